What follows belongs to an exercise in optimizing a design on an open flow for small area; a production flow would make more cautious choices.
In this exercise RTL edits were held to simulation tests only and were not proved equivalent to the original.
The runs stand in the order in which they began. Some may have run side by side, so a run need not build on the results above it, and the first need not be the original design.
Some runs may be left out. An edit can pass the tests and still lose a function that they never use. The flow treats the clock pin as an ideal source, which a real chip does not have.

$ cat design/flow/design.v
`timescale 1ns/1ps
`default_nettype none
module conv_core (
  input  wire                                  clk,
  input  wire                                  rst_n,
  input  wire [16-1:0]               ifmap_dat,
  input  wire                                  ifmap_vld,
  input  wire [16-1:0]              weights_dat,
  input  wire                                  weights_vld,
  output wire [4*32-1:0]  ofmap_dat,
  output wire                                  ofmap_vld
);
  localparam integer D  = 11;    
  localparam integer NS = 7;     
  reg  [3:0]   widx;           
  reg          wloaded;        
  reg  [15:0]  wr0 [0:3];
  reg  [15:0]  wr1 [0:3];
  reg  [15:0]  wr2 [0:3];
  reg  [15:0]  wr3 [0:3];
  always @(posedge clk or negedge rst_n) begin
    if (!rst_n) begin
      widx    <= 4'd0;
      wloaded <= 1'b0;
    end else if (weights_vld) begin
      widx <= widx + 4'd1;
      if (widx == 4'd15) wloaded <= 1'b1;
    end
  end
  reg  [15:0]  dl_d [0:D-1];
  reg  [D-1:0] dl_v;
  integer k;
  always @(posedge clk) begin
    dl_d[0] <= ifmap_dat;
    for (k = 1; k < D; k = k + 1) dl_d[k] <= dl_d[k-1];
  end
  always @(posedge clk or negedge rst_n) begin
    if (!rst_n) dl_v <= {D{1'b0}};
    else        dl_v <= {dl_v[D-2:0], ifmap_vld};
  end
  wire        pv = dl_v[D-1];                   
  wire [15:0] px = dl_d[D-1] & {16{wloaded && pv}};   
  wire [16:0] pxe = {px, 1'b0};
  wire [7:0]  b_one, b_two, b_neg;
  wire [31:0] negs;
  genvar j;
  generate
    for (j = 0; j < 8; j = j + 1) begin : g_enc
      assign b_one[j] = pxe[2*j+1] ^ pxe[2*j];
      assign b_two[j] = (pxe[2*j+2] & ~pxe[2*j+1] & ~pxe[2*j]) |
                        (~pxe[2*j+2] & pxe[2*j+1] & pxe[2*j]);
      assign b_neg[j] = pxe[2*j+2];
      assign negs[2*j]   = b_neg[j];
      assign negs[2*j+1] = 1'b0;
    end
  endgenerate
  assign negs[31:16] = 16'd0;
  reg  [4:0]   pcnt;           
  wire         pfirst = (pcnt[1:0] == 2'd0);
  wire         plast  = (pcnt[1:0] == 2'd3);
  wire         pbank  = pv && (pcnt == 5'd31);
  always @(posedge clk or negedge rst_n) begin
    if (!rst_n) pcnt <= 5'd0;
    else if (pv) pcnt <= pcnt + 5'd1;
  end
  genvar c;
  reg  [31:0]  acc  [0:3];
  wire [127:0] sum;
  generate
    for (c = 0; c < 4; c = c + 1) begin : g_col
      wire wload = weights_vld && (widx[1:0] == c);
      always @(posedge clk) begin
        if (wload || pv) begin
          wr0[c] <= wload ? weights_dat : wr3[c];
          wr1[c] <= wr0[c];
          wr2[c] <= wr1[c];
          wr3[c] <= wr2[c];
        end
      end
      wire [16:0] wx = {wr3[c][15], wr3[c]};
      wire [31:0] row [0:7];
      genvar i;
      for (i = 0; i < 8; i = i + 1) begin : g_row
        wire [16:0] m = b_one[i] ? wx : b_two[i] ? {wr3[c], 1'b0} : 17'd0;
        wire [16:0] p = m ^ {17{b_neg[i]}};
        assign row[i] = {{(15-2*i){1'b0}}, ~p[16], p[15:0], {(2*i){1'b0}}};
      end
      wire [31:0] base = pfirst ? 32'd0 : acc[c];
      assign sum[32*c +: 32] = base + 32'hAAAB0000 + negs
                             + row[0] + row[1] + row[2] + row[3]
                             + row[4] + row[5] + row[6] + row[7];
      always @(posedge clk) begin
        acc[c] <= sum[32*c +: 32];    
      end
    end
  endgenerate
  reg  [127:0] slot [0:NS-1];
  reg  [2:0]   wp, rp;
  reg  [2:0]   ocnt;
  reg          oact;
  always @(posedge clk) begin
    if (pv && plast) slot[wp] <= sum;
  end
  always @(posedge clk or negedge rst_n) begin
    if (!rst_n) begin
      wp   <= 3'd0;
      rp   <= 3'd0;
      ocnt <= 3'd0;
      oact <= 1'b0;
    end else begin
      if (pv && plast) wp <= (wp == NS-1) ? 3'd0 : wp + 3'd1;
      if (ofmap_vld) begin
        rp   <= (rp == NS-1) ? 3'd0 : rp + 3'd1;
        ocnt <= ocnt + 3'd1;
        oact <= (ocnt != 3'd7);
      end
    end
  end
  assign ofmap_vld = pbank || oact;
  assign ofmap_dat = slot[rp];
endmodule
`default_nettype wire
$ cat design/flow/run.sh
#!/bin/bash
# synth_recipe.tcl (not shown) runs the flow's synth.tcl, then flattens the netlist and writes it again
# the make line also repeats each setting of config.mk as NAME=value (left out here)
make -C /OpenROAD-flow-scripts/flow DESIGN_CONFIG=/design/flow/config.mk WORK_HOME=/design/flow/orfs CLKGATE_MAP_FILE= SYNTH_SCRIPT=/design/flow/synth_recipe.tcl finish
$ cat design/flow/config.mk
export PLATFORM = sky130hd
export DESIGN_NAME = conv_core
export DESIGN_NICKNAME = conv_core
export VERILOG_FILES = /design/flow/design.v
export SDC_FILE = /design/flow/constraint.sdc
export NUM_CORES = 4
export LEC_CHECK = 0
export CAP_MARGIN = 20
export CORE_MARGIN = 2
export CORE_UTILIZATION = 40
export SLEW_MARGIN = 20
$ cat design/flow/constraint.sdc
create_clock -name core_clock -period 10.0 [get_ports {clk}]
set_input_delay 2.0000 -clock core_clock [delete_from_list [all_inputs] [get_ports {clk}]]
set_output_delay 2.0000 -clock core_clock [all_outputs]
set_load 0.01 [all_outputs]
==> metrics.md, run 1 <==
| Metric | Value |
|---|---|
| Status | timing/DRC/antenna clean |
| Final #Nets | between 7,000 and 8,000 |
| # DRC | 0 |
| Fraction of layout cells with a size suffix above 1 | about 11% |
| Worst Setup SP | dl_d[10][9] |
| Seq cells post-synth | 1,487 |
| CTS max path bufs | 3 |
| Setup TNS | 0 ns |
| First-pass GRT wire length | 316,000 um |
| Netlist cell types | 73 |
| Vias per cell | between 5 and 6 |
| Initial core utilization | approximately two fifths |
| Hold Slack | just over 0.3 ns |
| Antenna violations before repair | 14 |
| Die width | roughly 460 um |
| Slew headroom | between 15 and 20% |
| 1st-iter DRT viols | about 4,600 |
| Yosys warning total | 7 |
| Top FF cell, synth | edfxtp_1 |
| RSZ-0062 raised after global routing | no |
| Largest area contributor in the synthesized netlist | edfxtp_1 |
| # Max-Cap Violations | 0 |
| Post_cts resized | 0 |
| Final setup vio count | 0 |
| Hold Startpoint | dl_d[7][11] |
| Root Buffer | clkbuf_16 |
| CP endpoint kind | register |
| Setup bufs post-CTS | 0 |
| Vias after detailed routing | between 50,000 and 60,000 |
| HPWL Detailed | around 140,000 um |
| Max Slew Vio Count | 0 |
| Clock Pin Slew Worst Setup and Hold Paths | roughly 0.06 ns |
| Total CTS buffers | 160 |
| Post-Syn Nets | around 7,500 |
| Area grow syn2layout | 11.9% |
| CTS tree | done |
| Die H | approximately 460 um |
| GR Overflow Total | 0 |
| Fin crit share | a little over four fifths |
| Mapped Cells | roughly 6,600 |
| Row cnt | around 170 |
| Top cells by area, synth | edfxtp_1 (42%), fa_1 (11%), dfxtp_1 (7.4%) |
| H-tree level count | 4 |
| Vias in the first global route | 51,456 |
| Fmax | around 120 MHz |
| Synth Cell Area | approximately 80,000 um^2 |
| Worst reg2reg path startpoint | dl_d[10][9] |
| Clk_skew | around 0.06 ns |
| I/O pin count | between 150 and 200 |
| Clock sink total | roughly 1,500 |
| Avg WL per Cell | 22.1 um |
| PortBufs | around 160 |
| Antenna Violating Nets Remaining | 0 |
| Endpoints failing hold | 0 |
| Die area | around 210,000 um^2 |
| Synth top area share | 42.0% |
| Critical path peak fanout | 60 |
| Worst setup SP type | register |
| Ys async rst share | under 10% |
| Hold Buf Count CTS | 0 |
| GRT Overall Usage | between 10% and 20% |
| Placer congestion estimate | just under 0.9 |
| Largest net degree at the start of global routing | approximately 160 |
| TritonRoute pass-1 iters | 6 |
| Final WL | 207,000 um |
| Clk latency of the worst-skew pair | between 0.8 and 0.9 ns |
| Sequential area share after synthesis | between 50% and 60% |
| Syn avg cell area | roughly 13 um^2 |
| CP required | between 10 and 15 ns |
| Number of synthesized flops with an enable pin | 1,152 |
| Setup CP Type | register to register |
| CP Data Arrival Time | roughly 8.9 ns |
| Core Region | around 200,000 um^2 |
| Min Tclk post-route | between 8 and 9 ns |
| Worst-Margin Slew | 1.19 ns |
| Worst hold path class | register to register |
## synth_stat cells (55+ instances only)
library cell  number
fa_1             440
o21ai_0          210
buf_1             70
inv_1            474
nand2_1          791
xor2_1            94
buf_2             59
xnor2_1          495
mux2i_1          159
nor2b_1          121
clkbuf_1         313
ha_1             421
a21oi_1          362
mux2_2           197
dfxtp_1          304
mux4_2           128
edfxtp_1        1152
a22oi_1          196
nand2b_1          70
nor2_1           126
nand3_1           55
## routing by layer
metal | vias up | wire length, um | global-route usage, %
li1 | 22806 | - | -
met1 | 25517 | 88600 | 26.7
met2 | 1657 | 97900 | 31.8
met3 | 348 | 15000 | 4.07
met4 | 8 | 5660 | 5.88
met5 | - | 46 | 0
## logic make-up after synthesis
family / share of synthesized area [%]
AND/OR/NAND/NOR: 6.58
AO/OA/AOI/OAI: 7.30
multiplexers: 8.12
buffers and inverters: 4.35
adder cells (fa/ha/maj): 17.1
flip-flops: 50.3
XOR/XNOR: 6.26
## state kept, by name (all words and copies together), names as in the netlist
name     count
acc        128
dl_d       176
dl_v        11
oact         1
ocnt         3
pcnt         5
rp           3
slot       896
widx         4
wloaded      1
wp           3
wr0         64
wr1         64
wr2         64
wr3         64
## stage by stage
step / setup WS (ns) / instances / area, um^2 / util, %
after floorplan: 1.47 / 6572 / 82400 / -
after CTS: 1.78 / 9378 / 92100 / 45.0
after global routing: 1.21 / 9382 / 92200 / 45.0
after detailed placement: 1.80 / 9079 / 86800 / 42.4
after global placement: 1.92 / 9079 / 86800 / 42.4
final: 1.65 / 9384 / 92200 / 45.0
## worst max-delay path, cell delays in order (launching register included)
cell      delay, ns
dfxtp_1        0.75
inv_1          0.48
or3_1          0.48
a21oi_4        0.15
buf_4          0.70
a22oi_1        0.18
xnor2_1        0.21
fa_1           0.62
inv_1          0.07
fa_1           0.48
fa_1           0.49
inv_1          0.05
fa_1           0.47
inv_1          0.04
ha_1           0.27
ha_1           0.36
a41o_1         0.24
a21oi_1        0.21
o31ai_4        0.13
a41oi_1        0.39
a31oi_1        0.20
o21ai_1        0.24
a21o_1         0.16
a21boi_0       0.64
## cell type report
cell class                      count  area, um^2
Sequential cell                  1487       41500
Fill cell                       18434      113000
Timing Repair Buffer              272        2550
Inverter                          477        1790
Clock inverter                     89        1070
Clock buffer                      210        4300
Antenna cell                        4        10.0
Tap cell                         2688        3360
Multi-Input combinational cell   4157       37600
## layout by cell type, fill, tap and decap left out, types with 197 or more instances in the layout
master,count
edfxtp_1,1152
nand2_1,779
xnor2_1,493
inv_1,474
fa_1,440
ha_1,420
a21oi_1,359
dfxtp_1,302
o21ai_0,210
mux2_2,197
## worst paths after layout
path / slack, ns / end / depth (start not counted)
max: 1.65 / slot[4][60] / 23
min: 0.31 / dl_d[8][11] / 0
max reg2reg: 1.65 / slot[4][60] / 23
min reg2reg: 0.31 / dl_d[8][11] / 0
max in group asynchronous: 8.21 / rp[1] / 1
min in group asynchronous: 1.24 / dl_v[0] / 1
Power of run 1 is left out: the tool's default activity adds up to more than one toggle a clock period on the data nets, which glitch-free logic cannot reach.
==> run 2: changes to the inputs <==
--- a/design/flow/design.v
+++ b/design/flow/design.v
@@ -1,5 +1,868 @@
 `timescale 1ns/1ps
 `default_nettype none
+module booth_mac (
+  input  wire [7:0]  b_one,
+  input  wire [7:0]  b_two,
+  input  wire [7:0]  b_neg,
+  input  wire [15:0] w,
+  input  wire [31:0] base,
+  output wire [31:0] sum
+);
+  wire pp0_0;
+  assign pp0_0 = (b_one[0] & w[0]) ^ b_neg[0];
+  wire pp0_1;
+  assign pp0_1 = ((b_one[0] & w[1]) | (b_two[0] & w[0])) ^ b_neg[0];
+  wire pp0_2;
+  assign pp0_2 = ((b_one[0] & w[2]) | (b_two[0] & w[1])) ^ b_neg[0];
+  wire pp0_3;
+  assign pp0_3 = ((b_one[0] & w[3]) | (b_two[0] & w[2])) ^ b_neg[0];
+  wire pp0_4;
+  assign pp0_4 = ((b_one[0] & w[4]) | (b_two[0] & w[3])) ^ b_neg[0];
+  wire pp0_5;
+  assign pp0_5 = ((b_one[0] & w[5]) | (b_two[0] & w[4])) ^ b_neg[0];
+  wire pp0_6;
+  assign pp0_6 = ((b_one[0] & w[6]) | (b_two[0] & w[5])) ^ b_neg[0];
+  wire pp0_7;
+  assign pp0_7 = ((b_one[0] & w[7]) | (b_two[0] & w[6])) ^ b_neg[0];
+  wire pp0_8;
+  assign pp0_8 = ((b_one[0] & w[8]) | (b_two[0] & w[7])) ^ b_neg[0];
+  wire pp0_9;
+  assign pp0_9 = ((b_one[0] & w[9]) | (b_two[0] & w[8])) ^ b_neg[0];
+  wire pp0_10;
+  assign pp0_10 = ((b_one[0] & w[10]) | (b_two[0] & w[9])) ^ b_neg[0];
+  wire pp0_11;
+  assign pp0_11 = ((b_one[0] & w[11]) | (b_two[0] & w[10])) ^ b_neg[0];
+  wire pp0_12;
+  assign pp0_12 = ((b_one[0] & w[12]) | (b_two[0] & w[11])) ^ b_neg[0];
+  wire pp0_13;
+  assign pp0_13 = ((b_one[0] & w[13]) | (b_two[0] & w[12])) ^ b_neg[0];
+  wire pp0_14;
+  assign pp0_14 = ((b_one[0] & w[14]) | (b_two[0] & w[13])) ^ b_neg[0];
+  wire pp0_15;
+  assign pp0_15 = ((b_one[0] & w[15]) | (b_two[0] & w[14])) ^ b_neg[0];
+  wire pp0_16;
+  assign pp0_16 = ~(((b_one[0] | b_two[0]) & w[15]) ^ b_neg[0]);
+  wire pp1_0;
+  assign pp1_0 = (b_one[1] & w[0]) ^ b_neg[1];
+  wire pp1_1;
+  assign pp1_1 = ((b_one[1] & w[1]) | (b_two[1] & w[0])) ^ b_neg[1];
+  wire pp1_2;
+  assign pp1_2 = ((b_one[1] & w[2]) | (b_two[1] & w[1])) ^ b_neg[1];
+  wire pp1_3;
+  assign pp1_3 = ((b_one[1] & w[3]) | (b_two[1] & w[2])) ^ b_neg[1];
+  wire pp1_4;
+  assign pp1_4 = ((b_one[1] & w[4]) | (b_two[1] & w[3])) ^ b_neg[1];
+  wire pp1_5;
+  assign pp1_5 = ((b_one[1] & w[5]) | (b_two[1] & w[4])) ^ b_neg[1];
+  wire pp1_6;
+  assign pp1_6 = ((b_one[1] & w[6]) | (b_two[1] & w[5])) ^ b_neg[1];
+  wire pp1_7;
+  assign pp1_7 = ((b_one[1] & w[7]) | (b_two[1] & w[6])) ^ b_neg[1];
+  wire pp1_8;
+  assign pp1_8 = ((b_one[1] & w[8]) | (b_two[1] & w[7])) ^ b_neg[1];
+  wire pp1_9;
+  assign pp1_9 = ((b_one[1] & w[9]) | (b_two[1] & w[8])) ^ b_neg[1];
+  wire pp1_10;
+  assign pp1_10 = ((b_one[1] & w[10]) | (b_two[1] & w[9])) ^ b_neg[1];
+  wire pp1_11;
+  assign pp1_11 = ((b_one[1] & w[11]) | (b_two[1] & w[10])) ^ b_neg[1];
+  wire pp1_12;
+  assign pp1_12 = ((b_one[1] & w[12]) | (b_two[1] & w[11])) ^ b_neg[1];
+  wire pp1_13;
+  assign pp1_13 = ((b_one[1] & w[13]) | (b_two[1] & w[12])) ^ b_neg[1];
+  wire pp1_14;
+  assign pp1_14 = ((b_one[1] & w[14]) | (b_two[1] & w[13])) ^ b_neg[1];
+  wire pp1_15;
+  assign pp1_15 = ((b_one[1] & w[15]) | (b_two[1] & w[14])) ^ b_neg[1];
+  wire pp1_16;
+  assign pp1_16 = ~(((b_one[1] | b_two[1]) & w[15]) ^ b_neg[1]);
+  wire pp2_0;
+  assign pp2_0 = (b_one[2] & w[0]) ^ b_neg[2];
+  wire pp2_1;
+  assign pp2_1 = ((b_one[2] & w[1]) | (b_two[2] & w[0])) ^ b_neg[2];
+  wire pp2_2;
+  assign pp2_2 = ((b_one[2] & w[2]) | (b_two[2] & w[1])) ^ b_neg[2];
+  wire pp2_3;
+  assign pp2_3 = ((b_one[2] & w[3]) | (b_two[2] & w[2])) ^ b_neg[2];
+  wire pp2_4;
+  assign pp2_4 = ((b_one[2] & w[4]) | (b_two[2] & w[3])) ^ b_neg[2];
+  wire pp2_5;
+  assign pp2_5 = ((b_one[2] & w[5]) | (b_two[2] & w[4])) ^ b_neg[2];
+  wire pp2_6;
+  assign pp2_6 = ((b_one[2] & w[6]) | (b_two[2] & w[5])) ^ b_neg[2];
+  wire pp2_7;
+  assign pp2_7 = ((b_one[2] & w[7]) | (b_two[2] & w[6])) ^ b_neg[2];
+  wire pp2_8;
+  assign pp2_8 = ((b_one[2] & w[8]) | (b_two[2] & w[7])) ^ b_neg[2];
+  wire pp2_9;
+  assign pp2_9 = ((b_one[2] & w[9]) | (b_two[2] & w[8])) ^ b_neg[2];
+  wire pp2_10;
+  assign pp2_10 = ((b_one[2] & w[10]) | (b_two[2] & w[9])) ^ b_neg[2];
+  wire pp2_11;
+  assign pp2_11 = ((b_one[2] & w[11]) | (b_two[2] & w[10])) ^ b_neg[2];
+  wire pp2_12;
+  assign pp2_12 = ((b_one[2] & w[12]) | (b_two[2] & w[11])) ^ b_neg[2];
+  wire pp2_13;
+  assign pp2_13 = ((b_one[2] & w[13]) | (b_two[2] & w[12])) ^ b_neg[2];
+  wire pp2_14;
+  assign pp2_14 = ((b_one[2] & w[14]) | (b_two[2] & w[13])) ^ b_neg[2];
+  wire pp2_15;
+  assign pp2_15 = ((b_one[2] & w[15]) | (b_two[2] & w[14])) ^ b_neg[2];
+  wire pp2_16;
+  assign pp2_16 = ~(((b_one[2] | b_two[2]) & w[15]) ^ b_neg[2]);
+  wire pp3_0;
+  assign pp3_0 = (b_one[3] & w[0]) ^ b_neg[3];
+  wire pp3_1;
+  assign pp3_1 = ((b_one[3] & w[1]) | (b_two[3] & w[0])) ^ b_neg[3];
+  wire pp3_2;
+  assign pp3_2 = ((b_one[3] & w[2]) | (b_two[3] & w[1])) ^ b_neg[3];
+  wire pp3_3;
+  assign pp3_3 = ((b_one[3] & w[3]) | (b_two[3] & w[2])) ^ b_neg[3];
+  wire pp3_4;
+  assign pp3_4 = ((b_one[3] & w[4]) | (b_two[3] & w[3])) ^ b_neg[3];
+  wire pp3_5;
+  assign pp3_5 = ((b_one[3] & w[5]) | (b_two[3] & w[4])) ^ b_neg[3];
+  wire pp3_6;
+  assign pp3_6 = ((b_one[3] & w[6]) | (b_two[3] & w[5])) ^ b_neg[3];
+  wire pp3_7;
+  assign pp3_7 = ((b_one[3] & w[7]) | (b_two[3] & w[6])) ^ b_neg[3];
+  wire pp3_8;
+  assign pp3_8 = ((b_one[3] & w[8]) | (b_two[3] & w[7])) ^ b_neg[3];
+  wire pp3_9;
+  assign pp3_9 = ((b_one[3] & w[9]) | (b_two[3] & w[8])) ^ b_neg[3];
+  wire pp3_10;
+  assign pp3_10 = ((b_one[3] & w[10]) | (b_two[3] & w[9])) ^ b_neg[3];
+  wire pp3_11;
+  assign pp3_11 = ((b_one[3] & w[11]) | (b_two[3] & w[10])) ^ b_neg[3];
+  wire pp3_12;
+  assign pp3_12 = ((b_one[3] & w[12]) | (b_two[3] & w[11])) ^ b_neg[3];
+  wire pp3_13;
+  assign pp3_13 = ((b_one[3] & w[13]) | (b_two[3] & w[12])) ^ b_neg[3];
+  wire pp3_14;
+  assign pp3_14 = ((b_one[3] & w[14]) | (b_two[3] & w[13])) ^ b_neg[3];
+  wire pp3_15;
+  assign pp3_15 = ((b_one[3] & w[15]) | (b_two[3] & w[14])) ^ b_neg[3];
+  wire pp3_16;
+  assign pp3_16 = ~(((b_one[3] | b_two[3]) & w[15]) ^ b_neg[3]);
+  wire pp4_0;
+  assign pp4_0 = (b_one[4] & w[0]) ^ b_neg[4];
+  wire pp4_1;
+  assign pp4_1 = ((b_one[4] & w[1]) | (b_two[4] & w[0])) ^ b_neg[4];
+  wire pp4_2;
+  assign pp4_2 = ((b_one[4] & w[2]) | (b_two[4] & w[1])) ^ b_neg[4];
+  wire pp4_3;
+  assign pp4_3 = ((b_one[4] & w[3]) | (b_two[4] & w[2])) ^ b_neg[4];
+  wire pp4_4;
+  assign pp4_4 = ((b_one[4] & w[4]) | (b_two[4] & w[3])) ^ b_neg[4];
+  wire pp4_5;
+  assign pp4_5 = ((b_one[4] & w[5]) | (b_two[4] & w[4])) ^ b_neg[4];
+  wire pp4_6;
+  assign pp4_6 = ((b_one[4] & w[6]) | (b_two[4] & w[5])) ^ b_neg[4];
+  wire pp4_7;
+  assign pp4_7 = ((b_one[4] & w[7]) | (b_two[4] & w[6])) ^ b_neg[4];
+  wire pp4_8;
+  assign pp4_8 = ((b_one[4] & w[8]) | (b_two[4] & w[7])) ^ b_neg[4];
+  wire pp4_9;
+  assign pp4_9 = ((b_one[4] & w[9]) | (b_two[4] & w[8])) ^ b_neg[4];
+  wire pp4_10;
+  assign pp4_10 = ((b_one[4] & w[10]) | (b_two[4] & w[9])) ^ b_neg[4];
+  wire pp4_11;
+  assign pp4_11 = ((b_one[4] & w[11]) | (b_two[4] & w[10])) ^ b_neg[4];
+  wire pp4_12;
+  assign pp4_12 = ((b_one[4] & w[12]) | (b_two[4] & w[11])) ^ b_neg[4];
+  wire pp4_13;
+  assign pp4_13 = ((b_one[4] & w[13]) | (b_two[4] & w[12])) ^ b_neg[4];
+  wire pp4_14;
+  assign pp4_14 = ((b_one[4] & w[14]) | (b_two[4] & w[13])) ^ b_neg[4];
+  wire pp4_15;
+  assign pp4_15 = ((b_one[4] & w[15]) | (b_two[4] & w[14])) ^ b_neg[4];
+  wire pp4_16;
+  assign pp4_16 = ~(((b_one[4] | b_two[4]) & w[15]) ^ b_neg[4]);
+  wire pp5_0;
+  assign pp5_0 = (b_one[5] & w[0]) ^ b_neg[5];
+  wire pp5_1;
+  assign pp5_1 = ((b_one[5] & w[1]) | (b_two[5] & w[0])) ^ b_neg[5];
+  wire pp5_2;
+  assign pp5_2 = ((b_one[5] & w[2]) | (b_two[5] & w[1])) ^ b_neg[5];
+  wire pp5_3;
+  assign pp5_3 = ((b_one[5] & w[3]) | (b_two[5] & w[2])) ^ b_neg[5];
+  wire pp5_4;
+  assign pp5_4 = ((b_one[5] & w[4]) | (b_two[5] & w[3])) ^ b_neg[5];
+  wire pp5_5;
+  assign pp5_5 = ((b_one[5] & w[5]) | (b_two[5] & w[4])) ^ b_neg[5];
+  wire pp5_6;
+  assign pp5_6 = ((b_one[5] & w[6]) | (b_two[5] & w[5])) ^ b_neg[5];
+  wire pp5_7;
+  assign pp5_7 = ((b_one[5] & w[7]) | (b_two[5] & w[6])) ^ b_neg[5];
+  wire pp5_8;
+  assign pp5_8 = ((b_one[5] & w[8]) | (b_two[5] & w[7])) ^ b_neg[5];
+  wire pp5_9;
+  assign pp5_9 = ((b_one[5] & w[9]) | (b_two[5] & w[8])) ^ b_neg[5];
+  wire pp5_10;
+  assign pp5_10 = ((b_one[5] & w[10]) | (b_two[5] & w[9])) ^ b_neg[5];
+  wire pp5_11;
+  assign pp5_11 = ((b_one[5] & w[11]) | (b_two[5] & w[10])) ^ b_neg[5];
+  wire pp5_12;
+  assign pp5_12 = ((b_one[5] & w[12]) | (b_two[5] & w[11])) ^ b_neg[5];
+  wire pp5_13;
+  assign pp5_13 = ((b_one[5] & w[13]) | (b_two[5] & w[12])) ^ b_neg[5];
+  wire pp5_14;
+  assign pp5_14 = ((b_one[5] & w[14]) | (b_two[5] & w[13])) ^ b_neg[5];
+  wire pp5_15;
+  assign pp5_15 = ((b_one[5] & w[15]) | (b_two[5] & w[14])) ^ b_neg[5];
+  wire pp5_16;
+  assign pp5_16 = ~(((b_one[5] | b_two[5]) & w[15]) ^ b_neg[5]);
+  wire pp6_0;
+  assign pp6_0 = (b_one[6] & w[0]) ^ b_neg[6];
+  wire pp6_1;
+  assign pp6_1 = ((b_one[6] & w[1]) | (b_two[6] & w[0])) ^ b_neg[6];
+  wire pp6_2;
+  assign pp6_2 = ((b_one[6] & w[2]) | (b_two[6] & w[1])) ^ b_neg[6];
+  wire pp6_3;
+  assign pp6_3 = ((b_one[6] & w[3]) | (b_two[6] & w[2])) ^ b_neg[6];
+  wire pp6_4;
+  assign pp6_4 = ((b_one[6] & w[4]) | (b_two[6] & w[3])) ^ b_neg[6];
+  wire pp6_5;
+  assign pp6_5 = ((b_one[6] & w[5]) | (b_two[6] & w[4])) ^ b_neg[6];
+  wire pp6_6;
+  assign pp6_6 = ((b_one[6] & w[6]) | (b_two[6] & w[5])) ^ b_neg[6];
+  wire pp6_7;
+  assign pp6_7 = ((b_one[6] & w[7]) | (b_two[6] & w[6])) ^ b_neg[6];
+  wire pp6_8;
+  assign pp6_8 = ((b_one[6] & w[8]) | (b_two[6] & w[7])) ^ b_neg[6];
+  wire pp6_9;
+  assign pp6_9 = ((b_one[6] & w[9]) | (b_two[6] & w[8])) ^ b_neg[6];
+  wire pp6_10;
+  assign pp6_10 = ((b_one[6] & w[10]) | (b_two[6] & w[9])) ^ b_neg[6];
+  wire pp6_11;
+  assign pp6_11 = ((b_one[6] & w[11]) | (b_two[6] & w[10])) ^ b_neg[6];
+  wire pp6_12;
+  assign pp6_12 = ((b_one[6] & w[12]) | (b_two[6] & w[11])) ^ b_neg[6];
+  wire pp6_13;
+  assign pp6_13 = ((b_one[6] & w[13]) | (b_two[6] & w[12])) ^ b_neg[6];
+  wire pp6_14;
+  assign pp6_14 = ((b_one[6] & w[14]) | (b_two[6] & w[13])) ^ b_neg[6];
+  wire pp6_15;
+  assign pp6_15 = ((b_one[6] & w[15]) | (b_two[6] & w[14])) ^ b_neg[6];
+  wire pp6_16;
+  assign pp6_16 = ~(((b_one[6] | b_two[6]) & w[15]) ^ b_neg[6]);
+  wire pp7_0;
+  assign pp7_0 = (b_one[7] & w[0]) ^ b_neg[7];
+  wire pp7_1;
+  assign pp7_1 = ((b_one[7] & w[1]) | (b_two[7] & w[0])) ^ b_neg[7];
+  wire pp7_2;
+  assign pp7_2 = ((b_one[7] & w[2]) | (b_two[7] & w[1])) ^ b_neg[7];
+  wire pp7_3;
+  assign pp7_3 = ((b_one[7] & w[3]) | (b_two[7] & w[2])) ^ b_neg[7];
+  wire pp7_4;
+  assign pp7_4 = ((b_one[7] & w[4]) | (b_two[7] & w[3])) ^ b_neg[7];
+  wire pp7_5;
+  assign pp7_5 = ((b_one[7] & w[5]) | (b_two[7] & w[4])) ^ b_neg[7];
+  wire pp7_6;
+  assign pp7_6 = ((b_one[7] & w[6]) | (b_two[7] & w[5])) ^ b_neg[7];
+  wire pp7_7;
+  assign pp7_7 = ((b_one[7] & w[7]) | (b_two[7] & w[6])) ^ b_neg[7];
+  wire pp7_8;
+  assign pp7_8 = ((b_one[7] & w[8]) | (b_two[7] & w[7])) ^ b_neg[7];
+  wire pp7_9;
+  assign pp7_9 = ((b_one[7] & w[9]) | (b_two[7] & w[8])) ^ b_neg[7];
+  wire pp7_10;
+  assign pp7_10 = ((b_one[7] & w[10]) | (b_two[7] & w[9])) ^ b_neg[7];
+  wire pp7_11;
+  assign pp7_11 = ((b_one[7] & w[11]) | (b_two[7] & w[10])) ^ b_neg[7];
+  wire pp7_12;
+  assign pp7_12 = ((b_one[7] & w[12]) | (b_two[7] & w[11])) ^ b_neg[7];
+  wire pp7_13;
+  assign pp7_13 = ((b_one[7] & w[13]) | (b_two[7] & w[12])) ^ b_neg[7];
+  wire pp7_14;
+  assign pp7_14 = ((b_one[7] & w[14]) | (b_two[7] & w[13])) ^ b_neg[7];
+  wire pp7_15;
+  assign pp7_15 = ((b_one[7] & w[15]) | (b_two[7] & w[14])) ^ b_neg[7];
+  wire pp7_16;
+  assign pp7_16 = ~(((b_one[7] | b_two[7]) & w[15]) ^ b_neg[7]);
+  wire s0;
+  wire c0;
+  assign s0 = pp0_14 ^ pp1_12;
+  assign c0 = pp0_14 & pp1_12;
+  wire s1;
+  wire c1;
+  assign s1 = pp0_15 ^ pp1_13;
+  assign c1 = pp0_15 & pp1_13;
+  wire s2;
+  wire c2;
+  assign s2 = pp0_16 ^ pp1_14 ^ pp2_12;
+  assign c2 = (pp0_16 & pp1_14) | (pp0_16 & pp2_12) | (pp1_14 & pp2_12);
+  wire s3;
+  wire c3;
+  assign s3 = pp1_15 ^ pp2_13;
+  assign c3 = pp1_15 & pp2_13;
+  wire s4;
+  wire c4;
+  assign s4 = pp0_8 ^ pp1_6;
+  assign c4 = pp0_8 & pp1_6;
+  wire s5;
+  wire c5;
+  assign s5 = pp0_9 ^ pp1_7;
+  assign c5 = pp0_9 & pp1_7;
+  wire s6;
+  wire c6;
+  assign s6 = pp0_10 ^ pp1_8 ^ pp2_6;
+  assign c6 = (pp0_10 & pp1_8) | (pp0_10 & pp2_6) | (pp1_8 & pp2_6);
+  wire s7;
+  wire c7;
+  assign s7 = pp3_4 ^ pp4_2;
+  assign c7 = pp3_4 & pp4_2;
+  wire s8;
+  wire c8;
+  assign s8 = pp0_11 ^ pp1_9 ^ pp2_7;
+  assign c8 = (pp0_11 & pp1_9) | (pp0_11 & pp2_7) | (pp1_9 & pp2_7);
+  wire s9;
+  wire c9;
+  assign s9 = pp3_5 ^ pp4_3;
+  assign c9 = pp3_5 & pp4_3;
+  wire s10;
+  wire c10;
+  assign s10 = pp0_12 ^ pp1_10 ^ pp2_8;
+  assign c10 = (pp0_12 & pp1_10) | (pp0_12 & pp2_8) | (pp1_10 & pp2_8);
+  wire s11;
+  wire c11;
+  assign s11 = pp3_6 ^ pp4_4 ^ pp5_2;
+  assign c11 = (pp3_6 & pp4_4) | (pp3_6 & pp5_2) | (pp4_4 & pp5_2);
+  wire s12;
+  wire c12;
+  assign s12 = pp6_0 ^ b_neg[6];
+  assign c12 = pp6_0 & b_neg[6];
+  wire s13;
+  wire c13;
+  assign s13 = pp0_13 ^ pp1_11 ^ pp2_9;
+  assign c13 = (pp0_13 & pp1_11) | (pp0_13 & pp2_9) | (pp1_11 & pp2_9);
+  wire s14;
+  wire c14;
+  assign s14 = pp3_7 ^ pp4_5 ^ pp5_3;
+  assign c14 = (pp3_7 & pp4_5) | (pp3_7 & pp5_3) | (pp4_5 & pp5_3);
+  wire s15;
+  wire c15;
+  assign s15 = pp6_1 ^ base[13];
+  assign c15 = pp6_1 & base[13];
+  wire s16;
+  wire c16;
+  assign s16 = s0 ^ pp2_10 ^ pp3_8;
+  assign c16 = (s0 & pp2_10) | (s0 & pp3_8) | (pp2_10 & pp3_8);
+  wire s17;
+  wire c17;
+  assign s17 = pp4_6 ^ pp5_4 ^ pp6_2;
+  assign c17 = (pp4_6 & pp5_4) | (pp4_6 & pp6_2) | (pp5_4 & pp6_2);
+  wire s18;
+  wire c18;
+  assign s18 = pp7_0 ^ b_neg[7] ^ base[14];
+  assign c18 = (pp7_0 & b_neg[7]) | (pp7_0 & base[14]) | (b_neg[7] & base[14]);
+  wire s19;
+  wire c19;
+  assign s19 = c0 ^ s1 ^ pp2_11;
+  assign c19 = (c0 & s1) | (c0 & pp2_11) | (s1 & pp2_11);
+  wire s20;
+  wire c20;
+  assign s20 = pp3_9 ^ pp4_7 ^ pp5_5;
+  assign c20 = (pp3_9 & pp4_7) | (pp3_9 & pp5_5) | (pp4_7 & pp5_5);
+  wire s21;
+  wire c21;
+  assign s21 = pp6_3 ^ pp7_1 ^ base[15];
+  assign c21 = (pp6_3 & pp7_1) | (pp6_3 & base[15]) | (pp7_1 & base[15]);
+  wire s22;
+  wire c22;
+  assign s22 = c1 ^ s2 ^ pp3_10;
+  assign c22 = (c1 & s2) | (c1 & pp3_10) | (s2 & pp3_10);
+  wire s23;
+  wire c23;
+  assign s23 = pp4_8 ^ pp5_6 ^ pp6_4;
+  assign c23 = (pp4_8 & pp5_6) | (pp4_8 & pp6_4) | (pp5_6 & pp6_4);
+  wire s24;
+  wire c24;
+  assign s24 = pp7_2 ^ 1'b1 ^ base[16];
+  assign c24 = (pp7_2 & 1'b1) | (pp7_2 & base[16]) | (1'b1 & base[16]);
+  wire s25;
+  wire c25;
+  assign s25 = c2 ^ s3 ^ pp3_11;
+  assign c25 = (c2 & s3) | (c2 & pp3_11) | (s3 & pp3_11);
+  wire s26;
+  wire c26;
+  assign s26 = pp4_9 ^ pp5_7 ^ pp6_5;
+  assign c26 = (pp4_9 & pp5_7) | (pp4_9 & pp6_5) | (pp5_7 & pp6_5);
+  wire s27;
+  wire c27;
+  assign s27 = pp7_3 ^ 1'b1 ^ base[17];
+  assign c27 = (pp7_3 & 1'b1) | (pp7_3 & base[17]) | (1'b1 & base[17]);
+  wire s28;
+  wire c28;
+  assign s28 = c3 ^ pp1_16 ^ pp2_14;
+  assign c28 = (c3 & pp1_16) | (c3 & pp2_14) | (pp1_16 & pp2_14);
+  wire s29;
+  wire c29;
+  assign s29 = pp3_12 ^ pp4_10 ^ pp5_8;
+  assign c29 = (pp3_12 & pp4_10) | (pp3_12 & pp5_8) | (pp4_10 & pp5_8);
+  wire s30;
+  wire c30;
+  assign s30 = pp6_6 ^ pp7_4 ^ base[18];
+  assign c30 = (pp6_6 & pp7_4) | (pp6_6 & base[18]) | (pp7_4 & base[18]);
+  wire s31;
+  wire c31;
+  assign s31 = pp2_15 ^ pp3_13 ^ pp4_11;
+  assign c31 = (pp2_15 & pp3_13) | (pp2_15 & pp4_11) | (pp3_13 & pp4_11);
+  wire s32;
+  wire c32;
+  assign s32 = pp5_9 ^ pp6_7 ^ pp7_5;
+  assign c32 = (pp5_9 & pp6_7) | (pp5_9 & pp7_5) | (pp6_7 & pp7_5);
+  wire s33;
+  wire c33;
+  assign s33 = 1'b1 ^ base[19];
+  assign c33 = 1'b1 & base[19];
+  wire s34;
+  wire c34;
+  assign s34 = pp2_16 ^ pp3_14 ^ pp4_12;
+  assign c34 = (pp2_16 & pp3_14) | (pp2_16 & pp4_12) | (pp3_14 & pp4_12);
+  wire s35;
+  wire c35;
+  assign s35 = pp5_10 ^ pp6_8 ^ pp7_6;
+  assign c35 = (pp5_10 & pp6_8) | (pp5_10 & pp7_6) | (pp6_8 & pp7_6);
+  wire s36;
+  wire c36;
+  assign s36 = pp3_15 ^ pp4_13 ^ pp5_11;
+  assign c36 = (pp3_15 & pp4_13) | (pp3_15 & pp5_11) | (pp4_13 & pp5_11);
+  wire s37;
+  wire c37;
+  assign s37 = pp6_9 ^ pp7_7;
+  assign c37 = pp6_9 & pp7_7;
+  wire s38;
+  wire c38;
+  assign s38 = pp3_16 ^ pp4_14 ^ pp5_12;
+  assign c38 = (pp3_16 & pp4_14) | (pp3_16 & pp5_12) | (pp4_14 & pp5_12);
+  wire s39;
+  wire c39;
+  assign s39 = pp4_15 ^ pp5_13;
+  assign c39 = pp4_15 & pp5_13;
+  wire s40;
+  wire c40;
+  assign s40 = pp0_4 ^ pp1_2;
+  assign c40 = pp0_4 & pp1_2;
+  wire s41;
+  wire c41;
+  assign s41 = pp0_5 ^ pp1_3;
+  assign c41 = pp0_5 & pp1_3;
+  wire s42;
+  wire c42;
+  assign s42 = pp0_6 ^ pp1_4 ^ pp2_2;
+  assign c42 = (pp0_6 & pp1_4) | (pp0_6 & pp2_2) | (pp1_4 & pp2_2);
+  wire s43;
+  wire c43;
+  assign s43 = pp3_0 ^ b_neg[3];
+  assign c43 = pp3_0 & b_neg[3];
+  wire s44;
+  wire c44;
+  assign s44 = pp0_7 ^ pp1_5 ^ pp2_3;
+  assign c44 = (pp0_7 & pp1_5) | (pp0_7 & pp2_3) | (pp1_5 & pp2_3);
+  wire s45;
+  wire c45;
+  assign s45 = pp3_1 ^ base[7];
+  assign c45 = pp3_1 & base[7];
+  wire s46;
+  wire c46;
+  assign s46 = s4 ^ pp2_4 ^ pp3_2;
+  assign c46 = (s4 & pp2_4) | (s4 & pp3_2) | (pp2_4 & pp3_2);
+  wire s47;
+  wire c47;
+  assign s47 = pp4_0 ^ b_neg[4] ^ base[8];
+  assign c47 = (pp4_0 & b_neg[4]) | (pp4_0 & base[8]) | (b_neg[4] & base[8]);
+  wire s48;
+  wire c48;
+  assign s48 = c4 ^ s5 ^ pp2_5;
+  assign c48 = (c4 & s5) | (c4 & pp2_5) | (s5 & pp2_5);
+  wire s49;
+  wire c49;
+  assign s49 = pp3_3 ^ pp4_1 ^ base[9];
+  assign c49 = (pp3_3 & pp4_1) | (pp3_3 & base[9]) | (pp4_1 & base[9]);
+  wire s50;
+  wire c50;
+  assign s50 = c5 ^ s6 ^ s7;
+  assign c50 = (c5 & s6) | (c5 & s7) | (s6 & s7);
+  wire s51;
+  wire c51;
+  assign s51 = pp5_0 ^ b_neg[5] ^ base[10];
+  assign c51 = (pp5_0 & b_neg[5]) | (pp5_0 & base[10]) | (b_neg[5] & base[10]);
+  wire s52;
+  wire c52;
+  assign s52 = c6 ^ c7 ^ s8;
+  assign c52 = (c6 & c7) | (c6 & s8) | (c7 & s8);
+  wire s53;
+  wire c53;
+  assign s53 = s9 ^ pp5_1 ^ base[11];
+  assign c53 = (s9 & pp5_1) | (s9 & base[11]) | (pp5_1 & base[11]);
+  wire s54;
+  wire c54;
+  assign s54 = c8 ^ c9 ^ s10;
+  assign c54 = (c8 & c9) | (c8 & s10) | (c9 & s10);
+  wire s55;
+  wire c55;
+  assign s55 = s11 ^ s12 ^ base[12];
+  assign c55 = (s11 & s12) | (s11 & base[12]) | (s12 & base[12]);
+  wire s56;
+  wire c56;
+  assign s56 = c10 ^ c11 ^ c12;
+  assign c56 = (c10 & c11) | (c10 & c12) | (c11 & c12);
+  wire s57;
+  wire c57;
+  assign s57 = s13 ^ s14 ^ s15;
+  assign c57 = (s13 & s14) | (s13 & s15) | (s14 & s15);
+  wire s58;
+  wire c58;
+  assign s58 = c13 ^ c14 ^ c15;
+  assign c58 = (c13 & c14) | (c13 & c15) | (c14 & c15);
+  wire s59;
+  wire c59;
+  assign s59 = s16 ^ s17 ^ s18;
+  assign c59 = (s16 & s17) | (s16 & s18) | (s17 & s18);
+  wire s60;
+  wire c60;
+  assign s60 = c16 ^ c17 ^ c18;
+  assign c60 = (c16 & c17) | (c16 & c18) | (c17 & c18);
+  wire s61;
+  wire c61;
+  assign s61 = s19 ^ s20 ^ s21;
+  assign c61 = (s19 & s20) | (s19 & s21) | (s20 & s21);
+  wire s62;
+  wire c62;
+  assign s62 = c19 ^ c20 ^ c21;
+  assign c62 = (c19 & c20) | (c19 & c21) | (c20 & c21);
+  wire s63;
+  wire c63;
+  assign s63 = s22 ^ s23 ^ s24;
+  assign c63 = (s22 & s23) | (s22 & s24) | (s23 & s24);
+  wire s64;
+  wire c64;
+  assign s64 = c22 ^ c23 ^ c24;
+  assign c64 = (c22 & c23) | (c22 & c24) | (c23 & c24);
+  wire s65;
+  wire c65;
+  assign s65 = s25 ^ s26 ^ s27;
+  assign c65 = (s25 & s26) | (s25 & s27) | (s26 & s27);
+  wire s66;
+  wire c66;
+  assign s66 = c25 ^ c26 ^ c27;
+  assign c66 = (c25 & c26) | (c25 & c27) | (c26 & c27);
+  wire s67;
+  wire c67;
+  assign s67 = s28 ^ s29 ^ s30;
+  assign c67 = (s28 & s29) | (s28 & s30) | (s29 & s30);
+  wire s68;
+  wire c68;
+  assign s68 = c28 ^ c29 ^ c30;
+  assign c68 = (c28 & c29) | (c28 & c30) | (c29 & c30);
+  wire s69;
+  wire c69;
+  assign s69 = s31 ^ s32 ^ s33;
+  assign c69 = (s31 & s32) | (s31 & s33) | (s32 & s33);
+  wire s70;
+  wire c70;
+  assign s70 = c31 ^ c32 ^ c33;
+  assign c70 = (c31 & c32) | (c31 & c33) | (c32 & c33);
+  wire s71;
+  wire c71;
+  assign s71 = s34 ^ s35 ^ base[20];
+  assign c71 = (s34 & s35) | (s34 & base[20]) | (s35 & base[20]);
+  wire s72;
+  wire c72;
+  assign s72 = c34 ^ c35 ^ s36;
+  assign c72 = (c34 & c35) | (c34 & s36) | (c35 & s36);
+  wire s73;
+  wire c73;
+  assign s73 = s37 ^ 1'b1 ^ base[21];
+  assign c73 = (s37 & 1'b1) | (s37 & base[21]) | (1'b1 & base[21]);
+  wire s74;
+  wire c74;
+  assign s74 = c36 ^ c37 ^ s38;
+  assign c74 = (c36 & c37) | (c36 & s38) | (c37 & s38);
+  wire s75;
+  wire c75;
+  assign s75 = pp6_10 ^ pp7_8 ^ base[22];
+  assign c75 = (pp6_10 & pp7_8) | (pp6_10 & base[22]) | (pp7_8 & base[22]);
+  wire s76;
+  wire c76;
+  assign s76 = c38 ^ s39 ^ pp6_11;
+  assign c76 = (c38 & s39) | (c38 & pp6_11) | (s39 & pp6_11);
+  wire s77;
+  wire c77;
+  assign s77 = pp7_9 ^ 1'b1 ^ base[23];
+  assign c77 = (pp7_9 & 1'b1) | (pp7_9 & base[23]) | (1'b1 & base[23]);
+  wire s78;
+  wire c78;
+  assign s78 = c39 ^ pp4_16 ^ pp5_14;
+  assign c78 = (c39 & pp4_16) | (c39 & pp5_14) | (pp4_16 & pp5_14);
+  wire s79;
+  wire c79;
+  assign s79 = pp6_12 ^ pp7_10 ^ base[24];
+  assign c79 = (pp6_12 & pp7_10) | (pp6_12 & base[24]) | (pp7_10 & base[24]);
+  wire s80;
+  wire c80;
+  assign s80 = pp5_15 ^ pp6_13 ^ pp7_11;
+  assign c80 = (pp5_15 & pp6_13) | (pp5_15 & pp7_11) | (pp6_13 & pp7_11);
+  wire s81;
+  wire c81;
+  assign s81 = 1'b1 ^ base[25];
+  assign c81 = 1'b1 & base[25];
+  wire s82;
+  wire c82;
+  assign s82 = pp5_16 ^ pp6_14 ^ pp7_12;
+  assign c82 = (pp5_16 & pp6_14) | (pp5_16 & pp7_12) | (pp6_14 & pp7_12);
+  wire s83;
+  wire c83;
+  assign s83 = pp6_15 ^ pp7_13;
+  assign c83 = pp6_15 & pp7_13;
+  wire s84;
+  wire c84;
+  assign s84 = pp0_2 ^ pp1_0;
+  assign c84 = pp0_2 & pp1_0;
+  wire s85;
+  wire c85;
+  assign s85 = pp0_3 ^ pp1_1;
+  assign c85 = pp0_3 & pp1_1;
+  wire s86;
+  wire c86;
+  assign s86 = s40 ^ pp2_0 ^ b_neg[2];
+  assign c86 = (s40 & pp2_0) | (s40 & b_neg[2]) | (pp2_0 & b_neg[2]);
+  wire s87;
+  wire c87;
+  assign s87 = c40 ^ s41 ^ pp2_1;
+  assign c87 = (c40 & s41) | (c40 & pp2_1) | (s41 & pp2_1);
+  wire s88;
+  wire c88;
+  assign s88 = c41 ^ s42 ^ s43;
+  assign c88 = (c41 & s42) | (c41 & s43) | (s42 & s43);
+  wire s89;
+  wire c89;
+  assign s89 = c42 ^ c43 ^ s44;
+  assign c89 = (c42 & c43) | (c42 & s44) | (c43 & s44);
+  wire s90;
+  wire c90;
+  assign s90 = c44 ^ c45 ^ s46;
+  assign c90 = (c44 & c45) | (c44 & s46) | (c45 & s46);
+  wire s91;
+  wire c91;
+  assign s91 = c46 ^ c47 ^ s48;
+  assign c91 = (c46 & c47) | (c46 & s48) | (c47 & s48);
+  wire s92;
+  wire c92;
+  assign s92 = c48 ^ c49 ^ s50;
+  assign c92 = (c48 & c49) | (c48 & s50) | (c49 & s50);
+  wire s93;
+  wire c93;
+  assign s93 = c50 ^ c51 ^ s52;
+  assign c93 = (c50 & c51) | (c50 & s52) | (c51 & s52);
+  wire s94;
+  wire c94;
+  assign s94 = c52 ^ c53 ^ s54;
+  assign c94 = (c52 & c53) | (c52 & s54) | (c53 & s54);
+  wire s95;
+  wire c95;
+  assign s95 = c54 ^ c55 ^ s56;
+  assign c95 = (c54 & c55) | (c54 & s56) | (c55 & s56);
+  wire s96;
+  wire c96;
+  assign s96 = c56 ^ c57 ^ s58;
+  assign c96 = (c56 & c57) | (c56 & s58) | (c57 & s58);
+  wire s97;
+  wire c97;
+  assign s97 = c58 ^ c59 ^ s60;
+  assign c97 = (c58 & c59) | (c58 & s60) | (c59 & s60);
+  wire s98;
+  wire c98;
+  assign s98 = c60 ^ c61 ^ s62;
+  assign c98 = (c60 & c61) | (c60 & s62) | (c61 & s62);
+  wire s99;
+  wire c99;
+  assign s99 = c62 ^ c63 ^ s64;
+  assign c99 = (c62 & c63) | (c62 & s64) | (c63 & s64);
+  wire s100;
+  wire c100;
+  assign s100 = c64 ^ c65 ^ s66;
+  assign c100 = (c64 & c65) | (c64 & s66) | (c65 & s66);
+  wire s101;
+  wire c101;
+  assign s101 = c66 ^ c67 ^ s68;
+  assign c101 = (c66 & c67) | (c66 & s68) | (c67 & s68);
+  wire s102;
+  wire c102;
+  assign s102 = c68 ^ c69 ^ s70;
+  assign c102 = (c68 & c69) | (c68 & s70) | (c69 & s70);
+  wire s103;
+  wire c103;
+  assign s103 = c70 ^ c71 ^ s72;
+  assign c103 = (c70 & c71) | (c70 & s72) | (c71 & s72);
+  wire s104;
+  wire c104;
+  assign s104 = c72 ^ c73 ^ s74;
+  assign c104 = (c72 & c73) | (c72 & s74) | (c73 & s74);
+  wire s105;
+  wire c105;
+  assign s105 = c74 ^ c75 ^ s76;
+  assign c105 = (c74 & c75) | (c74 & s76) | (c75 & s76);
+  wire s106;
+  wire c106;
+  assign s106 = c76 ^ c77 ^ s78;
+  assign c106 = (c76 & c77) | (c76 & s78) | (c77 & s78);
+  wire s107;
+  wire c107;
+  assign s107 = c78 ^ c79 ^ s80;
+  assign c107 = (c78 & c79) | (c78 & s80) | (c79 & s80);
+  wire s108;
+  wire c108;
+  assign s108 = c80 ^ c81 ^ s82;
+  assign c108 = (c80 & c81) | (c80 & s82) | (c81 & s82);
+  wire s109;
+  wire c109;
+  assign s109 = c82 ^ s83 ^ 1'b1;
+  assign c109 = (c82 & s83) | (c82 & 1'b1) | (s83 & 1'b1);
+  wire s110;
+  wire c110;
+  assign s110 = c83 ^ pp6_16 ^ pp7_14;
+  assign c110 = (c83 & pp6_16) | (c83 & pp7_14) | (pp6_16 & pp7_14);
+  wire s111;
+  wire c111;
+  assign s111 = pp7_15 ^ 1'b1;
+  assign c111 = pp7_15 & 1'b1;
+  wire s112;
+  wire c112;
+  assign s112 = pp0_0 ^ b_neg[0];
+  assign c112 = pp0_0 & b_neg[0];
+  wire s113;
+  wire c113;
+  assign s113 = pp0_1 ^ base[1];
+  assign c113 = pp0_1 & base[1];
+  wire s114;
+  wire c114;
+  assign s114 = s84 ^ b_neg[1] ^ base[2];
+  assign c114 = (s84 & b_neg[1]) | (s84 & base[2]) | (b_neg[1] & base[2]);
+  wire s115;
+  wire c115;
+  assign s115 = c84 ^ s85 ^ base[3];
+  assign c115 = (c84 & s85) | (c84 & base[3]) | (s85 & base[3]);
+  wire s116;
+  wire c116;
+  assign s116 = c85 ^ s86 ^ base[4];
+  assign c116 = (c85 & s86) | (c85 & base[4]) | (s86 & base[4]);
+  wire s117;
+  wire c117;
+  assign s117 = c86 ^ s87 ^ base[5];
+  assign c117 = (c86 & s87) | (c86 & base[5]) | (s87 & base[5]);
+  wire s118;
+  wire c118;
+  assign s118 = c87 ^ s88 ^ base[6];
+  assign c118 = (c87 & s88) | (c87 & base[6]) | (s88 & base[6]);
+  wire s119;
+  wire c119;
+  assign s119 = c88 ^ s89 ^ s45;
+  assign c119 = (c88 & s89) | (c88 & s45) | (s89 & s45);
+  wire s120;
+  wire c120;
+  assign s120 = c89 ^ s90 ^ s47;
+  assign c120 = (c89 & s90) | (c89 & s47) | (s90 & s47);
+  wire s121;
+  wire c121;
+  assign s121 = c90 ^ s91 ^ s49;
+  assign c121 = (c90 & s91) | (c90 & s49) | (s91 & s49);
+  wire s122;
+  wire c122;
+  assign s122 = c91 ^ s92 ^ s51;
+  assign c122 = (c91 & s92) | (c91 & s51) | (s92 & s51);
+  wire s123;
+  wire c123;
+  assign s123 = c92 ^ s93 ^ s53;
+  assign c123 = (c92 & s93) | (c92 & s53) | (s93 & s53);
+  wire s124;
+  wire c124;
+  assign s124 = c93 ^ s94 ^ s55;
+  assign c124 = (c93 & s94) | (c93 & s55) | (s94 & s55);
+  wire s125;
+  wire c125;
+  assign s125 = c94 ^ s95 ^ s57;
+  assign c125 = (c94 & s95) | (c94 & s57) | (s95 & s57);
+  wire s126;
+  wire c126;
+  assign s126 = c95 ^ s96 ^ s59;
+  assign c126 = (c95 & s96) | (c95 & s59) | (s96 & s59);
+  wire s127;
+  wire c127;
+  assign s127 = c96 ^ s97 ^ s61;
+  assign c127 = (c96 & s97) | (c96 & s61) | (s97 & s61);
+  wire s128;
+  wire c128;
+  assign s128 = c97 ^ s98 ^ s63;
+  assign c128 = (c97 & s98) | (c97 & s63) | (s98 & s63);
+  wire s129;
+  wire c129;
+  assign s129 = c98 ^ s99 ^ s65;
+  assign c129 = (c98 & s99) | (c98 & s65) | (s99 & s65);
+  wire s130;
+  wire c130;
+  assign s130 = c99 ^ s100 ^ s67;
+  assign c130 = (c99 & s100) | (c99 & s67) | (s100 & s67);
+  wire s131;
+  wire c131;
+  assign s131 = c100 ^ s101 ^ s69;
+  assign c131 = (c100 & s101) | (c100 & s69) | (s101 & s69);
+  wire s132;
+  wire c132;
+  assign s132 = c101 ^ s102 ^ s71;
+  assign c132 = (c101 & s102) | (c101 & s71) | (s102 & s71);
+  wire s133;
+  wire c133;
+  assign s133 = c102 ^ s103 ^ s73;
+  assign c133 = (c102 & s103) | (c102 & s73) | (s103 & s73);
+  wire s134;
+  wire c134;
+  assign s134 = c103 ^ s104 ^ s75;
+  assign c134 = (c103 & s104) | (c103 & s75) | (s104 & s75);
+  wire s135;
+  wire c135;
+  assign s135 = c104 ^ s105 ^ s77;
+  assign c135 = (c104 & s105) | (c104 & s77) | (s105 & s77);
+  wire s136;
+  wire c136;
+  assign s136 = c105 ^ s106 ^ s79;
+  assign c136 = (c105 & s106) | (c105 & s79) | (s106 & s79);
+  wire s137;
+  wire c137;
+  assign s137 = c106 ^ s107 ^ s81;
+  assign c137 = (c106 & s107) | (c106 & s81) | (s107 & s81);
+  wire s138;
+  wire c138;
+  assign s138 = c107 ^ s108 ^ base[26];
+  assign c138 = (c107 & s108) | (c107 & base[26]) | (s108 & base[26]);
+  wire s139;
+  wire c139;
+  assign s139 = c108 ^ s109 ^ base[27];
+  assign c139 = (c108 & s109) | (c108 & base[27]) | (s109 & base[27]);
+  wire s140;
+  wire c140;
+  assign s140 = c109 ^ s110 ^ base[28];
+  assign c140 = (c109 & s110) | (c109 & base[28]) | (s110 & base[28]);
+  wire s141;
+  wire c141;
+  assign s141 = c110 ^ s111 ^ base[29];
+  assign c141 = (c110 & s111) | (c110 & base[29]) | (s111 & base[29]);
+  wire s142;
+  wire c142;
+  assign s142 = c111 ^ pp7_16 ^ base[30];
+  assign c142 = (c111 & pp7_16) | (c111 & base[30]) | (pp7_16 & base[30]);
+  wire s143;
+  wire c143;
+  assign s143 = 1'b1 ^ base[31];
+  assign c143 = 1'b1 & base[31];
+  wire [31:0] ra = {c142, c141, c140, c139, c138, c137, c136, c135, c134, c133, c132, c131, c130, c129, c128, c127, c126, c125, c124, c123, c122, c121, c120, c119, c118, c117, c116, c115, c114, c113, c112, s112};
+  wire [31:0] rb = {s143, s142, s141, s140, s139, s138, s137, s136, s135, s134, s133, s132, s131, s130, s129, s128, s127, s126, s125, s124, s123, s122, s121, s120, s119, s118, s117, s116, s115, s114, s113, base[0]};
+  assign sum = ra + rb;
+endmodule
+`default_nettype wire
+`timescale 1ns/1ps
+`default_nettype none
 module conv_core (
   input  wire                                  clk,
   input  wire                                  rst_n,
@@ -42,7 +905,6 @@
   wire [15:0] px = dl_d[D-1] & {16{wloaded && pv}};   
   wire [16:0] pxe = {px, 1'b0};
   wire [7:0]  b_one, b_two, b_neg;
-  wire [31:0] negs;
   genvar j;
   generate
     for (j = 0; j < 8; j = j + 1) begin : g_enc
@@ -50,11 +912,8 @@
       assign b_two[j] = (pxe[2*j+2] & ~pxe[2*j+1] & ~pxe[2*j]) |
                         (~pxe[2*j+2] & pxe[2*j+1] & pxe[2*j]);
       assign b_neg[j] = pxe[2*j+2];
-      assign negs[2*j]   = b_neg[j];
-      assign negs[2*j+1] = 1'b0;
     end
   endgenerate
-  assign negs[31:16] = 16'd0;
   reg  [4:0]   pcnt;           
   wire         pfirst = (pcnt[1:0] == 2'd0);
   wire         plast  = (pcnt[1:0] == 2'd3);
@@ -77,18 +936,15 @@
           wr3[c] <= wr2[c];
         end
       end
-      wire [16:0] wx = {wr3[c][15], wr3[c]};
-      wire [31:0] row [0:7];
-      genvar i;
-      for (i = 0; i < 8; i = i + 1) begin : g_row
-        wire [16:0] m = b_one[i] ? wx : b_two[i] ? {wr3[c], 1'b0} : 17'd0;
-        wire [16:0] p = m ^ {17{b_neg[i]}};
-        assign row[i] = {{(15-2*i){1'b0}}, ~p[16], p[15:0], {(2*i){1'b0}}};
-      end
       wire [31:0] base = pfirst ? 32'd0 : acc[c];
-      assign sum[32*c +: 32] = base + 32'hAAAB0000 + negs
-                             + row[0] + row[1] + row[2] + row[3]
-                             + row[4] + row[5] + row[6] + row[7];
+      booth_mac u_mac (
+        .b_one (b_one),
+        .b_two (b_two),
+        .b_neg (b_neg),
+        .w     (wr3[c]),
+        .base  (base),
+        .sum   (sum[32*c +: 32])
+      );
       always @(posedge clk) begin
         acc[c] <= sum[32*c +: 32];    
       end
==> run 2 against run 1 <==
Worst hold slack gained 0.010 ns. First-iteration DRC count shrank 7.0%. Maximum frequency grew 0.40%. Non-clock buffer count shrank 15. Final cell count shrank 5.7%. Critical path type unchanged. Critical endpoint is now slot[2][63].
==> metrics.md, run 2 <==
| Metric | Value |
|---|---|
| Status | timing/DRC/antenna clean |
| Biggest regs | slot (896), dl_d (176), acc (128) |
| 1st-iter DRT viols | about 4,300 |
| Initial core utilization | between 40% and 50% |
| I/O pin count | 165 |
| Commonest non-fill, non-tap cell in the layout | edfxtp_1 |
| Clock sink total | between 1,000 and 1,500 |
| CP endpoint kind | register |
| TritonRoute pass-1 iters | 5 |
| Die H | 451 um |
| RSZ-0062 raised after global routing | no |
| # Max-Cap Violations | 0 |
| Top FF cell, synth | edfxtp_1 |
| Count leader, synth | edfxtp_1 |
| Worst-Margin Slew | ~1.1 ns |
| Endpoints failing hold | 0 |
| Vias per cell | 5.33 |
| Setup bufs post-CTS | 0 |
| Top cells by area, synth | edfxtp_1 (43%), fa_1 (11%), dfxtp_1 (7.6%) |
| HPWL Detailed | around 120,000 um |
| Fmax | 120 MHz |
| Yosys warning total | 13 |
| Clk_skew | between 0.03 and 0.04 ns |
| CP required | around 11 ns |
| Worst setup SP type | register |
| Final non-filler cell total | 8,846 |
| # DRC | 0 |
| CP Data Arrival Time | between 8 and 9 ns |
| Sequential area share after synthesis | 51.9% |
| Setup CP Type | register to register |
| Placer congestion estimate | roughly 0.85 |
| Critical path peak fanout | 40 |
| Antenna violations before repair | 18 |
| PortBufs | 164 |
| Die area | 203,000 um^2 |
| GR Overflow Total | 0 |
| Hold Buf Count CTS | 0 |
| Vias after detailed routing | around 47,000 |
| GRT Overall Usage | 19.0% |
| Final setup vio count | 0 |
| Die width | ~450 um |
| Biggest register | slot |
| Seq cells post-synth | approximately 1,500 |
| Final #Nets | a little under 7,000 |
| Row cnt | 164 |
| Fin util | between 40 and 50% |
| Post-Syn Nets | just under 7,000 |
| Number of synthesized flops with an enable pin | 1,152 |
| Fin crit share | 83.2% |
| Placed Instances | 8,559 |
| Fraction of layout cells with a size suffix above 1 | 11.6% |
| Mapped Cells | between 6,000 and 7,000 |
| Final WL | slightly below 200,000 um |
| Clock Pin Slew Worst Setup and Hold Paths | ~0.06 ns |
| Clk latency of the worst-skew pair | 0.81 ns |
| Slew headroom | slightly below 30% |
| CTS max path bufs | 3 |
| Max Slew Vio Count | 0 |
| Synth top cells by count | edfxtp_1 (1,152), inv_1 (582), xnor2_1 (464) |
| Min Tclk post-route | around 8.3 ns |
| H-tree level count | 4 |
| Largest net degree at the start of global routing | 172 |
| Largest area contributor in the synthesized netlist | edfxtp_1 |
| Setup TNS | 0 ns |
| Total CTS buffers | approximately 160 |
| Ys async rst share | 2.08% |
| Root Buffer | clkbuf_16 |
| Netlist cell types | 78 |
| Worst hold path class | register to register |
| First-pass GRT wire length | a little under 300,000 um |
| Synth top area share | a little over two fifths |
| Area grow syn2layout | 11.9% |
| CTS tree | done |
| Avg WL per Cell | between 20 and 25 um |
| Syn avg cell area | 13.1 um^2 |
| Core Region | ~200,000 um^2 |
| Antenna Violating Nets Remaining | 0 |
| Most frequent cells in the layout | edfxtp_1 (1,152), inv_1 (582), xnor2_1 (464) |
| Vias in the first global route | 48,375 |
| Synth Cell Area | roughly 80,000 um^2 |
| Post_cts resized | 0 |
| Max reg flops | ~900 |
[run 2: routing by layer]
layer / wire length [um] / global-route usage [%] / part of all wire [%]
met1: 85300 / 26.1 / 44
met2: 92200 / 30.9 / 48
met3: 11800 / 3.21 / 6.1
met4: 4410 / 5.28 / 2.3
met5: 34 / 0 / 0.018
[run 2: stage by stage]
stage               setup slack [ns]  hold slack, ns  cell area (um^2)
floorplan                       2.94           0.310             79900
global placement                1.86           0.311             84200
detailed placement              1.86           0.312             84200
CTS                             1.82           0.318             89400
global route                    1.23           0.326             89400
finish                          1.68           0.315             89400
[run 2: path summary, 6_finish.rpt]
kind	end	slack [ns]	cells after the start	startpoint
worst max register to register	slot[2][63]	1.68	21	dl_v[10]
worst max-delay path	slot[2][63]	1.68	21	dl_v[10]
min in group asynchronous	dl_v[0]	1.26	1	rst_n
max in group asynchronous	rp[2]	8.19	1	rst_n
worst min-delay path	dl_d[2][8]	0.32	0	dl_d[1][8]
worst min register to register	dl_d[2][8]	0.32	0	dl_d[1][8]
[run 2: kinds of logic after synthesis]
group	share of synthesized area, %
flip-flops	51.9
multiplexers	8.04
AO/OA/AOI/OAI	8.59
adder cells (fa/ha/maj)	14.8
XOR/XNOR	7.42
AND/OR/NAND/NOR	4.25
buffers and inverters	4.94
[run 2: final cells by class]
cell class / count / area, um^2
fillers: 17799 / 110000
flip-flops and latches: 1487 / 41500
multi-input cells: 3574 / 34700
clock buffers: 208 / 4400
well taps: 2656 / 3320
repair buffers: 257 / 2540
inverters: 585 / 2200
clock inverters: 75 / 751
diodes: 4 / 10.0
[run 2: critical path, stage by stage (launching register included)]
cell,delay (ns)
dfrtp_1,0.71
nand2_4,0.59
buf_4,0.46
nor2_4,0.43
buf_12,0.28
a22oi_1,0.12
xnor2_1,0.25
fa_1,0.49
fa_1,0.51
fa_1,0.55
inv_1,0.06
fa_1,0.45
ha_1,0.38
and4_1,0.23
nand2_1,0.06
a211oi_1,0.54
o21ai_0,0.30
a31oi_1,0.45
a2111oi_2,0.19
o31ai_1,0.33
a21oi_1,0.12
xnor2_1,0.46
Power of run 2 is left out for the same reason.
==> run 3: changes to the inputs <==
--- a/design/flow/design.v
+++ b/design/flow/design.v
@@ -858,7 +858,154 @@
   assign c143 = 1'b1 & base[31];
   wire [31:0] ra = {c142, c141, c140, c139, c138, c137, c136, c135, c134, c133, c132, c131, c130, c129, c128, c127, c126, c125, c124, c123, c122, c121, c120, c119, c118, c117, c116, c115, c114, c113, c112, s112};
   wire [31:0] rb = {s143, s142, s141, s140, s139, s138, s137, s136, s135, s134, s133, s132, s131, s130, s129, s128, s127, s126, s125, s124, s123, s122, s121, s120, s119, s118, s117, s116, s115, s114, s113, base[0]};
-  assign sum = ra + rb;
+  wire [31:0] g0 = ra & rb;
+  wire [31:0] p0 = ra ^ rb;
+  wire bg0 = g0[1] | (p0[1] & g0[0]);
+  wire bp0 = p0[1] & p0[0];
+  wire bg1 = g0[3] | (p0[3] & g0[2]);
+  wire bp1 = p0[3] & p0[2];
+  wire bg2 = g0[5] | (p0[5] & g0[4]);
+  wire bp2 = p0[5] & p0[4];
+  wire bg3 = g0[7] | (p0[7] & g0[6]);
+  wire bp3 = p0[7] & p0[6];
+  wire bg4 = g0[9] | (p0[9] & g0[8]);
+  wire bp4 = p0[9] & p0[8];
+  wire bg5 = g0[11] | (p0[11] & g0[10]);
+  wire bp5 = p0[11] & p0[10];
+  wire bg6 = g0[13] | (p0[13] & g0[12]);
+  wire bp6 = p0[13] & p0[12];
+  wire bg7 = g0[15] | (p0[15] & g0[14]);
+  wire bp7 = p0[15] & p0[14];
+  wire bg8 = g0[17] | (p0[17] & g0[16]);
+  wire bp8 = p0[17] & p0[16];
+  wire bg9 = g0[19] | (p0[19] & g0[18]);
+  wire bp9 = p0[19] & p0[18];
+  wire bg10 = g0[21] | (p0[21] & g0[20]);
+  wire bp10 = p0[21] & p0[20];
+  wire bg11 = g0[23] | (p0[23] & g0[22]);
+  wire bp11 = p0[23] & p0[22];
+  wire bg12 = g0[25] | (p0[25] & g0[24]);
+  wire bp12 = p0[25] & p0[24];
+  wire bg13 = g0[27] | (p0[27] & g0[26]);
+  wire bp13 = p0[27] & p0[26];
+  wire bg14 = g0[29] | (p0[29] & g0[28]);
+  wire bp14 = p0[29] & p0[28];
+  wire bg15 = g0[31] | (p0[31] & g0[30]);
+  wire bp15 = p0[31] & p0[30];
+  wire bg16 = bg1 | (bp1 & bg0);
+  wire bp16 = bp1 & bp0;
+  wire bg17 = bg3 | (bp3 & bg2);
+  wire bp17 = bp3 & bp2;
+  wire bg18 = bg5 | (bp5 & bg4);
+  wire bp18 = bp5 & bp4;
+  wire bg19 = bg7 | (bp7 & bg6);
+  wire bp19 = bp7 & bp6;
+  wire bg20 = bg9 | (bp9 & bg8);
+  wire bp20 = bp9 & bp8;
+  wire bg21 = bg11 | (bp11 & bg10);
+  wire bp21 = bp11 & bp10;
+  wire bg22 = bg13 | (bp13 & bg12);
+  wire bp22 = bp13 & bp12;
+  wire bg23 = bg15 | (bp15 & bg14);
+  wire bp23 = bp15 & bp14;
+  wire bg24 = bg17 | (bp17 & bg16);
+  wire bp24 = bp17 & bp16;
+  wire bg25 = bg19 | (bp19 & bg18);
+  wire bp25 = bp19 & bp18;
+  wire bg26 = bg21 | (bp21 & bg20);
+  wire bp26 = bp21 & bp20;
+  wire bg27 = bg23 | (bp23 & bg22);
+  wire bp27 = bp23 & bp22;
+  wire bg28 = bg25 | (bp25 & bg24);
+  wire bp28 = bp25 & bp24;
+  wire bg29 = bg27 | (bp27 & bg26);
+  wire bp29 = bp27 & bp26;
+  wire bg30 = bg29 | (bp29 & bg28);
+  wire bp30 = bp29 & bp28;
+  wire bg31 = bg26 | (bp26 & bg28);
+  wire bp31 = bp26 & bp28;
+  wire bg32 = bg18 | (bp18 & bg24);
+  wire bp32 = bp18 & bp24;
+  wire bg33 = bg20 | (bp20 & bg28);
+  wire bp33 = bp20 & bp28;
+  wire bg34 = bg22 | (bp22 & bg31);
+  wire bp34 = bp22 & bp31;
+  wire bg35 = bg2 | (bp2 & bg16);
+  wire bp35 = bp2 & bp16;
+  wire bg36 = bg4 | (bp4 & bg24);
+  wire bp36 = bp4 & bp24;
+  wire bg37 = bg6 | (bp6 & bg32);
+  wire bp37 = bp6 & bp32;
+  wire bg38 = bg8 | (bp8 & bg28);
+  wire bp38 = bp8 & bp28;
+  wire bg39 = bg10 | (bp10 & bg33);
+  wire bp39 = bp10 & bp33;
+  wire bg40 = bg12 | (bp12 & bg31);
+  wire bp40 = bp12 & bp31;
+  wire bg41 = bg14 | (bp14 & bg34);
+  wire bp41 = bp14 & bp34;
+  wire bg42 = g0[2] | (p0[2] & bg0);
+  wire bp42 = p0[2] & bp0;
+  wire bg43 = g0[4] | (p0[4] & bg16);
+  wire bp43 = p0[4] & bp16;
+  wire bg44 = g0[6] | (p0[6] & bg35);
+  wire bp44 = p0[6] & bp35;
+  wire bg45 = g0[8] | (p0[8] & bg24);
+  wire bp45 = p0[8] & bp24;
+  wire bg46 = g0[10] | (p0[10] & bg36);
+  wire bp46 = p0[10] & bp36;
+  wire bg47 = g0[12] | (p0[12] & bg32);
+  wire bp47 = p0[12] & bp32;
+  wire bg48 = g0[14] | (p0[14] & bg37);
+  wire bp48 = p0[14] & bp37;
+  wire bg49 = g0[16] | (p0[16] & bg28);
+  wire bp49 = p0[16] & bp28;
+  wire bg50 = g0[18] | (p0[18] & bg38);
+  wire bp50 = p0[18] & bp38;
+  wire bg51 = g0[20] | (p0[20] & bg33);
+  wire bp51 = p0[20] & bp33;
+  wire bg52 = g0[22] | (p0[22] & bg39);
+  wire bp52 = p0[22] & bp39;
+  wire bg53 = g0[24] | (p0[24] & bg31);
+  wire bp53 = p0[24] & bp31;
+  wire bg54 = g0[26] | (p0[26] & bg40);
+  wire bp54 = p0[26] & bp40;
+  wire bg55 = g0[28] | (p0[28] & bg34);
+  wire bp55 = p0[28] & bp34;
+  wire bg56 = g0[30] | (p0[30] & bg41);
+  wire bp56 = p0[30] & bp41;
+  assign sum[0] = p0[0];
+  assign sum[1] = p0[1] ^ g0[0];
+  assign sum[2] = p0[2] ^ bg0;
+  assign sum[3] = p0[3] ^ bg42;
+  assign sum[4] = p0[4] ^ bg16;
+  assign sum[5] = p0[5] ^ bg43;
+  assign sum[6] = p0[6] ^ bg35;
+  assign sum[7] = p0[7] ^ bg44;
+  assign sum[8] = p0[8] ^ bg24;
+  assign sum[9] = p0[9] ^ bg45;
+  assign sum[10] = p0[10] ^ bg36;
+  assign sum[11] = p0[11] ^ bg46;
+  assign sum[12] = p0[12] ^ bg32;
+  assign sum[13] = p0[13] ^ bg47;
+  assign sum[14] = p0[14] ^ bg37;
+  assign sum[15] = p0[15] ^ bg48;
+  assign sum[16] = p0[16] ^ bg28;
+  assign sum[17] = p0[17] ^ bg49;
+  assign sum[18] = p0[18] ^ bg38;
+  assign sum[19] = p0[19] ^ bg50;
+  assign sum[20] = p0[20] ^ bg33;
+  assign sum[21] = p0[21] ^ bg51;
+  assign sum[22] = p0[22] ^ bg39;
+  assign sum[23] = p0[23] ^ bg52;
+  assign sum[24] = p0[24] ^ bg31;
+  assign sum[25] = p0[25] ^ bg53;
+  assign sum[26] = p0[26] ^ bg40;
+  assign sum[27] = p0[27] ^ bg54;
+  assign sum[28] = p0[28] ^ bg34;
+  assign sum[29] = p0[29] ^ bg55;
+  assign sum[30] = p0[30] ^ bg41;
+  assign sum[31] = p0[31] ^ bg56;
 endmodule
 `default_nettype wire
 `timescale 1ns/1ps
@@ -950,29 +1097,37 @@
       end
     end
   endgenerate
-  reg  [127:0] slot [0:NS-1];
-  reg  [2:0]   wp, rp;
-  reg  [2:0]   ocnt;
-  reg          oact;
+  reg  [127:0]   slot [0:NS-1];
+  reg  [NS-1:0]  wp, rp;
+  reg  [2:0]     ocnt;
+  reg            oact;
+  reg  [127:0]   rd;
+  integer        s;
   always @(posedge clk) begin
-    if (pv && plast) slot[wp] <= sum;
+    for (s = 0; s < NS; s = s + 1)
+      if (pv && plast && wp[s]) slot[s] <= sum;
+  end
+  always @(*) begin
+    rd = 128'd0;
+    for (s = 0; s < NS; s = s + 1)
+      rd = rd | (slot[s] & {128{rp[s]}});
   end
   always @(posedge clk or negedge rst_n) begin
     if (!rst_n) begin
-      wp   <= 3'd0;
-      rp   <= 3'd0;
+      wp   <= {{(NS-1){1'b0}}, 1'b1};
+      rp   <= {{(NS-1){1'b0}}, 1'b1};
       ocnt <= 3'd0;
       oact <= 1'b0;
     end else begin
-      if (pv && plast) wp <= (wp == NS-1) ? 3'd0 : wp + 3'd1;
+      if (pv && plast) wp <= {wp[NS-2:0], wp[NS-1]};
       if (ofmap_vld) begin
-        rp   <= (rp == NS-1) ? 3'd0 : rp + 3'd1;
+        rp   <= {rp[NS-2:0], rp[NS-1]};
         ocnt <= ocnt + 3'd1;
         oact <= (ocnt != 3'd7);
       end
     end
   end
   assign ofmap_vld = pbank || oact;
-  assign ofmap_dat = slot[rp];
+  assign ofmap_dat = rd;
 endmodule
 `default_nettype wire
--- a/design/flow/config.mk
+++ b/design/flow/config.mk
@@ -8,4 +8,6 @@
 export CAP_MARGIN = 20
 export CORE_MARGIN = 2
 export CORE_UTILIZATION = 40
+export CTS_CLUSTER_DIAMETER = 100
+export CTS_CLUSTER_SIZE = 20
 export SLEW_MARGIN = 20
==> run 3 against run 2 <==
Global-route usage rose by 1.2 points. Critical path depth is 1 higher. Sequential cell count is 8 higher. Highest routed layer unchanged. Worst hold slack got worse by 0.0026 ns. Critical endpoint is now slot[6][31]. Final area decreased by 7.3%. Routed wire length grew 1.1%.
==> metrics.md, run 3 <==
| Metric | Value |
|---|---|
| Worst Setup SP | dl_v[10] |
| Fmax | ~120 MHz |
| Hold Startpoint | dl_d[7][7] |
| Worst reg2reg path startpoint | dl_v[10] |
| Mapped Cells | roughly 5,600 |
| Antenna violations before repair | 13 |
| CTS max path bufs | 3 |
| Final non-filler cell total | 8,101 |
| GRT Overall Usage | roughly a fifth |
| Max Slew Vio Count | 0 |
| Status | timing/DRC/antenna clean |
| Critical path peak fanout | 32 |
| Count leader, synth | edfxtp_1 |
| First-pass GRT wire length | roughly 300,000 um |
| Die width | 440 um |
| Final WL | ~200,000 um |
| Post-Syn Nets | 6,377 |
| RSZ-0062 raised after global routing | no |
| Max incr delay on CP | between 0.8 and 0.9 ns |
| Max reg flops | roughly 900 |
| Setup TNS | 0 ns |
| Final setup vio count | 0 |
| Slowest CP cell | dfrtp_1 |
| I/O pin count | ~170 |
| TritonRoute pass-1 iters | 9 |
| CTS tree | done |
| CP Data Arrival Time | 9.00 ns |
| Die area | between 150,000 and 200,000 um^2 |
| Fin crit share | between 80 and 90% |
| Fraction of layout cells with a size suffix above 1 | between 5 and 6% |
| Root Buffer | clkbuf_16 |
| Placed Instances | roughly 7,900 |
| Setup CP Type | register to register |
| Setup bufs post-CTS | 0 |
| Syn avg cell area | 13.5 um^2 |
| Final instance area | ~83,000 um^2 |
| CP endpoint kind | register |
| Largest area contributor in the synthesized netlist | edfxtp_1 |
| Clk_skew | 0.0347 ns |
| Most numerous cell on the critical path | fa_1 |
| Vias in the first global route | 45,341 |
| Netlist cell types | 56 |
| Worst-Margin Slew | roughly 1.1 ns |
| Number of synthesized flops with an enable pin | 1,152 |
| Placer congestion estimate | 0.848 |
| Min Tclk post-route | approximately 8.5 ns |
| Biggest regs | slot (896), dl_d (176), acc (128) |
| Row cnt | roughly 160 |
| Avg WL per Cell | 24.2 um |
| Final #Nets | around 6,300 |
| DP Worst Slack | 1.61 ns |
| Area grow syn2layout | 9.13% |
| H-tree level count | 3 |
| Antenna Violating Nets Remaining | 0 |
| GR Overflow Total | 0 |
| Total CTS buffers | 89 |
| Post_cts resized | 0 |
| Dpl cell area | 80,200 um^2 |
| Worst hold path class | register to register |
| Biggest register | slot |
| Synth Cell Area | 75,900 um^2 |
| Largest net degree at the start of global routing | between 100 and 150 |
| PortBufs | ~160 |
| Die H | 440 um |
| Core Region | roughly 190,000 um^2 |
| Clock sink total | approximately 1,500 |
| Synth top cells by count | edfxtp_1 (1,152), a22oi_1 (713), inv_1 (650) |
| CP required | approximately 10 ns |
| Top cells by area, synth | edfxtp_1 (46%), fa_1 (13%), dfxtp_1 (8.0%) |
| Vias after detailed routing | approximately 45,000 |
| Initial core utilization | about two fifths |
| Vias per cell | 5.53 |
| # DRC | 0 |
| Crit path cell chain | and2_2 -> buf_4 -> nand2_1 -> inv_2 -> buf_4 -> xnor2_1 -> fa_1 -> inv_1 -> fa_1 -> fa_1 -> inv_1 -> fa_1 -> ha_1 -> a21oi_1 -> o21ai_0 -> a211oi_1 -> a21o_1 -> o21ai_1 -> a31o_1 -> fa_1 -> xor2_1 -> xnor2_1 |
| Clk latency of the worst-skew pair | 0.76 ns |
| Most frequent cells in the layout | edfxtp_1 (1,152), a22oi_1 (713), inv_1 (650) |
| Top FF cell, synth | edfxtp_1 |
| Endpoints failing hold | 0 |
| Slew headroom | 23.6% |
| Yosys warning total | 15 |
| Synth top area share | a little under half |
| # Max-Cap Violations | 0 |
| 1st-iter DRT viols | just over 5,000 |
| Setup WS post-layout | approximately 1.5 ns |
| Commonest non-fill, non-tap cell in the layout | edfxtp_1 |
| Ys async rst share | 2.61% |
| Clock Pin Slew Worst Setup and Hold Paths | 0.08 ns |
| HPWL Detailed | 127,000 um |
| Seq cells post-synth | roughly 1,500 |
| Hold Buf Count CTS | 0 |
| Sequential area share after synthesis | around 55% |
| Worst setup SP type | register |
==> run 3: cell type report <==
type                    instances  area [um^2]
inverters                     652         2450
multi-input cells            3041        30400
diodes                          1         2.50
repair buffers                260         2500
flip-flops and latches       1495        41700
well taps                    2495         3120
clock inverters                14          220
clock buffers                 143         2470
fillers                     16938       105000
==> run 3: cell families after synthesis <==
| family | Yosys count | share of synthesized area (%) |
|---|---|---|
| xor gates and xnor gates | 566 | 6.53 |
| adders and majority gates | 733 | 17.1 |
| AOI/OAI and AO/OA | 1093 | 10.9 |
| DFF | 1495 | 54.9 |
| buffers and inverters | 1076 | 5.37 |
| and+or+nand+nor | 511 | 3.38 |
| muxes | 138 | 1.94 |
==> run 3: worst paths after layout <==
path / cells after the start / slack, ns / to
setup / recovery: 22 / 1.48 / slot[6][31]
hold / removal: 0 / 0.31 / dl_d[8][7]
setup reg to reg: 22 / 1.48 / slot[6][31]
hold reg to reg: 0 / 0.31 / dl_d[8][7]
max in group asynchronous: 1 / 8.29 / rp[4]
min in group asynchronous: 1 / 1.23 / widx[0]
==> run 3: critical path, delay by kind of cell (launching register included) <==
family / cells / cell delay, ns
buffers and inverters: 5 / 1.67
AOI/OAI and AO/OA: 6 / 1.71
DFF: 1 / 0.81
and+or+nand+nor: 2 / 0.56
xor gates and xnor gates: 3 / 0.72
adders and majority gates: 6 / 2.74
==> run 3: through the flow <==
stage               utilization [%]  hold slack (ns)
finish                         44.0            0.312
global placement               42.6            0.311
global route                   44.0            0.314
floorplan                         -            0.310
CTS                            44.0            0.312
detailed placement             42.6            0.312
==> run 3: per-layer routing <==
layer | vias to the layer above | global-route usage, % | wire [um]
li1 | 19747 | - | -
met3 | 212 | 2.91 | 14300
met2 | 1723 | 30.8 | 88100
met1 | 23092 | 30.3 | 89500
met5 | - | 0 | 92
met4 | 14 | 4.97 | 3970
Power of run 3 is left out for the same reason.
==> run 4: changes to the inputs <==
==> design/flow/flow/run.sh (new file) <==
#!/bin/bash
set -e
cp standard.sh standard_sh_copy.log
export CTS_ARGS="-sink_clustering_enable -repair_clock_nets -sink_clustering_size 20 -sink_clustering_max_diameter 100 -dont_use_dummy_load"
export BUFFER_PORTS_ARGS="-buffer_cell sky130_fd_sc_hd__buf_1"
bash standard.sh > standard_flow.log 2>&1
==> design/flow/standard.sh (new file) <==
#!/bin/bash
# synth_recipe.tcl (not shown) runs the flow's synth.tcl, then flattens the netlist and writes it again
# the make line also repeats each setting of config.mk as NAME=value (left out here)
make -C /OpenROAD-flow-scripts/flow DESIGN_CONFIG=/design/flow/config.mk WORK_HOME=/design/flow/orfs CLKGATE_MAP_FILE= SYNTH_SCRIPT=/design/flow/synth_recipe.tcl "${@:-finish}"
removed: design/flow/run.sh
==> run 4 against run 3 <==
Area after synthesis is the same. Synthesized cell count unchanged. Final cell count decreased by 0.68%. Sequential share of layout area rose by 0.80 points. Sequential cell count unchanged.
==> metrics.md, run 4 <==
| Metric | Value |
|---|---|
| Synth Cell Area | between 70,000 and 80,000 um^2 |
| Final WL | 196,000 um |
| Count leader, synth | edfxtp_1 |
| Antenna violations before repair | 23 |
| Commonest non-fill, non-tap cell in the layout | edfxtp_1 |
| Die width | about 440 um |
| RSZ-0062 raised after global routing | no |
| Fmax | about 120 MHz |
| Max Slew Vio Count | 0 |
| # DRC | 0 |
| Post-synthesis mux area share | 1.94% |
| Syn avg cell area | approximately 14 um^2 |
| Fin util | 43.3% |
| Vias per cell | about 5.6 |
| Setup CP Type | register to register |
| # Max-Cap Violations | 0 |
| Clock sink total | about 1,500 |
| DP Worst Slack | approximately 1.5 ns |
| TritonRoute pass-1 iters | 6 |
| Fraction of layout cells with a size suffix above 1 | slightly below 6% |
| Slew headroom | 33.2% |
| GRT Overall Usage | approximately a fifth |
| Hold Buf Count CTS | 0 |
| 1st-iter DRT viols | around 4,600 |
| Post-Syn Nets | between 6,000 and 7,000 |
| Adder-Cell Fraction of Synth Area | roughly 17% |
| First-pass GRT wire length | about 300,000 um |
| HPWL Detailed | 126,000 um |
| Clk_skew | roughly 0.092 ns |
| CTS max path bufs | 3 |
| Root Buffer | clkbuf_16 |
| Biggest register | slot |
| Largest area contributor in the synthesized netlist | edfxtp_1 |
| Mapped Cells | ~5,600 |
| GR Overflow Total | 0 |
| CP endpoint kind | register |
| Vias after detailed routing | between 40,000 and 50,000 |
| Die H | about 440 um |
| Core Region | 188,000 um^2 |
| Die area | approximately 190,000 um^2 |
| Biggest regs | slot (896), dl_d (176), acc (128) |
| Worst setup SP type | register |
| Critical path peak fanout | 27 |
| H-tree level count | 3 |
| PortBufs | ~160 |
| Fraction of the mapped netlist area in compound gates | between 10 and 15% |
| Final setup vio count | 0 |
| CP required | ~10 ns |
| CP Data Arrival Time | approximately 9.0 ns |
| Netlist cell types | 56 |
| Status | timing/DRC/antenna clean |
| Max reg flops | ~900 |
| Setup bufs post-CTS | 0 |
| Ys async rst share | 2.61% |
| Total CTS buffers | 90 |
| Endpoints failing hold | 0 |
| Worst-Margin Slew | about 1.0 ns |
| Simple-Gate Fraction of Synth Area | under 10% |
| Setup TNS | 0 ns |
| Clk latency of the worst-skew pair | 0.74 ns |
| Number of synthesized flops with an enable pin | ~1,200 |
| Main combinational cell family by area after synthesis | adder cells |
| Vias in the first global route | ~46,000 |
| Top FF cell, synth | edfxtp_1 |
| # fillers | approximately 17,000 |
| CTS tree | done |
| Post_cts resized | 0 |
| Fin crit share | between 80% and 90% |
| Initial core utilization | between 40% and 50% |
| Final #Nets | roughly 6,300 |
| Largest net degree at the start of global routing | between 100 and 150 |
| Yosys warning total | 15 |
| Most frequent cells in the layout | edfxtp_1 (1,152), a22oi_1 (713), inv_1 (650) |
| Antenna Violating Nets Remaining | 0 |
| Top cells by area, synth | edfxtp_1 (46%), fa_1 (13%), dfxtp_1 (8.0%) |
| Hold Slack | 0.287 ns |
| Xor/xnor share of the synthesized area | under 10% |
| Area grow syn2layout | 7.42% |
| Avg WL per Cell | 24.3 um |
| Sequential area share after synthesis | a little over half |
| Clock Pin Slew Worst Setup and Hold Paths | ~0.080 ns |
| Min Tclk post-route | 8.56 ns |
| Synth top cells by count | edfxtp_1 (1,152), a22oi_1 (713), inv_1 (650) |
| I/O pin count | between 150 and 200 |
| Seq cells post-synth | around 1,500 |
| Synth top area share | a little under half |
| Row cnt | ~160 |
| Placer congestion estimate | just under 0.9 |
| Setup WS post-layout | ~1.4 ns |
| Worst hold path class | register to register |
==> run 4: final cells by class <==
type	count	area, um^2	share of cell area [%]
flip-flops and latches	1495	41700	51.1
diodes	4	10.0	0.0123
clock buffers	90	2250	2.76
repair buffers	269	1630	2.00
well taps	2495	3120	3.83
inverters	652	2450	3.00
multi-input cells	3041	30400	37.3
==> run 4: metal layers <==
layer	wire, um	global-route usage, %
met1	87600	29.5
met2	86200	30.5
met3	17200	4.23
met4	4710	5.30
met5	161	0
==> run 4: path summary, 6_finish.rpt <==
check | start | to | slack [ns] | cells past startpoint
setup / recovery | dl_v[10] | slot[6][31] | 1.44 | 21
hold / removal | dl_d[9][15] | dl_d[10][15] | 0.29 | 0
setup reg to reg | dl_v[10] | slot[6][31] | 1.44 | 21
hold reg to reg | dl_d[9][15] | dl_d[10][15] | 0.29 | 0
max in group asynchronous | rst_n | rp[2] | 8.12 | 2
min in group asynchronous | rst_n | widx[2] | 1.35 | 2
==> run 4: worst max-delay path: stages, from the launching register on <==
cell and delay [ns]:
dfrtp_1 0.81, nand2_4 0.54, nor2_4 0.83, buf_4 0.38, a22oi_1 0.12, xnor2_1 0.20, fa_1 0.53, fa_1 0.52
fa_1 0.55, inv_1 0.05, fa_1 0.45, ha_1 0.37, a21o_1 0.18, a31oi_1 0.22, nor2_1 0.06, a211oi_1 0.69
a21o_1 0.33, o21ai_1 0.15, a31o_1 0.26, fa_1 0.43, xor2_1 0.16, xnor2_1 0.44
==> run 4: cell families (layout without fill, tap and decap cells) <==
group / Yosys count / after routing
AOI/OAI and AO/OA: 1093 / 1093
xor gates and xnor gates: 566 / 566
adders and majority gates: 733 / 733
buffers and inverters: 1076 / 1011
DFF: 1495 / 1495
muxes: 138 / 138
other: 0 / 4
and+or+nand+nor: 511 / 511
==> run 4: through the flow <==
| step | instance area, um^2 | cells |
|---|---|---|
| 2_1_floorplan | 75900 | 5612 |
| 4_1_cts | 81500 | 8041 |
| 3_3_place_gp | 79300 | 7951 |
| 3_5_place_dp | 79300 | 7951 |
| 6_report | 81600 | 8046 |
| 5_1_grt | 81500 | 8043 |
Power of run 4 is left out for the same reason.
==> run 5: changes to the inputs <==
--- a/design/flow/design.v
+++ b/design/flow/design.v
@@ -861,45 +861,37 @@
   wire [31:0] g0 = ra & rb;
   wire [31:0] p0 = ra ^ rb;
   wire bg0 = g0[1] | (p0[1] & g0[0]);
-  wire bp0 = p0[1] & p0[0];
-  wire bg1 = g0[3] | (p0[3] & g0[2]);
-  wire bp1 = p0[3] & p0[2];
-  wire bg2 = g0[5] | (p0[5] & g0[4]);
-  wire bp2 = p0[5] & p0[4];
-  wire bg3 = g0[7] | (p0[7] & g0[6]);
-  wire bp3 = p0[7] & p0[6];
-  wire bg4 = g0[9] | (p0[9] & g0[8]);
-  wire bp4 = p0[9] & p0[8];
-  wire bg5 = g0[11] | (p0[11] & g0[10]);
-  wire bp5 = p0[11] & p0[10];
-  wire bg6 = g0[13] | (p0[13] & g0[12]);
-  wire bp6 = p0[13] & p0[12];
-  wire bg7 = g0[15] | (p0[15] & g0[14]);
-  wire bp7 = p0[15] & p0[14];
-  wire bg8 = g0[17] | (p0[17] & g0[16]);
-  wire bp8 = p0[17] & p0[16];
-  wire bg9 = g0[19] | (p0[19] & g0[18]);
-  wire bp9 = p0[19] & p0[18];
-  wire bg10 = g0[21] | (p0[21] & g0[20]);
-  wire bp10 = p0[21] & p0[20];
-  wire bg11 = g0[23] | (p0[23] & g0[22]);
-  wire bp11 = p0[23] & p0[22];
-  wire bg12 = g0[25] | (p0[25] & g0[24]);
-  wire bp12 = p0[25] & p0[24];
-  wire bg13 = g0[27] | (p0[27] & g0[26]);
-  wire bp13 = p0[27] & p0[26];
-  wire bg14 = g0[29] | (p0[29] & g0[28]);
-  wire bp14 = p0[29] & p0[28];
-  wire bg15 = g0[31] | (p0[31] & g0[30]);
-  wire bp15 = p0[31] & p0[30];
-  wire bg16 = bg1 | (bp1 & bg0);
-  wire bp16 = bp1 & bp0;
-  wire bg17 = bg3 | (bp3 & bg2);
-  wire bp17 = bp3 & bp2;
-  wire bg18 = bg5 | (bp5 & bg4);
-  wire bp18 = bp5 & bp4;
-  wire bg19 = bg7 | (bp7 & bg6);
-  wire bp19 = bp7 & bp6;
+  wire bg1 = g0[2] | (p0[2] & bg0);
+  wire bg2 = g0[3] | (p0[3] & bg1);
+  wire bg3 = g0[4] | (p0[4] & bg2);
+  wire bg4 = g0[5] | (p0[5] & bg3);
+  wire bg5 = g0[6] | (p0[6] & bg4);
+  wire bg6 = g0[7] | (p0[7] & bg5);
+  wire bg7 = g0[8] | (p0[8] & bg6);
+  wire bg8 = g0[9] | (p0[9] & bg7);
+  wire bp8 = p0[9] & p0[8];
+  wire bg9 = g0[11] | (p0[11] & g0[10]);
+  wire bp9 = p0[11] & p0[10];
+  wire bg10 = g0[13] | (p0[13] & g0[12]);
+  wire bp10 = p0[13] & p0[12];
+  wire bg11 = g0[15] | (p0[15] & g0[14]);
+  wire bp11 = p0[15] & p0[14];
+  wire bg12 = g0[17] | (p0[17] & g0[16]);
+  wire bp12 = p0[17] & p0[16];
+  wire bg13 = g0[19] | (p0[19] & g0[18]);
+  wire bp13 = p0[19] & p0[18];
+  wire bg14 = g0[21] | (p0[21] & g0[20]);
+  wire bp14 = p0[21] & p0[20];
+  wire bg15 = g0[23] | (p0[23] & g0[22]);
+  wire bp15 = p0[23] & p0[22];
+  wire bg16 = g0[25] | (p0[25] & g0[24]);
+  wire bp16 = p0[25] & p0[24];
+  wire bg17 = g0[27] | (p0[27] & g0[26]);
+  wire bp17 = p0[27] & p0[26];
+  wire bg18 = g0[29] | (p0[29] & g0[28]);
+  wire bp18 = p0[29] & p0[28];
+  wire bg19 = g0[31] | (p0[31] & g0[30]);
+  wire bp19 = p0[31] & p0[30];
   wire bg20 = bg9 | (bp9 & bg8);
   wire bp20 = bp9 & bp8;
   wire bg21 = bg11 | (bp11 & bg10);
@@ -920,92 +912,76 @@
   wire bp28 = bp25 & bp24;
   wire bg29 = bg27 | (bp27 & bg26);
   wire bp29 = bp27 & bp26;
-  wire bg30 = bg29 | (bp29 & bg28);
-  wire bp30 = bp29 & bp28;
-  wire bg31 = bg26 | (bp26 & bg28);
-  wire bp31 = bp26 & bp28;
-  wire bg32 = bg18 | (bp18 & bg24);
-  wire bp32 = bp18 & bp24;
-  wire bg33 = bg20 | (bp20 & bg28);
-  wire bp33 = bp20 & bp28;
-  wire bg34 = bg22 | (bp22 & bg31);
-  wire bp34 = bp22 & bp31;
-  wire bg35 = bg2 | (bp2 & bg16);
-  wire bp35 = bp2 & bp16;
-  wire bg36 = bg4 | (bp4 & bg24);
-  wire bp36 = bp4 & bp24;
-  wire bg37 = bg6 | (bp6 & bg32);
-  wire bp37 = bp6 & bp32;
-  wire bg38 = bg8 | (bp8 & bg28);
-  wire bp38 = bp8 & bp28;
-  wire bg39 = bg10 | (bp10 & bg33);
-  wire bp39 = bp10 & bp33;
-  wire bg40 = bg12 | (bp12 & bg31);
-  wire bp40 = bp12 & bp31;
-  wire bg41 = bg14 | (bp14 & bg34);
-  wire bp41 = bp14 & bp34;
-  wire bg42 = g0[2] | (p0[2] & bg0);
-  wire bp42 = p0[2] & bp0;
-  wire bg43 = g0[4] | (p0[4] & bg16);
-  wire bp43 = p0[4] & bp16;
-  wire bg44 = g0[6] | (p0[6] & bg35);
-  wire bp44 = p0[6] & bp35;
-  wire bg45 = g0[8] | (p0[8] & bg24);
-  wire bp45 = p0[8] & bp24;
-  wire bg46 = g0[10] | (p0[10] & bg36);
-  wire bp46 = p0[10] & bp36;
-  wire bg47 = g0[12] | (p0[12] & bg32);
-  wire bp47 = p0[12] & bp32;
-  wire bg48 = g0[14] | (p0[14] & bg37);
-  wire bp48 = p0[14] & bp37;
-  wire bg49 = g0[16] | (p0[16] & bg28);
-  wire bp49 = p0[16] & bp28;
-  wire bg50 = g0[18] | (p0[18] & bg38);
-  wire bp50 = p0[18] & bp38;
-  wire bg51 = g0[20] | (p0[20] & bg33);
-  wire bp51 = p0[20] & bp33;
-  wire bg52 = g0[22] | (p0[22] & bg39);
-  wire bp52 = p0[22] & bp39;
-  wire bg53 = g0[24] | (p0[24] & bg31);
-  wire bp53 = p0[24] & bp31;
-  wire bg54 = g0[26] | (p0[26] & bg40);
-  wire bp54 = p0[26] & bp40;
-  wire bg55 = g0[28] | (p0[28] & bg34);
-  wire bp55 = p0[28] & bp34;
-  wire bg56 = g0[30] | (p0[30] & bg41);
-  wire bp56 = p0[30] & bp41;
+  wire bg30 = bg28 | (bp28 & bg29);
+  wire bp30 = bp28 & bp29;
+  wire bg31 = bg22 | (bp22 & bg26);
+  wire bp31 = bp22 & bp26;
+  wire bg32 = bg24 | (bp24 & bg29);
+  wire bp32 = bp24 & bp29;
+  wire bg33 = bg10 | (bp10 & bg20);
+  wire bp33 = bp10 & bp20;
+  wire bg34 = bg12 | (bp12 & bg26);
+  wire bp34 = bp12 & bp26;
+  wire bg35 = bg14 | (bp14 & bg31);
+  wire bp35 = bp14 & bp31;
+  wire bg36 = bg16 | (bp16 & bg29);
+  wire bp36 = bp16 & bp29;
+  wire bg37 = bg18 | (bp18 & bg32);
+  wire bp37 = bp18 & bp32;
+  wire bg38 = g0[10] | (p0[10] & bg8);
+  wire bp38 = p0[10] & bp8;
+  wire bg39 = g0[12] | (p0[12] & bg20);
+  wire bp39 = p0[12] & bp20;
+  wire bg40 = g0[14] | (p0[14] & bg33);
+  wire bp40 = p0[14] & bp33;
+  wire bg41 = g0[16] | (p0[16] & bg26);
+  wire bp41 = p0[16] & bp26;
+  wire bg42 = g0[18] | (p0[18] & bg34);
+  wire bp42 = p0[18] & bp34;
+  wire bg43 = g0[20] | (p0[20] & bg31);
+  wire bp43 = p0[20] & bp31;
+  wire bg44 = g0[22] | (p0[22] & bg35);
+  wire bp44 = p0[22] & bp35;
+  wire bg45 = g0[24] | (p0[24] & bg29);
+  wire bp45 = p0[24] & bp29;
+  wire bg46 = g0[26] | (p0[26] & bg36);
+  wire bp46 = p0[26] & bp36;
+  wire bg47 = g0[28] | (p0[28] & bg32);
+  wire bp47 = p0[28] & bp32;
+  wire bg48 = g0[30] | (p0[30] & bg37);
+  wire bp48 = p0[30] & bp37;
   assign sum[0] = p0[0];
   assign sum[1] = p0[1] ^ g0[0];
   assign sum[2] = p0[2] ^ bg0;
-  assign sum[3] = p0[3] ^ bg42;
-  assign sum[4] = p0[4] ^ bg16;
-  assign sum[5] = p0[5] ^ bg43;
-  assign sum[6] = p0[6] ^ bg35;
-  assign sum[7] = p0[7] ^ bg44;
-  assign sum[8] = p0[8] ^ bg24;
-  assign sum[9] = p0[9] ^ bg45;
-  assign sum[10] = p0[10] ^ bg36;
-  assign sum[11] = p0[11] ^ bg46;
-  assign sum[12] = p0[12] ^ bg32;
-  assign sum[13] = p0[13] ^ bg47;
-  assign sum[14] = p0[14] ^ bg37;
-  assign sum[15] = p0[15] ^ bg48;
-  assign sum[16] = p0[16] ^ bg28;
-  assign sum[17] = p0[17] ^ bg49;
-  assign sum[18] = p0[18] ^ bg38;
-  assign sum[19] = p0[19] ^ bg50;
-  assign sum[20] = p0[20] ^ bg33;
-  assign sum[21] = p0[21] ^ bg51;
-  assign sum[22] = p0[22] ^ bg39;
-  assign sum[23] = p0[23] ^ bg52;
-  assign sum[24] = p0[24] ^ bg31;
-  assign sum[25] = p0[25] ^ bg53;
-  assign sum[26] = p0[26] ^ bg40;
-  assign sum[27] = p0[27] ^ bg54;
-  assign sum[28] = p0[28] ^ bg34;
-  assign sum[29] = p0[29] ^ bg55;
-  assign sum[30] = p0[30] ^ bg41;
-  assign sum[31] = p0[31] ^ bg56;
+  assign sum[3] = p0[3] ^ bg1;
+  assign sum[4] = p0[4] ^ bg2;
+  assign sum[5] = p0[5] ^ bg3;
+  assign sum[6] = p0[6] ^ bg4;
+  assign sum[7] = p0[7] ^ bg5;
+  assign sum[8] = p0[8] ^ bg6;
+  assign sum[9] = p0[9] ^ bg7;
+  assign sum[10] = p0[10] ^ bg8;
+  assign sum[11] = p0[11] ^ bg38;
+  assign sum[12] = p0[12] ^ bg20;
+  assign sum[13] = p0[13] ^ bg39;
+  assign sum[14] = p0[14] ^ bg33;
+  assign sum[15] = p0[15] ^ bg40;
+  assign sum[16] = p0[16] ^ bg26;
+  assign sum[17] = p0[17] ^ bg41;
+  assign sum[18] = p0[18] ^ bg34;
+  assign sum[19] = p0[19] ^ bg42;
+  assign sum[20] = p0[20] ^ bg31;
+  assign sum[21] = p0[21] ^ bg43;
+  assign sum[22] = p0[22] ^ bg35;
+  assign sum[23] = p0[23] ^ bg44;
+  assign sum[24] = p0[24] ^ bg29;
+  assign sum[25] = p0[25] ^ bg45;
+  assign sum[26] = p0[26] ^ bg36;
+  assign sum[27] = p0[27] ^ bg46;
+  assign sum[28] = p0[28] ^ bg32;
+  assign sum[29] = p0[29] ^ bg47;
+  assign sum[30] = p0[30] ^ bg37;
+  assign sum[31] = p0[31] ^ bg48;
 endmodule
 `default_nettype wire
 `timescale 1ns/1ps
==> design/flow/run.sh (new file) <==
#!/bin/bash
# synth_recipe.tcl (not shown) runs the flow's synth.tcl, then flattens the netlist and writes it again
# the make line also repeats each setting of config.mk as NAME=value (left out here)
make -C /OpenROAD-flow-scripts/flow DESIGN_CONFIG=/design/flow/config.mk WORK_HOME=/design/flow/orfs CLKGATE_MAP_FILE= SYNTH_SCRIPT=/design/flow/synth_recipe.tcl finish
--- a/design/flow/config.mk
+++ b/design/flow/config.mk
@@ -5,9 +5,9 @@
 export SDC_FILE = /design/flow/constraint.sdc
 export NUM_CORES = 4
 export LEC_CHECK = 0
-export CAP_MARGIN = 20
+export CAP_MARGIN = 10
 export CORE_MARGIN = 2
 export CORE_UTILIZATION = 40
 export CTS_CLUSTER_DIAMETER = 100
 export CTS_CLUSTER_SIZE = 20
-export SLEW_MARGIN = 20
+export SLEW_MARGIN = 10
removed: design/flow/flow/run.sh
removed: design/flow/standard.sh
==> run 5 against run 4 <==
Sequential share of layout area is 0.65 points lower. Worst setup slack worse by 0.75 ns. Worst hold slack better by 0.030 ns. Via count down 1.3%. Critical endpoint is now slot[5][63].
==> metrics.md, run 5 <==
| Metric | Value |
|---|---|
| Total CTS buffers | around 90 |
| Slew headroom | between 20% and 30% |
| # DRC | 0 |
| Top cells by area, synth | edfxtp_1 (46%), fa_1 (14%), dfxtp_1 (8.1%) |
| Vias in the first global route | about 45,000 |
| CTS max path bufs | 3 |
| TritonRoute pass-1 iters | 6 |
| Number of synthesized flops with an enable pin | ~1,200 |
| Vias per cell | between 5 and 6 |
| Worst-Margin Slew | between 1 and 1.5 ns |
| Final instance area | 82,600 um^2 |
| Status | timing/DRC/antenna clean |
| Worst setup SP type | register |
| Fmax | 107 MHz |
| Count leader, synth | edfxtp_1 |
| Fin crit share | between 90% and 100% |
| WHS Path Cells | 0 |
| Top FF cell, synth | edfxtp_1 |
| Critical path peak fanout | 21 |
| Main combinational cell family by area after synthesis | adder cells |
| Post-Syn Nets | between 6,000 and 7,000 |
| Fraction of layout cells with a size suffix above 1 | 6.51% |
| Max incr delay on CP | roughly 0.53 ns |
| R2R cell count | 26 |
| Seq cells post-synth | ~1,500 |
| Die H | approximately 440 um |
| Simple-Gate Fraction of Synth Area | around 3.8% |
| Avg WL per Cell | 24.5 um |
| Worst hold endpoint | dl_d[2][7] |
| Setup bufs post-CTS | 0 |
| Core Region | between 150,000 and 200,000 um^2 |
| Antenna Violating Nets Remaining | 0 |
| HPWL Detailed | roughly 130,000 um |
| Die area | 192,000 um^2 |
| Fraction of the mapped netlist area in compound gates | approximately 10% |
| Clk_skew | about 0.044 ns |
| Setup CP Type | register to register |
| Dpl cell area | ~80,000 um^2 |
| # Max-Cap Violations | 0 |
| Worst Setup SP | dl_v[10] |
| Worst R2R End | slot[5][63] |
| Sequential area share after synthesis | a little under three fifths |
| Syn avg cell area | roughly 14 um^2 |
| Slowest CP cell | a41oi_1 |
| Biggest regs | slot (896), dl_d (176), acc (128) |
| Initial core utilization | between 40% and 50% |
| Max reg flops | about 900 |
| Most numerous cell on the critical path | fa_1 |
| Final #Nets | 6,230 |
| Area grow syn2layout | 9.41% |
| Hold Startpoint | dl_d[1][7] |
| Post_cts resized | 0 |
| Die width | ~440 um |
| Vias after detailed routing | roughly 44,000 |
| Worst reg2reg path startpoint | dl_v[10] |
| GR Overflow Total | 0 |
| Placed Instances | 7,882 |
| First-pass GRT wire length | 296,000 um |
| I/O pin count | roughly 170 |
| PortBufs | around 160 |
| CP endpoint kind | register |
| Post-synthesis mux area share | ~1.3% |
| Mapped Cells | 5,541 |
| Final non-filler cell total | between 8,000 and 9,000 |
| Setup TNS | 0 ns |
| Placer congestion estimate | between 0.8 and 0.9 |
| Largest area contributor in the synthesized netlist | edfxtp_1 |
| CP Data Arrival Time | between 9 and 10 ns |
| Min Tclk post-route | slightly above 9 ns |
| Yosys warning total | 15 |
| Xor/xnor share of the synthesized area | roughly 7.1% |
| Max Slew Vio Count | 0 |
| Largest net degree at the start of global routing | between 100 and 150 |
| Endpoints failing hold | 0 |
| Biggest register | slot |
| Synth top area share | between 40% and 50% |
| Root Buffer | clkbuf_16 |
| 1st-iter DRT viols | 4,831 |
| Hold Buf Count CTS | 0 |
| Ys async rst share | under 10% |
| Clk latency of the worst-skew pair | 0.77 ns |
| Clock Pin Slew Worst Setup and Hold Paths | roughly 0.08 ns |
| Final WL | 198,000 um |
| Antenna violations before repair | 16 |
| Worst hold path class | register to register |
| CP required | between 10 and 15 ns |
| Fin util | about 44% |
| Adder-Cell Fraction of Synth Area | between 10% and 20% |
| H-tree level count | 3 |
| Commonest non-fill, non-tap cell in the layout | edfxtp_1 |
| RSZ-0062 raised after global routing | no |
| Flop2flop setup slack | 0.69 ns |
| CTS tree | done |
| GRT Overall Usage | 20.5% |
| Most frequent cells in the layout | edfxtp_1 (1,152), a22oi_1 (677), inv_1 (641) |
| Final setup vio count | 0 |
| Synth Cell Area | around 75,000 um^2 |
| Clock sink total | ~1,500 |
| Netlist cell types | 51 |
| Row cnt | about 160 |
| Synth top cells by count | edfxtp_1 (1,152), a22oi_1 (677), inv_1 (641) |
[run 5: metrics by stage]
| stage | hold WS (ns) | setup slack, ns |
|---|---|---|
| final | 0.316 | 0.688 |
| after CTS | 0.312 | 0.619 |
| after global routing | 0.311 | 0.137 |
| after detailed placement | 0.312 | 0.683 |
| after global placement | 0.313 | 0.866 |
| after floorplan | 0.310 | 2.03 |
[run 5: layout make-up]
type,instances,area [um^2]
clock inverter,23,287
multi-input combinational,2974,29900
antenna,3,7.51
inverter,643,2410
clock buffer,149,2560
sequential,1495,41700
timing repair buffer,275,2650
tap,2495,3120
fill,16774,105000
[run 5: routing by layer]
| layer | routed length (um) | GRT usage, % | share of wire, % | vias up |
|---|---|---|---|---|
| met5 | 95 | 0 | 0.048 | - |
| met4 | 5110 | 5.93 | 2.6 | 16 |
| met3 | 14900 | 3.52 | 7.5 | 270 |
| met2 | 89000 | 31.6 | 45 | 1686 |
| met1 | 88500 | 29.7 | 45 | 22839 |
| li1 | - | - | - | 19411 |
[run 5: kinds of logic (layout without fill, tap and decap cells)]
kind of cell / Yosys count / after routing
compound gates: 1022 / 1022
xor+xnor: 610 / 610
fa+ha+maj: 717 / 717
buf+inv: 1072 / 1090
flops: 1495 / 1495
mux: 86 / 86
other cells: 0 / 3
simple gates: 539 / 539
[run 5: worst max path at each step]
stage / depth (start not counted) / slack [ns] / to
final: 26 / 0.69 / slot[5][63]
after global routing: 26 / 0.14 / slot[6][63]
after CTS: 26 / 0.62 / slot[2][63]
after detailed placement: 26 / 0.68 / slot[5][63]
after global placement: 26 / 0.87 / slot[4][63]
after floorplan: 26 / 2.03 / slot[0][31]
[run 5: worst max-delay path: cells and delay by family, from the launching register on]
family                   cells  cell delay [ns]
adder cells (fa/ha/maj)     12             4.95
buffers and inverters        3             0.55
AND/OR/NAND/NOR              3             0.98
XOR/XNOR                     3             0.78
flip-flops                   1             0.33
AO/OA/AOI/OAI                5             1.42
Power of run 5 is left out for the same reason.
==> run 6: changes to the inputs <==
--- a/design/flow/design.v
+++ b/design/flow/design.v
@@ -282,580 +282,445 @@
   assign pp7_16 = ~(((b_one[7] | b_two[7]) & w[15]) ^ b_neg[7]);
   wire s0;
   wire c0;
-  assign s0 = pp0_14 ^ pp1_12;
-  assign c0 = pp0_14 & pp1_12;
+  ha1 u_s0 (.a(pp0_14), .b(pp1_12), .s(s0), .co(c0));
   wire s1;
   wire c1;
-  assign s1 = pp0_15 ^ pp1_13;
-  assign c1 = pp0_15 & pp1_13;
+  ha1 u_s1 (.a(pp0_15), .b(pp1_13), .s(s1), .co(c1));
   wire s2;
   wire c2;
-  assign s2 = pp0_16 ^ pp1_14 ^ pp2_12;
-  assign c2 = (pp0_16 & pp1_14) | (pp0_16 & pp2_12) | (pp1_14 & pp2_12);
+  fa1 u_s2 (.a(pp0_16), .b(pp1_14), .c(pp2_12), .s(s2), .co(c2));
   wire s3;
   wire c3;
-  assign s3 = pp1_15 ^ pp2_13;
-  assign c3 = pp1_15 & pp2_13;
+  ha1 u_s3 (.a(pp1_15), .b(pp2_13), .s(s3), .co(c3));
   wire s4;
   wire c4;
-  assign s4 = pp0_8 ^ pp1_6;
-  assign c4 = pp0_8 & pp1_6;
+  ha1 u_s4 (.a(pp0_8), .b(pp1_6), .s(s4), .co(c4));
   wire s5;
   wire c5;
-  assign s5 = pp0_9 ^ pp1_7;
-  assign c5 = pp0_9 & pp1_7;
+  ha1 u_s5 (.a(pp0_9), .b(pp1_7), .s(s5), .co(c5));
   wire s6;
   wire c6;
-  assign s6 = pp0_10 ^ pp1_8 ^ pp2_6;
-  assign c6 = (pp0_10 & pp1_8) | (pp0_10 & pp2_6) | (pp1_8 & pp2_6);
+  fa1 u_s6 (.a(pp0_10), .b(pp1_8), .c(pp2_6), .s(s6), .co(c6));
   wire s7;
   wire c7;
-  assign s7 = pp3_4 ^ pp4_2;
-  assign c7 = pp3_4 & pp4_2;
+  ha1 u_s7 (.a(pp3_4), .b(pp4_2), .s(s7), .co(c7));
   wire s8;
   wire c8;
-  assign s8 = pp0_11 ^ pp1_9 ^ pp2_7;
-  assign c8 = (pp0_11 & pp1_9) | (pp0_11 & pp2_7) | (pp1_9 & pp2_7);
+  fa1 u_s8 (.a(pp0_11), .b(pp1_9), .c(pp2_7), .s(s8), .co(c8));
   wire s9;
   wire c9;
-  assign s9 = pp3_5 ^ pp4_3;
-  assign c9 = pp3_5 & pp4_3;
+  ha1 u_s9 (.a(pp3_5), .b(pp4_3), .s(s9), .co(c9));
   wire s10;
   wire c10;
-  assign s10 = pp0_12 ^ pp1_10 ^ pp2_8;
-  assign c10 = (pp0_12 & pp1_10) | (pp0_12 & pp2_8) | (pp1_10 & pp2_8);
+  fa1 u_s10 (.a(pp0_12), .b(pp1_10), .c(pp2_8), .s(s10), .co(c10));
   wire s11;
   wire c11;
-  assign s11 = pp3_6 ^ pp4_4 ^ pp5_2;
-  assign c11 = (pp3_6 & pp4_4) | (pp3_6 & pp5_2) | (pp4_4 & pp5_2);
+  fa1 u_s11 (.a(pp3_6), .b(pp4_4), .c(pp5_2), .s(s11), .co(c11));
   wire s12;
   wire c12;
-  assign s12 = pp6_0 ^ b_neg[6];
-  assign c12 = pp6_0 & b_neg[6];
+  ha1 u_s12 (.a(pp6_0), .b(b_neg[6]), .s(s12), .co(c12));
   wire s13;
   wire c13;
-  assign s13 = pp0_13 ^ pp1_11 ^ pp2_9;
-  assign c13 = (pp0_13 & pp1_11) | (pp0_13 & pp2_9) | (pp1_11 & pp2_9);
+  fa1 u_s13 (.a(pp0_13), .b(pp1_11), .c(pp2_9), .s(s13), .co(c13));
   wire s14;
   wire c14;
-  assign s14 = pp3_7 ^ pp4_5 ^ pp5_3;
-  assign c14 = (pp3_7 & pp4_5) | (pp3_7 & pp5_3) | (pp4_5 & pp5_3);
+  fa1 u_s14 (.a(pp3_7), .b(pp4_5), .c(pp5_3), .s(s14), .co(c14));
   wire s15;
   wire c15;
-  assign s15 = pp6_1 ^ base[13];
-  assign c15 = pp6_1 & base[13];
+  ha1 u_s15 (.a(pp6_1), .b(base[13]), .s(s15), .co(c15));
   wire s16;
   wire c16;
-  assign s16 = s0 ^ pp2_10 ^ pp3_8;
-  assign c16 = (s0 & pp2_10) | (s0 & pp3_8) | (pp2_10 & pp3_8);
+  fa1 u_s16 (.a(s0), .b(pp2_10), .c(pp3_8), .s(s16), .co(c16));
   wire s17;
   wire c17;
-  assign s17 = pp4_6 ^ pp5_4 ^ pp6_2;
-  assign c17 = (pp4_6 & pp5_4) | (pp4_6 & pp6_2) | (pp5_4 & pp6_2);
+  fa1 u_s17 (.a(pp4_6), .b(pp5_4), .c(pp6_2), .s(s17), .co(c17));
   wire s18;
   wire c18;
-  assign s18 = pp7_0 ^ b_neg[7] ^ base[14];
-  assign c18 = (pp7_0 & b_neg[7]) | (pp7_0 & base[14]) | (b_neg[7] & base[14]);
+  fa1 u_s18 (.a(pp7_0), .b(b_neg[7]), .c(base[14]), .s(s18), .co(c18));
   wire s19;
   wire c19;
-  assign s19 = c0 ^ s1 ^ pp2_11;
-  assign c19 = (c0 & s1) | (c0 & pp2_11) | (s1 & pp2_11);
+  fa1 u_s19 (.a(c0), .b(s1), .c(pp2_11), .s(s19), .co(c19));
   wire s20;
   wire c20;
-  assign s20 = pp3_9 ^ pp4_7 ^ pp5_5;
-  assign c20 = (pp3_9 & pp4_7) | (pp3_9 & pp5_5) | (pp4_7 & pp5_5);
+  fa1 u_s20 (.a(pp3_9), .b(pp4_7), .c(pp5_5), .s(s20), .co(c20));
   wire s21;
   wire c21;
-  assign s21 = pp6_3 ^ pp7_1 ^ base[15];
-  assign c21 = (pp6_3 & pp7_1) | (pp6_3 & base[15]) | (pp7_1 & base[15]);
+  fa1 u_s21 (.a(pp6_3), .b(pp7_1), .c(base[15]), .s(s21), .co(c21));
   wire s22;
   wire c22;
-  assign s22 = c1 ^ s2 ^ pp3_10;
-  assign c22 = (c1 & s2) | (c1 & pp3_10) | (s2 & pp3_10);
+  fa1 u_s22 (.a(c1), .b(s2), .c(pp3_10), .s(s22), .co(c22));
   wire s23;
   wire c23;
-  assign s23 = pp4_8 ^ pp5_6 ^ pp6_4;
-  assign c23 = (pp4_8 & pp5_6) | (pp4_8 & pp6_4) | (pp5_6 & pp6_4);
+  fa1 u_s23 (.a(pp4_8), .b(pp5_6), .c(pp6_4), .s(s23), .co(c23));
   wire s24;
   wire c24;
-  assign s24 = pp7_2 ^ 1'b1 ^ base[16];
-  assign c24 = (pp7_2 & 1'b1) | (pp7_2 & base[16]) | (1'b1 & base[16]);
+  assign s24 = ~(pp7_2 ^ base[16]);
+  assign c24 = pp7_2 | base[16];
   wire s25;
   wire c25;
-  assign s25 = c2 ^ s3 ^ pp3_11;
-  assign c25 = (c2 & s3) | (c2 & pp3_11) | (s3 & pp3_11);
+  fa1 u_s25 (.a(c2), .b(s3), .c(pp3_11), .s(s25), .co(c25));
   wire s26;
   wire c26;
-  assign s26 = pp4_9 ^ pp5_7 ^ pp6_5;
-  assign c26 = (pp4_9 & pp5_7) | (pp4_9 & pp6_5) | (pp5_7 & pp6_5);
+  fa1 u_s26 (.a(pp4_9), .b(pp5_7), .c(pp6_5), .s(s26), .co(c26));
   wire s27;
   wire c27;
-  assign s27 = pp7_3 ^ 1'b1 ^ base[17];
-  assign c27 = (pp7_3 & 1'b1) | (pp7_3 & base[17]) | (1'b1 & base[17]);
+  assign s27 = ~(pp7_3 ^ base[17]);
+  assign c27 = pp7_3 | base[17];
   wire s28;
   wire c28;
-  assign s28 = c3 ^ pp1_16 ^ pp2_14;
-  assign c28 = (c3 & pp1_16) | (c3 & pp2_14) | (pp1_16 & pp2_14);
+  fa1 u_s28 (.a(c3), .b(pp1_16), .c(pp2_14), .s(s28), .co(c28));
   wire s29;
   wire c29;
-  assign s29 = pp3_12 ^ pp4_10 ^ pp5_8;
-  assign c29 = (pp3_12 & pp4_10) | (pp3_12 & pp5_8) | (pp4_10 & pp5_8);
+  fa1 u_s29 (.a(pp3_12), .b(pp4_10), .c(pp5_8), .s(s29), .co(c29));
   wire s30;
   wire c30;
-  assign s30 = pp6_6 ^ pp7_4 ^ base[18];
-  assign c30 = (pp6_6 & pp7_4) | (pp6_6 & base[18]) | (pp7_4 & base[18]);
+  fa1 u_s30 (.a(pp6_6), .b(pp7_4), .c(base[18]), .s(s30), .co(c30));
   wire s31;
   wire c31;
-  assign s31 = pp2_15 ^ pp3_13 ^ pp4_11;
-  assign c31 = (pp2_15 & pp3_13) | (pp2_15 & pp4_11) | (pp3_13 & pp4_11);
+  fa1 u_s31 (.a(pp2_15), .b(pp3_13), .c(pp4_11), .s(s31), .co(c31));
   wire s32;
   wire c32;
-  assign s32 = pp5_9 ^ pp6_7 ^ pp7_5;
-  assign c32 = (pp5_9 & pp6_7) | (pp5_9 & pp7_5) | (pp6_7 & pp7_5);
+  fa1 u_s32 (.a(pp5_9), .b(pp6_7), .c(pp7_5), .s(s32), .co(c32));
   wire s33;
   wire c33;
-  assign s33 = 1'b1 ^ base[19];
-  assign c33 = 1'b1 & base[19];
+  assign s33 = ~base[19];
+  assign c33 = base[19];
   wire s34;
   wire c34;
-  assign s34 = pp2_16 ^ pp3_14 ^ pp4_12;
-  assign c34 = (pp2_16 & pp3_14) | (pp2_16 & pp4_12) | (pp3_14 & pp4_12);
+  fa1 u_s34 (.a(pp2_16), .b(pp3_14), .c(pp4_12), .s(s34), .co(c34));
   wire s35;
   wire c35;
-  assign s35 = pp5_10 ^ pp6_8 ^ pp7_6;
-  assign c35 = (pp5_10 & pp6_8) | (pp5_10 & pp7_6) | (pp6_8 & pp7_6);
+  fa1 u_s35 (.a(pp5_10), .b(pp6_8), .c(pp7_6), .s(s35), .co(c35));
   wire s36;
   wire c36;
-  assign s36 = pp3_15 ^ pp4_13 ^ pp5_11;
-  assign c36 = (pp3_15 & pp4_13) | (pp3_15 & pp5_11) | (pp4_13 & pp5_11);
+  fa1 u_s36 (.a(pp3_15), .b(pp4_13), .c(pp5_11), .s(s36), .co(c36));
   wire s37;
   wire c37;
-  assign s37 = pp6_9 ^ pp7_7;
-  assign c37 = pp6_9 & pp7_7;
+  ha1 u_s37 (.a(pp6_9), .b(pp7_7), .s(s37), .co(c37));
   wire s38;
   wire c38;
-  assign s38 = pp3_16 ^ pp4_14 ^ pp5_12;
-  assign c38 = (pp3_16 & pp4_14) | (pp3_16 & pp5_12) | (pp4_14 & pp5_12);
+  fa1 u_s38 (.a(pp3_16), .b(pp4_14), .c(pp5_12), .s(s38), .co(c38));
   wire s39;
   wire c39;
-  assign s39 = pp4_15 ^ pp5_13;
-  assign c39 = pp4_15 & pp5_13;
+  ha1 u_s39 (.a(pp4_15), .b(pp5_13), .s(s39), .co(c39));
   wire s40;
   wire c40;
-  assign s40 = pp0_4 ^ pp1_2;
-  assign c40 = pp0_4 & pp1_2;
+  ha1 u_s40 (.a(pp0_4), .b(pp1_2), .s(s40), .co(c40));
   wire s41;
   wire c41;
-  assign s41 = pp0_5 ^ pp1_3;
-  assign c41 = pp0_5 & pp1_3;
+  ha1 u_s41 (.a(pp0_5), .b(pp1_3), .s(s41), .co(c41));
   wire s42;
   wire c42;
-  assign s42 = pp0_6 ^ pp1_4 ^ pp2_2;
-  assign c42 = (pp0_6 & pp1_4) | (pp0_6 & pp2_2) | (pp1_4 & pp2_2);
+  fa1 u_s42 (.a(pp0_6), .b(pp1_4), .c(pp2_2), .s(s42), .co(c42));
   wire s43;
   wire c43;
-  assign s43 = pp3_0 ^ b_neg[3];
-  assign c43 = pp3_0 & b_neg[3];
+  ha1 u_s43 (.a(pp3_0), .b(b_neg[3]), .s(s43), .co(c43));
   wire s44;
   wire c44;
-  assign s44 = pp0_7 ^ pp1_5 ^ pp2_3;
-  assign c44 = (pp0_7 & pp1_5) | (pp0_7 & pp2_3) | (pp1_5 & pp2_3);
+  fa1 u_s44 (.a(pp0_7), .b(pp1_5), .c(pp2_3), .s(s44), .co(c44));
   wire s45;
   wire c45;
-  assign s45 = pp3_1 ^ base[7];
-  assign c45 = pp3_1 & base[7];
+  ha1 u_s45 (.a(pp3_1), .b(base[7]), .s(s45), .co(c45));
   wire s46;
   wire c46;
-  assign s46 = s4 ^ pp2_4 ^ pp3_2;
-  assign c46 = (s4 & pp2_4) | (s4 & pp3_2) | (pp2_4 & pp3_2);
+  fa1 u_s46 (.a(s4), .b(pp2_4), .c(pp3_2), .s(s46), .co(c46));
   wire s47;
   wire c47;
-  assign s47 = pp4_0 ^ b_neg[4] ^ base[8];
-  assign c47 = (pp4_0 & b_neg[4]) | (pp4_0 & base[8]) | (b_neg[4] & base[8]);
+  fa1 u_s47 (.a(pp4_0), .b(b_neg[4]), .c(base[8]), .s(s47), .co(c47));
   wire s48;
   wire c48;
-  assign s48 = c4 ^ s5 ^ pp2_5;
-  assign c48 = (c4 & s5) | (c4 & pp2_5) | (s5 & pp2_5);
+  fa1 u_s48 (.a(c4), .b(s5), .c(pp2_5), .s(s48), .co(c48));
   wire s49;
   wire c49;
-  assign s49 = pp3_3 ^ pp4_1 ^ base[9];
-  assign c49 = (pp3_3 & pp4_1) | (pp3_3 & base[9]) | (pp4_1 & base[9]);
+  fa1 u_s49 (.a(pp3_3), .b(pp4_1), .c(base[9]), .s(s49), .co(c49));
   wire s50;
   wire c50;
-  assign s50 = c5 ^ s6 ^ s7;
-  assign c50 = (c5 & s6) | (c5 & s7) | (s6 & s7);
+  fa1 u_s50 (.a(c5), .b(s6), .c(s7), .s(s50), .co(c50));
   wire s51;
   wire c51;
-  assign s51 = pp5_0 ^ b_neg[5] ^ base[10];
-  assign c51 = (pp5_0 & b_neg[5]) | (pp5_0 & base[10]) | (b_neg[5] & base[10]);
+  fa1 u_s51 (.a(pp5_0), .b(b_neg[5]), .c(base[10]), .s(s51), .co(c51));
   wire s52;
   wire c52;
-  assign s52 = c6 ^ c7 ^ s8;
-  assign c52 = (c6 & c7) | (c6 & s8) | (c7 & s8);
+  fa1 u_s52 (.a(c6), .b(c7), .c(s8), .s(s52), .co(c52));
   wire s53;
   wire c53;
-  assign s53 = s9 ^ pp5_1 ^ base[11];
-  assign c53 = (s9 & pp5_1) | (s9 & base[11]) | (pp5_1 & base[11]);
+  fa1 u_s53 (.a(s9), .b(pp5_1), .c(base[11]), .s(s53), .co(c53));
   wire s54;
   wire c54;
-  assign s54 = c8 ^ c9 ^ s10;
-  assign c54 = (c8 & c9) | (c8 & s10) | (c9 & s10);
+  fa1 u_s54 (.a(c8), .b(c9), .c(s10), .s(s54), .co(c54));
   wire s55;
   wire c55;
-  assign s55 = s11 ^ s12 ^ base[12];
-  assign c55 = (s11 & s12) | (s11 & base[12]) | (s12 & base[12]);
+  fa1 u_s55 (.a(s11), .b(s12), .c(base[12]), .s(s55), .co(c55));
   wire s56;
   wire c56;
-  assign s56 = c10 ^ c11 ^ c12;
-  assign c56 = (c10 & c11) | (c10 & c12) | (c11 & c12);
+  fa1 u_s56 (.a(c10), .b(c11), .c(c12), .s(s56), .co(c56));
   wire s57;
   wire c57;
-  assign s57 = s13 ^ s14 ^ s15;
-  assign c57 = (s13 & s14) | (s13 & s15) | (s14 & s15);
+  fa1 u_s57 (.a(s13), .b(s14), .c(s15), .s(s57), .co(c57));
   wire s58;
   wire c58;
-  assign s58 = c13 ^ c14 ^ c15;
-  assign c58 = (c13 & c14) | (c13 & c15) | (c14 & c15);
+  fa1 u_s58 (.a(c13), .b(c14), .c(c15), .s(s58), .co(c58));
   wire s59;
   wire c59;
-  assign s59 = s16 ^ s17 ^ s18;
-  assign c59 = (s16 & s17) | (s16 & s18) | (s17 & s18);
+  fa1 u_s59 (.a(s16), .b(s17), .c(s18), .s(s59), .co(c59));
   wire s60;
   wire c60;
-  assign s60 = c16 ^ c17 ^ c18;
-  assign c60 = (c16 & c17) | (c16 & c18) | (c17 & c18);
+  fa1 u_s60 (.a(c16), .b(c17), .c(c18), .s(s60), .co(c60));
   wire s61;
   wire c61;
-  assign s61 = s19 ^ s20 ^ s21;
-  assign c61 = (s19 & s20) | (s19 & s21) | (s20 & s21);
+  fa1 u_s61 (.a(s19), .b(s20), .c(s21), .s(s61), .co(c61));
   wire s62;
   wire c62;
-  assign s62 = c19 ^ c20 ^ c21;
-  assign c62 = (c19 & c20) | (c19 & c21) | (c20 & c21);
+  fa1 u_s62 (.a(c19), .b(c20), .c(c21), .s(s62), .co(c62));
   wire s63;
   wire c63;
-  assign s63 = s22 ^ s23 ^ s24;
-  assign c63 = (s22 & s23) | (s22 & s24) | (s23 & s24);
+  fa1 u_s63 (.a(s22), .b(s23), .c(s24), .s(s63), .co(c63));
   wire s64;
   wire c64;
-  assign s64 = c22 ^ c23 ^ c24;
-  assign c64 = (c22 & c23) | (c22 & c24) | (c23 & c24);
+  fa1 u_s64 (.a(c22), .b(c23), .c(c24), .s(s64), .co(c64));
   wire s65;
   wire c65;
-  assign s65 = s25 ^ s26 ^ s27;
-  assign c65 = (s25 & s26) | (s25 & s27) | (s26 & s27);
+  fa1 u_s65 (.a(s25), .b(s26), .c(s27), .s(s65), .co(c65));
   wire s66;
   wire c66;
-  assign s66 = c25 ^ c26 ^ c27;
-  assign c66 = (c25 & c26) | (c25 & c27) | (c26 & c27);
+  fa1 u_s66 (.a(c25), .b(c26), .c(c27), .s(s66), .co(c66));
   wire s67;
   wire c67;
-  assign s67 = s28 ^ s29 ^ s30;
-  assign c67 = (s28 & s29) | (s28 & s30) | (s29 & s30);
+  fa1 u_s67 (.a(s28), .b(s29), .c(s30), .s(s67), .co(c67));
   wire s68;
   wire c68;
-  assign s68 = c28 ^ c29 ^ c30;
-  assign c68 = (c28 & c29) | (c28 & c30) | (c29 & c30);
+  fa1 u_s68 (.a(c28), .b(c29), .c(c30), .s(s68), .co(c68));
   wire s69;
   wire c69;
-  assign s69 = s31 ^ s32 ^ s33;
-  assign c69 = (s31 & s32) | (s31 & s33) | (s32 & s33);
+  fa1 u_s69 (.a(s31), .b(s32), .c(s33), .s(s69), .co(c69));
   wire s70;
   wire c70;
-  assign s70 = c31 ^ c32 ^ c33;
-  assign c70 = (c31 & c32) | (c31 & c33) | (c32 & c33);
+  fa1 u_s70 (.a(c31), .b(c32), .c(c33), .s(s70), .co(c70));
   wire s71;
   wire c71;
-  assign s71 = s34 ^ s35 ^ base[20];
-  assign c71 = (s34 & s35) | (s34 & base[20]) | (s35 & base[20]);
+  fa1 u_s71 (.a(s34), .b(s35), .c(base[20]), .s(s71), .co(c71));
   wire s72;
   wire c72;
-  assign s72 = c34 ^ c35 ^ s36;
-  assign c72 = (c34 & c35) | (c34 & s36) | (c35 & s36);
+  fa1 u_s72 (.a(c34), .b(c35), .c(s36), .s(s72), .co(c72));
   wire s73;
   wire c73;
-  assign s73 = s37 ^ 1'b1 ^ base[21];
-  assign c73 = (s37 & 1'b1) | (s37 & base[21]) | (1'b1 & base[21]);
+  assign s73 = ~(s37 ^ base[21]);
+  assign c73 = s37 | base[21];
   wire s74;
   wire c74;
-  assign s74 = c36 ^ c37 ^ s38;
-  assign c74 = (c36 & c37) | (c36 & s38) | (c37 & s38);
+  fa1 u_s74 (.a(c36), .b(c37), .c(s38), .s(s74), .co(c74));
   wire s75;
   wire c75;
-  assign s75 = pp6_10 ^ pp7_8 ^ base[22];
-  assign c75 = (pp6_10 & pp7_8) | (pp6_10 & base[22]) | (pp7_8 & base[22]);
+  fa1 u_s75 (.a(pp6_10), .b(pp7_8), .c(base[22]), .s(s75), .co(c75));
   wire s76;
   wire c76;
-  assign s76 = c38 ^ s39 ^ pp6_11;
-  assign c76 = (c38 & s39) | (c38 & pp6_11) | (s39 & pp6_11);
+  fa1 u_s76 (.a(c38), .b(s39), .c(pp6_11), .s(s76), .co(c76));
   wire s77;
   wire c77;
-  assign s77 = pp7_9 ^ 1'b1 ^ base[23];
-  assign c77 = (pp7_9 & 1'b1) | (pp7_9 & base[23]) | (1'b1 & base[23]);
+  assign s77 = ~(pp7_9 ^ base[23]);
+  assign c77 = pp7_9 | base[23];
   wire s78;
   wire c78;
-  assign s78 = c39 ^ pp4_16 ^ pp5_14;
-  assign c78 = (c39 & pp4_16) | (c39 & pp5_14) | (pp4_16 & pp5_14);
+  fa1 u_s78 (.a(c39), .b(pp4_16), .c(pp5_14), .s(s78), .co(c78));
   wire s79;
   wire c79;
-  assign s79 = pp6_12 ^ pp7_10 ^ base[24];
-  assign c79 = (pp6_12 & pp7_10) | (pp6_12 & base[24]) | (pp7_10 & base[24]);
+  fa1 u_s79 (.a(pp6_12), .b(pp7_10), .c(base[24]), .s(s79), .co(c79));
   wire s80;
   wire c80;
-  assign s80 = pp5_15 ^ pp6_13 ^ pp7_11;
-  assign c80 = (pp5_15 & pp6_13) | (pp5_15 & pp7_11) | (pp6_13 & pp7_11);
+  fa1 u_s80 (.a(pp5_15), .b(pp6_13), .c(pp7_11), .s(s80), .co(c80));
   wire s81;
   wire c81;
-  assign s81 = 1'b1 ^ base[25];
-  assign c81 = 1'b1 & base[25];
+  assign s81 = ~base[25];
+  assign c81 = base[25];
   wire s82;
   wire c82;
-  assign s82 = pp5_16 ^ pp6_14 ^ pp7_12;
-  assign c82 = (pp5_16 & pp6_14) | (pp5_16 & pp7_12) | (pp6_14 & pp7_12);
+  fa1 u_s82 (.a(pp5_16), .b(pp6_14), .c(pp7_12), .s(s82), .co(c82));
   wire s83;
   wire c83;
-  assign s83 = pp6_15 ^ pp7_13;
-  assign c83 = pp6_15 & pp7_13;
+  ha1 u_s83 (.a(pp6_15), .b(pp7_13), .s(s83), .co(c83));
   wire s84;
   wire c84;
-  assign s84 = pp0_2 ^ pp1_0;
-  assign c84 = pp0_2 & pp1_0;
+  ha1 u_s84 (.a(pp0_2), .b(pp1_0), .s(s84), .co(c84));
   wire s85;
   wire c85;
-  assign s85 = pp0_3 ^ pp1_1;
-  assign c85 = pp0_3 & pp1_1;
+  ha1 u_s85 (.a(pp0_3), .b(pp1_1), .s(s85), .co(c85));
   wire s86;
   wire c86;
-  assign s86 = s40 ^ pp2_0 ^ b_neg[2];
-  assign c86 = (s40 & pp2_0) | (s40 & b_neg[2]) | (pp2_0 & b_neg[2]);
+  fa1 u_s86 (.a(s40), .b(pp2_0), .c(b_neg[2]), .s(s86), .co(c86));
   wire s87;
   wire c87;
-  assign s87 = c40 ^ s41 ^ pp2_1;
-  assign c87 = (c40 & s41) | (c40 & pp2_1) | (s41 & pp2_1);
+  fa1 u_s87 (.a(c40), .b(s41), .c(pp2_1), .s(s87), .co(c87));
   wire s88;
   wire c88;
-  assign s88 = c41 ^ s42 ^ s43;
-  assign c88 = (c41 & s42) | (c41 & s43) | (s42 & s43);
+  fa1 u_s88 (.a(c41), .b(s42), .c(s43), .s(s88), .co(c88));
   wire s89;
   wire c89;
-  assign s89 = c42 ^ c43 ^ s44;
-  assign c89 = (c42 & c43) | (c42 & s44) | (c43 & s44);
+  fa1 u_s89 (.a(c42), .b(c43), .c(s44), .s(s89), .co(c89));
   wire s90;
   wire c90;
-  assign s90 = c44 ^ c45 ^ s46;
-  assign c90 = (c44 & c45) | (c44 & s46) | (c45 & s46);
+  fa1 u_s90 (.a(c44), .b(c45), .c(s46), .s(s90), .co(c90));
   wire s91;
   wire c91;
-  assign s91 = c46 ^ c47 ^ s48;
-  assign c91 = (c46 & c47) | (c46 & s48) | (c47 & s48);
+  fa1 u_s91 (.a(c46), .b(c47), .c(s48), .s(s91), .co(c91));
   wire s92;
   wire c92;
-  assign s92 = c48 ^ c49 ^ s50;
-  assign c92 = (c48 & c49) | (c48 & s50) | (c49 & s50);
+  fa1 u_s92 (.a(c48), .b(c49), .c(s50), .s(s92), .co(c92));
   wire s93;
   wire c93;
-  assign s93 = c50 ^ c51 ^ s52;
-  assign c93 = (c50 & c51) | (c50 & s52) | (c51 & s52);
+  fa1 u_s93 (.a(c50), .b(c51), .c(s52), .s(s93), .co(c93));
   wire s94;
   wire c94;
-  assign s94 = c52 ^ c53 ^ s54;
-  assign c94 = (c52 & c53) | (c52 & s54) | (c53 & s54);
+  fa1 u_s94 (.a(c52), .b(c53), .c(s54), .s(s94), .co(c94));
   wire s95;
   wire c95;
-  assign s95 = c54 ^ c55 ^ s56;
-  assign c95 = (c54 & c55) | (c54 & s56) | (c55 & s56);
+  fa1 u_s95 (.a(c54), .b(c55), .c(s56), .s(s95), .co(c95));
   wire s96;
   wire c96;
-  assign s96 = c56 ^ c57 ^ s58;
-  assign c96 = (c56 & c57) | (c56 & s58) | (c57 & s58);
+  fa1 u_s96 (.a(c56), .b(c57), .c(s58), .s(s96), .co(c96));
   wire s97;
   wire c97;
-  assign s97 = c58 ^ c59 ^ s60;
-  assign c97 = (c58 & c59) | (c58 & s60) | (c59 & s60);
+  fa1 u_s97 (.a(c58), .b(c59), .c(s60), .s(s97), .co(c97));
   wire s98;
   wire c98;
-  assign s98 = c60 ^ c61 ^ s62;
-  assign c98 = (c60 & c61) | (c60 & s62) | (c61 & s62);
+  fa1 u_s98 (.a(c60), .b(c61), .c(s62), .s(s98), .co(c98));
   wire s99;
   wire c99;
-  assign s99 = c62 ^ c63 ^ s64;
-  assign c99 = (c62 & c63) | (c62 & s64) | (c63 & s64);
+  fa1 u_s99 (.a(c62), .b(c63), .c(s64), .s(s99), .co(c99));
   wire s100;
   wire c100;
-  assign s100 = c64 ^ c65 ^ s66;
-  assign c100 = (c64 & c65) | (c64 & s66) | (c65 & s66);
+  fa1 u_s100 (.a(c64), .b(c65), .c(s66), .s(s100), .co(c100));
   wire s101;
   wire c101;
-  assign s101 = c66 ^ c67 ^ s68;
-  assign c101 = (c66 & c67) | (c66 & s68) | (c67 & s68);
+  fa1 u_s101 (.a(c66), .b(c67), .c(s68), .s(s101), .co(c101));
   wire s102;
   wire c102;
-  assign s102 = c68 ^ c69 ^ s70;
-  assign c102 = (c68 & c69) | (c68 & s70) | (c69 & s70);
+  fa1 u_s102 (.a(c68), .b(c69), .c(s70), .s(s102), .co(c102));
   wire s103;
   wire c103;
-  assign s103 = c70 ^ c71 ^ s72;
-  assign c103 = (c70 & c71) | (c70 & s72) | (c71 & s72);
+  fa1 u_s103 (.a(c70), .b(c71), .c(s72), .s(s103), .co(c103));
   wire s104;
   wire c104;
-  assign s104 = c72 ^ c73 ^ s74;
-  assign c104 = (c72 & c73) | (c72 & s74) | (c73 & s74);
+  fa1 u_s104 (.a(c72), .b(c73), .c(s74), .s(s104), .co(c104));
   wire s105;
   wire c105;
-  assign s105 = c74 ^ c75 ^ s76;
-  assign c105 = (c74 & c75) | (c74 & s76) | (c75 & s76);
+  fa1 u_s105 (.a(c74), .b(c75), .c(s76), .s(s105), .co(c105));
   wire s106;
   wire c106;
-  assign s106 = c76 ^ c77 ^ s78;
-  assign c106 = (c76 & c77) | (c76 & s78) | (c77 & s78);
+  fa1 u_s106 (.a(c76), .b(c77), .c(s78), .s(s106), .co(c106));
   wire s107;
   wire c107;
-  assign s107 = c78 ^ c79 ^ s80;
-  assign c107 = (c78 & c79) | (c78 & s80) | (c79 & s80);
+  fa1 u_s107 (.a(c78), .b(c79), .c(s80), .s(s107), .co(c107));
   wire s108;
   wire c108;
-  assign s108 = c80 ^ c81 ^ s82;
-  assign c108 = (c80 & c81) | (c80 & s82) | (c81 & s82);
+  fa1 u_s108 (.a(c80), .b(c81), .c(s82), .s(s108), .co(c108));
   wire s109;
   wire c109;
-  assign s109 = c82 ^ s83 ^ 1'b1;
-  assign c109 = (c82 & s83) | (c82 & 1'b1) | (s83 & 1'b1);
+  assign s109 = ~(c82 ^ s83);
+  assign c109 = c82 | s83;
   wire s110;
   wire c110;
-  assign s110 = c83 ^ pp6_16 ^ pp7_14;
-  assign c110 = (c83 & pp6_16) | (c83 & pp7_14) | (pp6_16 & pp7_14);
+  fa1 u_s110 (.a(c83), .b(pp6_16), .c(pp7_14), .s(s110), .co(c110));
   wire s111;
   wire c111;
-  assign s111 = pp7_15 ^ 1'b1;
-  assign c111 = pp7_15 & 1'b1;
+  assign s111 = ~pp7_15;
+  assign c111 = pp7_15;
   wire s112;
   wire c112;
-  assign s112 = pp0_0 ^ b_neg[0];
-  assign c112 = pp0_0 & b_neg[0];
+  ha1 u_s112 (.a(pp0_0), .b(b_neg[0]), .s(s112), .co(c112));
   wire s113;
   wire c113;
-  assign s113 = pp0_1 ^ base[1];
-  assign c113 = pp0_1 & base[1];
+  ha1 u_s113 (.a(pp0_1), .b(base[1]), .s(s113), .co(c113));
   wire s114;
   wire c114;
-  assign s114 = s84 ^ b_neg[1] ^ base[2];
-  assign c114 = (s84 & b_neg[1]) | (s84 & base[2]) | (b_neg[1] & base[2]);
+  fa1 u_s114 (.a(s84), .b(b_neg[1]), .c(base[2]), .s(s114), .co(c114));
   wire s115;
   wire c115;
-  assign s115 = c84 ^ s85 ^ base[3];
-  assign c115 = (c84 & s85) | (c84 & base[3]) | (s85 & base[3]);
+  fa1 u_s115 (.a(c84), .b(s85), .c(base[3]), .s(s115), .co(c115));
   wire s116;
   wire c116;
-  assign s116 = c85 ^ s86 ^ base[4];
-  assign c116 = (c85 & s86) | (c85 & base[4]) | (s86 & base[4]);
+  fa1 u_s116 (.a(c85), .b(s86), .c(base[4]), .s(s116), .co(c116));
   wire s117;
   wire c117;
-  assign s117 = c86 ^ s87 ^ base[5];
-  assign c117 = (c86 & s87) | (c86 & base[5]) | (s87 & base[5]);
+  fa1 u_s117 (.a(c86), .b(s87), .c(base[5]), .s(s117), .co(c117));
   wire s118;
   wire c118;
-  assign s118 = c87 ^ s88 ^ base[6];
-  assign c118 = (c87 & s88) | (c87 & base[6]) | (s88 & base[6]);
+  fa1 u_s118 (.a(c87), .b(s88), .c(base[6]), .s(s118), .co(c118));
   wire s119;
   wire c119;
-  assign s119 = c88 ^ s89 ^ s45;
-  assign c119 = (c88 & s89) | (c88 & s45) | (s89 & s45);
+  fa1 u_s119 (.a(c88), .b(s89), .c(s45), .s(s119), .co(c119));
   wire s120;
   wire c120;
-  assign s120 = c89 ^ s90 ^ s47;
-  assign c120 = (c89 & s90) | (c89 & s47) | (s90 & s47);
+  fa1 u_s120 (.a(c89), .b(s90), .c(s47), .s(s120), .co(c120));
   wire s121;
   wire c121;
-  assign s121 = c90 ^ s91 ^ s49;
-  assign c121 = (c90 & s91) | (c90 & s49) | (s91 & s49);
+  fa1 u_s121 (.a(c90), .b(s91), .c(s49), .s(s121), .co(c121));
   wire s122;
   wire c122;
-  assign s122 = c91 ^ s92 ^ s51;
-  assign c122 = (c91 & s92) | (c91 & s51) | (s92 & s51);
+  fa1 u_s122 (.a(c91), .b(s92), .c(s51), .s(s122), .co(c122));
   wire s123;
   wire c123;
-  assign s123 = c92 ^ s93 ^ s53;
-  assign c123 = (c92 & s93) | (c92 & s53) | (s93 & s53);
+  fa1 u_s123 (.a(c92), .b(s93), .c(s53), .s(s123), .co(c123));
   wire s124;
   wire c124;
-  assign s124 = c93 ^ s94 ^ s55;
-  assign c124 = (c93 & s94) | (c93 & s55) | (s94 & s55);
+  fa1 u_s124 (.a(c93), .b(s94), .c(s55), .s(s124), .co(c124));
   wire s125;
   wire c125;
-  assign s125 = c94 ^ s95 ^ s57;
-  assign c125 = (c94 & s95) | (c94 & s57) | (s95 & s57);
+  fa1 u_s125 (.a(c94), .b(s95), .c(s57), .s(s125), .co(c125));
   wire s126;
   wire c126;
-  assign s126 = c95 ^ s96 ^ s59;
-  assign c126 = (c95 & s96) | (c95 & s59) | (s96 & s59);
+  fa1 u_s126 (.a(c95), .b(s96), .c(s59), .s(s126), .co(c126));
   wire s127;
   wire c127;
-  assign s127 = c96 ^ s97 ^ s61;
-  assign c127 = (c96 & s97) | (c96 & s61) | (s97 & s61);
+  fa1 u_s127 (.a(c96), .b(s97), .c(s61), .s(s127), .co(c127));
   wire s128;
   wire c128;
-  assign s128 = c97 ^ s98 ^ s63;
-  assign c128 = (c97 & s98) | (c97 & s63) | (s98 & s63);
+  fa1 u_s128 (.a(c97), .b(s98), .c(s63), .s(s128), .co(c128));
   wire s129;
   wire c129;
-  assign s129 = c98 ^ s99 ^ s65;
-  assign c129 = (c98 & s99) | (c98 & s65) | (s99 & s65);
+  fa1 u_s129 (.a(c98), .b(s99), .c(s65), .s(s129), .co(c129));
   wire s130;
   wire c130;
-  assign s130 = c99 ^ s100 ^ s67;
-  assign c130 = (c99 & s100) | (c99 & s67) | (s100 & s67);
+  fa1 u_s130 (.a(c99), .b(s100), .c(s67), .s(s130), .co(c130));
   wire s131;
   wire c131;
-  assign s131 = c100 ^ s101 ^ s69;
-  assign c131 = (c100 & s101) | (c100 & s69) | (s101 & s69);
+  fa1 u_s131 (.a(c100), .b(s101), .c(s69), .s(s131), .co(c131));
   wire s132;
   wire c132;
-  assign s132 = c101 ^ s102 ^ s71;
-  assign c132 = (c101 & s102) | (c101 & s71) | (s102 & s71);
+  fa1 u_s132 (.a(c101), .b(s102), .c(s71), .s(s132), .co(c132));
   wire s133;
   wire c133;
-  assign s133 = c102 ^ s103 ^ s73;
-  assign c133 = (c102 & s103) | (c102 & s73) | (s103 & s73);
+  fa1 u_s133 (.a(c102), .b(s103), .c(s73), .s(s133), .co(c133));
   wire s134;
   wire c134;
-  assign s134 = c103 ^ s104 ^ s75;
-  assign c134 = (c103 & s104) | (c103 & s75) | (s104 & s75);
+  fa1 u_s134 (.a(c103), .b(s104), .c(s75), .s(s134), .co(c134));
   wire s135;
   wire c135;
-  assign s135 = c104 ^ s105 ^ s77;
-  assign c135 = (c104 & s105) | (c104 & s77) | (s105 & s77);
+  fa1 u_s135 (.a(c104), .b(s105), .c(s77), .s(s135), .co(c135));
   wire s136;
   wire c136;
-  assign s136 = c105 ^ s106 ^ s79;
-  assign c136 = (c105 & s106) | (c105 & s79) | (s106 & s79);
+  fa1 u_s136 (.a(c105), .b(s106), .c(s79), .s(s136), .co(c136));
   wire s137;
   wire c137;
-  assign s137 = c106 ^ s107 ^ s81;
-  assign c137 = (c106 & s107) | (c106 & s81) | (s107 & s81);
+  fa1 u_s137 (.a(c106), .b(s107), .c(s81), .s(s137), .co(c137));
   wire s138;
   wire c138;
-  assign s138 = c107 ^ s108 ^ base[26];
-  assign c138 = (c107 & s108) | (c107 & base[26]) | (s108 & base[26]);
+  fa1 u_s138 (.a(c107), .b(s108), .c(base[26]), .s(s138), .co(c138));
   wire s139;
   wire c139;
-  assign s139 = c108 ^ s109 ^ base[27];
-  assign c139 = (c108 & s109) | (c108 & base[27]) | (s109 & base[27]);
+  fa1 u_s139 (.a(c108), .b(s109), .c(base[27]), .s(s139), .co(c139));
   wire s140;
   wire c140;
-  assign s140 = c109 ^ s110 ^ base[28];
-  assign c140 = (c109 & s110) | (c109 & base[28]) | (s110 & base[28]);
+  fa1 u_s140 (.a(c109), .b(s110), .c(base[28]), .s(s140), .co(c140));
   wire s141;
   wire c141;
-  assign s141 = c110 ^ s111 ^ base[29];
-  assign c141 = (c110 & s111) | (c110 & base[29]) | (s111 & base[29]);
+  fa1 u_s141 (.a(c110), .b(s111), .c(base[29]), .s(s141), .co(c141));
   wire s142;
   wire c142;
-  assign s142 = c111 ^ pp7_16 ^ base[30];
-  assign c142 = (c111 & pp7_16) | (c111 & base[30]) | (pp7_16 & base[30]);
+  fa1 u_s142 (.a(c111), .b(pp7_16), .c(base[30]), .s(s142), .co(c142));
   wire s143;
   wire c143;
-  assign s143 = 1'b1 ^ base[31];
-  assign c143 = 1'b1 & base[31];
+  assign s143 = ~base[31];
+  assign c143 = base[31];
   wire [31:0] ra = {c142, c141, c140, c139, c138, c137, c136, c135, c134, c133, c132, c131, c130, c129, c128, c127, c126, c125, c124, c123, c122, c121, c120, c119, c118, c117, c116, c115, c114, c113, c112, s112};
   wire [31:0] rb = {s143, s142, s141, s140, s139, s138, s137, s136, s135, s134, s133, s132, s131, s130, s129, s128, s127, s126, s125, s124, s123, s122, s121, s120, s119, s118, s117, s116, s115, s114, s113, base[0]};
   wire [31:0] g0 = ra & rb;
@@ -983,6 +848,14 @@
   assign sum[30] = p0[30] ^ bg37;
   assign sum[31] = p0[31] ^ bg48;
 endmodule
+module fa1 (input wire a, input wire b, input wire c, output wire s, output wire co);
+  assign s = a ^ b ^ c;
+  assign co = (a & b) | (a & c) | (b & c);
+endmodule
+module ha1 (input wire a, input wire b, output wire s, output wire co);
+  assign s = a ^ b;
+  assign co = a & b;
+endmodule
 `default_nettype wire
 `timescale 1ns/1ps
 `default_nettype none
==> design/flow/flow/run.sh (new file) <==
#!/bin/bash
set -e
cp standard.sh standard_sh_copy.log
export CTS_ARGS="-sink_clustering_enable -repair_clock_nets -sink_clustering_size 20 -sink_clustering_max_diameter 100 -dont_use_dummy_load"
export BUFFER_PORTS_ARGS="-buffer_cell sky130_fd_sc_hd__buf_1"
bash standard.sh > standard_flow.log 2>&1
==> design/flow/standard.sh (new file) <==
#!/bin/bash
# synth_recipe.tcl (not shown) runs the flow's synth.tcl, then flattens the netlist and writes it again
# the make line also repeats each setting of config.mk as NAME=value (left out here)
make -C /OpenROAD-flow-scripts/flow DESIGN_CONFIG=/design/flow/config.mk WORK_HOME=/design/flow/orfs CLKGATE_MAP_FILE= SYNTH_SCRIPT=/design/flow/synth_recipe.tcl "${@:-finish}"
--- a/design/flow/config.mk
+++ b/design/flow/config.mk
@@ -5,9 +5,11 @@
 export SDC_FILE = /design/flow/constraint.sdc
 export NUM_CORES = 4
 export LEC_CHECK = 0
-export CAP_MARGIN = 10
+export CAP_MARGIN = 20
 export CORE_MARGIN = 2
 export CORE_UTILIZATION = 40
 export CTS_CLUSTER_DIAMETER = 100
 export CTS_CLUSTER_SIZE = 20
-export SLEW_MARGIN = 10
+export SLEW_MARGIN = 20
+export SYNTH_HIERARCHICAL = 1
+export SYNTH_MINIMUM_KEEP_SIZE = 0
removed: design/flow/run.sh
==> run 6 against run 5 <==
Via count shrank 6.2%. Register-to-register slack gained 1.1 ns. Clock skew grew 0.034 ns. Routed wire length shrank 6.4%. Synthesized cell count shrank 11%. Global-route usage shrank 0.90 points. Final cell count shrank 8.9%. Non-clock buffer count shrank 8. Critical path depth shrank 2. Highest routed layer unchanged.
==> metrics.md, run 6 <==
| Metric | Value |
|---|---|
| Status | timing/DRC/antenna clean |
| Worst-Margin Slew | about 1.1 ns |
| Hold Buf Count CTS | 0 |
| Count leader, synth | edfxtp_1 |
| I/O pin count | ~170 |
| Crit path cell chain | buf_4 -> and3_4 -> nor2b_4 -> buf_4 -> a22oi_1 -> xnor2_1 -> ha_1 -> fa_1 -> fa_1 -> fa_1 -> fa_1 -> fa_1 -> fa_1 -> fa_1 -> fa_1 -> inv_1 -> fa_1 -> nor2b_4 -> o31ai_2 -> a31oi_2 -> nor4b_2 -> nor2_1 -> fa_1 -> xor2_1 |
| Synth top cells by count | edfxtp_1 (1,152), a22oi_1 (736), fa_1 (540) |
| RSZ-0062 raised after global routing | no |
| CP endpoint kind | register |
| Vias per cell | 5.66 |
| # Max-Cap Violations | 0 |
| PortBufs | approximately 160 |
| TritonRoute pass-1 iters | 8 |
| Netlist cell types | 51 |
| Yosys warning total | 21 |
| Clock Pin Slew Worst Setup and Hold Paths | approximately 0.080 ns |
| Biggest regs | slot (896), dl_d (176), acc (128) |
| Endpoints failing hold | 0 |
| Met3 WL | ~13,000 um |
| Fraction of the mapped netlist area in compound gates | a little over a tenth |
| CTS max path bufs | 3 |
| Vias after detailed routing | approximately 41,000 |
| Met2 WL | about 87,000 um |
| Root Buffer | clkbuf_16 |
| Setup CP Type | register to register |
| Synth Cell Area | around 74,000 um^2 |
| GR Overflow Total | 0 |
| Antenna Violating Nets Remaining | 0 |
| Adder-Cell Fraction of Synth Area | between 10% and 20% |
| Largest area contributor in the synthesized netlist | edfxtp_1 |
| Vias in the first global route | 43,155 |
| HPWL Detailed | 119,000 um |
| Clk latency of the worst-skew pair | around 0.75 ns |
| Most numerous cell on the critical path | fa_1 |
| Main combinational cell family by area after synthesis | adder cells |
| Commonest non-fill, non-tap cell in the layout | edfxtp_1 |
| Area grow syn2layout | 6.79% |
| Max incr delay on CP | ~0.58 ns |
| Largest net degree at the start of global routing | 69 |
| Core Region | ~180,000 um^2 |
| Max reg flops | 896 |
| Number of synthesized flops with an enable pin | roughly 1,200 |
| Synth top area share | between 40 and 50% |
| Die width | ~430 um |
| # fillers | roughly 16,000 |
| Setup WS post-layout | about 1.7 ns |
| Total CTS buffers | 90 |
| Initial core utilization | about 40% |
| Die area | approximately 190,000 um^2 |
| Area of the multi-input gates | approximately 30,000 um^2 |
| Avg WL per Cell | around 25 um |
| DP Worst Slack | 1.84 ns |
| GRT Overall Usage | approximately a fifth |
| Final instance area | between 70,000 and 80,000 um^2 |
| Simple-Gate Fraction of Synth Area | 3.28% |
| Row cnt | 157 |
| Most frequent cells in the layout | edfxtp_1 (1,152), a22oi_1 (736), fa_1 (540) |
| Register area | roughly 42,000 um^2 |
| 1st-iter DRT viols | 4,155 |
| Biggest register | slot |
| Slew headroom | between 20% and 30% |
| Critical path peak fanout | 28 |
| Min Tclk post-route | approximately 8.3 ns |
| CP required | 10.40 ns |
| Final #Nets | around 5,600 |
| Syn avg cell area | 15.0 um^2 |
| Antenna violations before repair | 18 |
| Fmax | roughly 120 MHz |
| Post-synthesis mux area share | ~1.3% |
| Die H | ~430 um |
| Clock sink total | between 1,000 and 1,500 |
| Hold Slack | between 0.2 and 0.3 ns |
| Slowest CP cell | nor2b_4 |
| First-pass GRT wire length | about 280,000 um |
| Max Slew Vio Count | 0 |
| Xor/xnor share of the synthesized area | between 7 and 8% |
| Top FF cell, synth | edfxtp_1 |
| Sequential area share after synthesis | a little under three fifths |
| Post_cts resized | 0 |
| CP Data Arrival Time | a little under 9 ns |
| Dpl cell area | 76,700 um^2 |
| Post-Syn Nets | roughly 5,700 |
| Setup TNS | 0 ns |
| Setup bufs post-CTS | 0 |
| Ys async rst share | between 2 and 3% |
| Placer congestion estimate | about 0.84 |
| Top layer in use | met5 |
| CTS tree | done |
| Mapped Cells | ~4,900 |
| Worst hold path class | register to register |
| Top cells by area, synth | edfxtp_1 (47%), fa_1 (15%), dfxtp_1 (8.2%) |
| Final setup vio count | 0 |
| Clk_skew | ~0.08 ns |
| Worst setup SP type | register |
| Fraction of layout cells with a size suffix above 1 | between 7 and 8% |
| H-tree level count | 3 |
| Seq cells post-synth | about 1,500 |
| # DRC | 0 |
| M1 wire length | roughly 80,000 um |
| Fin crit share | between 80 and 90% |
| Final WL | between 150,000 and 200,000 um |
[run 6: changes by cell type after synthesis, moves of 47 or more]
cell / previous run / this run
xor2_1: 218 / 74
buf_2: 116 / 223
a22oi_1: 677 / 736
nand2b_1: 79 / 8
mux2_2: 86 / 39
xnor2_1: 392 / 532
a21oi_1: 103 / 43
inv_1: 641 / 153
clkbuf_1: 290 / 160
nor2_1: 90 / 40
nor3b_1: 52 / 0
[run 6: kinds of logic (layout without fill, tap and decap cells)]
kind of cell    count (synthesis)  count (layout)
compound gates               1022            1022
xor+xnor                      606             606
fa+ha+maj                     733             733
buf+inv                       560             510
flops                        1495            1495
mux                            74              74
other cells                     0               2
simple gates                  430             430
[run 6: final timing paths]
kind,startpoint,endpoint,slack [ns],depth (start not counted)
max reg2reg,dl_v[10],slot[2][85],1.75,24
max in group asynchronous,rst_n,rp[1],7.98,1
max,dl_v[10],slot[2][85],1.75,24
min in group asynchronous,rst_n,dl_v[0],1.37,1
min,dl_d[4][7],dl_d[5][7],0.29,0
min reg2reg,dl_d[4][7],dl_d[5][7],0.29,0
[run 6: through the flow]
stage / util (%) / std cells
global route: 43.0 / 7335
CTS: 43.0 / 7334
detailed placement: 41.8 / 7244
floorplan: - / 4920
finish: 43.0 / 7336
global placement: 41.8 / 7244
[run 6: cell type report]
class	instances	area share, %
repair buffers	267	1.78
diodes	2	0.00634
multi-input cells	2865	38.0
clock buffers	90	2.85
inverters	153	0.727
well taps	2464	3.90
flip-flops and latches	1495	52.8
[run 6: Yosys stat by module, one instance, submodules excluded]
module     times used  flip-flops and latches  cells  area [um^2]
booth_mac           4                       0    487         3750
conv_core           1                    1495   2432        48800
fa1               460                       0      1         20.0
ha1                80                       0      1         12.5
[run 6: worst max-delay path, delay by kind of cell (launching register included)]
| kind | cells | cell delay (ns) |
|---|---|---|
| fa+ha+maj | 11 | 4.27 |
| flops | 1 | 0.33 |
| simple gates | 5 | 1.33 |
| xor+xnor | 2 | 0.64 |
| buf+inv | 3 | 0.71 |
| compound gates | 3 | 0.64 |
[run 6: metal layers]
layer / vias to the layer above / track usage [%]
li1: 17969 / -
met1: 21687 / 27.4
met2: 1552 / 31.5
met3: 267 / 2.98
met4: 20 / 6.08
met5: - / 0
Power of run 6 is left out for the same reason.
==> run 7: changes to the inputs <==
==> design/flow/flow/run.sh (replaced) <==
#!/bin/bash
set -e
cp standard.sh standard_sh_copy.log
export CTS_ARGS="-sink_clustering_enable -repair_clock_nets -sink_clustering_size 24 -sink_clustering_max_diameter 90 -dont_use_dummy_load"
export BUFFER_PORTS_ARGS="-buffer_cell sky130_fd_sc_hd__buf_1"
bash standard.sh > standard_flow.log 2>&1
--- a/design/flow/config.mk
+++ b/design/flow/config.mk
@@ -7,9 +7,9 @@
 export LEC_CHECK = 0
 export CAP_MARGIN = 20
 export CORE_MARGIN = 2
-export CORE_UTILIZATION = 40
-export CTS_CLUSTER_DIAMETER = 100
-export CTS_CLUSTER_SIZE = 20
+export CORE_UTILIZATION = 55
+export CTS_CLUSTER_DIAMETER = 90
+export CTS_CLUSTER_SIZE = 24
 export SLEW_MARGIN = 20
 export SYNTH_HIERARCHICAL = 1
 export SYNTH_MINIMUM_KEEP_SIZE = 0
==> run 7 against run 6 <==
Area after synthesis is the same. Sequential cell count is the same. Clock skew shrank 0.025 ns. Critical endpoint is now slot[3][123].
==> metrics.md, run 7 <==
| Metric | Value |
|---|---|
| Flop2flop setup slack | ~1.7 ns |
| Count leader, synth | edfxtp_1 |
| Antenna violations before repair | 3 |
| Avg WL per Cell | about 27 um |
| WHS Path Cells | 0 |
| Buf/Inv on CP | 4 |
| # DRC | 0 |
| Met3 WL | 9690 um |
| WP depth | 24 |
| Slowest CP cell | buf_4 |
| Core Region | approximately 130,000 um^2 |
| Area grow syn2layout | 5.05% |
| CP endpoint kind | register |
| I/O pin count | between 150 and 200 |
| Fin util | just under 60% |
| Max Slew Vio Count | 0 |
| Sequential area share after synthesis | between 50% and 60% |
| HPWL Detailed | around 110,000 um |
| Synth Cell Area | approximately 74,000 um^2 |
| Die width | 371 um |
| Slew headroom | between 30 and 40% |
| Hold Buf Count CTS | 0 |
| 1st-iter DRT viols | between 4,000 and 5,000 |
| Endpoints failing hold | 0 |
| TritonRoute pass-1 iters | 6 |
| Largest net degree at the start of global routing | just under 80 |
| Clk latency of the worst-skew pair | ~0.7 ns |
| Placed Instances | 6,533 |
| Root Buffer | clkbuf_16 |
| Row cnt | ~130 |
| Setup TNS | 0 ns |
| Most frequent cells in the layout | edfxtp_1 (1,152), a22oi_1 (736), fa_1 (540) |
| CTS tree | done |
| RSZ-0062 raised after global routing | no |
| PortBufs | between 150 and 200 |
| Ys async rst share | under 10% |
| Final setup vio count | 0 |
| GR Overflow Total | 0 |
| Biggest register | slot |
| Synth top area share | 46.8% |
| Final WL | 176,000 um |
| Die area | about 140,000 um^2 |
| Synth top cells by count | edfxtp_1 (1,152), a22oi_1 (736), fa_1 (540) |
| Worst hold path class | register to register |
| Clock Pin Slew Worst Setup and Hold Paths | about 0.090 ns |
| Status | timing/DRC/antenna clean |
| Mapped Cells | 4,920 |
| CTS max path bufs | 3 |
| Top FF cell, synth | edfxtp_1 |
| Critical path peak fanout | 37 |
| Number of synthesized flops with an enable pin | roughly 1,200 |
| Post_cts resized | 0 |
| Max incr delay on CP | approximately 0.6 ns |
| Post-Syn Nets | 5,689 |
| CP Data Arrival Time | slightly below 9 ns |
| Antenna Violating Nets Remaining | 0 |
| Vias in the first global route | 42,108 |
| Vias per cell | 6.18 |
| R2R cell count | 24 |
| Commonest non-fill, non-tap cell in the layout | edfxtp_1 |
| Worst setup SP type | register |
| Setup bufs post-CTS | 0 |
| Biggest regs | slot (896), dl_d (176), acc (128) |
| Crit path cell chain | buf_4 -> and3_4 -> buf_4 -> buf_4 -> xnor2_1 -> ha_1 -> ha_1 -> fa_1 -> fa_1 -> fa_1 -> fa_1 -> fa_1 -> fa_1 -> fa_1 -> fa_1 -> inv_1 -> fa_1 -> nor2b_4 -> o31ai_2 -> a31oi_2 -> a21boi_2 -> o21ai_1 -> fa_1 -> xor2_1 |
| Fmax | ~120 MHz |
| Top layer in use | met4 |
| Initial core utilization | 55.4% |
| Met2 WL | between 80,000 and 90,000 um |
| Setup CP Type | register to register |
| Syn avg cell area | between 15 and 20 um^2 |
| Min Tclk post-route | just over 8 ns |
| Largest area contributor in the synthesized netlist | edfxtp_1 |
| # fillers | 10,546 |
| Vias after detailed routing | about 41,000 |
| Clk_skew | 0.0531 ns |
| GRT Overall Usage | approximately 26% |
| Final non-filler cell total | approximately 6,600 |
| Max reg flops | roughly 900 |
| Yosys warning total | 21 |
| Fin crit share | around 83% |
| # Max-Cap Violations | 0 |
| Most numerous cell on the critical path | fa_1 |
| Register area | 41,700 um^2 |
| H-tree level count | 3 |
| Top cells by area, synth | edfxtp_1 (47%), fa_1 (15%), dfxtp_1 (8.2%) |
| Clock sink total | around 1,500 |
| CP required | slightly above 10 ns |
| Netlist cell types | 51 |
| Cell family with most CP delay | adder cells |
| Final #Nets | approximately 5,600 |
| Fraction of layout cells with a size suffix above 1 | roughly 6.5% |
| Total CTS buffers | 75 |
| Worst-Margin Slew | around 1.0 ns |
| Placer congestion estimate | slightly above 0.8 |
| M1 wire length | around 80,000 um |
| Area of the multi-input gates | roughly 30,000 um^2 |
| Die H | about 370 um |
| Seq cells post-synth | 1,495 |
| First-pass GRT wire length | between 200,000 and 300,000 um |
-- run 7: worst paths after layout --
| kind | startpoint | end |
|---|---|---|
| max | dl_v[10] | slot[3][123] |
| min | dl_d[8][6] | dl_d[9][6] |
| max reg2reg | dl_v[10] | slot[3][123] |
| min reg2reg | dl_d[8][6] | dl_d[9][6] |
| max in group asynchronous | rst_n | rp[4] |
| min in group asynchronous | rst_n | ocnt[0] |
-- run 7: cell type report --
type                    instances  area share, %
well taps                    1768           2.85
repair buffers                252           1.76
multi-input cells            2865           38.6
clock buffers                  75           2.42
flip-flops and latches       1495           53.6
inverters                     153          0.739
diodes                          1        0.00322
-- run 7: modules after synthesis (local to each module, per instance) --
module     cells inside  copies in the design
conv_core          2432                     1
fa1                   1                   460
ha1                   1                    80
booth_mac           487                     4
-- run 7: cells by family (layout without fill, tap and decap cells) --
kind of cell / after synthesis / count (layout) / share of synthesized area (%)
AOI/OAI and AO/OA: 1022 / 1022 / 10.6
xor gates and xnor gates: 606 / 606 / 7.18
adders and majority gates: 733 / 733 / 17.9
buffers and inverters: 560 / 480 / 3.46
DFF: 1495 / 1495 / 56.3
muxes: 74 / 74 / 1.30
other: 0 / 1 / 0
and+or+nand+nor: 430 / 430 / 3.28
-- run 7: per-layer routing --
metal,vias up,global-route usage [%]
li1,17910,-
met1,21571,39.1
met2,1249,41.5
met3,134,2.76
met4,0,4.42
met5,-,0
-- run 7: metrics by stage --
step | area [um^2] | hold WS (ns) | setup WS [ns]
after detailed placement | 75800 | 0.312 | 1.68
after CTS | 77700 | 0.324 | 1.61
after floorplan | 74000 | 0.310 | 2.28
after global routing | 77700 | 0.329 | 1.17
final | 77700 | 0.319 | 1.68
after global placement | 75800 | 0.310 | 1.81
Power of run 7 is left out for the same reason.
==> run 8: changes to the inputs <==
==> design/flow/flow/run.sh (replaced) <==
#!/bin/bash
set -e
cp standard.sh standard_sh_copy.log
export CTS_ARGS="-sink_clustering_enable -repair_clock_nets -sink_clustering_size 24 -sink_clustering_max_diameter 90 -dont_use_dummy_load"
export BUFFER_PORTS_ARGS="-buffer_cell sky130_fd_sc_hd__buf_1"
bash standard.sh RECOVER_POWER=100 MATCH_CELL_FOOTPRINT=0 finish > standard_flow.log 2>&1
--- a/design/flow/config.mk
+++ b/design/flow/config.mk
@@ -7,7 +7,7 @@
 export LEC_CHECK = 0
 export CAP_MARGIN = 20
 export CORE_MARGIN = 2
-export CORE_UTILIZATION = 55
+export CORE_UTILIZATION = 60
 export CTS_CLUSTER_DIAMETER = 90
 export CTS_CLUSTER_SIZE = 24
 export SLEW_MARGIN = 20
==> run 8 against run 7 <==
Now fails the layout checks on capacitance limit, slew limit. Final area is 0.67% lower. Die area is 8.2% lower. Core utilization increased by 5.0 points. Area after synthesis unchanged. Count of clock-buffer cells in the layout increased by 1. First-iteration DRC count up 14%. Largest cell class unchanged.
==> metrics.md, run 8 <==
| Metric | Value |
|---|---|
| Worst hold path class | register to register |
| Final WL | around 180,000 um |
| Ys async rst share | ~2.6% |
| Die width | 355 um |
| Top FF cell, synth | edfxtp_1 |
| Worst setup SP type | register |
| Hold Buf Count CTS | 0 |
| Fin util | between 60% and 70% |
| Clock sink total | roughly 1,500 |
| # Max-Cap Violations | 30 |
| Row cnt | 128 |
| Status | failed layout checks |
| HPWL Detailed | about 110,000 um |
| Endpoints failing hold | 0 |
| CP endpoint kind | register |
| PortBufs | roughly 160 |
| Total CTS buffers | 76 |
| Seq cells post-synth | approximately 1,500 |
| I/O pin count | around 170 |
| Avg WL per Cell | 27.5 um |
| Max incr delay on CP | ~0.97 ns |
| Clock Pin Slew Worst Setup and Hold Paths | roughly 0.090 ns |
| Area grow syn2layout | 4.35% |
| Vias per cell | about 6.4 |
| Mapped Cells | approximately 5,000 |
| Fraction of layout cells with a size suffix above 1 | approximately 5.0% |
| Antenna violations before repair | 12 |
| Min Tclk post-route | 8.93 ns |
| Top cells by area, synth | edfxtp_1 (47%), fa_1 (15%), dfxtp_1 (8.2%) |
| Worst-Margin Slew | just under 4 ns |
| Root Buffer | clkbuf_16 |
| Vias after detailed routing | approximately 41,000 |
| Syn avg cell area | about 15 um^2 |
| CTS max path bufs | 3 |
| Yosys warning total | 21 |
| Most numerous cell on the critical path | fa_1 |
| Most frequent cells in the layout | edfxtp_1 (1,152), a22oi_1 (736), fa_1 (540) |
| Clk_skew | a little under 0.07 ns |
| Cell family with most CP delay | adder cells |
| TritonRoute pass-1 iters | 7 |
| Layout check failures | capacitance limit, slew limit |
| DP Worst Slack | about 1.6 ns |
| 1st-iter DRT viols | about 4,800 |
| Netlist cell types | a little over 50 |
| Buf/Inv on CP | 2 |
| Post_cts resized | 0 |
| Core Region | between 100,000 and 150,000 um^2 |
| CP Data Arrival Time | 9.33 ns |
| Critical path peak fanout | 38 |
| H-tree level count | 3 |
| # DRC | 0 |
| Antenna Violating Nets Remaining | 0 |
| Die H | approximately 360 um |
| Fin crit share | ~89% |
| Die area | 126,000 um^2 |
| Biggest register | slot |
| Post-Syn Nets | about 5,700 |
| Setup bufs post-CTS | 0 |
| Vias in the first global route | 42,207 |
| Initial core utilization | 60.6% |
| GR Overflow Total | 0 |
| Crit path cell chain | clkbuf_1 -> and3_2 -> a22oi_1 -> xnor2_1 -> ha_1 -> fa_1 -> fa_1 -> fa_1 -> fa_1 -> fa_1 -> fa_1 -> fa_1 -> fa_1 -> inv_1 -> fa_1 -> nor2b_1 -> o31ai_2 -> a31oi_1 -> nor4b_1 -> nor2_1 -> fa_1 -> xor2_1 |
| Synth top area share | between 40% and 50% |
| Slowest CP cell | and3_2 |
| Commonest non-fill, non-tap cell in the layout | edfxtp_1 |
| # fillers | 9,262 |
| Final setup vio count | 0 |
| Biggest regs | slot (896), dl_d (176), acc (128) |
| Setup TNS | 0 ns |
| Setup WS post-layout | 1.07 ns |
| Clk latency of the worst-skew pair | approximately 0.7 ns |
| Count leader, synth | edfxtp_1 |
| Synth top cells by count | edfxtp_1 (1,152), a22oi_1 (736), fa_1 (540) |
| RSZ-0062 raised after global routing | no |
| Max Slew Vio Count | 1,357 |
| CTS tree | done |
| GRT Overall Usage | 28.6% |
| Synth Cell Area | about 74,000 um^2 |
| Slew headroom | -156% |
| Setup CP Type | register to register |
| First-pass GRT wire length | between 200,000 and 300,000 um |
| Largest net degree at the start of global routing | 65 |
| Number of synthesized flops with an enable pin | between 1,000 and 1,500 |
| Final #Nets | ~5,600 |
| Placer congestion estimate | a little over 0.8 |
| Fmax | about 110 MHz |
| Sequential area share after synthesis | 56.3% |
| Max reg flops | 896 |
| Largest area contributor in the synthesized netlist | edfxtp_1 |
| CP required | 10.40 ns |
==> run 8: changes by cell type in the layout (fill, tap and decap cells not counted), sizes merged <==
cell    previous run  this run
clkbuf            76       110
diode              1         2
buf              251       231
==> run 8: Yosys stat by module, one instance, submodules excluded <==
module     cells  times used  cell area [um^2]  flip-flops and latches
ha1            1          80              12.5                       0
conv_core   2432           1             48800                    1495
fa1            1         460              20.0                       0
booth_mac    487           4              3750                       0
==> run 8: through the flow <==
stage / hold slack (ns) / area, um^2 / std cells
after floorplan: 0.310 / 74000 / 4920
after global placement: 0.310 / 75700 / 6403
after detailed placement: 0.312 / 75700 / 6403
after CTS: 0.325 / 77600 / 6479
after global routing: 0.331 / 77200 / 6479
final: 0.326 / 77200 / 6481
==> run 8: final cells by class <==
type	count	area (um^2)	area share [%]
Antenna cell	2	5.00	0.00648
Clock buffer	76	1900	2.46
Multi-Input combinational cell	2865	29700	38.4
Timing Repair Buffer	265	1310	1.70
Tap cell	1625	2030	2.63
Sequential cell	1495	41700	54.0
Inverter	153	574	0.744
==> run 8: path summary, 6_finish.rpt <==
check	from	end	slack [ns]	depth (start not counted)
min in group asynchronous	rst_n	dl_v[3]	1.94	1
worst min register to register	dl_d[8][6]	dl_d[9][6]	0.33	0
worst max register to register	dl_v[10]	slot[3][21]	1.07	22
max in group asynchronous	rst_n	rp[1]	6.51	1
worst min-delay path	dl_d[8][6]	dl_d[9][6]	0.33	0
worst max-delay path	dl_v[10]	slot[3][21]	1.07	22
==> run 8: worst reg2reg max path: cells and delay by family (launching register included) <==
kind,cells,cell delay [ns]
AO/OA/AOI/OAI,3,0.85
XOR/XNOR,2,0.66
adder cells (fa/ha/maj),11,4.25
buffers and inverters,2,0.92
flip-flops,1,0.35
AND/OR/NAND/NOR,4,1.60
==> run 8: cell families (layout without fill, tap and decap cells) <==
logic type,Yosys count,count (layout),share of synthesized area [%]
xor+xnor,606,606,7.18
fa+ha+maj,733,733,17.9
flops,1495,1495,56.3
other cells,0,2,0
buf+inv,560,494,3.46
simple gates,430,430,3.28
mux,74,74,1.30
compound gates,1022,1022,10.6
==> run 8: routing by layer <==
layer / vias up / share of wire (%) / GRT usage [%]
met4: 4 / 1.6 / 4.76
met2: 1497 / 47 / 45.2
met3: 166 / 6.9 / 3.38
met5: - / 0.015 / 0
li1: 17921 / - / -
met1: 21679 / 44 / 43.7
Power of run 8 is left out for the same reason.
==> run 9: changes to the inputs <==
==> design/flow/flow/run.sh (replaced) <==
#!/bin/bash
set -e
cp standard.sh standard_sh_copy.log
export CTS_ARGS="-sink_clustering_enable -repair_clock_nets -sink_clustering_size 26 -sink_clustering_max_diameter 85 -dont_use_dummy_load"
export BUFFER_PORTS_ARGS="-buffer_cell sky130_fd_sc_hd__buf_1"
bash standard.sh finish > standard_flow.log 2>&1
--- a/design/flow/config.mk
+++ b/design/flow/config.mk
@@ -7,9 +7,9 @@
 export LEC_CHECK = 0
 export CAP_MARGIN = 20
 export CORE_MARGIN = 2
-export CORE_UTILIZATION = 60
-export CTS_CLUSTER_DIAMETER = 90
-export CTS_CLUSTER_SIZE = 24
+export CORE_UTILIZATION = 70
+export CTS_CLUSTER_DIAMETER = 85
+export CTS_CLUSTER_SIZE = 26
 export SLEW_MARGIN = 20
 export SYNTH_HIERARCHICAL = 1
 export SYNTH_MINIMUM_KEEP_SIZE = 0
==> run 9 against run 8 <==
Maximum frequency up 3.2%. Critical path depth up 2. Worst setup slack better by 0.28 ns. Sequential share of layout area up 0.12 points. Critical endpoint is now slot[4][53]. Core utilization up 10 points. Critical path type unchanged. Register-to-register slack better by 0.28 ns. Count of clock-buffer cells in the layout down 6. First-iteration DRC count up 9.0%. Now clean on timing, DRC and antenna. Via count up 0.84%.
==> metrics.md, run 9 <==
| Metric | Value |
|---|---|
| Status | timing/DRC/antenna clean |
| Worst setup SP type | register |
| Largest net degree at the start of global routing | 69 |
| Die area | roughly 110,000 um^2 |
| Vias after detailed routing | between 40,000 and 50,000 |
| Fraction of the mapped netlist area in compound gates | about a tenth |
| # DRC | 0 |
| Clk_skew | around 0.057 ns |
| Top cells by area, synth | edfxtp_1 (47%), fa_1 (15%), dfxtp_1 (8.2%) |
| # Max-Cap Violations | 0 |
| Worst hold path class | register to register |
| Avg WL per Cell | ~27 um |
| PortBufs | about 160 |
| CP required | roughly 10 ns |
| Post_cts resized | 0 |
| Seq cells post-synth | ~1,500 |
| Worst-Margin Slew | 0.982 ns |
| Placer congestion estimate | approximately 0.86 |
| Main combinational cell family by area after synthesis | adder cells |
| Netlist cell types | 51 |
| RSZ-0062 raised after global routing | no |
| GRT Overall Usage | 32.1% |
| CTS tree | done |
| TritonRoute pass-1 iters | 8 |
| Top layer in use | met4 |
| Yosys warning total | 21 |
| Max Slew Vio Count | 0 |
| H-tree level count | 3 |
| Min Tclk post-route | around 8.7 ns |
| Synth top area share | 46.8% |
| Syn avg cell area | roughly 15 um^2 |
| Fmax | about 120 MHz |
| Initial core utilization | between 70 and 80% |
| # fillers | about 6,800 |
| Setup CP Type | register to register |
| Endpoints failing hold | 0 |
| Final setup vio count | 0 |
| Most numerous cell on the critical path | fa_1 |
| Adder-Cell Fraction of Synth Area | between 10% and 20% |
| Setup TNS | 0 ns |
| Fin crit share | just under 90% |
| Diode count | 0 |
| Antenna Violating Nets Remaining | 0 |
| Number of synthesized flops with an enable pin | roughly 1,200 |
| Sequential area share after synthesis | approximately 56% |
| Antenna violations before repair | 7 |
| Clk latency of the worst-skew pair | between 0.6 and 0.7 ns |
| Area grow syn2layout | 4.13% |
| Mapped Cells | ~5,000 |
| Flop2flop setup slack | 1.34 ns |
| Count leader, synth | edfxtp_1 |
| Die width | 329 um |
| Ys async rst share | roughly 2.6% |
| Slowest CP cell | nor2b_4 |
| Core Region | between 100,000 and 150,000 um^2 |
| Vias in the first global route | roughly 43,000 |
| Setup bufs post-CTS | 0 |
| Met3 WL | between 15,000 and 20,000 um |
| Largest area contributor in the synthesized netlist | edfxtp_1 |
| Final #Nets | between 5,000 and 6,000 |
| Met2 WL | just over 80,000 um |
| Fraction of layout cells with a size suffix above 1 | 6.37% |
| First-pass GRT wire length | ~260,000 um |
| 1st-iter DRT viols | between 5,000 and 6,000 |
| CP Data Arrival Time | 9.04 ns |
| Synth Cell Area | ~74,000 um^2 |
| Xor/xnor share of the synthesized area | approximately 7.2% |
| Root Buffer | clkbuf_16 |
| Slew headroom | around 35% |
| Top FF cell, synth | edfxtp_1 |
| CP endpoint kind | register |
| Vias per cell | between 6 and 7 |
| Post-Syn Nets | approximately 5,700 |
| CTS max path bufs | 3 |
| Post-synthesis mux area share | under 10% |
| Final WL | approximately 170,000 um |
| Clock sink total | between 1,000 and 1,500 |
| Biggest register | slot |
| Clock Pin Slew Worst Setup and Hold Paths | ~0.090 ns |
| Commonest non-fill, non-tap cell in the layout | edfxtp_1 |
| Total CTS buffers | 70 |
| Die H | 329 um |
| Simple-Gate Fraction of Synth Area | approximately 3.3% |
| Synth top cells by count | edfxtp_1 (1,152), a22oi_1 (736), fa_1 (540) |
| HPWL Detailed | between 100,000 and 150,000 um |
| Hold Slack | 0.304 ns |
| GR Overflow Total | 0 |
| Critical path peak fanout | 28 |
| Hold Buf Count CTS | 0 |
| Row cnt | 119 |
| Biggest regs | slot (896), dl_d (176), acc (128) |
| M1 wire length | 70,700 um |
| Max reg flops | about 900 |
| Max incr delay on CP | roughly 0.58 ns |
| Crit path cell chain | buf_4 -> and3_4 -> nor2b_4 -> buf_4 -> a22oi_1 -> xnor2_1 -> ha_1 -> fa_1 -> fa_1 -> fa_1 -> fa_1 -> fa_1 -> fa_1 -> fa_1 -> fa_1 -> inv_1 -> fa_1 -> nor2b_4 -> o31ai_2 -> a31oi_2 -> nor4b_2 -> nor2_1 -> fa_1 -> xor2_1 |
| I/O pin count | around 170 |
| Most frequent cells in the layout | edfxtp_1 (1,152), a22oi_1 (736), fa_1 (540) |
run 9: cell counts after synthesis:
Identical to the previous run, type by type.
run 9: logic make-up after synthesis:
logic type,after synthesis
fa+ha+maj,733
compound gates,1022
xor+xnor,606
flops,1495
buf+inv,560
simple gates,430
mux,74
run 9: final cells by class:
| cell class | instances | area, um^2 | area share, % |
|---|---|---|---|
| well taps | 1391 | 1740 | 2.26 |
| multi-input cells | 2865 | 30000 | 38.9 |
| repair buffers | 251 | 1280 | 1.67 |
| flip-flops and latches | 1495 | 41700 | 54.1 |
| inverters | 153 | 574 | 0.746 |
| clock buffers | 70 | 1750 | 2.27 |
run 9: per-layer routing:
layer	up-vias	GRT usage (%)
met1	21499	48.0
met4	0	7.90
li1	17890	-
met3	199	4.65
met2	2025	50.7
met5	-	0
run 9: path summary, 6_finish.rpt:
kind                               end  depth (start not counted)   startpoint
setup / recovery           slot[4][53]                         24     dl_v[10]
hold / removal             dl_d[7][13]                          0  dl_d[6][13]
hold reg to reg            dl_d[7][13]                          0  dl_d[6][13]
min in group asynchronous        wp[4]                          1        rst_n
max in group asynchronous        rp[6]                          1        rst_n
setup reg to reg           slot[4][53]                         24     dl_v[10]
run 9: per-module statistics from Yosys (local to each module, per instance):
module | cells | flops+latches
fa1 | 1 | 0
conv_core | 2432 | 1495
ha1 | 1 | 0
booth_mac | 487 | 0
run 9: worst max-delay path: cells and delay by family (launching register included):
kind / cells / cell delay (ns)
AOI/OAI and AO/OA: 3 / 0.66
buffers and inverters: 3 / 0.69
xor gates and xnor gates: 2 / 0.66
adders and majority gates: 11 / 4.39
DFF: 1 / 0.34
and+or+nand+nor: 5 / 1.61
run 9: stage by stage:
step	instances	instance area, um^2	setup slack [ns]	utilization, %
final	6225	77000	1.34	73.4
after global routing	6225	77000	0.977	73.4
after CTS	6225	77000	1.40	73.4
after detailed placement	6155	75300	1.47	71.7
after global placement	6155	75300	1.59	71.7
after floorplan	4920	74000	2.28	-
Power of run 9 is left out for the same reason.
==> run 10: changes to the inputs <==
==> design/flow/flow/run.sh (replaced) <==
#!/bin/bash
set -e
cp standard.sh standard_sh_copy.log
export CTS_ARGS="-sink_clustering_enable -repair_clock_nets -sink_clustering_size 32 -sink_clustering_max_diameter 75 -dont_use_dummy_load"
export BUFFER_PORTS_ARGS="-buffer_cell sky130_fd_sc_hd__buf_1"
bash standard.sh finish > standard_flow.log 2>&1
--- a/design/flow/config.mk
+++ b/design/flow/config.mk
@@ -8,8 +8,8 @@
 export CAP_MARGIN = 20
 export CORE_MARGIN = 2
 export CORE_UTILIZATION = 70
-export CTS_CLUSTER_DIAMETER = 85
-export CTS_CLUSTER_SIZE = 26
+export CTS_CLUSTER_DIAMETER = 75
+export CTS_CLUSTER_SIZE = 32
 export SLEW_MARGIN = 20
 export SYNTH_HIERARCHICAL = 1
 export SYNTH_MINIMUM_KEEP_SIZE = 0
==> run 10 against run 9 <==
Critical endpoint unchanged. Worst hold slack better by 0.019 ns. Routed wire length about the same. Clock skew up 0.019 ns. Final cell count down 0.18%. Sequential share of layout area up 0.19 points.
==> metrics.md, run 10 <==
| Metric | Value |
|---|---|
| Status | timing/DRC/antenna clean |
| Avg WL per Cell | between 20 and 30 um |
| Sequential area share after synthesis | 56.3% |
| Fmax | around 120 MHz |
| Slew headroom | between 30 and 40% |
| Top FF cell, synth | edfxtp_1 |
| Clk latency of the worst-skew pair | about 0.75 ns |
| Max Slew Vio Count | 0 |
| Largest area contributor in the synthesized netlist | edfxtp_1 |
| Endpoints failing hold | 0 |
| Min Tclk post-route | approximately 8.7 ns |
| Area of the multi-input gates | ~30,000 um^2 |
| TritonRoute pass-1 iters | 8 |
| PortBufs | about 160 |
| Number of synthesized flops with an enable pin | 1,152 |
| Die width | 329 um |
| # DRC | 0 |
| Largest net degree at the start of global routing | 69 |
| Antenna violations before repair | 4 |
| Syn avg cell area | 15.0 um^2 |
| I/O pin count | roughly 170 |
| Worst hold path class | register to register |
| Biggest register | slot |
| # Max-Cap Violations | 0 |
| GR Overflow Total | 0 |
| Synth Cell Area | between 70,000 and 80,000 um^2 |
| Clock Pin Slew Worst Setup and Hold Paths | about 0.12 ns |
| Synth top area share | approximately 47% |
| Biggest regs | slot (896), dl_d (176), acc (128) |
| Setup WS post-layout | 1.32 ns |
| Count leader, synth | edfxtp_1 |
| H-tree level count | 2 |
| Post_cts resized | 0 |
| Yosys warning total | 21 |
| Fraction of layout cells with a size suffix above 1 | 6.16% |
| CP Data Arrival Time | 9.13 ns |
| Max reg flops | around 900 |
| Placer congestion estimate | between 0.8 and 0.9 |
| Mapped Cells | roughly 4,900 |
| Critical path peak fanout | 28 |
| Post-Syn Nets | approximately 5,700 |
| CTS tree | done |
| Setup bufs post-CTS | 0 |
| Vias per cell | between 6 and 7 |
| Final WL | 171,000 um |
| Antenna Violating Nets Remaining | 0 |
| Clk_skew | roughly 0.076 ns |
| Fin crit share | 86.8% |
| Setup CP Type | register to register |
| DP Worst Slack | between 1 and 1.5 ns |
| Root Buffer | clkbuf_16 |
| Hold Buf Count CTS | 0 |
| First-pass GRT wire length | roughly 260,000 um |
| 1st-iter DRT viols | ~5,300 |
| Ys async rst share | under 10% |
| Netlist cell types | 51 |
| Diode count | 0 |
| Most frequent cells in the layout | edfxtp_1 (1,152), a22oi_1 (736), fa_1 (540) |
| Total CTS buffers | 59 |
| Worst setup SP type | register |
| Seq cells post-synth | 1,495 |
| Vias after detailed routing | between 40,000 and 50,000 |
| Area grow syn2layout | 3.76% |
| GRT Overall Usage | between 30 and 40% |
| Setup TNS | 0 ns |
| Initial core utilization | about 70% |
| # fillers | slightly below 7,000 |
| Worst-Margin Slew | 0.984 ns |
| Register area | 41,700 um^2 |
| Hold Slack | ~0.32 ns |
| CP endpoint kind | register |
| CTS max path bufs | 3 |
| Final #Nets | 5,594 |
| Clock sink total | ~1,500 |
| CP required | roughly 10 ns |
| Synth top cells by count | edfxtp_1 (1,152), a22oi_1 (736), fa_1 (540) |
| Core Region | 105,000 um^2 |
| Die H | 329 um |
| Vias in the first global route | about 43,000 |
| Die area | around 110,000 um^2 |
| Top cells by area, synth | edfxtp_1 (47%), fa_1 (15%), dfxtp_1 (8.2%) |
| RSZ-0062 raised after global routing | no |
| HPWL Detailed | roughly 110,000 um |
| Final setup vio count | 0 |
| Commonest non-fill, non-tap cell in the layout | edfxtp_1 |
| Row cnt | 119 |
==> run 10: routing by layer <==
metal	GRT usage (%)	vias to the layer above	share of wire, %
li1	-	17867	-
met1	47.8	21606	41
met2	51.3	1937	48
met3	4.46	192	8.8
met4	7.16	0	2.0
met5	0	-	0
==> run 10: layout make-up <==
type                            instances  area share (%)
Sequential cell                      1495            54.3
Multi-Input combinational cell       2865            39.1
Tap cell                             1391            2.27
Clock buffer                           59            1.92
Timing Repair Buffer                  251            1.67
Inverter                              153           0.748
==> run 10: worst max-delay path: stages, from the launching register on <==
cell and delay, ns:
dfrtp_1 0.35, buf_4 0.30, and3_4 0.52, nor2b_4 0.59
buf_4 0.32, a22oi_1 0.12, xnor2_1 0.19, ha_1 0.37
fa_1 0.53, fa_1 0.42, fa_1 0.40, fa_1 0.40
fa_1 0.39, fa_1 0.42, fa_1 0.42, fa_1 0.38
inv_1 0.08, fa_1 0.27, nor2b_4 0.07, o31ai_2 0.29
a31oi_2 0.26, nor4b_2 0.34, nor2_1 0.10, fa_1 0.40
xor2_1 0.45
==> run 10: final timing paths <==
path / from / end / slack, ns / depth (start not counted)
max in group asynchronous: rst_n / rp[1] / 7.93 / 1
setup reg to reg: dl_v[10] / slot[4][53] / 1.32 / 24
hold reg to reg: dl_d[7][9] / dl_d[8][9] / 0.32 / 0
hold / removal: dl_d[7][9] / dl_d[8][9] / 0.32 / 0
min in group asynchronous: rst_n / wp[4] / 1.38 / 1
setup / recovery: dl_v[10] / slot[4][53] / 1.32 / 24
==> run 10: kinds of logic after synthesis <==
logic type | share of synthesized area, %
fa+ha+maj | 17.9
buf+inv | 3.46
flops | 56.3
xor+xnor | 7.18
simple gates | 3.28
compound gates | 10.6
mux | 1.30
==> run 10: through the flow <==
stage          area [um^2]  cells  util [%]
2_1_floorplan        74000   4920         -
3_3_place_gp         75300   6155      71.7
3_5_place_dp         75300   6155      71.7
4_1_cts              76700   6214      73.1
5_1_grt              76700   6214      73.1
6_report             76700   6214      73.1
==> run 10: per-module statistics from Yosys, one instance, submodules excluded <==
| module | flip-flops and latches | times used |
|---|---|---|
| booth_mac | 0 | 4 |
| fa1 | 0 | 460 |
| conv_core | 1495 | 1 |
| ha1 | 0 | 80 |
Power of run 10 is left out for the same reason.
==> run 11: changes to the inputs <==
--- a/design/flow/design.v
+++ b/design/flow/design.v
@@ -9,7 +9,9 @@
   output wire [31:0] sum
 );
   wire pp0_0;
-  assign pp0_0 = (b_one[0] & w[0]) ^ b_neg[0];
+  assign pp0_0 = (b_one[0] & w[0]);
+  wire pn0;
+  assign pn0 = b_neg[0] & ~(b_one[0] & w[0]);
   wire pp0_1;
   assign pp0_1 = ((b_one[0] & w[1]) | (b_two[0] & w[0])) ^ b_neg[0];
   wire pp0_2;
@@ -43,7 +45,9 @@
   wire pp0_16;
   assign pp0_16 = ~(((b_one[0] | b_two[0]) & w[15]) ^ b_neg[0]);
   wire pp1_0;
-  assign pp1_0 = (b_one[1] & w[0]) ^ b_neg[1];
+  assign pp1_0 = (b_one[1] & w[0]);
+  wire pn1;
+  assign pn1 = b_neg[1] & ~(b_one[1] & w[0]);
   wire pp1_1;
   assign pp1_1 = ((b_one[1] & w[1]) | (b_two[1] & w[0])) ^ b_neg[1];
   wire pp1_2;
@@ -77,7 +81,9 @@
   wire pp1_16;
   assign pp1_16 = ~(((b_one[1] | b_two[1]) & w[15]) ^ b_neg[1]);
   wire pp2_0;
-  assign pp2_0 = (b_one[2] & w[0]) ^ b_neg[2];
+  assign pp2_0 = (b_one[2] & w[0]);
+  wire pn2;
+  assign pn2 = b_neg[2] & ~(b_one[2] & w[0]);
   wire pp2_1;
   assign pp2_1 = ((b_one[2] & w[1]) | (b_two[2] & w[0])) ^ b_neg[2];
   wire pp2_2;
@@ -111,7 +117,9 @@
   wire pp2_16;
   assign pp2_16 = ~(((b_one[2] | b_two[2]) & w[15]) ^ b_neg[2]);
   wire pp3_0;
-  assign pp3_0 = (b_one[3] & w[0]) ^ b_neg[3];
+  assign pp3_0 = (b_one[3] & w[0]);
+  wire pn3;
+  assign pn3 = b_neg[3] & ~(b_one[3] & w[0]);
   wire pp3_1;
   assign pp3_1 = ((b_one[3] & w[1]) | (b_two[3] & w[0])) ^ b_neg[3];
   wire pp3_2;
@@ -145,7 +153,9 @@
   wire pp3_16;
   assign pp3_16 = ~(((b_one[3] | b_two[3]) & w[15]) ^ b_neg[3]);
   wire pp4_0;
-  assign pp4_0 = (b_one[4] & w[0]) ^ b_neg[4];
+  assign pp4_0 = (b_one[4] & w[0]);
+  wire pn4;
+  assign pn4 = b_neg[4] & ~(b_one[4] & w[0]);
   wire pp4_1;
   assign pp4_1 = ((b_one[4] & w[1]) | (b_two[4] & w[0])) ^ b_neg[4];
   wire pp4_2;
@@ -179,7 +189,9 @@
   wire pp4_16;
   assign pp4_16 = ~(((b_one[4] | b_two[4]) & w[15]) ^ b_neg[4]);
   wire pp5_0;
-  assign pp5_0 = (b_one[5] & w[0]) ^ b_neg[5];
+  assign pp5_0 = (b_one[5] & w[0]);
+  wire pn5;
+  assign pn5 = b_neg[5] & ~(b_one[5] & w[0]);
   wire pp5_1;
   assign pp5_1 = ((b_one[5] & w[1]) | (b_two[5] & w[0])) ^ b_neg[5];
   wire pp5_2;
@@ -213,7 +225,9 @@
   wire pp5_16;
   assign pp5_16 = ~(((b_one[5] | b_two[5]) & w[15]) ^ b_neg[5]);
   wire pp6_0;
-  assign pp6_0 = (b_one[6] & w[0]) ^ b_neg[6];
+  assign pp6_0 = (b_one[6] & w[0]);
+  wire pn6;
+  assign pn6 = b_neg[6] & ~(b_one[6] & w[0]);
   wire pp6_1;
   assign pp6_1 = ((b_one[6] & w[1]) | (b_two[6] & w[0])) ^ b_neg[6];
   wire pp6_2;
@@ -247,7 +261,9 @@
   wire pp6_16;
   assign pp6_16 = ~(((b_one[6] | b_two[6]) & w[15]) ^ b_neg[6]);
   wire pp7_0;
-  assign pp7_0 = (b_one[7] & w[0]) ^ b_neg[7];
+  assign pp7_0 = (b_one[7] & w[0]);
+  wire pn7;
+  assign pn7 = b_neg[7] & ~(b_one[7] & w[0]);
   wire pp7_1;
   assign pp7_1 = ((b_one[7] & w[1]) | (b_two[7] & w[0])) ^ b_neg[7];
   wire pp7_2;
@@ -282,447 +298,423 @@
   assign pp7_16 = ~(((b_one[7] | b_two[7]) & w[15]) ^ b_neg[7]);
   wire s0;
   wire c0;
-  ha1 u_s0 (.a(pp0_14), .b(pp1_12), .s(s0), .co(c0));
+  ha1 u_s0 (.a(pp0_15), .b(pp1_13), .s(s0), .co(c0));
   wire s1;
   wire c1;
-  ha1 u_s1 (.a(pp0_15), .b(pp1_13), .s(s1), .co(c1));
+  fa1 u_s1 (.a(pp0_16), .b(pp1_14), .c(pp2_12), .s(s1), .co(c1));
   wire s2;
   wire c2;
-  fa1 u_s2 (.a(pp0_16), .b(pp1_14), .c(pp2_12), .s(s2), .co(c2));
+  ha1 u_s2 (.a(pp1_15), .b(pp2_13), .s(s2), .co(c2));
   wire s3;
   wire c3;
-  ha1 u_s3 (.a(pp1_15), .b(pp2_13), .s(s3), .co(c3));
+  ha1 u_s3 (.a(pp0_9), .b(pp1_7), .s(s3), .co(c3));
   wire s4;
   wire c4;
-  ha1 u_s4 (.a(pp0_8), .b(pp1_6), .s(s4), .co(c4));
+  fa1 u_s4 (.a(pp0_10), .b(pp1_8), .c(pp2_6), .s(s4), .co(c4));
   wire s5;
   wire c5;
-  ha1 u_s5 (.a(pp0_9), .b(pp1_7), .s(s5), .co(c5));
+  fa1 u_s5 (.a(pp0_11), .b(pp1_9), .c(pp2_7), .s(s5), .co(c5));
   wire s6;
   wire c6;
-  fa1 u_s6 (.a(pp0_10), .b(pp1_8), .c(pp2_6), .s(s6), .co(c6));
+  ha1 u_s6 (.a(pp3_5), .b(pp4_3), .s(s6), .co(c6));
   wire s7;
   wire c7;
-  ha1 u_s7 (.a(pp3_4), .b(pp4_2), .s(s7), .co(c7));
+  fa1 u_s7 (.a(pp0_12), .b(pp1_10), .c(pp2_8), .s(s7), .co(c7));
   wire s8;
   wire c8;
-  fa1 u_s8 (.a(pp0_11), .b(pp1_9), .c(pp2_7), .s(s8), .co(c8));
+  fa1 u_s8 (.a(pp3_6), .b(pp4_4), .c(pp5_2), .s(s8), .co(c8));
   wire s9;
   wire c9;
-  ha1 u_s9 (.a(pp3_5), .b(pp4_3), .s(s9), .co(c9));
+  fa1 u_s9 (.a(pp0_13), .b(pp1_11), .c(pp2_9), .s(s9), .co(c9));
   wire s10;
   wire c10;
-  fa1 u_s10 (.a(pp0_12), .b(pp1_10), .c(pp2_8), .s(s10), .co(c10));
+  fa1 u_s10 (.a(pp3_7), .b(pp4_5), .c(pp5_3), .s(s10), .co(c10));
   wire s11;
   wire c11;
-  fa1 u_s11 (.a(pp3_6), .b(pp4_4), .c(pp5_2), .s(s11), .co(c11));
+  ha1 u_s11 (.a(pn6), .b(pp6_1), .s(s11), .co(c11));
   wire s12;
   wire c12;
-  ha1 u_s12 (.a(pp6_0), .b(b_neg[6]), .s(s12), .co(c12));
+  fa1 u_s12 (.a(pp0_14), .b(pp1_12), .c(pp2_10), .s(s12), .co(c12));
   wire s13;
   wire c13;
-  fa1 u_s13 (.a(pp0_13), .b(pp1_11), .c(pp2_9), .s(s13), .co(c13));
+  fa1 u_s13 (.a(pp3_8), .b(pp4_6), .c(pp5_4), .s(s13), .co(c13));
   wire s14;
   wire c14;
-  fa1 u_s14 (.a(pp3_7), .b(pp4_5), .c(pp5_3), .s(s14), .co(c14));
+  fa1 u_s14 (.a(pp6_2), .b(pp7_0), .c(base[14]), .s(s14), .co(c14));
   wire s15;
   wire c15;
-  ha1 u_s15 (.a(pp6_1), .b(base[13]), .s(s15), .co(c15));
+  fa1 u_s15 (.a(s0), .b(pp2_11), .c(pp3_9), .s(s15), .co(c15));
   wire s16;
   wire c16;
-  fa1 u_s16 (.a(s0), .b(pp2_10), .c(pp3_8), .s(s16), .co(c16));
+  fa1 u_s16 (.a(pp4_7), .b(pp5_5), .c(pp6_3), .s(s16), .co(c16));
   wire s17;
   wire c17;
-  fa1 u_s17 (.a(pp4_6), .b(pp5_4), .c(pp6_2), .s(s17), .co(c17));
+  fa1 u_s17 (.a(pn7), .b(pp7_1), .c(base[15]), .s(s17), .co(c17));
   wire s18;
   wire c18;
-  fa1 u_s18 (.a(pp7_0), .b(b_neg[7]), .c(base[14]), .s(s18), .co(c18));
+  fa1 u_s18 (.a(c0), .b(s1), .c(pp3_10), .s(s18), .co(c18));
   wire s19;
   wire c19;
-  fa1 u_s19 (.a(c0), .b(s1), .c(pp2_11), .s(s19), .co(c19));
+  fa1 u_s19 (.a(pp4_8), .b(pp5_6), .c(pp6_4), .s(s19), .co(c19));
   wire s20;
   wire c20;
-  fa1 u_s20 (.a(pp3_9), .b(pp4_7), .c(pp5_5), .s(s20), .co(c20));
+  assign s20 = ~(pp7_2 ^ base[16]);
+  assign c20 = pp7_2 | base[16];
   wire s21;
   wire c21;
-  fa1 u_s21 (.a(pp6_3), .b(pp7_1), .c(base[15]), .s(s21), .co(c21));
+  fa1 u_s21 (.a(c1), .b(s2), .c(pp3_11), .s(s21), .co(c21));
   wire s22;
   wire c22;
-  fa1 u_s22 (.a(c1), .b(s2), .c(pp3_10), .s(s22), .co(c22));
+  fa1 u_s22 (.a(pp4_9), .b(pp5_7), .c(pp6_5), .s(s22), .co(c22));
   wire s23;
   wire c23;
-  fa1 u_s23 (.a(pp4_8), .b(pp5_6), .c(pp6_4), .s(s23), .co(c23));
+  assign s23 = ~(pp7_3 ^ base[17]);
+  assign c23 = pp7_3 | base[17];
   wire s24;
   wire c24;
-  assign s24 = ~(pp7_2 ^ base[16]);
-  assign c24 = pp7_2 | base[16];
+  fa1 u_s24 (.a(c2), .b(pp1_16), .c(pp2_14), .s(s24), .co(c24));
   wire s25;
   wire c25;
-  fa1 u_s25 (.a(c2), .b(s3), .c(pp3_11), .s(s25), .co(c25));
+  fa1 u_s25 (.a(pp3_12), .b(pp4_10), .c(pp5_8), .s(s25), .co(c25));
   wire s26;
   wire c26;
-  fa1 u_s26 (.a(pp4_9), .b(pp5_7), .c(pp6_5), .s(s26), .co(c26));
+  fa1 u_s26 (.a(pp6_6), .b(pp7_4), .c(base[18]), .s(s26), .co(c26));
   wire s27;
   wire c27;
-  assign s27 = ~(pp7_3 ^ base[17]);
-  assign c27 = pp7_3 | base[17];
+  fa1 u_s27 (.a(pp2_15), .b(pp3_13), .c(pp4_11), .s(s27), .co(c27));
   wire s28;
   wire c28;
-  fa1 u_s28 (.a(c3), .b(pp1_16), .c(pp2_14), .s(s28), .co(c28));
+  fa1 u_s28 (.a(pp5_9), .b(pp6_7), .c(pp7_5), .s(s28), .co(c28));
   wire s29;
   wire c29;
-  fa1 u_s29 (.a(pp3_12), .b(pp4_10), .c(pp5_8), .s(s29), .co(c29));
+  assign s29 = ~base[19];
+  assign c29 = base[19];
   wire s30;
   wire c30;
-  fa1 u_s30 (.a(pp6_6), .b(pp7_4), .c(base[18]), .s(s30), .co(c30));
+  fa1 u_s30 (.a(pp2_16), .b(pp3_14), .c(pp4_12), .s(s30), .co(c30));
   wire s31;
   wire c31;
-  fa1 u_s31 (.a(pp2_15), .b(pp3_13), .c(pp4_11), .s(s31), .co(c31));
+  fa1 u_s31 (.a(pp5_10), .b(pp6_8), .c(pp7_6), .s(s31), .co(c31));
   wire s32;
   wire c32;
-  fa1 u_s32 (.a(pp5_9), .b(pp6_7), .c(pp7_5), .s(s32), .co(c32));
+  fa1 u_s32 (.a(pp3_15), .b(pp4_13), .c(pp5_11), .s(s32), .co(c32));
   wire s33;
   wire c33;
-  assign s33 = ~base[19];
-  assign c33 = base[19];
+  ha1 u_s33 (.a(pp6_9), .b(pp7_7), .s(s33), .co(c33));
   wire s34;
   wire c34;
-  fa1 u_s34 (.a(pp2_16), .b(pp3_14), .c(pp4_12), .s(s34), .co(c34));
+  fa1 u_s34 (.a(pp3_16), .b(pp4_14), .c(pp5_12), .s(s34), .co(c34));
   wire s35;
   wire c35;
-  fa1 u_s35 (.a(pp5_10), .b(pp6_8), .c(pp7_6), .s(s35), .co(c35));
+  ha1 u_s35 (.a(pp4_15), .b(pp5_13), .s(s35), .co(c35));
   wire s36;
   wire c36;
-  fa1 u_s36 (.a(pp3_15), .b(pp4_13), .c(pp5_11), .s(s36), .co(c36));
+  ha1 u_s36 (.a(pp0_5), .b(pp1_3), .s(s36), .co(c36));
   wire s37;
   wire c37;
-  ha1 u_s37 (.a(pp6_9), .b(pp7_7), .s(s37), .co(c37));
+  fa1 u_s37 (.a(pp0_6), .b(pp1_4), .c(pp2_2), .s(s37), .co(c37));
   wire s38;
   wire c38;
-  fa1 u_s38 (.a(pp3_16), .b(pp4_14), .c(pp5_12), .s(s38), .co(c38));
+  fa1 u_s38 (.a(pp0_7), .b(pp1_5), .c(pp2_3), .s(s38), .co(c38));
   wire s39;
   wire c39;
-  ha1 u_s39 (.a(pp4_15), .b(pp5_13), .s(s39), .co(c39));
+  ha1 u_s39 (.a(pn3), .b(pp3_1), .s(s39), .co(c39));
   wire s40;
   wire c40;
-  ha1 u_s40 (.a(pp0_4), .b(pp1_2), .s(s40), .co(c40));
+  fa1 u_s40 (.a(pp0_8), .b(pp1_6), .c(pp2_4), .s(s40), .co(c40));
   wire s41;
   wire c41;
-  ha1 u_s41 (.a(pp0_5), .b(pp1_3), .s(s41), .co(c41));
+  fa1 u_s41 (.a(pp3_2), .b(pp4_0), .c(base[8]), .s(s41), .co(c41));
   wire s42;
   wire c42;
-  fa1 u_s42 (.a(pp0_6), .b(pp1_4), .c(pp2_2), .s(s42), .co(c42));
+  fa1 u_s42 (.a(s3), .b(pp2_5), .c(pp3_3), .s(s42), .co(c42));
   wire s43;
   wire c43;
-  ha1 u_s43 (.a(pp3_0), .b(b_neg[3]), .s(s43), .co(c43));
+  fa1 u_s43 (.a(pn4), .b(pp4_1), .c(base[9]), .s(s43), .co(c43));
   wire s44;
   wire c44;
-  fa1 u_s44 (.a(pp0_7), .b(pp1_5), .c(pp2_3), .s(s44), .co(c44));
+  fa1 u_s44 (.a(c3), .b(s4), .c(pp3_4), .s(s44), .co(c44));
   wire s45;
   wire c45;
-  ha1 u_s45 (.a(pp3_1), .b(base[7]), .s(s45), .co(c45));
+  fa1 u_s45 (.a(pp4_2), .b(pp5_0), .c(base[10]), .s(s45), .co(c45));
   wire s46;
   wire c46;
-  fa1 u_s46 (.a(s4), .b(pp2_4), .c(pp3_2), .s(s46), .co(c46));
+  fa1 u_s46 (.a(c4), .b(s5), .c(s6), .s(s46), .co(c46));
   wire s47;
   wire c47;
-  fa1 u_s47 (.a(pp4_0), .b(b_neg[4]), .c(base[8]), .s(s47), .co(c47));
+  fa1 u_s47 (.a(pn5), .b(pp5_1), .c(base[11]), .s(s47), .co(c47));
   wire s48;
   wire c48;
-  fa1 u_s48 (.a(c4), .b(s5), .c(pp2_5), .s(s48), .co(c48));
+  fa1 u_s48 (.a(c5), .b(c6), .c(s7), .s(s48), .co(c48));
   wire s49;
   wire c49;
-  fa1 u_s49 (.a(pp3_3), .b(pp4_1), .c(base[9]), .s(s49), .co(c49));
+  fa1 u_s49 (.a(s8), .b(pp6_0), .c(base[12]), .s(s49), .co(c49));
   wire s50;
   wire c50;
-  fa1 u_s50 (.a(c5), .b(s6), .c(s7), .s(s50), .co(c50));
+  fa1 u_s50 (.a(c7), .b(c8), .c(s9), .s(s50), .co(c50));
   wire s51;
   wire c51;
-  fa1 u_s51 (.a(pp5_0), .b(b_neg[5]), .c(base[10]), .s(s51), .co(c51));
+  fa1 u_s51 (.a(s10), .b(s11), .c(base[13]), .s(s51), .co(c51));
   wire s52;
   wire c52;
-  fa1 u_s52 (.a(c6), .b(c7), .c(s8), .s(s52), .co(c52));
+  fa1 u_s52 (.a(c9), .b(c10), .c(c11), .s(s52), .co(c52));
   wire s53;
   wire c53;
-  fa1 u_s53 (.a(s9), .b(pp5_1), .c(base[11]), .s(s53), .co(c53));
+  fa1 u_s53 (.a(s12), .b(s13), .c(s14), .s(s53), .co(c53));
   wire s54;
   wire c54;
-  fa1 u_s54 (.a(c8), .b(c9), .c(s10), .s(s54), .co(c54));
+  fa1 u_s54 (.a(c12), .b(c13), .c(c14), .s(s54), .co(c54));
   wire s55;
   wire c55;
-  fa1 u_s55 (.a(s11), .b(s12), .c(base[12]), .s(s55), .co(c55));
+  fa1 u_s55 (.a(s15), .b(s16), .c(s17), .s(s55), .co(c55));
   wire s56;
   wire c56;
-  fa1 u_s56 (.a(c10), .b(c11), .c(c12), .s(s56), .co(c56));
+  fa1 u_s56 (.a(c15), .b(c16), .c(c17), .s(s56), .co(c56));
   wire s57;
   wire c57;
-  fa1 u_s57 (.a(s13), .b(s14), .c(s15), .s(s57), .co(c57));
+  fa1 u_s57 (.a(s18), .b(s19), .c(s20), .s(s57), .co(c57));
   wire s58;
   wire c58;
-  fa1 u_s58 (.a(c13), .b(c14), .c(c15), .s(s58), .co(c58));
+  fa1 u_s58 (.a(c18), .b(c19), .c(c20), .s(s58), .co(c58));
   wire s59;
   wire c59;
-  fa1 u_s59 (.a(s16), .b(s17), .c(s18), .s(s59), .co(c59));
+  fa1 u_s59 (.a(s21), .b(s22), .c(s23), .s(s59), .co(c59));
   wire s60;
   wire c60;
-  fa1 u_s60 (.a(c16), .b(c17), .c(c18), .s(s60), .co(c60));
+  fa1 u_s60 (.a(c21), .b(c22), .c(c23), .s(s60), .co(c60));
   wire s61;
   wire c61;
-  fa1 u_s61 (.a(s19), .b(s20), .c(s21), .s(s61), .co(c61));
+  fa1 u_s61 (.a(s24), .b(s25), .c(s26), .s(s61), .co(c61));
   wire s62;
   wire c62;
-  fa1 u_s62 (.a(c19), .b(c20), .c(c21), .s(s62), .co(c62));
+  fa1 u_s62 (.a(c24), .b(c25), .c(c26), .s(s62), .co(c62));
   wire s63;
   wire c63;
-  fa1 u_s63 (.a(s22), .b(s23), .c(s24), .s(s63), .co(c63));
+  fa1 u_s63 (.a(s27), .b(s28), .c(s29), .s(s63), .co(c63));
   wire s64;
   wire c64;
-  fa1 u_s64 (.a(c22), .b(c23), .c(c24), .s(s64), .co(c64));
+  fa1 u_s64 (.a(c27), .b(c28), .c(c29), .s(s64), .co(c64));
   wire s65;
   wire c65;
-  fa1 u_s65 (.a(s25), .b(s26), .c(s27), .s(s65), .co(c65));
+  fa1 u_s65 (.a(s30), .b(s31), .c(base[20]), .s(s65), .co(c65));
   wire s66;
   wire c66;
-  fa1 u_s66 (.a(c25), .b(c26), .c(c27), .s(s66), .co(c66));
+  fa1 u_s66 (.a(c30), .b(c31), .c(s32), .s(s66), .co(c66));
   wire s67;
   wire c67;
-  fa1 u_s67 (.a(s28), .b(s29), .c(s30), .s(s67), .co(c67));
+  assign s67 = ~(s33 ^ base[21]);
+  assign c67 = s33 | base[21];
   wire s68;
   wire c68;
-  fa1 u_s68 (.a(c28), .b(c29), .c(c30), .s(s68), .co(c68));
+  fa1 u_s68 (.a(c32), .b(c33), .c(s34), .s(s68), .co(c68));
   wire s69;
   wire c69;
-  fa1 u_s69 (.a(s31), .b(s32), .c(s33), .s(s69), .co(c69));
+  fa1 u_s69 (.a(pp6_10), .b(pp7_8), .c(base[22]), .s(s69), .co(c69));
   wire s70;
   wire c70;
-  fa1 u_s70 (.a(c31), .b(c32), .c(c33), .s(s70), .co(c70));
+  fa1 u_s70 (.a(c34), .b(s35), .c(pp6_11), .s(s70), .co(c70));
   wire s71;
   wire c71;
-  fa1 u_s71 (.a(s34), .b(s35), .c(base[20]), .s(s71), .co(c71));
+  assign s71 = ~(pp7_9 ^ base[23]);
+  assign c71 = pp7_9 | base[23];
   wire s72;
   wire c72;
-  fa1 u_s72 (.a(c34), .b(c35), .c(s36), .s(s72), .co(c72));
+  fa1 u_s72 (.a(c35), .b(pp4_16), .c(pp5_14), .s(s72), .co(c72));
   wire s73;
   wire c73;
-  assign s73 = ~(s37 ^ base[21]);
-  assign c73 = s37 | base[21];
+  fa1 u_s73 (.a(pp6_12), .b(pp7_10), .c(base[24]), .s(s73), .co(c73));
   wire s74;
   wire c74;
-  fa1 u_s74 (.a(c36), .b(c37), .c(s38), .s(s74), .co(c74));
+  fa1 u_s74 (.a(pp5_15), .b(pp6_13), .c(pp7_11), .s(s74), .co(c74));
   wire s75;
   wire c75;
-  fa1 u_s75 (.a(pp6_10), .b(pp7_8), .c(base[22]), .s(s75), .co(c75));
+  assign s75 = ~base[25];
+  assign c75 = base[25];
   wire s76;
   wire c76;
-  fa1 u_s76 (.a(c38), .b(s39), .c(pp6_11), .s(s76), .co(c76));
+  fa1 u_s76 (.a(pp5_16), .b(pp6_14), .c(pp7_12), .s(s76), .co(c76));
   wire s77;
   wire c77;
-  assign s77 = ~(pp7_9 ^ base[23]);
-  assign c77 = pp7_9 | base[23];
+  ha1 u_s77 (.a(pp6_15), .b(pp7_13), .s(s77), .co(c77));
   wire s78;
   wire c78;
-  fa1 u_s78 (.a(c39), .b(pp4_16), .c(pp5_14), .s(s78), .co(c78));
+  ha1 u_s78 (.a(pp0_3), .b(pn1), .s(s78), .co(c78));
   wire s79;
   wire c79;
-  fa1 u_s79 (.a(pp6_12), .b(pp7_10), .c(base[24]), .s(s79), .co(c79));
+  fa1 u_s79 (.a(pp0_4), .b(pp1_2), .c(pp2_0), .s(s79), .co(c79));
   wire s80;
   wire c80;
-  fa1 u_s80 (.a(pp5_15), .b(pp6_13), .c(pp7_11), .s(s80), .co(c80));
+  fa1 u_s80 (.a(s36), .b(pn2), .c(pp2_1), .s(s80), .co(c80));
   wire s81;
   wire c81;
-  assign s81 = ~base[25];
-  assign c81 = base[25];
+  fa1 u_s81 (.a(c36), .b(s37), .c(pp3_0), .s(s81), .co(c81));
   wire s82;
   wire c82;
-  fa1 u_s82 (.a(pp5_16), .b(pp6_14), .c(pp7_12), .s(s82), .co(c82));
+  fa1 u_s82 (.a(c37), .b(s38), .c(s39), .s(s82), .co(c82));
   wire s83;
   wire c83;
-  ha1 u_s83 (.a(pp6_15), .b(pp7_13), .s(s83), .co(c83));
+  fa1 u_s83 (.a(c38), .b(c39), .c(s40), .s(s83), .co(c83));
   wire s84;
   wire c84;
-  ha1 u_s84 (.a(pp0_2), .b(pp1_0), .s(s84), .co(c84));
+  fa1 u_s84 (.a(c40), .b(c41), .c(s42), .s(s84), .co(c84));
   wire s85;
   wire c85;
-  ha1 u_s85 (.a(pp0_3), .b(pp1_1), .s(s85), .co(c85));
+  fa1 u_s85 (.a(c42), .b(c43), .c(s44), .s(s85), .co(c85));
   wire s86;
   wire c86;
-  fa1 u_s86 (.a(s40), .b(pp2_0), .c(b_neg[2]), .s(s86), .co(c86));
+  fa1 u_s86 (.a(c44), .b(c45), .c(s46), .s(s86), .co(c86));
   wire s87;
   wire c87;
-  fa1 u_s87 (.a(c40), .b(s41), .c(pp2_1), .s(s87), .co(c87));
+  fa1 u_s87 (.a(c46), .b(c47), .c(s48), .s(s87), .co(c87));
   wire s88;
   wire c88;
-  fa1 u_s88 (.a(c41), .b(s42), .c(s43), .s(s88), .co(c88));
+  fa1 u_s88 (.a(c48), .b(c49), .c(s50), .s(s88), .co(c88));
   wire s89;
   wire c89;
-  fa1 u_s89 (.a(c42), .b(c43), .c(s44), .s(s89), .co(c89));
+  fa1 u_s89 (.a(c50), .b(c51), .c(s52), .s(s89), .co(c89));
   wire s90;
   wire c90;
-  fa1 u_s90 (.a(c44), .b(c45), .c(s46), .s(s90), .co(c90));
+  fa1 u_s90 (.a(c52), .b(c53), .c(s54), .s(s90), .co(c90));
   wire s91;
   wire c91;
-  fa1 u_s91 (.a(c46), .b(c47), .c(s48), .s(s91), .co(c91));
+  fa1 u_s91 (.a(c54), .b(c55), .c(s56), .s(s91), .co(c91));
   wire s92;
   wire c92;
-  fa1 u_s92 (.a(c48), .b(c49), .c(s50), .s(s92), .co(c92));
+  fa1 u_s92 (.a(c56), .b(c57), .c(s58), .s(s92), .co(c92));
   wire s93;
   wire c93;
-  fa1 u_s93 (.a(c50), .b(c51), .c(s52), .s(s93), .co(c93));
+  fa1 u_s93 (.a(c58), .b(c59), .c(s60), .s(s93), .co(c93));
   wire s94;
   wire c94;
-  fa1 u_s94 (.a(c52), .b(c53), .c(s54), .s(s94), .co(c94));
+  fa1 u_s94 (.a(c60), .b(c61), .c(s62), .s(s94), .co(c94));
   wire s95;
   wire c95;
-  fa1 u_s95 (.a(c54), .b(c55), .c(s56), .s(s95), .co(c95));
+  fa1 u_s95 (.a(c62), .b(c63), .c(s64), .s(s95), .co(c95));
   wire s96;
   wire c96;
-  fa1 u_s96 (.a(c56), .b(c57), .c(s58), .s(s96), .co(c96));
+  fa1 u_s96 (.a(c64), .b(c65), .c(s66), .s(s96), .co(c96));
   wire s97;
   wire c97;
-  fa1 u_s97 (.a(c58), .b(c59), .c(s60), .s(s97), .co(c97));
+  fa1 u_s97 (.a(c66), .b(c67), .c(s68), .s(s97), .co(c97));
   wire s98;
   wire c98;
-  fa1 u_s98 (.a(c60), .b(c61), .c(s62), .s(s98), .co(c98));
+  fa1 u_s98 (.a(c68), .b(c69), .c(s70), .s(s98), .co(c98));
   wire s99;
   wire c99;
-  fa1 u_s99 (.a(c62), .b(c63), .c(s64), .s(s99), .co(c99));
+  fa1 u_s99 (.a(c70), .b(c71), .c(s72), .s(s99), .co(c99));
   wire s100;
   wire c100;
-  fa1 u_s100 (.a(c64), .b(c65), .c(s66), .s(s100), .co(c100));
+  fa1 u_s100 (.a(c72), .b(c73), .c(s74), .s(s100), .co(c100));
   wire s101;
   wire c101;
-  fa1 u_s101 (.a(c66), .b(c67), .c(s68), .s(s101), .co(c101));
+  fa1 u_s101 (.a(c74), .b(c75), .c(s76), .s(s101), .co(c101));
   wire s102;
   wire c102;
-  fa1 u_s102 (.a(c68), .b(c69), .c(s70), .s(s102), .co(c102));
+  assign s102 = ~(c76 ^ s77);
+  assign c102 = c76 | s77;
   wire s103;
   wire c103;
-  fa1 u_s103 (.a(c70), .b(c71), .c(s72), .s(s103), .co(c103));
+  fa1 u_s103 (.a(c77), .b(pp6_16), .c(pp7_14), .s(s103), .co(c103));
   wire s104;
   wire c104;
-  fa1 u_s104 (.a(c72), .b(c73), .c(s74), .s(s104), .co(c104));
+  assign s104 = ~pp7_15;
+  assign c104 = pp7_15;
   wire s105;
   wire c105;
-  fa1 u_s105 (.a(c74), .b(c75), .c(s76), .s(s105), .co(c105));
+  ha1 u_s105 (.a(pn0), .b(pp0_1), .s(s105), .co(c105));
   wire s106;
   wire c106;
-  fa1 u_s106 (.a(c76), .b(c77), .c(s78), .s(s106), .co(c106));
+  fa1 u_s106 (.a(pp0_2), .b(pp1_0), .c(base[2]), .s(s106), .co(c106));
   wire s107;
   wire c107;
-  fa1 u_s107 (.a(c78), .b(c79), .c(s80), .s(s107), .co(c107));
+  fa1 u_s107 (.a(s78), .b(pp1_1), .c(base[3]), .s(s107), .co(c107));
   wire s108;
   wire c108;
-  fa1 u_s108 (.a(c80), .b(c81), .c(s82), .s(s108), .co(c108));
+  fa1 u_s108 (.a(c78), .b(s79), .c(base[4]), .s(s108), .co(c108));
   wire s109;
   wire c109;
-  assign s109 = ~(c82 ^ s83);
-  assign c109 = c82 | s83;
+  fa1 u_s109 (.a(c79), .b(s80), .c(base[5]), .s(s109), .co(c109));
   wire s110;
   wire c110;
-  fa1 u_s110 (.a(c83), .b(pp6_16), .c(pp7_14), .s(s110), .co(c110));
+  fa1 u_s110 (.a(c80), .b(s81), .c(base[6]), .s(s110), .co(c110));
   wire s111;
   wire c111;
-  assign s111 = ~pp7_15;
-  assign c111 = pp7_15;
+  fa1 u_s111 (.a(c81), .b(s82), .c(base[7]), .s(s111), .co(c111));
   wire s112;
   wire c112;
-  ha1 u_s112 (.a(pp0_0), .b(b_neg[0]), .s(s112), .co(c112));
+  fa1 u_s112 (.a(c82), .b(s83), .c(s41), .s(s112), .co(c112));
   wire s113;
   wire c113;
-  ha1 u_s113 (.a(pp0_1), .b(base[1]), .s(s113), .co(c113));
+  fa1 u_s113 (.a(c83), .b(s84), .c(s43), .s(s113), .co(c113));
   wire s114;
   wire c114;
-  fa1 u_s114 (.a(s84), .b(b_neg[1]), .c(base[2]), .s(s114), .co(c114));
+  fa1 u_s114 (.a(c84), .b(s85), .c(s45), .s(s114), .co(c114));
   wire s115;
   wire c115;
-  fa1 u_s115 (.a(c84), .b(s85), .c(base[3]), .s(s115), .co(c115));
+  fa1 u_s115 (.a(c85), .b(s86), .c(s47), .s(s115), .co(c115));
   wire s116;
   wire c116;
-  fa1 u_s116 (.a(c85), .b(s86), .c(base[4]), .s(s116), .co(c116));
+  fa1 u_s116 (.a(c86), .b(s87), .c(s49), .s(s116), .co(c116));
   wire s117;
   wire c117;
-  fa1 u_s117 (.a(c86), .b(s87), .c(base[5]), .s(s117), .co(c117));
+  fa1 u_s117 (.a(c87), .b(s88), .c(s51), .s(s117), .co(c117));
   wire s118;
   wire c118;
-  fa1 u_s118 (.a(c87), .b(s88), .c(base[6]), .s(s118), .co(c118));
+  fa1 u_s118 (.a(c88), .b(s89), .c(s53), .s(s118), .co(c118));
   wire s119;
   wire c119;
-  fa1 u_s119 (.a(c88), .b(s89), .c(s45), .s(s119), .co(c119));
+  fa1 u_s119 (.a(c89), .b(s90), .c(s55), .s(s119), .co(c119));
   wire s120;
   wire c120;
-  fa1 u_s120 (.a(c89), .b(s90), .c(s47), .s(s120), .co(c120));
+  fa1 u_s120 (.a(c90), .b(s91), .c(s57), .s(s120), .co(c120));
   wire s121;
   wire c121;
-  fa1 u_s121 (.a(c90), .b(s91), .c(s49), .s(s121), .co(c121));
+  fa1 u_s121 (.a(c91), .b(s92), .c(s59), .s(s121), .co(c121));
   wire s122;
   wire c122;
-  fa1 u_s122 (.a(c91), .b(s92), .c(s51), .s(s122), .co(c122));
+  fa1 u_s122 (.a(c92), .b(s93), .c(s61), .s(s122), .co(c122));
   wire s123;
   wire c123;
-  fa1 u_s123 (.a(c92), .b(s93), .c(s53), .s(s123), .co(c123));
+  fa1 u_s123 (.a(c93), .b(s94), .c(s63), .s(s123), .co(c123));
   wire s124;
   wire c124;
-  fa1 u_s124 (.a(c93), .b(s94), .c(s55), .s(s124), .co(c124));
+  fa1 u_s124 (.a(c94), .b(s95), .c(s65), .s(s124), .co(c124));
   wire s125;
   wire c125;
-  fa1 u_s125 (.a(c94), .b(s95), .c(s57), .s(s125), .co(c125));
+  fa1 u_s125 (.a(c95), .b(s96), .c(s67), .s(s125), .co(c125));
   wire s126;
   wire c126;
-  fa1 u_s126 (.a(c95), .b(s96), .c(s59), .s(s126), .co(c126));
+  fa1 u_s126 (.a(c96), .b(s97), .c(s69), .s(s126), .co(c126));
   wire s127;
   wire c127;
-  fa1 u_s127 (.a(c96), .b(s97), .c(s61), .s(s127), .co(c127));
+  fa1 u_s127 (.a(c97), .b(s98), .c(s71), .s(s127), .co(c127));
   wire s128;
   wire c128;
-  fa1 u_s128 (.a(c97), .b(s98), .c(s63), .s(s128), .co(c128));
+  fa1 u_s128 (.a(c98), .b(s99), .c(s73), .s(s128), .co(c128));
   wire s129;
   wire c129;
-  fa1 u_s129 (.a(c98), .b(s99), .c(s65), .s(s129), .co(c129));
+  fa1 u_s129 (.a(c99), .b(s100), .c(s75), .s(s129), .co(c129));
   wire s130;
   wire c130;
-  fa1 u_s130 (.a(c99), .b(s100), .c(s67), .s(s130), .co(c130));
+  fa1 u_s130 (.a(c100), .b(s101), .c(base[26]), .s(s130), .co(c130));
   wire s131;
   wire c131;
-  fa1 u_s131 (.a(c100), .b(s101), .c(s69), .s(s131), .co(c131));
+  fa1 u_s131 (.a(c101), .b(s102), .c(base[27]), .s(s131), .co(c131));
   wire s132;
   wire c132;
-  fa1 u_s132 (.a(c101), .b(s102), .c(s71), .s(s132), .co(c132));
+  fa1 u_s132 (.a(c102), .b(s103), .c(base[28]), .s(s132), .co(c132));
   wire s133;
   wire c133;
-  fa1 u_s133 (.a(c102), .b(s103), .c(s73), .s(s133), .co(c133));
+  fa1 u_s133 (.a(c103), .b(s104), .c(base[29]), .s(s133), .co(c133));
   wire s134;
   wire c134;
-  fa1 u_s134 (.a(c103), .b(s104), .c(s75), .s(s134), .co(c134));
+  fa1 u_s134 (.a(c104), .b(pp7_16), .c(base[30]), .s(s134), .co(c134));
   wire s135;
   wire c135;
-  fa1 u_s135 (.a(c104), .b(s105), .c(s77), .s(s135), .co(c135));
-  wire s136;
-  wire c136;
-  fa1 u_s136 (.a(c105), .b(s106), .c(s79), .s(s136), .co(c136));
-  wire s137;
-  wire c137;
-  fa1 u_s137 (.a(c106), .b(s107), .c(s81), .s(s137), .co(c137));
-  wire s138;
-  wire c138;
-  fa1 u_s138 (.a(c107), .b(s108), .c(base[26]), .s(s138), .co(c138));
-  wire s139;
-  wire c139;
-  fa1 u_s139 (.a(c108), .b(s109), .c(base[27]), .s(s139), .co(c139));
-  wire s140;
-  wire c140;
-  fa1 u_s140 (.a(c109), .b(s110), .c(base[28]), .s(s140), .co(c140));
-  wire s141;
-  wire c141;
-  fa1 u_s141 (.a(c110), .b(s111), .c(base[29]), .s(s141), .co(c141));
-  wire s142;
-  wire c142;
-  fa1 u_s142 (.a(c111), .b(pp7_16), .c(base[30]), .s(s142), .co(c142));
-  wire s143;
-  wire c143;
-  assign s143 = ~base[31];
-  assign c143 = base[31];
-  wire [31:0] ra = {c142, c141, c140, c139, c138, c137, c136, c135, c134, c133, c132, c131, c130, c129, c128, c127, c126, c125, c124, c123, c122, c121, c120, c119, c118, c117, c116, c115, c114, c113, c112, s112};
-  wire [31:0] rb = {s143, s142, s141, s140, s139, s138, s137, s136, s135, s134, s133, s132, s131, s130, s129, s128, s127, s126, s125, s124, s123, s122, s121, s120, s119, s118, s117, s116, s115, s114, s113, base[0]};
+  assign s135 = ~base[31];
+  assign c135 = base[31];
+  wire [31:0] ra = {c134, c133, c132, c131, c130, c129, c128, c127, c126, c125, c124, c123, c122, c121, c120, c119, c118, c117, c116, c115, c114, c113, c112, c111, c110, c109, c108, c107, c106, c105, s105, pp0_0};
+  wire [31:0] rb = {s135, s134, s133, s132, s131, s130, s129, s128, s127, s126, s125, s124, s123, s122, s121, s120, s119, s118, s117, s116, s115, s114, s113, s112, s111, s110, s109, s108, s107, s106, base[1], base[0]};
   wire [31:0] g0 = ra & rb;
   wire [31:0] p0 = ra ^ rb;
   wire bg0 = g0[1] | (p0[1] & g0[0]);
==> run 11 against run 10 <==
Still clean on timing, DRC and antenna. Count of clock-buffer cells in the layout is the same. Worst hold slack gained 0.0040 ns. First-iteration DRC count is 2.8% higher. Via count decreased by 1.0%. Core utilization is 0.33 points higher. Critical path type unchanged. Critical endpoint is now slot[3][63].
==> metrics.md, run 11 <==
| Metric | Value |
|---|---|
| Most numerous cell on the critical path | fa_1 |
| Largest area contributor in the synthesized netlist | edfxtp_1 |
| Sequential area share after synthesis | a little under three fifths |
| Slew headroom | 26.4% |
| Area of the multi-input gates | around 30,000 um^2 |
| Placer congestion estimate | about 0.85 |
| Die H | 328 um |
| First-pass GRT wire length | ~260,000 um |
| Min Tclk post-route | approximately 8.4 ns |
| Seq cells post-synth | 1,495 |
| Clock sink total | around 1,500 |
| Ys async rst share | under 10% |
| Root Buffer | clkbuf_16 |
| Setup TNS | 0 ns |
| Core Region | roughly 100,000 um^2 |
| CTS max path bufs | 3 |
| Hold Buf Count CTS | 0 |
| CP endpoint kind | register |
| Worst Setup SP | dl_v[10] |
| WP depth | 23 |
| Vias in the first global route | 41,802 |
| PortBufs | ~160 |
| Worst setup path end | slot[3][63] |
| Clk latency of the worst-skew pair | around 0.74 ns |
| WHS Path Cells | 0 |
| Fmax | about 120 MHz |
| Final WL | 168,000 um |
| Worst-Margin Slew | roughly 1.1 ns |
| Worst reg2reg path startpoint | dl_v[10] |
| Initial core utilization | 70.8% |
| I/O pin count | 165 |
| Fraction of layout cells with a size suffix above 1 | under 10% |
| Clk_skew | just under 0.08 ns |
| Biggest regs | slot (896), dl_d (176), acc (128) |
| H-tree level count | 2 |
| Count leader, synth | edfxtp_1 |
| Placed Instances | between 6,000 and 7,000 |
| Worst R2R End | slot[3][63] |
| # Max-Cap Violations | 0 |
| CTS tree | done |
| Clock Pin Slew Worst Setup and Hold Paths | ~0.11 ns |
| Antenna violations before repair | 5 |
| # DRC | 0 |
| Flop2flop setup slack | between 1.5 and 2 ns |
| Area grow syn2layout | 3.80% |
| # fillers | 6,603 |
| Max reg flops | 896 |
| Crit path cell chain | buf_4 -> and3_4 -> nor2b_4 -> buf_4 -> a22oi_1 -> xnor2_1 -> fa_1 -> fa_1 -> fa_1 -> fa_1 -> fa_1 -> fa_1 -> fa_1 -> fa_1 -> inv_1 -> fa_1 -> nand2b_1 -> a21oi_2 -> o211a_1 -> o21ai_1 -> a31oi_1 -> fa_1 -> xnor2_1 |
| Largest net degree at the start of global routing | 69 |
| Avg WL per Cell | 27.3 um |
| Vias per cell | 6.69 |
| Critical path peak fanout | 28 |
| CP required | 10.42 ns |
| Netlist cell types | 48 |
| Endpoints failing hold | 0 |
| Post_cts resized | 0 |
| Setup bufs post-CTS | 0 |
| Synth top cells by count | edfxtp_1 (1,152), a22oi_1 (736), fa_1 (540) |
| Die area | 108,000 um^2 |
| Slowest CP cell | nor2b_4 |
| Synth Cell Area | about 73,000 um^2 |
| Final #Nets | 5,515 |
| Max Slew Vio Count | 0 |
| Buf/Inv on CP | 3 |
| Cell family with most CP delay | adder cells |
| Most frequent cells in the layout | edfxtp_1 (1,152), a22oi_1 (736), fa_1 (540) |
| Status | timing/DRC/antenna clean |
| Setup CP Type | register to register |
| Top cells by area, synth | edfxtp_1 (47%), fa_1 (15%), dfxtp_1 (8.3%) |
| Yosys warning total | 21 |
| Commonest non-fill, non-tap cell in the layout | edfxtp_1 |
| CP Data Arrival Time | around 8.8 ns |
| Worst setup SP type | register |
| Biggest register | slot |
| Register area | 41,700 um^2 |
| Post-Syn Nets | roughly 5,600 |
| Worst hold path class | register to register |
| Vias after detailed routing | ~41,000 |
| Total CTS buffers | 59 |
| R2R cell count | 23 |
| Syn avg cell area | about 15 um^2 |
| Synth top area share | a little under half |
| RSZ-0062 raised after global routing | no |
| 1st-iter DRT viols | between 5,000 and 6,000 |
| HPWL Detailed | approximately 110,000 um |
| Top FF cell, synth | edfxtp_1 |
| Final non-filler cell total | between 6,000 and 7,000 |
| Die width | between 300 and 400 um |
| Final setup vio count | 0 |
| GRT Overall Usage | between 30% and 40% |
| Row cnt | roughly 120 |
| Max incr delay on CP | between 0.7 and 0.8 ns |
| Antenna Violating Nets Remaining | 0 |
| Fin crit share | a little over four fifths |
| GR Overflow Total | 0 |
| Mapped Cells | a little under 5,000 |
| TritonRoute pass-1 iters | 8 |
| Number of synthesized flops with an enable pin | 1,152 |
## run 11: Yosys stat by module (local to each module, per instance)
module,cells inside,copies in the design,flops+latches
ha1,1,48,0
conv_core,2432,1,1495
booth_mac,483,4,0
fa1,1,460,0
## run 11: worst min-delay path by stage
stage,from,to
floorplan,dl_d[9][0],dl_d[10][0]
global placement,dl_d[6][4],dl_d[7][4]
detailed placement,dl_d[2][5],dl_d[3][5]
CTS,dl_d[1][0],dl_d[2][0]
global route,dl_d[4][6],dl_d[5][6]
finish,dl_d[3][0],dl_d[4][0]
## run 11: area by class of cell
class | instances | share of cell area, %
Timing Repair Buffer | 248 | 1.65
Antenna cell | 2 | 0.00657
Tap cell | 1380 | 2.27
Multi-Input combinational cell | 2821 | 38.7
Sequential cell | 1495 | 54.7
Clock buffer | 59 | 1.94
Inverter | 153 | 0.753
## run 11: per-layer routing
metal	up-vias	routed length (um)	global-route usage, %
met3	176	14900	4.02
met2	2063	80100	50.1
met1	21258	69900	48.2
li1	17687	-	-
met4	2	2920	6.64
met5	-	15	0
## run 11: cell families (layout without fill, tap and decap cells)
| kind of cell | after synthesis | count (layout) | share of synthesized area, % |
|---|---|---|---|
| AO/OA/AOI/OAI | 1010 | 1010 | 10.6 |
| XOR/XNOR | 574 | 574 | 6.85 |
| adder cells (fa/ha/maj) | 701 | 701 | 17.5 |
| buffers and inverters | 556 | 460 | 3.43 |
| flip-flops | 1495 | 1495 | 56.7 |
| multiplexers | 74 | 74 | 1.31 |
| other | 0 | 2 | 0 |
| AND/OR/NAND/NOR | 462 | 462 | 3.61 |
## run 11: metrics by stage
stage | hold slack, ns | instance area, um^2 | worst slack (ns) | util (%)
final | 0.328 | 76200 | 1.65 | 73.4
after global routing | 0.340 | 76200 | 1.28 | 73.4
after CTS | 0.323 | 76200 | 1.75 | 73.4
after detailed placement | 0.312 | 74700 | 1.82 | 72.0
after global placement | 0.310 | 74700 | 1.88 | 72.0
after floorplan | 0.310 | 73400 | 2.64 | -
Power of run 11 is left out for the same reason.
==> run 12: changes to the inputs <==
==> design/flow/flow/run.sh (replaced) <==
#!/bin/bash
set -e
cp standard.sh standard_sh_copy.log
export CTS_ARGS="-sink_clustering_enable -repair_clock_nets -sink_clustering_size 26 -sink_clustering_max_diameter 85 -dont_use_dummy_load"
export BUFFER_PORTS_ARGS="-buffer_cell sky130_fd_sc_hd__buf_1"
bash standard.sh finish > standard_flow.log 2>&1
--- a/design/flow/config.mk
+++ b/design/flow/config.mk
@@ -8,8 +8,8 @@
 export CAP_MARGIN = 20
 export CORE_MARGIN = 2
 export CORE_UTILIZATION = 70
-export CTS_CLUSTER_DIAMETER = 75
-export CTS_CLUSTER_SIZE = 32
+export CTS_CLUSTER_DIAMETER = 85
+export CTS_CLUSTER_SIZE = 26
 export SLEW_MARGIN = 20
 export SYNTH_HIERARCHICAL = 1
 export SYNTH_MINIMUM_KEEP_SIZE = 0
==> run 12 against run 11 <==
Maximum frequency increased by 0.91%. Critical path depth unchanged. Final cell count increased by 0.18%. Sequential share of layout area decreased by 0.21 points. Synthesized cell count unchanged. Register-to-register slack improved by 0.08 ns. Count of clock-buffer cells in the layout increased by 12. Die area unchanged. Non-clock buffer count unchanged. Worst hold slack got worse by 0.029 ns. Worst setup slack improved by 0.075 ns. Critical endpoint is now slot[1][63].
==> metrics.md, run 12 <==
| Metric | Value |
|---|---|
| Clk latency of the worst-skew pair | approximately 0.68 ns |
| Register area | 41,700 um^2 |
| Post-Syn Nets | roughly 5,600 |
| Most frequent cells in the layout | edfxtp_1 (1,152), a22oi_1 (736), fa_1 (540) |
| Max Slew Vio Count | 0 |
| Seq cells post-synth | 1,495 |
| Biggest regs | slot (896), dl_d (176), acc (128) |
| Total CTS buffers | 71 |
| # fillers | 6,588 |
| Biggest register | slot |
| Area grow syn2layout | 4.20% |
| CTS tree | done |
| Hold Startpoint | dl_d[2][11] |
| Die H | between 300 and 400 um |
| # DRC | 0 |
| Clk_skew | 0.0687 ns |
| Synth top cells by count | edfxtp_1 (1,152), a22oi_1 (736), fa_1 (540) |
| Endpoints failing hold | 0 |
| 1st-iter DRT viols | around 5,500 |
| Die width | approximately 330 um |
| Largest area contributor in the synthesized netlist | edfxtp_1 |
| Ys async rst share | 2.61% |
| Crit path cell chain | buf_4 -> and3_4 -> nor2b_4 -> buf_4 -> a22oi_1 -> xnor2_1 -> fa_1 -> fa_1 -> fa_1 -> fa_1 -> fa_1 -> fa_1 -> fa_1 -> fa_1 -> inv_1 -> fa_1 -> nand2b_1 -> a21oi_2 -> o211a_1 -> o21ai_1 -> a31oi_1 -> fa_1 -> xnor2_1 |
| H-tree level count | 3 |
| Max incr delay on CP | 0.77 ns |
| Final WL | approximately 170,000 um |
| Netlist cell types | 48 |
| Worst setup SP type | register |
| First-pass GRT wire length | between 200,000 and 300,000 um |
| Row cnt | 118 |
| Post_cts resized | 0 |
| HPWL Detailed | 107,000 um |
| Die area | approximately 110,000 um^2 |
| Antenna violations before repair | 6 |
| Critical path peak fanout | 28 |
| CTS max path bufs | 3 |
| Syn avg cell area | approximately 15 um^2 |
| Flop2flop setup slack | 1.73 ns |
| Max reg flops | around 900 |
| Worst R2R End | slot[1][63] |
| Core Region | 104,000 um^2 |
| Worst-Margin Slew | around 1.1 ns |
| Fmax | between 100 and 150 MHz |
| Yosys warning total | 21 |
| Mapped Cells | roughly 4,900 |
| Clock sink total | 1,495 |
| GR Overflow Total | 0 |
| Most numerous cell on the critical path | fa_1 |
| Synth Cell Area | 73,400 um^2 |
| # Max-Cap Violations | 0 |
| Placer congestion estimate | between 0.8 and 0.9 |
| Avg WL per Cell | approximately 27 um |
| Setup TNS | 0 ns |
| Final #Nets | between 5,000 and 6,000 |
| Slowest CP cell | nor2b_4 |
| Sequential area share after synthesis | about 57% |
| Setup CP Type | register to register |
| I/O pin count | between 150 and 200 |
| Top FF cell, synth | edfxtp_1 |
| CP required | around 10 ns |
| Largest net degree at the start of global routing | 69 |
| Antenna Violating Nets Remaining | 0 |
| Top cells by area, synth | edfxtp_1 (47%), fa_1 (15%), dfxtp_1 (8.3%) |
| Synth top area share | between 40% and 50% |
| Final instance area | 76,500 um^2 |
| Worst hold endpoint | dl_d[3][11] |
| PortBufs | about 160 |
| Initial core utilization | 70.8% |
| Clock Pin Slew Worst Setup and Hold Paths | about 0.10 ns |
| Count leader, synth | edfxtp_1 |
| Commonest non-fill, non-tap cell in the layout | edfxtp_1 |
| Final setup vio count | 0 |
| Dpl cell area | 74,700 um^2 |
| TritonRoute pass-1 iters | 7 |
| Hold Buf Count CTS | 0 |
| GRT Overall Usage | between 30% and 40% |
| Fin crit share | 82.7% |
| Setup bufs post-CTS | 0 |
| Vias in the first global route | between 40,000 and 50,000 |
| Vias per cell | approximately 6.7 |
| R2R cell count | 23 |
| Worst hold path class | register to register |
| Vias after detailed routing | 41,467 |
| Slew headroom | between 20% and 30% |
| Area of the multi-input gates | approximately 29,000 um^2 |
| Status | timing/DRC/antenna clean |
| Root Buffer | clkbuf_16 |
| Number of synthesized flops with an enable pin | ~1,200 |
| Fraction of layout cells with a size suffix above 1 | ~6.3% |
| RSZ-0062 raised after global routing | no |
| WHS Path Cells | 0 |
| CP Data Arrival Time | around 8.7 ns |
| Worst reg2reg path startpoint | dl_v[10] |
| CP endpoint kind | register |
| Min Tclk post-route | approximately 8.3 ns |
## run 12: cell counts after synthesis
Identical to the previous run, type by type.
## run 12: logic make-up after synthesis
group                    after synthesis  share of synthesized area, %
AND/OR/NAND/NOR                      462                          3.61
buffers and inverters                556                          3.43
AO/OA/AOI/OAI                       1010                          10.6
adder cells (fa/ha/maj)              701                          17.5
XOR/XNOR                             574                          6.85
flip-flops                          1495                          56.7
multiplexers                          74                          1.31
## run 12: worst max-delay path: cells and delay by family (launching register included)
family                     cells  cell delay [ns]
adders and majority gates     10             3.95
and+or+nand+nor                3             1.38
AOI/OAI and AO/OA              5             0.89
buffers and inverters          3             0.69
xor gates and xnor gates       2             0.69
DFF                            1             0.34
## run 12: cell type report
| type | instances | area share, % |
|---|---|---|
| Antenna cell | 1 | 0.00327 |
| Clock buffer | 71 | 2.32 |
| Inverter | 153 | 0.751 |
| Multi-Input combinational cell | 2821 | 38.5 |
| Sequential cell | 1495 | 54.5 |
| Tap cell | 1380 | 2.26 |
| Timing Repair Buffer | 248 | 1.65 |
## run 12: worst max-delay path by stage
stage	from	endpoint	slack [ns]	cells past startpoint
3_3_place_gp	dl_v[10]	slot[0][95]	1.88	24
6_report	dl_v[10]	slot[1][63]	1.73	23
2_1_floorplan	wloaded	slot[0][119]	2.64	23
3_5_place_dp	dl_v[10]	slot[3][63]	1.82	23
5_1_grt	dl_v[10]	slot[1][63]	1.32	23
4_1_cts	dl_v[10]	slot[4][95]	1.76	24
## run 12: stage by stage
step                hold WS, ns  util, %  std cells  worst slack [ns]
finish                    0.298     73.7       6169              1.73
global route              0.313     73.7       6168              1.32
CTS                       0.304     73.7       6168              1.76
detailed placement        0.312     72.0       6097              1.82
global placement          0.310     72.0       6097              1.88
floorplan                 0.310        -       4872              2.64
## run 12: per-module statistics from Yosys (local to each module, per instance)
module,cell area [um^2],copies in the design,flops+latches
booth_mac,3720,4,0
fa1,20.0,460,0
ha1,12.5,48,0
conv_core,48800,1,1495
## run 12: metal layers
metal  global-route usage (%)  wire length (um)  vias to the layer above
met2                     50.6             80700                     2041
met4                     6.78              3030                        2
met5                        0                13                        -
met1                     48.3             70200                    21510
met3                     4.49             15000                      200
li1                         -                 -                    17714
Power of run 12 is left out for the same reason.
==> run 13: changes to the inputs <==
==> design/flow/flow/run.sh (replaced) <==
#!/bin/bash
set -e
cp standard.sh standard_sh_copy.log
export CTS_ARGS="-sink_clustering_enable -repair_clock_nets -sink_clustering_size 32 -sink_clustering_max_diameter 75 -dont_use_dummy_load"
export BUFFER_PORTS_ARGS="-buffer_cell sky130_fd_sc_hd__buf_1"
bash standard.sh finish > standard_flow.log 2>&1
--- a/design/flow/config.mk
+++ b/design/flow/config.mk
@@ -7,9 +7,9 @@
 export LEC_CHECK = 0
 export CAP_MARGIN = 20
 export CORE_MARGIN = 2
-export CORE_UTILIZATION = 70
-export CTS_CLUSTER_DIAMETER = 85
-export CTS_CLUSTER_SIZE = 26
+export CORE_UTILIZATION = 78
+export CTS_CLUSTER_DIAMETER = 75
+export CTS_CLUSTER_SIZE = 32
 export SLEW_MARGIN = 20
 export SYNTH_HIERARCHICAL = 1
 export SYNTH_MINIMUM_KEEP_SIZE = 0
==> run 13 against run 12 <==
Still clean on timing, DRC and antenna. Worst setup slack better by 0.17 ns. Global-route usage is 3.8 points higher. Non-clock buffer count is 5 lower. Final cell count is 2.4% lower. Largest cell class unchanged. Highest routed layer is now met4. Core utilization is 7.7 points higher.
==> metrics.md, run 13 <==
| Metric | Value |
|---|---|
| Yosys warning total | 21 |
| Number of synthesized flops with an enable pin | 1,152 |
| # fillers | about 5,000 |
| # DRC | 0 |
| Worst-Margin Slew | approximately 1.0 ns |
| Final #Nets | between 5,000 and 6,000 |
| Initial core utilization | between 70% and 80% |
| Worst Setup SP | dl_v[10] |
| Clk latency of the worst-skew pair | a little over 0.7 ns |
| Vias after detailed routing | around 43,000 |
| 1st-iter DRT viols | around 6,300 |
| GR Overflow Total | 0 |
| Setup CP Type | register to register |
| Top FF cell, synth | edfxtp_1 |
| Slew headroom | a little under a third |
| CP endpoint kind | register |
| Synth top cells by count | edfxtp_1 (1,152), a22oi_1 (736), fa_1 (540) |
| HPWL Detailed | 109,000 um |
| Die H | 311 um |
| Top cells by area, synth | edfxtp_1 (47%), fa_1 (15%), dfxtp_1 (8.3%) |
| Setup bufs post-CTS | 0 |
| Netlist cell types | 48 |
| Worst hold path class | register to register |
| Hold Buf Count CTS | 0 |
| Biggest regs | slot (896), dl_d (176), acc (128) |
| Root Buffer | clkbuf_16 |
| Sequential area share after synthesis | 56.7% |
| Hold Startpoint | dl_d[6][4] |
| Antenna Violating Nets Remaining | 0 |
| Syn avg cell area | between 15 and 20 um^2 |
| Placer congestion estimate | 0.859 |
| PortBufs | approximately 160 |
| I/O pin count | about 170 |
| Synth Cell Area | around 73,000 um^2 |
| Total CTS buffers | 56 |
| Clock Pin Slew Worst Setup and Hold Paths | 0.12 ns |
| Fraction of layout cells with a size suffix above 1 | around 5.9% |
| Ys async rst share | 2.61% |
| Area grow syn2layout | 3.46% |
| H-tree level count | 2 |
| Die area | 96,600 um^2 |
| Post-Syn Nets | roughly 5,600 |
| Vias per cell | just over 7 |
| Synth top area share | between 40 and 50% |
| CTS tree | done |
| Commonest non-fill, non-tap cell in the layout | edfxtp_1 |
| CP Data Arrival Time | ~8.5 ns |
| Max reg flops | about 900 |
| CP required | approximately 10 ns |
| Clock sink total | ~1,500 |
| Largest net degree at the start of global routing | between 60 and 70 |
| Mapped Cells | 4,872 |
| Max Slew Vio Count | 0 |
| Worst reg2reg path startpoint | dl_v[10] |
| RSZ-0062 raised after global routing | no |
| Most frequent cells in the layout | edfxtp_1 (1,152), a22oi_1 (736), fa_1 (540) |
| Diode count | 0 |
| Post_cts resized | 0 |
| Largest area contributor in the synthesized netlist | edfxtp_1 |
| # Max-Cap Violations | 0 |
| TritonRoute pass-1 iters | 9 |
| Vias in the first global route | 43,831 |
| Avg WL per Cell | approximately 28 um |
| Fmax | 123 MHz |
| Min Tclk post-route | slightly above 8 ns |
| Critical path peak fanout | 35 |
| Setup TNS | 0 ns |
| Worst setup SP type | register |
| Row cnt | around 110 |
| CTS max path bufs | 3 |
| Die width | around 310 um |
| Clk_skew | 0.0650 ns |
| Final setup vio count | 0 |
| Status | timing/DRC/antenna clean |
| Count leader, synth | edfxtp_1 |
| First-pass GRT wire length | 261,000 um |
| Fin crit share | about four fifths |
| Seq cells post-synth | 1,495 |
| Core Region | between 90,000 and 100,000 um^2 |
| Antenna violations before repair | 5 |
| Endpoints failing hold | 0 |
| GRT Overall Usage | 35.7% |
| Biggest register | slot |
| Final WL | about 170,000 um |
[run 13: cell counts after synthesis]
Identical to the previous run, type by type.
[run 13: area by class of cell]
cell class	instances	area [um^2]	area share, %
clock buffer	56	1400	1.84
inverter	153	574	0.756
multi-input combinational	2821	29500	38.8
sequential	1495	41700	54.9
tap	1254	1570	2.07
timing repair buffer	243	1250	1.64
[run 13: stage by stage]
stage	setup WS, ns	hold WS (ns)	instances	util [%]	area, um^2
2_1_floorplan	2.64	0.310	4872	-	73400
3_3_place_gp	2.29	0.310	5965	79.9	74600
3_5_place_dp	1.97	0.312	5965	79.9	74600
4_1_cts	1.92	0.329	6021	81.4	76000
5_1_grt	1.47	0.329	6022	81.4	76000
6_report	1.89	0.322	6022	81.4	76000
[run 13: layer usage]
layer	share of wire, %	global-route usage [%]	vias up
li1	-	-	17668
met1	38	52.3	21803
met2	47	56.6	2794
met3	11	5.65	333
met4	3.0	11.2	0
met5	0	0	-
[run 13: cells by family (layout without fill, tap and decap cells)]
kind of cell             Yosys count  count (layout)  share of synthesized area [%]
adder cells (fa/ha/maj)          701             701                           17.5
multiplexers                      74              74                           1.31
XOR/XNOR                         574             574                           6.85
AO/OA/AOI/OAI                   1010            1010                           10.6
buffers and inverters            556             452                           3.43
AND/OR/NAND/NOR                  462             462                           3.61
flip-flops                      1495            1495                           56.7
[run 13: final timing paths]
check	endpoint	depth (start not counted)	slack, ns
setup reg to reg	slot[1][127]	23	1.89
hold / removal	dl_d[7][4]	0	0.32
min in group asynchronous	dl_v[4]	1	1.42
max in group asynchronous	rp[1]	1	7.85
setup / recovery	slot[1][127]	23	1.89
hold reg to reg	dl_d[7][4]	0	0.32
[run 13: Yosys stat by module (local to each module, per instance)]
module	flip-flops and latches	copies in the design	cells
conv_core	1495	1	2432
booth_mac	0	4	483
fa1	0	460	1
ha1	0	48	1
[run 13: worst max-delay path, cell delays in order (launching register included)]
cell and delay [ns]:
dfrtp_1 0.35, buf_4 0.28, and3_4 0.24, buf_4 0.48
buf_4 0.59, nor2b_1 0.27, ha_1 0.28, fa_1 0.42
fa_1 0.38, fa_1 0.39, fa_1 0.39, fa_1 0.39
fa_1 0.40, fa_1 0.40, fa_1 0.41, inv_1 0.10
fa_1 0.23, nand2b_1 0.16, a21oi_2 0.11, o211a_1 0.29
o21ai_1 0.20, a31oi_1 0.15, fa_1 0.41, xnor2_1 0.47
Power of run 13 is left out for the same reason.

[static timing again, ports no longer ideal]
How much do the figures lean on ideal ports? The routed layouts below were timed once more, with nothing changed but the port constraints.
Step 1 (the two cells are an assumption about what drives the block):
set clk [get_ports {clk}]
set_driving_cell -lib_cell sky130_fd_sc_hd__clkbuf_16 $clk
set_driving_cell -lib_cell sky130_fd_sc_hd__buf_2 [delete_from_list [all_inputs] $clk]
Step 2, shift: input delay + t, output delay - t, t = (earliest + latest rising clock arrival at the registers) / 2. This alone moves slack from input paths to output paths.
Slacks: ideal ports / drivers / drivers and shift; pairs: ideal ports / drivers.
run | t, ns | slack for setup (ns) | worst slew at a driven data input, ns
run 1 | 0.886 | 1.651 / 1.651 / 1.651 | 0.07
run 2 | 0.875 | 1.684 / 1.684 / 1.684 | 0.08
run 3 | 0.823 | 1.482 / 1.482 / 1.482 | 0.10
run 4 | 0.771 | 1.439 / 1.439 / 1.439 | 0.12
run 5 | 0.825 | 0.688 / 0.688 / 0.688 | 0.13
run 6 | 0.794 | 1.747 / 1.747 / 1.747 | 0.17
run 7 | 0.760 | 1.681 / 1.681 / 1.681 | 0.04
run 8 | 0.724 | 1.065 / 1.065 / 1.065 | 0.07
run 9 | 0.738 | 1.344 / 1.344 / 1.344 | 0.05
run 10 | 0.785 | 1.324 / 1.324 / 1.324 | 0.05
run 11 | 0.777 | 1.650 / 1.650 / 1.650 | 0.08
run 12 | 0.725 | 1.725 / 1.725 / 1.725 | 0.08
run 13 | 0.754 | 1.893 / 1.893 / 1.893 | 0.05
